Source: an optimization exercise on an open RTL-to-GDS flow (aim: small area). Production flows keep margins and buffers that such runs may drop.
At most, simulation tests tie the RTL to the original design; equivalence was not proved.
Runs are listed by start time; runs that overlapped did not see each other's results, and the first one shown may already differ from the original design.
The series may have gaps, and a smaller design here may also do less where the tests do not look.
For runs 1 and 6 to 8, only the layout was checked, not whether the RTL still works.
Power and IR drop assume default switching activity.

## design/flow/config.mk

```make
export PLATFORM = sky130hd
export DESIGN_NAME = alt_sync_ram
export DESIGN_NICKNAME = alt_sync_ram
export VERILOG_FILES = /design/flow/design.v
export SDC_FILE = /design/flow/constraint.sdc
export NUM_CORES = 4
export LEC_CHECK = 0
export CAP_MARGIN = 20
export CORE_MARGIN = 2
export CORE_UTILIZATION = 40
export SLEW_MARGIN = 20
```

## design/flow/constraint.sdc

```tcl
create_clock -name core_clock -period 4.0 [get_ports {clock0}]
set_input_delay 0.8000 -clock core_clock [delete_from_list [all_inputs] [get_ports {clock0}]]
set_output_delay 0.8000 -clock core_clock [all_outputs]
set_load 0.01 [all_outputs]
```

## design/flow/design.v

```verilog
module alt_sync_ram #(
  parameter int WIDTH         = 64,
  parameter int WIDTHAD       = 4,
  parameter int NUMWORDS      = 1 << WIDTHAD,
  parameter int WIDTH_BYTEENA = 8,
  parameter int OUTDATA_REG   = 1
) (
  input  logic                     clock0,
  input  logic                     aclr0,
  input  logic                     clocken0,
  input  logic                     wren_a,
  input  logic                     wren_b,
  input  logic                     rden_a,
  input  logic                     rden_b,
  input  logic [WIDTHAD-1:0]       address_a,
  input  logic [WIDTHAD-1:0]       address_b,
  input  logic [WIDTH-1:0]         data_a,
  input  logic [WIDTH-1:0]         data_b,
  input  logic [WIDTH_BYTEENA-1:0] byteena_a,
  input  logic [WIDTH_BYTEENA-1:0] byteena_b,
  input  logic                     addressstall_a,
  input  logic                     addressstall_b,
  output logic [WIDTH-1:0]         q_a,
  output logic [WIDTH-1:0]         q_b
);
  localparam int LANE = WIDTH / WIDTH_BYTEENA;
  logic [NUMWORDS-1:0][WIDTH-1:0] mem;
  logic [WIDTHAD-1:0] addr_reg_a, addr_reg_b;
  logic [WIDTHAD-1:0] raddr_a, raddr_b;
  logic [WIDTH-1:0]   rword_a, rword_b;
  logic [WIDTH-1:0]   rdata_a, rdata_b;
  assign raddr_a = addressstall_a ? addr_reg_a : address_a;
  assign raddr_b = addressstall_b ? addr_reg_b : address_b;
  assign rword_a = mem[raddr_a];
  assign rword_b = mem[raddr_b];
  always_ff @(posedge clock0) begin
    if (clocken0) begin
      for (int w = 0; w < NUMWORDS; w++) begin
        for (int i = 0; i < WIDTH_BYTEENA; i++) begin
          if (wren_a && byteena_a[i] && address_a == WIDTHAD'(w))
            mem[w][i*LANE +: LANE] <= data_a[i*LANE +: LANE];
          else if (wren_b && byteena_b[i] && address_b == WIDTHAD'(w))
            mem[w][i*LANE +: LANE] <= data_b[i*LANE +: LANE];
        end
      end
    end
  end
  always_ff @(posedge clock0) begin
    if (clocken0) begin
      addr_reg_a <= raddr_a;
      addr_reg_b <= raddr_b;
    end
  end
  always_ff @(posedge clock0 or posedge aclr0) begin
    if (aclr0) begin
      rdata_a <= '0;
      rdata_b <= '0;
    end else if (clocken0) begin
      if (rden_a) rdata_a <= rword_a;
      if (rden_b) rdata_b <= rword_b;
    end
  end
  generate
    if (OUTDATA_REG != 0) begin : g_outreg
      always_ff @(posedge clock0 or posedge aclr0) begin
        if (aclr0) begin
          q_a <= '0;
          q_b <= '0;
        end else if (clocken0) begin
          q_a <= rdata_a;
          q_b <= rdata_b;
        end
      end
    end else begin : g_outcomb
      assign q_a = rdata_a;
      assign q_b = rdata_b;
    end
  endgenerate
endmodule
```

## design/flow/run.sh

```bash
#!/bin/bash
# synth_recipe.tcl (not shown) runs the flow's synth.tcl, then flattens the netlist and writes it again
# the make line also repeats each setting of config.mk as NAME=value (left out here)
make -C /OpenROAD-flow-scripts/flow DESIGN_CONFIG=/design/flow/config.mk WORK_HOME=/design/flow/orfs CLKGATE_MAP_FILE= SYNTH_SCRIPT=/design/flow/synth_recipe.tcl finish
```

==> impl_metrics.yaml, run 1 <==
synthesis:
  syn_area_per_cell_um2: 11.1
  synth_edf_count: 1032
  synth.distinct_cells: 53
  netlist_instances: 7179
  synth_top_area_share_pct: 38.7
  yosysSeqAreaShare_pct: 46.7
  synthTopCellsByCount: "mux2_2, edfxtp_1, nand2b_1, nand2_1, clkbuf_1"
  synthArstFlopShare_pct: 19.9
  syn_nets: 7340
  synth_ff_type: "edfxtp_1"
  synth_warnings: 1
  yosysMostFrequentCell: "mux2_2"
  ys_ff_latch: 1288
  synth_top_cell_by_area: "edfxtp_1"
  syn_area_um2: 80000
  synth_area_leaders: "edfxtp_1, mux2_2, dfrtp_1"
global_routing:
  grt_pass1_wl_mm: 459
  grt_max_degree: 187
  overflow: 0
  antenna_found_initial: 21
  first_global_vias: 65300
  track_usage_pct: 30.6
cts:
  cts_resized: 0
  cts_tree: "done"
  clk_pin_slew_ns: 0.06
  clkSinkCount: 1288
  cts_buffer_depth: 3
  root_buffer: "clkbuf_16"
  cts_setup_buffers: 0
  cts_htree_levels: 4
  cts_hold_buf: 0
  clock_latency_ns: 0.84
  numCtsBuffers: 154
critical_path:
  path_cells: "clkdlybuf4s50_1 -> nand2b_1 -> or2_2 -> nor2_2 -> buf_4 -> mux2_2"
  cp.arrival_ns: 3.68
  crit_buf_inv: 2
  critPathSlowestCell: "clkdlybuf4s50_1"
  cp.required_ns: 4.56
  slowest_delay_ns: 0.79
  cp_top_family: "simple AND/OR/NAND/NOR gates"
  crit_path_start_kind: "input port"
  end_kind: "register"
  ff2ff_setup_slack_ns: 1.27
  path_class: "input port to register"
  cp_max_fo: 8
finish:
  layout-drive-gt1-share_pct: 26.9
  utilization_pct: 46.9
  nNetsFinal: 7544
  final_area_um2: 93400
  instances_no_fill: 10200
  area_delta_synth_final_pct: 16.7
  n_fill_cell: 17900
timing:
  drv_slew: 0
  hold_violations: 0
  post-route-period-util_pct: 78.0
  fmax_ghz: 0.320
  finalCriticalPeriod_ns: 3.12
  rsz0062_at_grt: "false"
  setup_violations: 0
  setup_tns_ns: 0
  finalClockSkew_ns: 0.0476
  setup_ws_ns: 0.879
  tightest_slew_ns: 1.31
  slew_headroom_pct: 12.3
  whs_ns: 0.256
power:
  p_per_area_nw_per_um2: 405
  cellLeakagePower_nw: 31.5
  finalPower_mw: 37.8
  peakVddDrop_uv: 452
worst_hold_path:
  hold_class: "input port to async pin"
drt:
  avgViaCountPerCell: 6.54
  ant_nets: 0
  vias: 66600
  firstDrtPassIters: 8
  remaining_drc_errors: 0
  drt_iter0_drc: 8675
  wire_per_inst_um: 31.4
  wirelength_mm: 320
floorplanning:
  rows: 164
  die_h_um: 451
  die-area_um2: 204000
  start_util_pct: 40.2
  die_x_um: 451
  pin_count: 289
  core_um2: 199000
placed_design:
  dp_cells: 9883
  place_ws_ns: 0.204
  post_dp_cell_area_um2: 87900
  place_hpwl_mm: 198
  place_congestion: 0.907
  portBuffers: 288
run_status:
  status: "no timing/DRC/antenna violations"
flow_run:
  drv_cap: 0
==> sequential cells by signal, indices dropped and copies added (netlist names) <==
name	cells
mem	1024
q_a	64
q_b	64
rdata_a	64
rdata_b	64
addr_reg_a	4
addr_reg_b	4
==> final cells by class <==
type                    instances  area, µm²  area share, %
inverters                      37        150          0.161
multi-input cells            5192      40200           43.0
diodes                         17       42.5         0.0456
repair buffers                710       6880           7.37
well taps                    2656       3320           3.56
clock inverters                82       1050           1.13
clock buffers                 206       4360           4.67
flip-flops and latches       1288      37400           40.1
==> metal layers <==
metal / global-route usage, % / wire, µm
met1: 39.5 / 122000
met3: 7.37 / 34500
met4: 17.9 / 20000
met2: 46.5 / 143000
met5: 0 / 142
==> placed cells by master, fill, tap and decap left out, types with 85 or more instances in the layout <==
master	n
a21boi_0	87
a21oi_1	228
a22oi_1	521
a32oi_1	106
buf_4	356
clkbuf_16	162
clkdlybuf4s50_1	285
dfrtp_1	256
edfxtp_1	1032
mux2_2	1141
mux4_2	106
nand2_1	630
nand2b_1	898
nor2b_1	253
nor3_1	137
o221ai_1	85
o22ai_1	274
==> report_power, final <==
part / switching [mW] / internal (mW)
registers: 0.606 / 15.2
clock network: 6.14 / 9.20
logic: 3.73 / 2.89
==> cells by family (layout without fill, tap and decap cells) <==
kind of cell / count (synthesis) / in the layout / synth area share (%)
multiplexers: 1316 / 1316 / 19.9
buffers and inverters: 699 / 1035 / 3.46
AND/OR/NAND/NOR: 2139 / 2139 / 14.3
flip-flops: 1288 / 1288 / 46.7
other: 0 / 17 / 0
AO/OA/AOI/OAI: 1737 / 1737 / 15.5
==> final timing paths <==
kind / start / end / depth (start not counted)
worst max-delay path: address_a[3] / mem[750] / 6
worst min-delay path: aclr0 / q_b[35] / 2
min in group core_clock: clocken0 / addr_reg_a[0] / 1
max in group asynchronous: aclr0 / q_b[2] / 4
worst min register to register: rdata_a[36] / rdata_a[36] / 1
worst max register to register: addr_reg_a[0] / rdata_a[28] / 6
==> inputs of run 2 (changes only) <==
--- a/design/flow/design.v
+++ b/design/flow/design.v
@@ -1,3 +1,24 @@
+module asr_oai221 (input logic a1, a2, b1, b2, c1, output logic y);
+  assign y = ~((a1 | a2) & (b1 | b2) & c1);
+endmodule
+module asr_nand3 (input logic a, b, c, output logic y);
+  assign y = ~(a & b & c);
+endmodule
+module asr_and2 (input logic a, b, output logic y);
+  assign y = a & b;
+endmodule
+module asr_oai22 (input logic a1, a2, b1, b2, output logic y);
+  assign y = ~((a1 | a2) & (b1 | b2));
+endmodule
+module asr_nand2 (input logic a, b, output logic y);
+  assign y = ~(a & b);
+endmodule
+module asr_ao22 (input logic a1, a2, b1, b2, output logic y);
+  assign y = (a1 & a2) | (b1 & b2);
+endmodule
+module asr_rcomb (input logic [7:0] p, input logic hold, r, output logic y);
+  assign y = (|p) | (hold & r);
+endmodule
 module alt_sync_ram #(
   parameter int WIDTH         = 64,
   parameter int WIDTHAD       = 4,
@@ -23,27 +44,77 @@
   output logic [WIDTH-1:0]         q_a,
   output logic [WIDTH-1:0]         q_b
 );
-  localparam int LANE = WIDTH / WIDTH_BYTEENA;
-  logic [NUMWORDS-1:0][WIDTH-1:0] mem;
+  localparam int LANE  = WIDTH / WIDTH_BYTEENA;
+  localparam int PAIRS = NUMWORDS / 2;
+  logic [NUMWORDS-1:0][WIDTH-1:0] mem_n;
+  logic [NUMWORDS-1:0][WIDTH-1:0] keep_n;
+  logic [NUMWORDS-1:0][WIDTH-1:0] mem_n_nxt;
   logic [WIDTHAD-1:0] addr_reg_a, addr_reg_b;
   logic [WIDTHAD-1:0] raddr_a, raddr_b;
-  logic [WIDTH-1:0]   rword_a, rword_b;
   logic [WIDTH-1:0]   rdata_a, rdata_b;
+  logic [WIDTH-1:0]   rdata_a_nxt, rdata_b_nxt;
+  logic [WIDTH-1:0]   q_a_nxt, q_b_nxt;
+  logic [NUMWORDS-1:0] wdec_a, wdec_b;
+  logic [WIDTH_BYTEENA-1:0] wbe_a, wbe_b;
+  logic [NUMWORDS-1:0][WIDTH_BYTEENA-1:0] sel_a_n, sel_b_n, hold;
+  logic [NUMWORDS-1:0] rsel_a_n, rsel_b_n;
+  logic ren_a_n, ren_b_n;
+  logic cken_n;
   assign raddr_a = addressstall_a ? addr_reg_a : address_a;
   assign raddr_b = addressstall_b ? addr_reg_b : address_b;
-  assign rword_a = mem[raddr_a];
-  assign rword_b = mem[raddr_b];
-  always_ff @(posedge clock0) begin
-    if (clocken0) begin
-      for (int w = 0; w < NUMWORDS; w++) begin
-        for (int i = 0; i < WIDTH_BYTEENA; i++) begin
-          if (wren_a && byteena_a[i] && address_a == WIDTHAD'(w))
-            mem[w][i*LANE +: LANE] <= data_a[i*LANE +: LANE];
-          else if (wren_b && byteena_b[i] && address_b == WIDTHAD'(w))
-            mem[w][i*LANE +: LANE] <= data_b[i*LANE +: LANE];
-        end
+  assign ren_a_n = ~(clocken0 & rden_a);
+  assign ren_b_n = ~(clocken0 & rden_b);
+  assign cken_n  = ~clocken0;
+  always_comb begin
+    for (int w = 0; w < NUMWORDS; w++) begin
+      wdec_a[w] = (address_a == WIDTHAD'(w));
+      wdec_b[w] = (address_b == WIDTHAD'(w));
+      rsel_a_n[w] = ~(~ren_a_n & (raddr_a == WIDTHAD'(w)));
+      rsel_b_n[w] = ~(~ren_b_n & (raddr_b == WIDTHAD'(w)));
+    end
+    for (int i = 0; i < WIDTH_BYTEENA; i++) begin
+      wbe_a[i] = clocken0 & wren_a & byteena_a[i];
+      wbe_b[i] = clocken0 & wren_b & byteena_b[i];
+    end
+  end
+  genvar gw, gi, gb, gk;
+  generate
+    for (gw = 0; gw < NUMWORDS; gw++) begin : g_word
+      for (gi = 0; gi < WIDTH_BYTEENA; gi++) begin : g_lane
+        asr_nand2 u_sa (.a(wdec_a[gw]), .b(wbe_a[gi]), .y(sel_a_n[gw][gi]));
+        asr_nand3 u_sb (.a(wdec_b[gw]), .b(wbe_b[gi]), .c(sel_a_n[gw][gi]), .y(sel_b_n[gw][gi]));
+        asr_and2  u_h  (.a(sel_a_n[gw][gi]), .b(sel_b_n[gw][gi]), .y(hold[gw][gi]));
+      end
+      for (gb = 0; gb < WIDTH; gb++) begin : g_bit
+        asr_nand2 u_keep (.a(hold[gw][gb/LANE]), .b(mem_n[gw][gb]), .y(keep_n[gw][gb]));
+        asr_oai221 u_next (
+          .a1(sel_a_n[gw][gb/LANE]), .a2(data_a[gb]),
+          .b1(sel_b_n[gw][gb/LANE]), .b2(data_b[gb]),
+          .c1(keep_n[gw][gb]),
+          .y(mem_n_nxt[gw][gb])
+        );
       end
     end
+    for (gb = 0; gb < WIDTH; gb++) begin : g_rd
+      logic [PAIRS-1:0] pa, pb;
+      for (gk = 0; gk < PAIRS; gk++) begin : g_pair
+        asr_oai22 u_pa (
+          .a1(rsel_a_n[2*gk]),   .a2(mem_n[2*gk][gb]),
+          .b1(rsel_a_n[2*gk+1]), .b2(mem_n[2*gk+1][gb]), .y(pa[gk])
+        );
+        asr_oai22 u_pb (
+          .a1(rsel_b_n[2*gk]),   .a2(mem_n[2*gk][gb]),
+          .b1(rsel_b_n[2*gk+1]), .b2(mem_n[2*gk+1][gb]), .y(pb[gk])
+        );
+      end
+      asr_rcomb u_ra (.p(pa), .hold(ren_a_n), .r(rdata_a[gb]), .y(rdata_a_nxt[gb]));
+      asr_rcomb u_rb (.p(pb), .hold(ren_b_n), .r(rdata_b[gb]), .y(rdata_b_nxt[gb]));
+      asr_ao22  u_qa (.a1(clocken0), .a2(rdata_a[gb]), .b1(cken_n), .b2(q_a[gb]), .y(q_a_nxt[gb]));
+      asr_ao22  u_qb (.a1(clocken0), .a2(rdata_b[gb]), .b1(cken_n), .b2(q_b[gb]), .y(q_b_nxt[gb]));
+    end
+  endgenerate
+  always_ff @(posedge clock0) begin
+    mem_n <= mem_n_nxt;
   end
   always_ff @(posedge clock0) begin
     if (clocken0) begin
@@ -55,9 +126,9 @@
     if (aclr0) begin
       rdata_a <= '0;
       rdata_b <= '0;
-    end else if (clocken0) begin
-      if (rden_a) rdata_a <= rword_a;
-      if (rden_b) rdata_b <= rword_b;
+    end else begin
+      rdata_a <= rdata_a_nxt;
+      rdata_b <= rdata_b_nxt;
     end
   end
   generate
@@ -66,9 +137,9 @@
         if (aclr0) begin
           q_a <= '0;
           q_b <= '0;
-        end else if (clocken0) begin
-          q_a <= rdata_a;
-          q_b <= rdata_b;
+        end else begin
+          q_a <= q_a_nxt;
+          q_b <= q_b_nxt;
         end
       end
     end else begin : g_outcomb
==> design/flow/flow/run.sh (new file) <==
#!/bin/bash
# Layout flow: the standard flow (standard.sh) with two changes.
#  1. After the standard synthesis, the or-and-invert cells that ABC sized up inside the one-gate
#     modules go back to drive strength 1; later repair steps size them up again where timing
#     or slew needs it. Registers are not touched.
#  2. Ports are buffered with the smallest buffer instead of a delay cell.
# Each make run writes its full output to a log file here; ORFS keeps its per-step logs under
# orfs/logs.
set -euo pipefail
R=orfs/results/${FLOW_PLATFORM:-sky130hd}/alt_sync_ram/base

bash standard.sh synth > run_synth.log 2>&1

sed -i -E 's/\bsky130_fd_sc_hd__o221ai_2\b/sky130_fd_sc_hd__o221ai_1/g' "$R/1_2_yosys.v"
grep -c "sky130_fd_sc_hd__o221ai_1 " "$R/1_2_yosys.v" > run_resize.log || true

bash standard.sh "BUFFER_PORTS_ARGS=-buffer_cell sky130_fd_sc_hd__buf_1" finish > run_layout.log 2>&1
==> design/flow/standard.sh (new file) <==
#!/bin/bash
# synth_recipe.tcl (not shown) runs the flow's synth.tcl, then flattens the netlist and writes it again
# the make line also repeats each setting of config.mk as NAME=value (left out here)
make -C /OpenROAD-flow-scripts/flow DESIGN_CONFIG=/design/flow/config.mk WORK_HOME=/design/flow/orfs CLKGATE_MAP_FILE= SYNTH_SCRIPT=/design/flow/synth_recipe.tcl "${@:-finish}"
--- a/design/flow/config.mk
+++ b/design/flow/config.mk
@@ -9,3 +9,4 @@
 export CORE_MARGIN = 2
 export CORE_UTILIZATION = 40
 export SLEW_MARGIN = 20
+export SYNTH_HIERARCHICAL = 1
removed: design/flow/run.sh
==> impl_metrics.yaml, run 2 <==
floorplanning:
  start_util_pct: 40.3
  die_x_um: 368
  rows: 133
  die_h_um: 368
  die-area_um2: 135000
  core_um2: 131000
  pin_count: 289
synthesis:
  syn_area_um2: 53000
  syn_area_per_cell_um2: 9.58
  syn_nets: 5692
  netlist_instances: 5531
  synth_warnings: 7
drt:
  wire_per_inst_um: 31.5
  wirelength_mm: 258
  remaining_drc_errors: 0
  firstDrtPassIters: 9
  ant_nets: 0
  vias: 59100
  drt_iter0_drc: 8316
  avgViaCountPerCell: 7.21
worst_hold_path:
  hold_class: "input port to async pin"
cts:
  cts_setup_buffers: 0
  cts_tree: "done"
  clk_pin_slew_ns: 0.06
  cts_resized: 0
  cts_hold_buf: 0
  clkSinkCount: 1288
  cts_htree_levels: 4
  clock_latency_ns: 0.81
  cts_buffer_depth: 3
  numCtsBuffers: 140
  root_buffer: "clkbuf_16"
global_routing:
  grt_pass1_wl_mm: 373
  overflow: 0
  antenna_found_initial: 14
  grt_max_degree: 78
  track_usage_pct: 36.4
  first_global_vias: 54900
timing:
  fmax_ghz: 0.317
  whs_ns: 0.0653
  setup_tns_ns: 0
  tightest_slew_ns: 1.23
  slew_headroom_pct: 17.1
  finalClockSkew_ns: 0.0329
  finalCriticalPeriod_ns: 3.16
  setup_violations: 0
  drv_slew: 0
  post-route-period-util_pct: 78.9
  hold_violations: 0
  rsz0062_at_grt: "false"
placed_design:
  place_congestion: 0.991
  post_dp_cell_area_um2: 59900
  place_hpwl_mm: 174
  portBuffers: 288
finish:
  largest_reg_flops: 1024
  final_area_um2: 64800
  final_common_cell: "nand2_1"
  largest_register: "mem_n"
  most-common-layout-cells: "nand2_1, o22ai_1, o221ai_1, dfxtp_1, buf_4"
  area_delta_synth_final_pct: 22.3
  nNetsFinal: 6464
  layout-drive-gt1-share_pct: 10.2
critical_path:
  cp.required_ns: 4.71
  critPathCapture: "mem_n[97]"
  crit_path_start_kind: "input port"
  ff2ff_setup_slack_ns: 1.22
  worst_r2r_path_depth: 8
  cp.arrival_ns: 3.87
  cp_max_fo: 16
  timing.rr.start: "addr_reg_b[2]"
  r2r-end: "rdata_b[18]"
  crit_start: "wren_a"
  path_class: "input port to register"
  end_kind: "register"
run_status:
  status: "no timing/DRC/antenna violations"
power:
  p_per_area_nw_per_um2: 581
  cellLeakagePower_nw: 25.2
  peakVddDrop_uv: 416
flow_run:
  drv_cap: 0
-- run 2: worst min path at each step --
stage | cells after the start | start | end | slack (ns)
floorplan | 2 | mem_n[0] | mem_n[0] | 0.46
global placement | 2 | mem_n[274] | mem_n[274] | 0.47
detailed placement | 2 | mem_n[943] | mem_n[943] | 0.47
CTS | 2 | aclr0 | q_a[55] | 0.04
global route | 2 | aclr0 | q_a[55] | 0.09
finish | 2 | aclr0 | q_b[51] | 0.07
-- run 2: where the power goes --
group	internal [mW]	leakage [nW]	total [mW]	switching (mW)
Sequential	16.0	11.7	18.6	2.66
Clock	7.93	2.35	13.7	5.74
Combinational	2.38	11.1	5.35	2.97
Total	26.3	25.2	37.6	11.4
-- run 2: area by class of cell --
cell class,count,area (µm²)
fillers,12400,66700
flip-flops and latches,1288,27100
multi-input cells,4224,26100
repair buffers,639,4490
clock buffers,217,4210
well taps,1755,2200
clock inverters,42,586
inverters,10,48.8
diodes,14,35.0
-- run 2: critical path, stage by stage --
cell and delay [ns]:
buf_1 0.47, buf_4 0.39, and3_1 0.56, nand2_1 0.48, nand3_1 0.22, buf_4 0.23
and2_1 0.48, nand2_1 0.12, o221ai_1 0.09
-- run 2: stage by stage --
step | cells | power (mW) | util [%] | setup WS, ns
after global placement | 7913 | 23.7 | 45.6 | 0.292
after detailed placement | 7914 | 23.9 | 45.6 | 0.229
after global routing | 8177 | 39.0 | 49.3 | 0.856
after floorplan | 5531 | 21.2 | - | -0.172
final | 8189 | 37.6 | 49.3 | 0.842
after CTS | 8173 | 37.5 | 49.2 | 1.06
-- run 2: metal layers --
metal / routed length, µm / global-route usage (%)
met1: 100000 / 48.3
met2: 108000 / 52.4
met3: 35200 / 12.0
met4: 15400 / 19.3
met5: 54 / 0
==> inputs of run 3 (changes only) <==
--- a/design/flow/flow/run.sh
+++ b/design/flow/flow/run.sh
@@ -14,4 +14,6 @@
 sed -i -E 's/\bsky130_fd_sc_hd__o221ai_2\b/sky130_fd_sc_hd__o221ai_1/g' "$R/1_2_yosys.v"
 grep -c "sky130_fd_sc_hd__o221ai_1 " "$R/1_2_yosys.v" > run_resize.log || true
 
-bash standard.sh "BUFFER_PORTS_ARGS=-buffer_cell sky130_fd_sc_hd__buf_1" finish > run_layout.log 2>&1
+bash standard.sh "BUFFER_PORTS_ARGS=-buffer_cell sky130_fd_sc_hd__buf_1" \
+  "CTS_ARGS=-sink_clustering_enable -repair_clock_nets -dont_use_dummy_load -buf_list {sky130_fd_sc_hd__clkbuf_8}" \
+  finish > run_layout.log 2>&1
--- a/design/flow/config.mk
+++ b/design/flow/config.mk
@@ -5,8 +5,8 @@
 export SDC_FILE = /design/flow/constraint.sdc
 export NUM_CORES = 4
 export LEC_CHECK = 0
-export CAP_MARGIN = 20
+export CAP_MARGIN = 0
 export CORE_MARGIN = 2
 export CORE_UTILIZATION = 40
-export SLEW_MARGIN = 20
+export SLEW_MARGIN = 0
 export SYNTH_HIERARCHICAL = 1
==> impl_metrics.yaml, run 3 <==
power:
  peakVddDrop_uv: 346
  cellLeakagePower_nw: 24.3
  p_per_area_nw_per_um2: 536
floorplanning:
  core_um2: 131000
  die_h_um: 368
  rows: 133
  die_x_um: 368
  die-area_um2: 135000
  start_util_pct: 40.3
  pin_count: 289
critical_path:
  worst_r2r_path_depth: 8
  path_cells: "buf_1 -> buf_4 -> and3_1 -> nand2_1 -> nand3_1 -> buf_4 -> and2_1 -> nand2_1 -> o221ai_1"
  r2r-end: "rdata_b[18]"
  critPathSlowestCell: "and3_1"
  slowest_delay_ns: 0.53
  timing.rr.start: "addr_reg_b[2]"
  critPathCapture: "mem_n[101]"
  path_class: "input port to register"
  crit_start: "wren_a"
  cp_max_fo: 16
  crit_path_start_kind: "input port"
  end_kind: "register"
  cp.required_ns: 4.85
  cp.arrival_ns: 3.82
  ff2ff_setup_slack_ns: 1.14
timing:
  rsz0062_at_grt: "false"
  fmax_ghz: 0.337
  setup_ws_ns: 1.03
  drv_slew: 0
  slew_headroom_pct: 12.6
  tightest_slew_ns: 1.31
  finalCriticalPeriod_ns: 2.97
  post-route-period-util_pct: 74.2
  hold_violations: 0
  finalClockSkew_ns: 0.0799
  setup_violations: 0
global_routing:
  overflow: 0
  track_usage_pct: 36.5
  antenna_found_initial: 20
  first_global_vias: 55400
  grt_max_degree: 78
  grt_pass1_wl_mm: 373
finish:
  largest_reg_flops: 1024
  layout-drive-gt1-share_pct: 10.0
  instances_no_fill: 8139
  nNetsFinal: 6537
  largest_register: "mem_n"
  area_delta_synth_final_pct: 18.8
  most-common-layout-cells: "nand2_1, o22ai_1, o221ai_1, dfxtp_1, buf_4"
  final_common_cell: "nand2_1"
  final_area_um2: 62900
flow_run:
  drv_cap: 0
cts:
  clk_pin_slew_ns: 0.07
  cts_tree: "done"
  cts_resized: 0
  cts_buffer_depth: 3
  cts_htree_levels: 4
  root_buffer: "clkbuf_8"
  numCtsBuffers: 215
  clock_latency_ns: 0.99
  clkSinkCount: 1288
drt:
  wire_per_inst_um: 31.7
  ant_nets: 0
  vias: 58900
  wirelength_mm: 258
  avgViaCountPerCell: 7.24
  drt_iter0_drc: 7984
  remaining_drc_errors: 0
  firstDrtPassIters: 9
placed_design:
  post_dp_cell_area_um2: 59900
  place_congestion: 0.991
  place_ws_ns: 0.214
  portBuffers: 288
  place_hpwl_mm: 174
  dp_cells: 7913
synthesis:
  syn_area_per_cell_um2: 9.58
  syn_area_um2: 53000
  synth_warnings: 7
  syn_nets: 5692
  netlist_instances: 5531
run_status:
  status: "no timing/DRC/antenna violations"
worst_hold_path:
  hold_class: "input port to register"
run 3: area by class of cell:
class | count | area, µm²
Fill cell | 12500 | 68500
Sequential cell | 1288 | 27100
Multi-Input combinational cell | 4224 | 26100
Timing Repair Buffer | 637 | 4460
Clock buffer | 215 | 2960
Tap cell | 1755 | 2200
Inverter | 10 | 48.8
Antenna cell | 10 | 25.0
run 3: metal layers:
metal  vias up  GRT usage [%]  routed length (µm)
met4        14           20.8               16100
met1     28400           47.7               98900
met3       972           13.1               37000
met2      4757           51.6              106000
met5         -              0                  86
li1      24800              -                   -
run 3: worst max-delay path: cells and delay by family:
| family | cells | cell delay, ns |
|---|---|---|
| AND/OR/NAND/NOR | 5 | 1.84 |
| AO/OA/AOI/OAI | 1 | 0.08 |
| buffers and inverters | 3 | 1.07 |
run 3: report_power, final:
part | internal, mW | switching (mW) | leakage (nW)
Sequential | 16.0 | 2.66 | 11.7
Clock | 4.69 | 5.07 | 1.55
Combinational | 2.38 | 2.96 | 11.1
run 3: how the worst min path moves through the flow:
| stage | from | cells after the start | slack [ns] | end |
|---|---|---|---|---|
| after global placement | mem_n[274] | 2 | 0.47 | mem_n[274] |
| after floorplan | mem_n[0] | 2 | 0.46 | mem_n[0] |
| after global routing | address_a[2] | 3 | 0.30 | addr_reg_a[2] |
| after CTS | address_a[2] | 3 | 0.25 | addr_reg_a[2] |
| final | address_a[2] | 3 | 0.31 | addr_reg_a[2] |
| after detailed placement | mem_n[184] | 2 | 0.47 | mem_n[184] |
run 3: repair_timing:
action	CTS	global route
endpoints found under the hold margin	18	0
setup buffers	0	0
hold buffers	1	0
run 3: metrics by stage:
| step | setup TNS [ns] | hold WS, ns | util (%) | power, mW |
|---|---|---|---|---|
| after floorplan | -43.94 | 0.456 | - | 21.2 |
| after global placement | 0 | 0.466 | 45.6 | 23.7 |
| after detailed placement | 0 | 0.472 | 45.6 | 23.9 |
| after CTS | 0 | 0.246 | 47.9 | 33.6 |
| after global routing | 0 | 0.304 | 47.9 | 35.2 |
| final | 0 | 0.310 | 47.9 | 33.7 |
==> inputs of run 4 (changes only) <==
--- a/design/flow/flow/run.sh
+++ b/design/flow/flow/run.sh
@@ -15,5 +15,5 @@
 grep -c "sky130_fd_sc_hd__o221ai_1 " "$R/1_2_yosys.v" > run_resize.log || true
 
 bash standard.sh "BUFFER_PORTS_ARGS=-buffer_cell sky130_fd_sc_hd__buf_1" \
-  "CTS_ARGS=-sink_clustering_enable -repair_clock_nets -dont_use_dummy_load -buf_list {sky130_fd_sc_hd__clkbuf_8}" \
+  "CTS_ARGS=-sink_clustering_enable -repair_clock_nets -dont_use_dummy_load -buf_list {sky130_fd_sc_hd__clkbuf_4 sky130_fd_sc_hd__clkbuf_8}" \
   finish > run_layout.log 2>&1
--- a/design/flow/config.mk
+++ b/design/flow/config.mk
@@ -7,6 +7,6 @@
 export LEC_CHECK = 0
 export CAP_MARGIN = 0
 export CORE_MARGIN = 2
-export CORE_UTILIZATION = 40
+export CORE_UTILIZATION = 60
 export SLEW_MARGIN = 0
 export SYNTH_HIERARCHICAL = 1
==> impl_metrics.yaml, run 4 <==
timing:
  drv_slew: 0
  setup_ws_ns: 0.915
  slew_headroom_pct: 14.5
  tightest_slew_ns: 1.28
  setup_violations: 0
  rsz0062_at_grt: "false"
  fmax_ghz: 0.324
  finalCriticalPeriod_ns: 3.09
  post-route-period-util_pct: 77.1
  hold_violations: 0
  finalClockSkew_ns: 0.0279
finish:
  layout-drive-gt1-share_pct: 10.3
  nNetsFinal: 6555
  largest_reg_flops: 1024
  largest_register: "mem_n"
  final_area_um2: 62100
  most-common-layout-cells: "nand2_1, o22ai_1, o221ai_1, dfxtp_1, buf_4"
  utilization_pct: 71.2
  area_delta_synth_final_pct: 17.2
  instances_no_fill: 7569
  final_common_cell: "nand2_1"
placed_design:
  post_dp_cell_area_um2: 59300
  place_congestion: 1.03
  place_ws_ns: 0.329
  portBuffers: 288
  place_hpwl_mm: 160
  dp_cells: 7345
power:
  cellLeakagePower_nw: 24.3
  p_per_area_nw_per_um2: 533
  sw_frac_of_total_pct: 31.3
  p_comb_share_pct: 16.0
  peakVddDrop_uv: 446
  p_int_mw: 22.7
  power_frac_clock_pct: 27.8
  seq_power_share_pct: 56.2
  switchingPower_mw: 10.4
flow_run:
  drv_cap: 0
synthesis:
  syn_nets: 5692
  syn_area_per_cell_um2: 9.58
  synth_warnings: 7
  syn_area_um2: 53000
  netlist_instances: 5531
drt:
  ant_nets: 0
  wire_per_inst_um: 32.1
  firstDrtPassIters: 9
  remaining_drc_errors: 0
  vias: 60900
  wirelength_mm: 243
  drt_iter0_drc: 9943
  avgViaCountPerCell: 8.05
critical_path:
  path_cells: "clkbuf_4 -> nand2_4 -> nor3_1 -> nand2_4 -> buf_4 -> buf_4 -> o22ai_1 -> nor4_1 -> nand3_1"
  crit_path_start_kind: "input port"
  crit_buf_inv: 3
  slowest_delay_ns: 0.76
  cp_top_family: "simple AND/OR/NAND/NOR gates"
  end_kind: "register"
  cp.required_ns: 4.82
  critPathSlowestCell: "nor3_1"
  cp.arrival_ns: 3.90
  path_class: "input port to register"
  cp_max_fo: 21
run_status:
  status: "no timing/DRC/antenna violations"
cts:
  cts_tree: "done"
  cts_buffer_depth: 3
  numCtsBuffers: 201
  cts_resized: 0
  clkSinkCount: 1288
  clk_pin_slew_ns: 0.06
  root_buffer: "clkbuf_8"
  cts_htree_levels: 4
  clock_latency_ns: 0.91
floorplanning:
  pin_count: 289
  die-area_um2: 90700
  start_util_pct: 60.8
  core_um2: 87200
  die_x_um: 301
  rows: 108
  die_h_um: 301
global_routing:
  overflow: 0
  first_global_vias: 56700
  antenna_found_initial: 20
  grt_pass1_wl_mm: 354
  grt_max_degree: 83
  track_usage_pct: 51.5
worst_hold_path:
  hold_class: "input port to register"
run 4: final timing paths:
check                               from            end  slack, ns  depth (start not counted)
min                         address_a[2]  addr_reg_a[2]       0.41                          3
max reg2reg                addr_reg_b[1]    rdata_b[45]       1.00                          7
min reg2reg                   mem_n[378]     mem_n[378]       0.49                          2
max in group asynchronous          aclr0    rdata_a[15]       2.52                          5
min in group asynchronous          aclr0    rdata_b[54]       0.53                          3
max                             clocken0    rdata_a[47]       0.91                          9
run 4: area by class of cell:
class	instances	area, µm²
clock buffers	201	2770
multi-input cells	4224	26100
repair buffers	669	4540
flip-flops and latches	1288	27100
fillers	6866	25100
diodes	22	55.1
well taps	1155	1450
inverters	10	48.8
run 4: layer usage:
| layer | wire length, µm | track usage [%] | up-vias | part of all wire [%] |
|---|---|---|---|---|
| li1 | - | - | 24800 | - |
| met1 | 83300 | 64.2 | 28400 | 34 |
| met2 | 96800 | 72.3 | 6049 | 40 |
| met3 | 41800 | 21.6 | 1623 | 17 |
| met4 | 21000 | 34.8 | 20 | 8.6 |
| met5 | 281 | 0 | - | 0.12 |
run 4: repair_timing:
item,CTS,global route
endpoints found under the setup margin,0,0
setup buffers,0,0
endpoints found under the hold margin,21,0
hold buffers,1,0
run 4: worst register-to-register path, stage by stage, from the launching register on:
cell and delay (ns):
edfxtp_1 0.41, mux2i_4 0.22, nor2_1 0.14, nand3_4 0.44, buf_12 0.33, o22ai_1 0.13
nor4_1 0.99, nand3_1 0.17
run 4: power groups by stage:
stage	registers, mW	logic (mW)	clock network (mW)
6_report	18.6	5.30	9.20
2_1_floorplan	17.9	3.28	0
5_1_grt	18.9	5.78	9.66
3_5_place_dp	18.7	5.10	0
4_1_cts	18.4	5.13	9.12
3_3_place_gp	18.6	4.87	0
run 4: metrics by stage:
step | total power, mW | hold WS, ns | TNS (ns)
2_1_floorplan | 21.2 | 0.456 | -43.94
3_5_place_dp | 23.8 | 0.472 | 0
4_1_cts | 32.7 | 0.396 | 0
5_1_grt | 34.3 | 0.433 | 0
6_report | 33.1 | 0.407 | 0
3_3_place_gp | 23.5 | 0.466 | 0
==> inputs of run 5 (changes only) <==
--- a/design/flow/design.v
+++ b/design/flow/design.v
@@ -60,11 +60,15 @@
   logic [NUMWORDS-1:0] rsel_a_n, rsel_b_n;
   logic ren_a_n, ren_b_n;
   logic cken_n;
+  logic rclr_a, rclr_b;
+  logic qld_a, qld_b;
   assign raddr_a = addressstall_a ? addr_reg_a : address_a;
   assign raddr_b = addressstall_b ? addr_reg_b : address_b;
   assign ren_a_n = ~(clocken0 & rden_a);
   assign ren_b_n = ~(clocken0 & rden_b);
   assign cken_n  = ~clocken0;
+  assign qld_a   = clocken0 & ~rclr_a;
+  assign qld_b   = clocken0 & ~rclr_b;
   always_comb begin
     for (int w = 0; w < NUMWORDS; w++) begin
       wdec_a[w] = (address_a == WIDTHAD'(w));
@@ -109,8 +113,8 @@
       end
       asr_rcomb u_ra (.p(pa), .hold(ren_a_n), .r(rdata_a[gb]), .y(rdata_a_nxt[gb]));
       asr_rcomb u_rb (.p(pb), .hold(ren_b_n), .r(rdata_b[gb]), .y(rdata_b_nxt[gb]));
-      asr_ao22  u_qa (.a1(clocken0), .a2(rdata_a[gb]), .b1(cken_n), .b2(q_a[gb]), .y(q_a_nxt[gb]));
-      asr_ao22  u_qb (.a1(clocken0), .a2(rdata_b[gb]), .b1(cken_n), .b2(q_b[gb]), .y(q_b_nxt[gb]));
+      asr_ao22  u_qa (.a1(qld_a), .a2(rdata_a[gb]), .b1(cken_n), .b2(q_a[gb]), .y(q_a_nxt[gb]));
+      asr_ao22  u_qb (.a1(qld_b), .a2(rdata_b[gb]), .b1(cken_n), .b2(q_b[gb]), .y(q_b_nxt[gb]));
     end
   endgenerate
   always_ff @(posedge clock0) begin
@@ -122,13 +126,17 @@
       addr_reg_b <= raddr_b;
     end
   end
+  always_ff @(posedge clock0) begin
+    rdata_a <= rdata_a_nxt;
+    rdata_b <= rdata_b_nxt;
+  end
   always_ff @(posedge clock0 or posedge aclr0) begin
     if (aclr0) begin
-      rdata_a <= '0;
-      rdata_b <= '0;
+      rclr_a <= 1'b1;
+      rclr_b <= 1'b1;
     end else begin
-      rdata_a <= rdata_a_nxt;
-      rdata_b <= rdata_b_nxt;
+      if (~ren_a_n) rclr_a <= 1'b0;
+      if (~ren_b_n) rclr_b <= 1'b0;
     end
   end
   generate
==> design/flow/flow/run.sh (replaced) <==
#!/bin/bash
# Layout flow: the standard flow (standard.sh) with these changes.
#  1. After the standard synthesis, the or-and-invert cells that ABC sized up inside the one-gate
#     modules go back to drive strength 1; later repair steps size them up again where timing
#     or slew needs it. Registers are not touched.
#  2. Ports are buffered with the smallest buffer instead of a delay cell.
#  3. Clock tree: clkbuf_8 buffers, larger sink clusters, no dummy loads.
# Each make run writes its full output to a log file here; ORFS keeps its per-step logs under
# orfs/logs.
set -euo pipefail
R=orfs/results/${FLOW_PLATFORM:-sky130hd}/alt_sync_ram/base

bash standard.sh synth > run_synth.log 2>&1

sed -i -E 's/\bsky130_fd_sc_hd__o221ai_2\b/sky130_fd_sc_hd__o221ai_1/g' "$R/1_2_yosys.v"
grep -c "sky130_fd_sc_hd__o221ai_1 " "$R/1_2_yosys.v" > run_resize.log || true

CTS="-sink_clustering_enable -repair_clock_nets -dont_use_dummy_load"
CTS="$CTS -buf_list {sky130_fd_sc_hd__clkbuf_8} -sink_clustering_size 15 -sink_clustering_max_diameter 60"
bash standard.sh "BUFFER_PORTS_ARGS=-buffer_cell sky130_fd_sc_hd__buf_1" "CTS_ARGS=$CTS" \
  finish > run_layout.log 2>&1
--- a/design/flow/config.mk
+++ b/design/flow/config.mk
@@ -7,6 +7,8 @@
 export LEC_CHECK = 0
 export CAP_MARGIN = 0
 export CORE_MARGIN = 2
-export CORE_UTILIZATION = 60
+export CORE_UTILIZATION = 40
+export GPL_TIMING_DRIVEN = 0
+export SETUP_SLACK_MARGIN = 0.3
 export SLEW_MARGIN = 0
 export SYNTH_HIERARCHICAL = 1
==> impl_metrics.yaml, run 5 <==
finish:
  final_common_cell: "nand2_1"
  most-common-layout-cells: "nand2_1, dfxtp_1, o22ai_1"
  largest_register: "mem_n"
  area_delta_synth_final_pct: 13.6
  nNetsFinal: 6190
  layout-drive-gt1-share_pct: 5.14
  instances_no_fill: 7780
  n_fill_cell: 12600
  largest_reg_flops: 1024
drt:
  avgViaCountPerCell: 7.42
  wirelength_mm: 257
  drt_iter0_drc: 9170
  firstDrtPassIters: 10
  vias: 57800
  remaining_drc_errors: 0
  ant_nets: 0
  wire_per_inst_um: 33.1
timing:
  finalClockSkew_ns: 0.0823
  setup_violations: 0
  setup_ws_ns: 0.218
  hold_violations: 0
  post-route-period-util_pct: 94.5
  rsz0062_at_grt: "true"
  tightest_slew_ns: 1.41
  slew_headroom_pct: 5.69
  drv_slew: 0
  finalCriticalPeriod_ns: 3.78
  fmax_ghz: 0.264
global_routing:
  first_global_vias: 54700
  grtUsageMet3_pct: 13.9
  grt_pass1_wl_mm: 371
  busiest_layer: "met2"
  overflow: 0
  met2_usage_pct: 53.2
  track_usage_pct: 36.3
  use_met1_pct: 45.6
  antenna_found_initial: 20
  grt_max_degree: 71
critical_path:
  cp_max_fo: 70
  crit_start: "clocken0"
  worst_r2r_path_depth: 7
  cp.arrival_ns: 4.43
  cp.required_ns: 4.65
  crit_path_start_kind: "input port"
  timing.rr.start: "addr_reg_a[3]"
  end_kind: "register"
  ff2ff_setup_slack_ns: 0.60
  r2r-end: "rdata_a[39]"
  path_class: "input port to register"
cts:
  numCtsBuffers: 120
  cts_htree_levels: 3
  root_buffer: "clkbuf_8"
  clk_pin_slew_ns: 0.10
  cts_buffer_depth: 3
  cts_setup_buffers: 0
  clock_latency_ns: 0.87
  clkSinkCount: 1290
  cts_tree: "done"
floorplanning:
  pin_count: 289
  core_um2: 130000
  die_x_um: 366
  start_util_pct: 40.4
  die-area_um2: 134000
  die_h_um: 366
  rows: 132
placed_design:
  portBuffers: 280
  place_congestion: 0.893
  place_ws_ns: -0.654
  place_hpwl_mm: 164
  dp_cells: 7647
synthesis:
  netlist_instances: 5537
  syn_nets: 5698
  synth_warnings: 7
  syn_area_per_cell_um2: 9.46
  syn_area_um2: 52400
flow_run:
  drv_cap: 0
worst_hold_path:
  min_from: "addressstall_b"
  min_path_cells: 3
  hold_path_end: "addr_reg_b[2]"
  hold_class: "input port to register"
power:
  peakVddDrop_uv: 336
  p_per_area_nw_per_um2: 515
  cellLeakagePower_nw: 22.2
run_status:
  status: "no timing/DRC/antenna violations"
-- run 5: stage by stage --
step	hold WS, ns	setup TNS (ns)	instance area (µm²)	power [mW]	utilization (%)
2_1_floorplan	0.439	-108.52	52400	21.2	-
3_3_place_gp	0.458	-3145.14	55700	23.2	42.9
3_5_place_dp	0.460	-122.91	57800	23.6	44.5
4_1_cts	0.342	0	59500	30.5	45.8
5_1_grt	0.401	0	59500	32.1	45.9
6_report	0.389	0	59500	30.7	45.9
-- run 5: repair_timing --
item                                    4_1_cts  5_1_grt
hold buffers                                  1        0
pin swaps                                     0        1
cloned                                        0        1
endpoints found under the setup margin       30       34
hold endpoints to repair                      1        0
gates resized for setup                       2        5
-- run 5: worst max-delay path by stage --
stage | to | depth (start not counted)
after global routing | rdata_b[39] | 8
after CTS | rdata_a[28] | 8
after floorplan | q_b[0] | 4
after global placement | q_b[14] | 5
after detailed placement | rdata_b[10] | 8
final | rdata_b[32] | 8
-- run 5: layout make-up --
type	count	area (µm²)	share of cell area [%]
clock buffers	120	1650	2.77
diodes	11	27.5	0.0462
inverters	10	47.5	0.0798
flip-flops and latches	1290	26600	44.6
multi-input cells	4229	26200	44.0
repair buffers	369	2790	4.68
plain buffers	9	81.3	0.137
well taps	1742	2180	3.66
-- run 5: critical path: stages --
cell,delay (ns)
clkbuf_4,0.35
nand2_8,0.80
nor2_1,0.28
nand3_4,0.54
buf_16,0.34
o22ai_1,0.13
nor4_1,0.88
nand3_1,0.19
-- run 5: power by group --
group	leakage (nW)	internal, mW	switching (mW)
clock network	0.863	2.65	4.48
logic	10.1	2.33	2.93
registers	11.3	16.0	2.31
-- run 5: layer usage --
layer | vias to the layer above | wire length, µm
met5 | - | 111
met4 | 16 | 16800
met3 | 1178 | 36400
met2 | 4771 | 108000
met1 | 27700 | 96100
li1 | 24100 | -
==> inputs of run 6 (changes only) <==
--- a/design/flow/design.v
+++ b/design/flow/design.v
@@ -4,8 +4,17 @@
 module asr_nand3 (input logic a, b, c, output logic y);
   assign y = ~(a & b & c);
 endmodule
-module asr_and2 (input logic a, b, output logic y);
-  assign y = a & b;
+module asr_inv (input logic a, output logic y);
+  assign y = ~a;
+endmodule
+module asr_nor2 (input logic a, b, output logic y);
+  assign y = ~(a | b);
+endmodule
+module asr_nor3 (input logic a, b, c, output logic y);
+  assign y = ~(a | b | c);
+endmodule
+module asr_aoi22 (input logic a1, a2, b1, b2, output logic y);
+  assign y = ~((a1 & a2) | (b1 & b2));
 endmodule
 module asr_oai22 (input logic a1, a2, b1, b2, output logic y);
   assign y = ~((a1 | a2) & (b1 | b2));
@@ -49,6 +58,7 @@
   logic [NUMWORDS-1:0][WIDTH-1:0] mem_n;
   logic [NUMWORDS-1:0][WIDTH-1:0] keep_n;
   logic [NUMWORDS-1:0][WIDTH-1:0] mem_n_nxt;
+  genvar gw;
   logic [WIDTHAD-1:0] addr_reg_a, addr_reg_b;
   logic [WIDTHAD-1:0] raddr_a, raddr_b;
   logic [WIDTH-1:0]   rdata_a, rdata_b;
@@ -69,25 +79,60 @@
   assign cken_n  = ~clocken0;
   assign qld_a   = clocken0 & ~rclr_a;
   assign qld_b   = clocken0 & ~rclr_b;
-  always_comb begin
-    for (int w = 0; w < NUMWORDS; w++) begin
-      wdec_a[w] = (address_a == WIDTHAD'(w));
-      wdec_b[w] = (address_b == WIDTHAD'(w));
-      rsel_a_n[w] = ~(~ren_a_n & (raddr_a == WIDTHAD'(w)));
-      rsel_b_n[w] = ~(~ren_b_n & (raddr_b == WIDTHAD'(w)));
-    end
+  always_comb
     for (int i = 0; i < WIDTH_BYTEENA; i++) begin
       wbe_a[i] = clocken0 & wren_a & byteena_a[i];
       wbe_b[i] = clocken0 & wren_b & byteena_b[i];
     end
-  end
-  genvar gw, gi, gb, gk;
+  logic [3:0][WIDTHAD-1:0] dec_in, dec_in_n;
+  assign dec_in = {raddr_b, raddr_a, address_b, address_a};
+  logic [1:0][3:0] wlo_n, whi_n, rlo, rhi;
+  logic [1:0] ren;
+  assign ren = {~ren_b_n, ~ren_a_n};
+  genvar gp, gj, gx;
+  generate
+    for (gx = 0; gx < 4; gx++) begin : g_ainv
+      for (gj = 0; gj < WIDTHAD; gj++) begin : g_bit
+        asr_inv u_inv (.a(dec_in[gx][gj]), .y(dec_in_n[gx][gj]));
+      end
+    end
+    for (gp = 0; gp < 2; gp++) begin : g_pdec
+      for (gj = 0; gj < 4; gj++) begin : g_q
+        asr_nand2 u_wlo (
+          .a(gj[0] ? dec_in[gp][0] : dec_in_n[gp][0]),
+          .b(gj[1] ? dec_in[gp][1] : dec_in_n[gp][1]), .y(wlo_n[gp][gj])
+        );
+        asr_nand2 u_whi (
+          .a(gj[0] ? dec_in[gp][2] : dec_in_n[gp][2]),
+          .b(gj[1] ? dec_in[gp][3] : dec_in_n[gp][3]), .y(whi_n[gp][gj])
+        );
+        asr_nor2 u_rlo (
+          .a(gj[0] ? dec_in_n[gp+2][0] : dec_in[gp+2][0]),
+          .b(gj[1] ? dec_in_n[gp+2][1] : dec_in[gp+2][1]), .y(rlo[gp][gj])
+        );
+        asr_nor3 u_rhi (
+          .a(gj[0] ? dec_in_n[gp+2][2] : dec_in[gp+2][2]),
+          .b(gj[1] ? dec_in_n[gp+2][3] : dec_in[gp+2][3]),
+          .c(~ren[gp]), .y(rhi[gp][gj])
+        );
+      end
+    end
+    for (gw = 0; gw < NUMWORDS; gw++) begin : g_dec
+      asr_nor2  u_wdec_a (.a(wlo_n[0][gw % 4]), .b(whi_n[0][gw / 4]), .y(wdec_a[gw]));
+      asr_nor2  u_wdec_b (.a(wlo_n[1][gw % 4]), .b(whi_n[1][gw / 4]), .y(wdec_b[gw]));
+      asr_nand2 u_rsel_a (.a(rlo[0][gw % 4]),   .b(rhi[0][gw / 4]),   .y(rsel_a_n[gw]));
+      asr_nand2 u_rsel_b (.a(rlo[1][gw % 4]),   .b(rhi[1][gw / 4]),   .y(rsel_b_n[gw]));
+    end
+  endgenerate
+  genvar gi, gb, gk;
   generate
     for (gw = 0; gw < NUMWORDS; gw++) begin : g_word
       for (gi = 0; gi < WIDTH_BYTEENA; gi++) begin : g_lane
         asr_nand2 u_sa (.a(wdec_a[gw]), .b(wbe_a[gi]), .y(sel_a_n[gw][gi]));
         asr_nand3 u_sb (.a(wdec_b[gw]), .b(wbe_b[gi]), .c(sel_a_n[gw][gi]), .y(sel_b_n[gw][gi]));
-        asr_and2  u_h  (.a(sel_a_n[gw][gi]), .b(sel_b_n[gw][gi]), .y(hold[gw][gi]));
+        asr_aoi22 u_h (
+          .a1(wdec_a[gw]), .a2(wbe_a[gi]), .b1(wdec_b[gw]), .b2(wbe_b[gi]), .y(hold[gw][gi])
+        );
       end
       for (gb = 0; gb < WIDTH; gb++) begin : g_bit
         asr_nand2 u_keep (.a(hold[gw][gb/LANE]), .b(mem_n[gw][gb]), .y(keep_n[gw][gb]));
--- a/design/flow/flow/run.sh
+++ b/design/flow/flow/run.sh
@@ -1,6 +1,6 @@
 #!/bin/bash
 # Layout flow: the standard flow (standard.sh) with these changes.
-#  1. After the standard synthesis, the or-and-invert cells that ABC sized up inside the one-gate
+#  1. After the standard synthesis, the o221ai, nor3 and a22oi cells that ABC sized up inside the one-gate
 #     modules go back to drive strength 1; later repair steps size them up again where timing
 #     or slew needs it. Registers are not touched.
 #  2. Ports are buffered with the smallest buffer instead of a delay cell.
@@ -12,7 +12,7 @@
 
 bash standard.sh synth > run_synth.log 2>&1
 
-sed -i -E 's/\bsky130_fd_sc_hd__o221ai_2\b/sky130_fd_sc_hd__o221ai_1/g' "$R/1_2_yosys.v"
+sed -i -E 's/\bsky130_fd_sc_hd__(o221ai|nor3|a22oi)_2\b/sky130_fd_sc_hd__\1_1/g' "$R/1_2_yosys.v"
 grep -c "sky130_fd_sc_hd__o221ai_1 " "$R/1_2_yosys.v" > run_resize.log || true
 
 CTS="-sink_clustering_enable -repair_clock_nets -dont_use_dummy_load"
--- a/design/flow/config.mk
+++ b/design/flow/config.mk
@@ -9,6 +9,6 @@
 export CORE_MARGIN = 2
 export CORE_UTILIZATION = 40
 export GPL_TIMING_DRIVEN = 0
-export SETUP_SLACK_MARGIN = 0.3
+export SETUP_SLACK_MARGIN = 0.5
 export SLEW_MARGIN = 0
 export SYNTH_HIERARCHICAL = 1
==> impl_metrics.yaml, run 6 <==
run_status:
  status: "complete, but fails checks"
  violations: "capacitance limit, slew limit"
finish:
  nNetsFinal: 6162
  largest_register: "mem_n"
  layout-drive-gt1-share_pct: 4.87
  final_common_cell: "nand2_1"
  area_delta_synth_final_pct: 13.2
  largest_reg_flops: 1024
  most-common-layout-cells: "nand2_1, dfxtp_1, o22ai_1, o221ai_1, buf_1"
  instances_no_fill: 7752
critical_path:
  path_cells: "buf_2 -> buf_6 -> nand2_4 -> buf_16 -> nor3_4 -> nand2_4 -> buf_16 -> o22ai_1 -> nor4_1 -> nand3_1"
  crit_buf_inv: 4
  path_class: "input port to register"
  crit_path_start_kind: "input port"
  slowest_delay_ns: 0.76
  critPathSlowestCell: "nor4_1"
  cp_max_fo: 44
  cp.required_ns: 4.69
  cp_top_family: "simple AND/OR/NAND/NOR gates"
  end_kind: "register"
  cp.arrival_ns: 4.36
drt:
  remaining_drc_errors: 0
  avgViaCountPerCell: 7.36
  ant_nets: 0
  wire_per_inst_um: 31.8
  wirelength_mm: 246
  drt_iter0_drc: 8139
  firstDrtPassIters: 7
  vias: 57100
synthesis:
  synth_warnings: 7
  syn_nets: 5693
  syn_area_um2: 52400
  syn_area_per_cell_um2: 9.47
  netlist_instances: 5532
power:
  cellLeakagePower_nw: 21.9
  peakVddDrop_uv: 321
  finalPower_mw: 30.8
  p_per_area_nw_per_um2: 518
flow_run:
  drv_cap: 1
floorplanning:
  core_um2: 130000
  start_util_pct: 40.4
  rows: 132
  die_x_um: 366
  die-area_um2: 134000
  pin_count: 289
  die_h_um: 366
timing:
  finalCriticalPeriod_ns: 3.66
  setup_violations: 0
  slew_headroom_pct: -4.23
  drv_slew: 9
  post-route-period-util_pct: 91.6
  tightest_slew_ns: 1.56
  rsz0062_at_grt: "false"
  fmax_ghz: 0.273
  hold_violations: 0
  finalClockSkew_ns: 0.0946
  setup_tns_ns: 0
cts:
  numCtsBuffers: 116
  cts_buffer_depth: 3
  root_buffer: "clkbuf_8"
  cts_htree_levels: 3
  clkSinkCount: 1290
  cts_setup_buffers: 0
  clock_latency_ns: 0.89
  clk_pin_slew_ns: 0.10
  cts_tree: "done"
placed_design:
  dp_cells: 7625
  place_hpwl_mm: 161
  portBuffers: 288
  place_congestion: 0.897
global_routing:
  grt_max_degree: 76
  antenna_found_initial: 15
  track_usage_pct: 34.8
  first_global_vias: 54400
  grt_pass1_wl_mm: 360
  overflow: 0
worst_hold_path:
  hold_class: "input port to async pin"
## run 6: cell type report
type                       instances  area (µm²)
buffer                             2        22.5
fill                           12700       70500
clock buffer                     116        1600
multi-input combinational       4222       26300
tap                             1742        2180
inverter                          18        76.3
antenna                           11        27.5
sequential                      1290       26600
timing repair buffer             351        2610
## run 6: timing repair
action | CTS | global route
setup endpoints to repair | 175 | 171
endpoints found under the hold margin | 0 | 0
gates resized for setup | 11 | 13
hold buffers | 0 | 0
## run 6: worst paths after layout
kind                                    start    endpoint  slack, ns  depth (start not counted)
worst max register to register  addr_reg_b[1]  rdata_b[0]       0.94                          8
worst min-delay path                    aclr0      q_b[9]       0.06                          2
worst max-delay path                 clocken0  rdata_a[5]       0.34                         10
worst min register to register    rdata_b[34]     q_b[34]       0.42                          1
min in group core_clock                rden_a      rclr_a       0.21                          2
max in group asynchronous               aclr0     q_a[34]       2.88                          4
## run 6: per-stage QoR
stage | hold WS, ns | setup slack, ns | util, % | cell area (µm²)
2_1_floorplan | 0.439 | 0.333 | - | 52500
3_3_place_gp | 0.456 | -5.09 | 42.9 | 55800
3_5_place_dp | 0.460 | -1.09 | 44.4 | 57600
4_1_cts | 0.0349 | 0.503 | 45.6 | 59200
5_1_grt | 0.0948 | 0.490 | 45.7 | 59300
6_report | 0.0577 | 0.336 | 45.7 | 59300
## run 6: routing by layer
| layer | global-route usage [%] | part of all wire, % | up-vias |
|---|---|---|---|
| li1 | - | - | 24200 |
| met1 | 44.3 | 38 | 27600 |
| met2 | 52.5 | 43 | 4304 |
| met3 | 11.1 | 13 | 949 |
| met4 | 18.3 | 5.8 | 14 |
| met5 | 0 | 0.033 | - |
## run 6: power by group
part / leakage [nW] / switching [mW] / internal (mW)
logic: 9.86 / 2.97 / 2.33
clock network: 0.834 / 4.49 / 2.57
registers: 11.3 / 2.41 / 16.0
total: 21.9 / 9.87 / 20.9
==> inputs of run 7 (changes only) <==
--- a/design/flow/config.mk
+++ b/design/flow/config.mk
@@ -5,10 +5,10 @@
 export SDC_FILE = /design/flow/constraint.sdc
 export NUM_CORES = 4
 export LEC_CHECK = 0
-export CAP_MARGIN = 0
+export CAP_MARGIN = 15
 export CORE_MARGIN = 2
 export CORE_UTILIZATION = 40
 export GPL_TIMING_DRIVEN = 0
 export SETUP_SLACK_MARGIN = 0.5
-export SLEW_MARGIN = 0
+export SLEW_MARGIN = 15
 export SYNTH_HIERARCHICAL = 1
==> impl_metrics.yaml, run 7 <==
cts:
  root_buffer: "clkbuf_8"
  clock_latency_ns: 0.86
  cts_tree: "done"
  clk_pin_slew_ns: 0.09
  clkSinkCount: 1290
  cts_htree_levels: 3
  cts_buffer_depth: 3
  cts_setup_buffers: 0
  numCtsBuffers: 114
synthesis:
  syn_nets: 5693
  syn_area_per_cell_um2: 9.47
  synth_warnings: 7
  syn_area_um2: 52400
  netlist_instances: 5532
finish:
  largest_reg_flops: 1024
  largest_register: "mem_n"
  final_common_cell: "nand2_1"
  n_fill_cell: 12600
  final_area_um2: 59300
  nNetsFinal: 6156
  most-common-layout-cells: "nand2_1, dfxtp_1, o22ai_1, o221ai_1, buf_1"
  area_delta_synth_final_pct: 13.2
  layout-drive-gt1-share_pct: 4.69
timing:
  drv_slew: 0
  tightest_slew_ns: 1.26
  finalClockSkew_ns: 0.0569
  post-route-period-util_pct: 89.4
  finalCriticalPeriod_ns: 3.57
  rsz0062_at_grt: "false"
  setup_tns_ns: 0
  slew_headroom_pct: 15.7
  setup_violations: 0
  hold_violations: 0
  fmax_ghz: 0.280
worst_hold_path:
  hold_class: "input port to register"
  min_from: "rden_a"
floorplanning:
  die_x_um: 366
  pin_count: 289
  core_um2: 130000
  die-area_um2: 134000
  start_util_pct: 40.4
  die_h_um: 366
  rows: 132
global_routing:
  grt_max_degree: 76
  overflow: 0
  antenna_found_initial: 13
  track_usage_pct: 34.8
  grt_pass1_wl_mm: 360
  first_global_vias: 54300
flow_run:
  drv_cap: 0
critical_path:
  slowest_delay_ns: 0.71
  critPathSlowestCell: "nor4_1"
  timing.rr.start: "addr_reg_b[1]"
  cp.arrival_ns: 4.27
  cp.required_ns: 4.69
  crit_path_start_kind: "input port"
  cp_top_family: "simple AND/OR/NAND/NOR gates"
  crit_start: "clocken0"
  path_class: "input port to register"
  cp_max_fo: 36
  path_cells: "buf_2 -> buf_6 -> nand2_8 -> buf_16 -> nor3_4 -> nand2_4 -> buf_12 -> o22ai_1 -> nor4_1 -> nand3_1"
  end_kind: "register"
  crit_buf_inv: 4
placed_design:
  portBuffers: 288
  post_dp_cell_area_um2: 57600
  place_hpwl_mm: 160
  place_congestion: 0.897
power:
  p_per_area_nw_per_um2: 517
  finalPower_mw: 30.7
  switchingPower_mw: 9.84
  peakVddDrop_uv: 305
  seq_power_share_pct: 59.9
  sw_frac_of_total_pct: 32.1
  p_int_mw: 20.8
  power_frac_clock_pct: 22.8
  cellLeakagePower_nw: 21.9
  p_comb_share_pct: 17.3
drt:
  ant_nets: 0
  wire_per_inst_um: 31.7
  remaining_drc_errors: 0
  wirelength_mm: 246
  firstDrtPassIters: 10
  avgViaCountPerCell: 7.34
  drt_iter0_drc: 8432
  vias: 56800
run_status:
  status: "no timing/DRC/antenna violations"
## run 7: path summary, 6_finish.rpt
| kind | to | slack, ns | cells after the start |
|---|---|---|---|
| setup / recovery | rdata_b[28] | 0.43 | 10 |
| hold / removal | rclr_a | 0.20 | 2 |
| setup reg to reg | rdata_b[28] | 0.93 | 8 |
| hold reg to reg | rdata_a[42] | 0.47 | 2 |
| max in group asynchronous | q_b[56] | 2.59 | 5 |
| min in group asynchronous | q_b[30] | 0.53 | 3 |
## run 7: power by group through the flow
stage	clock, mW	sequential (mW)	combinational, mW
2_1_floorplan	0	18.0	3.32
3_3_place_gp	0	18.5	4.90
3_5_place_dp	0	18.6	5.17
4_1_cts	7.05	18.3	5.20
5_1_grt	7.48	18.8	5.85
6_report	6.99	18.4	5.30
## run 7: stage by stage
stage / hold WS, ns / instances / setup WS (ns) / util, %
6_report: 0.200 / 7747 / 0.425 / 45.7
5_1_grt: 0.182 / 7738 / 0.519 / 45.7
4_1_cts: 0.142 / 7734 / 0.524 / 45.7
3_5_place_dp: 0.460 / 7619 / -1.06 / 44.4
3_3_place_gp: 0.456 / 7562 / -5.09 / 42.9
2_1_floorplan: 0.439 / 5532 / 0.333 / -
## run 7: repair_timing
item | 4_1_cts | 5_1_grt
endpoints found under the setup margin | 128 | 49
endpoints found under the hold margin | 18 | 0
hold buffers | 1 | 0
resized for setup | 10 | 4
## run 7: final cells by class
| cell class | count | area [µm²] | share of cell area (%) |
|---|---|---|---|
| flip-flops and latches | 1290 | 26600 | 44.8 |
| inverters | 18 | 76.3 | 0.129 |
| diodes | 12 | 30.0 | 0.0506 |
| multi-input cells | 4222 | 26300 | 44.4 |
| repair buffers | 347 | 2560 | 4.31 |
| plain buffers | 2 | 22.5 | 0.0380 |
| well taps | 1742 | 2180 | 3.67 |
| clock buffers | 114 | 1570 | 2.64 |
## run 7: routing by layer
metal	wire length (µm)	share of wire, %	global-route usage [%]
met5	65	0.026	0
met4	15000	6.1	18.5
met3	32700	13	10.6
met2	105000	43	52.5
met1	92600	38	44.6
==> inputs of run 8 (changes only) <==
--- a/design/flow/flow/run.sh
+++ b/design/flow/flow/run.sh
@@ -4,7 +4,7 @@
 #     modules go back to drive strength 1; later repair steps size them up again where timing
 #     or slew needs it. Registers are not touched.
 #  2. Ports are buffered with the smallest buffer instead of a delay cell.
-#  3. Clock tree: clkbuf_8 buffers, larger sink clusters, no dummy loads.
+#  3. Clock tree: clkbuf_16 buffers, larger sink clusters, no dummy loads.
 # Each make run writes its full output to a log file here; ORFS keeps its per-step logs under
 # orfs/logs.
 set -euo pipefail
@@ -16,6 +16,6 @@
 grep -c "sky130_fd_sc_hd__o221ai_1 " "$R/1_2_yosys.v" > run_resize.log || true
 
 CTS="-sink_clustering_enable -repair_clock_nets -dont_use_dummy_load"
-CTS="$CTS -buf_list {sky130_fd_sc_hd__clkbuf_8} -sink_clustering_size 15 -sink_clustering_max_diameter 60"
+CTS="$CTS -buf_list {sky130_fd_sc_hd__clkbuf_16} -sink_clustering_size 30 -sink_clustering_max_diameter 80"
 bash standard.sh "BUFFER_PORTS_ARGS=-buffer_cell sky130_fd_sc_hd__buf_1" "CTS_ARGS=$CTS" \
   finish > run_layout.log 2>&1
==> impl_metrics.yaml, run 8 <==
run_status:
  status: "no timing/DRC/antenna violations"
cts:
  cts_buffer_depth: 3
  clk_pin_slew_ns: 0.12
  clkSinkCount: 1290
  numCtsBuffers: 60
  root_buffer: "clkbuf_16"
  clock_latency_ns: 0.76
  cts_htree_levels: 2
  cts_tree: "done"
placed_design:
  post_dp_cell_area_um2: 57600
  place_hpwl_mm: 160
  place_congestion: 0.897
  portBuffers: 288
  place_ws_ns: -1.06
critical_path:
  cp.required_ns: 4.58
  worst_r2r_path_depth: 8
  timing.rr.start: "addr_reg_a[0]"
  crit_start: "clocken0"
  slowest_delay_ns: 0.75
  crit_buf_inv: 4
  ff2ff_setup_slack_ns: 0.89
  path_class: "input port to register"
  critPathSlowestCell: "nor4_1"
  end_kind: "register"
  cp.arrival_ns: 4.21
  cp_max_fo: 40
  crit_path_start_kind: "input port"
  cpMostUsedCell: "nand2_4"
  cp.depth: 10
  path_cells: "buf_2 -> buf_6 -> nand2_4 -> buf_12 -> nor3_4 -> nand2_4 -> buf_16 -> o22ai_1 -> nor4_1 -> nand3_1"
  cp_top_family: "simple AND/OR/NAND/NOR gates"
floorplanning:
  pin_count: 289
  die_h_um: 366
  start_util_pct: 40.4
  rows: 132
  die-area_um2: 134000
  die_x_um: 366
  core_um2: 130000
power:
  power_frac_clock_pct: 22.8
  sw_frac_of_total_pct: 31.7
  p_per_area_nw_per_um2: 517
  peakVddDrop_uv: 403
  finalPower_mw: 30.7
  p_int_mw: 21.0
  switchingPower_mw: 9.74
  seq_power_share_pct: 59.8
  cellLeakagePower_nw: 21.8
  p_comb_share_pct: 17.3
drt:
  drt_iter0_drc: 8694
  avgViaCountPerCell: 7.38
  dr_wl_met3_mm: 32.3
  wire_per_inst_um: 31.9
  wirelength_mm: 246
  wl_met1_mm: 92.6
  vias: 56800
  ant_nets: 0
  dr.max_layer_used: "met5"
  wl_met2_mm: 107
  remaining_drc_errors: 0
  firstDrtPassIters: 9
finish:
  layout-drive-gt1-share_pct: 3.94
  final_common_cell: "nand2_1"
  nNetsFinal: 6101
  area_delta_synth_final_pct: 13.3
  n_fill_cell: 12500
  largest_reg_flops: 1024
  final_area_um2: 59400
  most-common-layout-cells: "nand2_1, dfxtp_1, o22ai_1, o221ai_1, buf_1"
  largest_register: "mem_n"
  multi_input_area_um2: 26400
  register_area_um2: 26600
global_routing:
  track_usage_pct: 34.5
  antenna_found_initial: 16
  grt_pass1_wl_mm: 358
  first_global_vias: 53800
  overflow: 0
  grt_max_degree: 76
timing:
  finalCriticalPeriod_ns: 3.63
  drv_slew: 0
  tightest_slew_ns: 1.26
  hold_violations: 0
  post-route-period-util_pct: 90.7
  whs_ns: 0.0914
  finalClockSkew_ns: 0.0558
  slew_headroom_pct: 15.8
  setup_violations: 0
  fmax_ghz: 0.275
  rsz0062_at_grt: "false"
  setup_ws_ns: 0.370
synthesis:
  syn_area_per_cell_um2: 9.47
  syn_nets: 5693
  netlist_instances: 5532
  synth_warnings: 7
  syn_area_um2: 52400
flow_run:
  drv_cap: 0
worst_hold_path:
  hold_class: "input port to async pin"
[run 8: path summary, 6_finish.rpt]
| path | end |
|---|---|
| worst max-delay path | rdata_a[4] |
| worst min-delay path | q_a[8] |
| worst max register to register | rdata_a[4] |
| worst min register to register | q_a[24] |
| max in group asynchronous | q_b[57] |
| min in group core_clock | rclr_a |
[run 8: area by class of cell]
type / count / share of cell area [%]
plain buffers: 2 / 0.0379
multi-input cells: 4222 / 44.5
inverters: 18 / 0.129
diodes: 13 / 0.0548
repair buffers: 346 / 4.31
flip-flops and latches: 1290 / 44.7
well taps: 1742 / 3.67
clock buffers: 60 / 2.53
[run 8: timing repair]
item	CTS	global route
resized for setup	16	14
hold endpoints to repair	0	0
hold buffers	0	0
setup endpoints to repair	128	77
setup buffers	1	0
[run 8: power by group through the flow]
stage	logic (mW)	clock network [mW]	registers (mW)
4_1_cts	5.20	7.06	18.3
3_3_place_gp	4.90	0	18.5
2_1_floorplan	3.32	0	18.0
5_1_grt	5.87	7.46	18.8
6_report	5.32	7.02	18.4
3_5_place_dp	5.17	0	18.6
[run 8: routing by layer]
layer / GRT usage, % / vias up
met1: 44.2 / 27300
met4: 16.9 / 20
met2: 53.0 / 4338
met5: 0.285 / -
li1: - / 24100
met3: 10.3 / 921
[run 8: through the flow]
stage                     instances   TNS, ns  util, %
after floorplan                5532         0        -
after global placement         7562  -1567.02     42.9
after detailed placement       7619    -92.76     44.4
after CTS                      7680         0     45.7
after global routing           7682         0     45.7
final                          7693         0     45.7
==> inputs of run 9 (changes only) <==
--- a/design/flow/design.v
+++ b/design/flow/design.v
@@ -64,10 +64,12 @@
   logic [WIDTH-1:0]   rdata_a, rdata_b;
   logic [WIDTH-1:0]   rdata_a_nxt, rdata_b_nxt;
   logic [WIDTH-1:0]   q_a_nxt, q_b_nxt;
-  logic [NUMWORDS-1:0] wdec_a, wdec_b;
+  localparam int WSL = 2;
+  localparam int RSL = 4;
+  logic [WSL-1:0][NUMWORDS-1:0] wdec_a, wdec_b;
   logic [WIDTH_BYTEENA-1:0] wbe_a, wbe_b;
   logic [NUMWORDS-1:0][WIDTH_BYTEENA-1:0] sel_a_n, sel_b_n, hold;
-  logic [NUMWORDS-1:0] rsel_a_n, rsel_b_n;
+  logic [RSL-1:0][NUMWORDS-1:0] rsel_a_n, rsel_b_n;
   logic ren_a_n, ren_b_n;
   logic cken_n;
   logic rclr_a, rclr_b;
@@ -118,20 +120,25 @@
       end
     end
     for (gw = 0; gw < NUMWORDS; gw++) begin : g_dec
-      asr_nor2  u_wdec_a (.a(wlo_n[0][gw % 4]), .b(whi_n[0][gw / 4]), .y(wdec_a[gw]));
-      asr_nor2  u_wdec_b (.a(wlo_n[1][gw % 4]), .b(whi_n[1][gw / 4]), .y(wdec_b[gw]));
-      asr_nand2 u_rsel_a (.a(rlo[0][gw % 4]),   .b(rhi[0][gw / 4]),   .y(rsel_a_n[gw]));
-      asr_nand2 u_rsel_b (.a(rlo[1][gw % 4]),   .b(rhi[1][gw / 4]),   .y(rsel_b_n[gw]));
+      for (gx = 0; gx < WSL; gx++) begin : g_ws
+        asr_nor2  u_wdec_a (.a(wlo_n[0][gw % 4]), .b(whi_n[0][gw / 4]), .y(wdec_a[gx][gw]));
+        asr_nor2  u_wdec_b (.a(wlo_n[1][gw % 4]), .b(whi_n[1][gw / 4]), .y(wdec_b[gx][gw]));
+      end
+      for (gx = 0; gx < RSL; gx++) begin : g_rs
+        asr_nand2 u_rsel_a (.a(rlo[0][gw % 4]), .b(rhi[0][gw / 4]), .y(rsel_a_n[gx][gw]));
+        asr_nand2 u_rsel_b (.a(rlo[1][gw % 4]), .b(rhi[1][gw / 4]), .y(rsel_b_n[gx][gw]));
+      end
     end
   endgenerate
   genvar gi, gb, gk;
   generate
     for (gw = 0; gw < NUMWORDS; gw++) begin : g_word
       for (gi = 0; gi < WIDTH_BYTEENA; gi++) begin : g_lane
-        asr_nand2 u_sa (.a(wdec_a[gw]), .b(wbe_a[gi]), .y(sel_a_n[gw][gi]));
-        asr_nand3 u_sb (.a(wdec_b[gw]), .b(wbe_b[gi]), .c(sel_a_n[gw][gi]), .y(sel_b_n[gw][gi]));
+        asr_nand2 u_sa (.a(wdec_a[gi*WSL/WIDTH_BYTEENA][gw]), .b(wbe_a[gi]), .y(sel_a_n[gw][gi]));
+        asr_nand3 u_sb (.a(wdec_b[gi*WSL/WIDTH_BYTEENA][gw]), .b(wbe_b[gi]), .c(sel_a_n[gw][gi]), .y(sel_b_n[gw][gi]));
         asr_aoi22 u_h (
-          .a1(wdec_a[gw]), .a2(wbe_a[gi]), .b1(wdec_b[gw]), .b2(wbe_b[gi]), .y(hold[gw][gi])
+          .a1(wdec_a[gi*WSL/WIDTH_BYTEENA][gw]), .a2(wbe_a[gi]),
+          .b1(wdec_b[gi*WSL/WIDTH_BYTEENA][gw]), .b2(wbe_b[gi]), .y(hold[gw][gi])
         );
       end
       for (gb = 0; gb < WIDTH; gb++) begin : g_bit
@@ -148,12 +155,12 @@
       logic [PAIRS-1:0] pa, pb;
       for (gk = 0; gk < PAIRS; gk++) begin : g_pair
         asr_oai22 u_pa (
-          .a1(rsel_a_n[2*gk]),   .a2(mem_n[2*gk][gb]),
-          .b1(rsel_a_n[2*gk+1]), .b2(mem_n[2*gk+1][gb]), .y(pa[gk])
+          .a1(rsel_a_n[gb*RSL/WIDTH][2*gk]),   .a2(mem_n[2*gk][gb]),
+          .b1(rsel_a_n[gb*RSL/WIDTH][2*gk+1]), .b2(mem_n[2*gk+1][gb]), .y(pa[gk])
         );
         asr_oai22 u_pb (
-          .a1(rsel_b_n[2*gk]),   .a2(mem_n[2*gk][gb]),
-          .b1(rsel_b_n[2*gk+1]), .b2(mem_n[2*gk+1][gb]), .y(pb[gk])
+          .a1(rsel_b_n[gb*RSL/WIDTH][2*gk]),   .a2(mem_n[2*gk][gb]),
+          .b1(rsel_b_n[gb*RSL/WIDTH][2*gk+1]), .b2(mem_n[2*gk+1][gb]), .y(pb[gk])
         );
       end
       asr_rcomb u_ra (.p(pa), .hold(ren_a_n), .r(rdata_a[gb]), .y(rdata_a_nxt[gb]));
--- a/design/flow/flow/run.sh
+++ b/design/flow/flow/run.sh
@@ -4,7 +4,7 @@
 #     modules go back to drive strength 1; later repair steps size them up again where timing
 #     or slew needs it. Registers are not touched.
 #  2. Ports are buffered with the smallest buffer instead of a delay cell.
-#  3. Clock tree: clkbuf_16 buffers, larger sink clusters, no dummy loads.
+#  3. Clock tree: clkbuf_4 and clkbuf_8 buffers, larger sink clusters, no dummy loads.
 # Each make run writes its full output to a log file here; ORFS keeps its per-step logs under
 # orfs/logs.
 set -euo pipefail
@@ -16,6 +16,6 @@
 grep -c "sky130_fd_sc_hd__o221ai_1 " "$R/1_2_yosys.v" > run_resize.log || true
 
 CTS="-sink_clustering_enable -repair_clock_nets -dont_use_dummy_load"
-CTS="$CTS -buf_list {sky130_fd_sc_hd__clkbuf_16} -sink_clustering_size 30 -sink_clustering_max_diameter 80"
+CTS="$CTS -buf_list {sky130_fd_sc_hd__clkbuf_4 sky130_fd_sc_hd__clkbuf_8} -sink_clustering_size 10 -sink_clustering_max_diameter 50"
 bash standard.sh "BUFFER_PORTS_ARGS=-buffer_cell sky130_fd_sc_hd__buf_1" "CTS_ARGS=$CTS" \
   finish > run_layout.log 2>&1
==> impl_metrics.yaml, run 9 <==
placed_design:
  portBuffers: 288
  place_ws_ns: -0.959
  post_dp_cell_area_um2: 56900
  place_hpwl_mm: 168
  place_congestion: 0.978
  dp_cells: 7737
finish:
  area_delta_synth_final_pct: 12.8
  nNetsFinal: 6318
  largest_register: "mem_n"
  utilization_pct: 45.5
  instances_no_fill: 7919
  final_area_um2: 59700
  final_common_cell: "nand2_1"
  layout-drive-gt1-share_pct: 5.64
  most-common-layout-cells: "nand2_1, dfxtp_1, o22ai_1, o221ai_1, buf_1"
  largest_reg_flops: 1024
power:
  switchingPower_mw: 10.5
  p_per_area_nw_per_um2: 544
  seq_power_share_pct: 56.9
  sw_frac_of_total_pct: 32.3
  cellLeakagePower_nw: 21.6
  power_frac_clock_pct: 26.0
  finalPower_mw: 32.5
  p_comb_share_pct: 17.1
  peakVddDrop_uv: 354
  p_int_mw: 22.0
drt:
  wire_per_inst_um: 31.7
  wirelength_mm: 251
  drt_iter0_drc: 8794
  firstDrtPassIters: 7
  vias: 58100
  ant_nets: 0
  remaining_drc_errors: 0
  avgViaCountPerCell: 7.34
timing:
  fmax_ghz: 0.274
  setup_violations: 0
  finalClockSkew_ns: 0.0964
  setup_tns_ns: 0
  slew_headroom_pct: 6.04
  hold_violations: 0
  setup_ws_ns: 0.345
  drv_slew: 0
  finalCriticalPeriod_ns: 3.66
  post-route-period-util_pct: 91.4
  rsz0062_at_grt: "true"
  whs_ns: 0.276
  tightest_slew_ns: 1.40
critical_path:
  crit_path_start_kind: "input port"
  cp.required_ns: 4.83
  cp_top_family: "simple AND/OR/NAND/NOR gates"
  critPathSlowestCell: "clkdlybuf4s15_2"
  cp.arrival_ns: 4.49
  slowest_delay_ns: 0.57
  cp_max_fo: 39
  worst_r2r_path_depth: 6
  path_cells: "clkdlybuf4s15_2 -> buf_6 -> nand2_8 -> buf_12 -> nor3_4 -> buf_4 -> nand2_1 -> o22ai_1 -> nor4_2 -> nand3_1"
  cp.depth: 10
  path_class: "input port to register"
  crit_buf_inv: 4
  end_kind: "register"
worst_hold_path:
  min_path_cells: 2
  hold_class: "input port to register"
cts:
  clock_latency_ns: 0.95
  clk_pin_slew_ns: 0.07
  cts_setup_buffers: 0
  root_buffer: "clkbuf_8"
  cts_htree_levels: 4
  clkSinkCount: 1290
  cts_buffer_depth: 3
  cts_tree: "done"
  numCtsBuffers: 165
flow_run:
  drv_cap: 0
global_routing:
  grt_pass1_wl_mm: 362
  track_usage_pct: 35.2
  grt_max_degree: 76
  first_global_vias: 53700
  antenna_found_initial: 15
  overflow: 0
run_status:
  status: "no timing/DRC/antenna violations"
synthesis:
  syn_area_um2: 52900
  netlist_instances: 5660
  syn_area_per_cell_um2: 9.34
  syn_nets: 5821
  synth_warnings: 7
floorplanning:
  core_um2: 131000
  rows: 133
  pin_count: 289
  die-area_um2: 135000
  die_h_um: 368
  start_util_pct: 40.3
  die_x_um: 368
-- run 9: final cells by class --
type | instances | area, µm²
Multi-Input combinational cell | 4350 | 26800
Antenna cell | 9 | 22.5
Inverter | 18 | 76.3
Tap cell | 1755 | 2200
Fill cell | 12600 | 71600
Clock buffer | 165 | 2270
Sequential cell | 1290 | 26600
Buffer | 2 | 22.5
Timing Repair Buffer | 330 | 1740
-- run 9: worst register-to-register path: stages (launching register included) --
cell and delay (ns):
edfxtp_1 0.38, mux2_2 0.35, nor2_4 0.84, nand2_1 0.80, o22ai_1 0.47, nor4_2 0.15, nand3_1 0.11
-- run 9: final timing paths --
path / from / endpoint / slack [ns]
max: clocken0 / rdata_b[20] / 0.34
max in group asynchronous: aclr0 / q_b[24] / 2.65
min: rden_b / rclr_b / 0.28
min in group asynchronous: aclr0 / q_b[4] / 0.44
min reg2reg: rdata_b[38] / q_b[38] / 0.46
max reg2reg: addr_reg_a[0] / rdata_a[8] / 0.83
-- run 9: timing repair --
item,4_1_cts,5_1_grt
pin swaps,0,0
setup endpoints to repair,127,54
endpoints found under the hold margin,13,0
resized for setup,55,20
hold buffers,1,0
-- run 9: power by group through the flow --
stage	Clock, mW	Sequential [mW]	Combinational (mW)
2_1_floorplan	0	18.0	3.34
3_3_place_gp	0	18.5	5.09
3_5_place_dp	0	18.6	5.33
4_1_cts	8.53	18.4	5.38
5_1_grt	9.02	18.8	6.06
6_report	8.44	18.5	5.55
-- run 9: per-layer routing --
layer	up-vias	routed length, µm	track usage [%]
met1	28200	97400	47.1
li1	24700	-	-
met2	4460	106000	51.6
met3	788	32600	9.79
met5	-	99	0
met4	16	14800	18.5
==> inputs of run 10 (changes only) <==
--- a/design/flow/flow/run.sh
+++ b/design/flow/flow/run.sh
@@ -4,7 +4,7 @@
 #     modules go back to drive strength 1; later repair steps size them up again where timing
 #     or slew needs it. Registers are not touched.
 #  2. Ports are buffered with the smallest buffer instead of a delay cell.
-#  3. Clock tree: clkbuf_4 and clkbuf_8 buffers, larger sink clusters, no dummy loads.
+#  3. Clock tree: clkbuf_8 buffers, larger sink clusters, no dummy loads.
 # Each make run writes its full output to a log file here; ORFS keeps its per-step logs under
 # orfs/logs.
 set -euo pipefail
@@ -16,6 +16,6 @@
 grep -c "sky130_fd_sc_hd__o221ai_1 " "$R/1_2_yosys.v" > run_resize.log || true
 
 CTS="-sink_clustering_enable -repair_clock_nets -dont_use_dummy_load"
-CTS="$CTS -buf_list {sky130_fd_sc_hd__clkbuf_4 sky130_fd_sc_hd__clkbuf_8} -sink_clustering_size 10 -sink_clustering_max_diameter 50"
+CTS="$CTS -buf_list {sky130_fd_sc_hd__clkbuf_8} -sink_clustering_size 15 -sink_clustering_max_diameter 60"
 bash standard.sh "BUFFER_PORTS_ARGS=-buffer_cell sky130_fd_sc_hd__buf_1" "CTS_ARGS=$CTS" \
   finish > run_layout.log 2>&1
==> impl_metrics.yaml, run 10 <==
run_status:
  status: "no timing/DRC/antenna violations"
critical_path:
  critPathSlowestCell: "nor4_1"
  cp.required_ns: 4.77
  cp.arrival_ns: 4.42
  timing.rr.start: "addr_reg_a[1]"
  ff2ff_setup_slack_ns: 0.81
  path_class: "input port to register"
  crit_path_start_kind: "input port"
  slowest_delay_ns: 0.78
  cp_max_fo: 39
  crit_buf_inv: 4
  worst_r2r_path_depth: 7
  path_cells: "clkdlybuf4s15_2 -> buf_6 -> nand2_8 -> buf_12 -> nor3_4 -> buf_4 -> nand2_1 -> o22ai_1 -> nor4_1 -> nand3_1"
  cp_top_family: "simple AND/OR/NAND/NOR gates"
  crit_start: "clocken0"
  end_kind: "register"
  r2r-end: "rdata_a[27]"
global_routing:
  track_usage_pct: 35.1
  overflow: 0
  grt_pass1_wl_mm: 361
  first_global_vias: 53400
  grt_max_degree: 76
  antenna_found_initial: 15
timing:
  finalCriticalPeriod_ns: 3.65
  setup_violations: 0
  tightest_slew_ns: 1.37
  whs_ns: 0.297
  hold_violations: 0
  rsz0062_at_grt: "true"
  fmax_ghz: 0.274
  slew_headroom_pct: 8.39
  finalClockSkew_ns: 0.0890
  setup_tns_ns: 0
  drv_slew: 0
  post-route-period-util_pct: 91.3
flow_run:
  drv_cap: 0
drt:
  avgViaCountPerCell: 7.35
  wirelength_mm: 250
  firstDrtPassIters: 6
  ant_nets: 0
  drt_iter0_drc: 8581
  remaining_drc_errors: 0
  wire_per_inst_um: 31.8
  vias: 57800
floorplanning:
  rows: 133
  start_util_pct: 40.3
  die_x_um: 368
  die_h_um: 368
  pin_count: 289
  die-area_um2: 135000
  core_um2: 131000
finish:
  utilization_pct: 44.9
  area_delta_synth_final_pct: 11.6
  most-common-layout-cells: "nand2_1, dfxtp_1, o22ai_1, o221ai_1, buf_1"
  final_common_cell: "nand2_1"
  nNetsFinal: 6268
  largest_register: "mem_n"
  layout-drive-gt1-share_pct: 5.05
  largest_reg_flops: 1024
worst_hold_path:
  min_path_cells: 2
  hold_path_end: "rclr_a"
  min_from: "rden_a"
  hold_class: "input port to register"
power:
  sw_frac_of_total_pct: 32.7
  p_per_area_nw_per_um2: 527
  switchingPower_mw: 10.2
  seq_power_share_pct: 59.4
  p_int_mw: 20.9
  p_comb_share_pct: 17.8
  power_frac_clock_pct: 22.8
  peakVddDrop_uv: 339
  cellLeakagePower_nw: 21.3
synthesis:
  syn_area_um2: 52900
  syn_nets: 5821
  synth_warnings: 7
  netlist_instances: 5660
  syn_area_per_cell_um2: 9.34
placed_design:
  place_congestion: 0.978
  place_hpwl_mm: 168
  portBuffers: 288
cts:
  numCtsBuffers: 117
  cts_setup_buffers: 0
  root_buffer: "clkbuf_8"
  cts_buffer_depth: 3
  clk_pin_slew_ns: 0.10
  clkSinkCount: 1290
  clock_latency_ns: 0.92
  cts_tree: "done"
  cts_htree_levels: 3
==> run 10: worst max-delay path by stage <==
stage                  end  cells after the start  slack [ns]
3_5_place_dp   rdata_b[10]                     10       -0.96
5_1_grt         rdata_b[8]                     10        0.45
4_1_cts        rdata_b[27]                     10        0.52
3_3_place_gp   rdata_a[34]                      8       -6.57
6_report       rdata_b[22]                     10        0.35
2_1_floorplan   rdata_a[0]                      7        0.13
==> run 10: what timing repair did <==
| action | 4_1_cts | 5_1_grt |
|---|---|---|
| resized for setup | 55 | 27 |
| hold buffers | 1 | 0 |
| setup endpoints to repair | 136 | 60 |
| hold endpoints to repair | 13 | 0 |
==> run 10: area by class of cell <==
cell class,instances,area (µm²)
Sequential cell,1290,26600
Inverter,18,76.3
Buffer,2,22.5
Fill cell,12600,72300
Multi-Input combinational cell,4350,26800
Tap cell,1755,2200
Timing Repair Buffer,328,1710
Clock buffer,117,1610
Antenna cell,7,17.5
==> run 10: power groups by stage <==
stage	clock (mW)	combinational (mW)	sequential, mW
floorplan	0	3.34	18.0
global placement	0	5.09	18.5
detailed placement	0	5.33	18.6
CTS	7.16	5.39	18.4
global route	7.61	6.07	18.8
finish	7.08	5.55	18.5
==> run 10: metal layers <==
layer,vias up,global-route usage (%),wire (µm)
li1,24600,-,-
met3,786,8.70,31800
met5,-,0,104
met4,18,18.3,15200
met1,27900,47.6,97400
met2,4506,51.4,105000
==> run 10: through the flow <==
| step | setup WS [ns] | power [mW] | cells | area [µm²] |
|---|---|---|---|---|
| after floorplan | 0.135 | 21.3 | 5660 | 52900 |
| after global placement | -6.57 | 23.6 | 7703 | 56200 |
| after detailed placement | -0.959 | 24.0 | 7737 | 56900 |
| after CTS | 0.518 | 30.9 | 7855 | 58800 |
| after global routing | 0.446 | 32.5 | 7863 | 59000 |
| final | 0.350 | 31.1 | 7867 | 59000 |
==> run 10: worst reg2reg max path: stages (launching register included) <==
cell      delay, ns
edfxtp_1       0.33
mux2_2         0.24
inv_1          0.14
nor2_4         0.85
nand2_1        0.77
o22ai_1        0.50
nor4_2         0.15
nand3_1        0.10
==> inputs of run 11 (changes only) <==
--- a/design/flow/config.mk
+++ b/design/flow/config.mk
@@ -9,6 +9,6 @@
 export CORE_MARGIN = 2
 export CORE_UTILIZATION = 40
 export GPL_TIMING_DRIVEN = 0
-export SETUP_SLACK_MARGIN = 0.5
+export SETUP_SLACK_MARGIN = 0.3
 export SLEW_MARGIN = 15
 export SYNTH_HIERARCHICAL = 1
==> impl_metrics.yaml, run 11 <==
power:
  sw_frac_of_total_pct: 32.7
  seq_power_share_pct: 59.4
  power_frac_clock_pct: 22.8
  cellLeakagePower_nw: 21.3
  p_comb_share_pct: 17.8
  peakVddDrop_uv: 339
  p_int_mw: 20.9
  p_per_area_nw_per_um2: 528
  switchingPower_mw: 10.2
floorplanning:
  rows: 133
  core_um2: 131000
  die_h_um: 368
  pin_count: 289
  die-area_um2: 135000
  start_util_pct: 40.3
  die_x_um: 368
drt:
  avgViaCountPerCell: 7.33
  drt_iter0_drc: 8669
  dr_wl_met3_mm: 31.8
  dr.max_layer_used: "met5"
  wl_met2_mm: 104
  wl_met1_mm: 97.4
  firstDrtPassIters: 9
  wire_per_inst_um: 31.7
  ant_nets: 0
  remaining_drc_errors: 0
  vias: 57700
  wirelength_mm: 249
critical_path:
  path_class: "input port to register"
  cp.required_ns: 4.80
  crit_path_start_kind: "input port"
  path_cells: "clkdlybuf4s15_2 -> buf_6 -> nand2_8 -> buf_12 -> nor3_2 -> buf_4 -> nand2_1 -> o22ai_1 -> nor4_1 -> nand3_1"
  worst_r2r_path_depth: 8
  cp.arrival_ns: 4.58
  timing.rr.start: "addr_reg_b[0]"
  ff2ff_setup_slack_ns: 0.77
  end_kind: "register"
  slowest_delay_ns: 0.56
  r2r-end: "rdata_b[48]"
  critPathSlowestCell: "clkdlybuf4s15_2"
  cp_max_fo: 39
global_routing:
  overflow: 0
  first_global_vias: 53400
  grt_max_degree: 76
  antenna_found_initial: 15
  grt_pass1_wl_mm: 362
  track_usage_pct: 35.1
synthesis:
  syn_nets: 5821
  netlist_instances: 5660
  syn_area_um2: 52900
  synth_warnings: 7
  syn_area_per_cell_um2: 9.34
cts:
  clk_pin_slew_ns: 0.10
  clock_latency_ns: 0.92
  cts_buffer_depth: 3
  cts_tree: "done"
  cts_htree_levels: 3
  root_buffer: "clkbuf_8"
  numCtsBuffers: 117
  clkSinkCount: 1290
finish:
  final_area_um2: 58900
  utilization_pct: 44.9
  instances_no_fill: 7866
  n_fill_cell: 12600
  area_delta_synth_final_pct: 11.4
  layout-drive-gt1-share_pct: 4.70
  most-common-layout-cells: "nand2_1, dfxtp_1, o22ai_1, o221ai_1, buf_1"
  largest_reg_flops: 1024
  multi_input_area_um2: 26700
  largest_register: "mem_n"
  nNetsFinal: 6268
  register_area_um2: 26600
  final_common_cell: "nand2_1"
worst_hold_path:
  min_path_cells: 2
  min_from: "rden_a"
  hold_path_end: "rclr_a"
  hold_class: "input port to register"
timing:
  tightest_slew_ns: 1.37
  setup_violations: 0
  slew_headroom_pct: 8.09
  hold_violations: 0
  fmax_ghz: 0.265
  rsz0062_at_grt: "true"
  finalClockSkew_ns: 0.0861
  post-route-period-util_pct: 94.4
  drv_slew: 0
  finalCriticalPeriod_ns: 3.78
flow_run:
  drv_cap: 0
placed_design:
  portBuffers: 288
  place_hpwl_mm: 168
  dp_cells: 7737
  place_congestion: 0.978
  post_dp_cell_area_um2: 56900
run_status:
  status: "no timing/DRC/antenna violations"
## run 11: final cells by class
cell class,instances,area share [%]
multi-input combinational,4350,45.4
sequential,1290,45.1
tap,1755,3.73
timing repair buffer,328,2.91
clock buffer,117,2.73
inverter,18,0.130
buffer,2,0.0382
antenna,6,0.0255
## run 11: routing by layer
| layer | global-route usage (%) | vias up |
|---|---|---|
| met4 | 18.2 | 20 |
| met2 | 51.4 | 4370 |
| met3 | 8.73 | 801 |
| li1 | - | 24600 |
| met5 | 0 | - |
| met1 | 47.7 | 27900 |
## run 11: worst max-delay path by stage
stage,from,to,slack [ns]
floorplan,clocken0,rdata_a[0],0.13
global placement,clocken0,rdata_a[34],-6.57
detailed placement,clocken0,rdata_b[10],-0.96
CTS,clocken0,rdata_a[36],0.46
global route,clocken0,rdata_b[50],0.29
finish,clocken0,rdata_b[57],0.22
## run 11: power groups by stage
stage	Sequential (mW)	Combinational [mW]	Clock [mW]
after CTS	18.4	5.39	7.16
after floorplan	18.0	3.34	0
final	18.5	5.54	7.08
after global placement	18.5	5.09	0
after global routing	18.8	6.05	7.61
after detailed placement	18.6	5.33	0
## run 11: metrics by stage
step / worst slack (ns) / hold slack [ns] / setup TNS, ns / total power [mW]
floorplan: 0.135 / 0.439 / 0 / 21.3
global placement: -6.57 / 0.453 / -1068.76 / 23.6
detailed placement: -0.959 / 0.460 / -143.83 / 24.0
CTS: 0.456 / 0.139 / 0 / 30.9
global route: 0.290 / 0.275 / 0 / 32.5
finish: 0.225 / 0.304 / 0 / 31.1
## run 11: critical path: cells and delay by family
kind	cells	cell delay, ns
AO/OA/AOI/OAI	1	0.52
buffers and inverters	4	1.51
AND/OR/NAND/NOR	5	1.65
## run 11: repair_timing
action                     in CTS  in global routing
resized for setup              54                  5
setup buffers                   0                  0
pin swaps                       0                  0
hold buffers                    1                  0
setup endpoints to repair     105                 28
hold endpoints to repair       13                  0
==> inputs of run 12 (changes only) <==
--- a/design/flow/config.mk
+++ b/design/flow/config.mk
@@ -9,6 +9,7 @@
 export CORE_MARGIN = 2
 export CORE_UTILIZATION = 40
 export GPL_TIMING_DRIVEN = 0
-export SETUP_SLACK_MARGIN = 0.3
+export PLACE_DENSITY = 0.7
+export SETUP_SLACK_MARGIN = 0.5
 export SLEW_MARGIN = 15
 export SYNTH_HIERARCHICAL = 1
==> impl_metrics.yaml, run 12 <==
synthesis:
  synth_warnings: 7
  syn_nets: 5821
  syn_area_per_cell_um2: 9.34
  netlist_instances: 5660
  syn_area_um2: 52900
finish:
  area_delta_synth_final_pct: 10.8
  instances_no_fill: 7853
  layout-drive-gt1-share_pct: 4.48
  most-common-layout-cells: "nand2_1, dfxtp_1, o22ai_1, o221ai_1, buf_1"
  nNetsFinal: 6250
  final_common_cell: "nand2_1"
  largest_reg_flops: 1024
  largest_register: "mem_n"
  n_fill_cell: 12800
power:
  cellLeakagePower_nw: 21.1
  finalPower_mw: 30.6
  p_per_area_nw_per_um2: 522
  peakVddDrop_uv: 347
run_status:
  status: "no timing/DRC/antenna violations"
drt:
  firstDrtPassIters: 9
  drt_iter0_drc: 9141
  ant_nets: 0
  wirelength_mm: 241
  vias: 58500
  remaining_drc_errors: 0
  avgViaCountPerCell: 7.44
  wire_per_inst_um: 30.7
timing:
  hold_violations: 0
  finalClockSkew_ns: 0.0758
  post-route-period-util_pct: 91.6
  setup_violations: 0
  rsz0062_at_grt: "true"
  setup_tns_ns: 0
  drv_slew: 0
  finalCriticalPeriod_ns: 3.67
  tightest_slew_ns: 1.36
  fmax_ghz: 0.273
  slew_headroom_pct: 9.45
cts:
  cts_htree_levels: 3
  cts_tree: "done"
  clk_pin_slew_ns: 0.10
  numCtsBuffers: 102
  clkSinkCount: 1290
  cts_buffer_depth: 3
  clock_latency_ns: 0.87
  root_buffer: "clkbuf_8"
global_routing:
  first_global_vias: 53500
  use_met1_pct: 43.4
  track_usage_pct: 33.7
  grt_max_degree: 69
  met2_usage_pct: 48.7
  busiest_layer: "met2"
  antenna_found_initial: 23
  overflow: 0
  grt_pass1_wl_mm: 349
  grtUsageMet3_pct: 11.7
worst_hold_path:
  hold_class: "input port to register"
floorplanning:
  die_x_um: 368
  pin_count: 289
  core_um2: 131000
  die_h_um: 368
  die-area_um2: 135000
  start_util_pct: 40.3
  rows: 133
placed_design:
  portBuffers: 288
  dp_cells: 7731
  place_congestion: 0.988
  place_hpwl_mm: 161
critical_path:
  crit_path_start_kind: "input port"
  cp.arrival_ns: 4.35
  end_kind: "register"
  cp_max_fo: 36
  cp.required_ns: 4.68
  path_class: "input port to register"
flow_run:
  drv_cap: 0
## run 12: final cells by class
class | count | area, µm² | share of cell area [%]
diodes | 11 | 27.5 | 0.0470
well taps | 1755 | 2200 | 3.75
multi-input cells | 4350 | 26700 | 45.5
plain buffers | 2 | 22.5 | 0.0384
clock buffers | 102 | 1400 | 2.39
inverters | 18 | 76.3 | 0.130
flip-flops and latches | 1290 | 26600 | 45.3
repair buffers | 325 | 1660 | 2.83
## run 12: stage by stage
stage	hold slack (ns)	cell area, µm²	util [%]	worst slack (ns)
after floorplan	0.439	52900	-	0.135
after global placement	0.452	56200	42.8	-5.95
after detailed placement	0.459	56800	43.2	-0.935
after CTS	0.139	58300	44.4	0.493
after global routing	0.167	58600	44.6	0.373
final	0.202	58600	44.6	0.335
## run 12: per-layer routing
layer / vias to the layer above / part of all wire (%)
li1: 24500 / -
met1: 27900 / 37
met2: 4996 / 42
met3: 954 / 15
met4: 24 / 6.8
met5: - / 0.060
## run 12: report_power, final
part,internal [mW],switching (mW)
sequential,16.0,2.51
clock,2.27,4.34
combinational,2.34,3.17
## run 12: path summary, 6_finish.rpt
path | end | start | slack, ns | cells past startpoint
setup reg to reg | rdata_b[51] | addr_reg_b[2] | 0.93 | 8
hold / removal | rclr_b | rden_b | 0.20 | 2
max in group asynchronous | q_a[47] | aclr0 | 2.63 | 6
min in group asynchronous | q_a[57] | aclr0 | 0.44 | 3
setup / recovery | rdata_a[17] | clocken0 | 0.33 | 10
hold reg to reg | rdata_b[47] | rdata_b[47] | 0.47 | 2
## run 12: critical path, stage by stage
cell,delay [ns]
clkdlybuf4s15_2,0.43
buf_6,0.29
nand2_4,0.49
buf_16,0.34
nor3_2,0.09
buf_4,0.21
nand2_1,0.62
o22ai_1,0.18
nor4_1,0.65
nand3_1,0.14
## run 12: timing repair
action	CTS	global route
pin swaps	0	1
endpoints found under the hold margin	7	0
resized for setup	18	52
setup endpoints to repair	128	108
setup buffers	0	3
hold buffers	1	0
==> inputs of run 13 (changes only) <==
--- a/design/flow/flow/run.sh
+++ b/design/flow/flow/run.sh
@@ -16,6 +16,6 @@
 grep -c "sky130_fd_sc_hd__o221ai_1 " "$R/1_2_yosys.v" > run_resize.log || true
 
 CTS="-sink_clustering_enable -repair_clock_nets -dont_use_dummy_load"
-CTS="$CTS -buf_list {sky130_fd_sc_hd__clkbuf_8} -sink_clustering_size 15 -sink_clustering_max_diameter 60"
+CTS="$CTS -buf_list {sky130_fd_sc_hd__clkbuf_8} -sink_clustering_size 18 -sink_clustering_max_diameter 45"
 bash standard.sh "BUFFER_PORTS_ARGS=-buffer_cell sky130_fd_sc_hd__buf_1" "CTS_ARGS=$CTS" \
   finish > run_layout.log 2>&1
--- a/design/flow/config.mk
+++ b/design/flow/config.mk
@@ -9,7 +9,6 @@
 export CORE_MARGIN = 2
 export CORE_UTILIZATION = 40
 export GPL_TIMING_DRIVEN = 0
-export PLACE_DENSITY = 0.7
 export SETUP_SLACK_MARGIN = 0.5
 export SLEW_MARGIN = 15
 export SYNTH_HIERARCHICAL = 1
==> impl_metrics.yaml, run 13 <==
timing:
  drv_slew: 0
  slew_headroom_pct: 4.75
  setup_tns_ns: 0
  post-route-period-util_pct: 90.7
  rsz0062_at_grt: "true"
  tightest_slew_ns: 1.42
  setup_violations: 0
  fmax_ghz: 0.276
  finalCriticalPeriod_ns: 3.63
  hold_violations: 0
  finalClockSkew_ns: 0.0805
floorplanning:
  rows: 133
  pin_count: 289
  die_x_um: 368
  core_um2: 131000
  die_h_um: 368
  start_util_pct: 40.3
  die-area_um2: 135000
critical_path:
  crit_path_start_kind: "input port"
  end_kind: "register"
  r2r-end: "rdata_a[8]"
  worst_r2r_path_depth: 6
  ff2ff_setup_slack_ns: 0.76
  timing.rr.start: "addr_reg_a[0]"
  cp.arrival_ns: 4.38
  path_class: "input port to register"
  cp_max_fo: 39
  cp.required_ns: 4.75
worst_hold_path:
  min_path_cells: 2
  min_from: "rden_a"
  hold_path_end: "rclr_a"
  hold_class: "input port to register"
power:
  finalPower_mw: 32.0
  cellLeakagePower_nw: 21.5
  peakVddDrop_uv: 352
  p_per_area_nw_per_um2: 538
finish:
  n_fill_cell: 12600
  register_area_um2: 26600
  utilization_pct: 45.3
  multi_input_area_um2: 26800
  most-common-layout-cells: "nand2_1, dfxtp_1, o22ai_1, o221ai_1, buf_1"
  layout-drive-gt1-share_pct: 5.49
  largest_register: "mem_n"
  largest_reg_flops: 1024
  area_delta_synth_final_pct: 12.4
  nNetsFinal: 6301
  final_common_cell: "nand2_1"
placed_design:
  place_congestion: 0.978
  portBuffers: 288
  place_hpwl_mm: 168
cts:
  cts_setup_buffers: 0
  root_buffer: "clkbuf_8"
  clkSinkCount: 1290
  cts_buffer_depth: 3
  cts_tree: "done"
  clock_latency_ns: 0.91
  cts_htree_levels: 4
  clk_pin_slew_ns: 0.09
  numCtsBuffers: 149
global_routing:
  antenna_found_initial: 13
  overflow: 0
  grt_pass1_wl_mm: 361
  grt_max_degree: 76
  track_usage_pct: 35.1
  first_global_vias: 53400
drt:
  wire_per_inst_um: 31.6
  remaining_drc_errors: 0
  avgViaCountPerCell: 7.32
  vias: 57800
  firstDrtPassIters: 8
  ant_nets: 0
  drt_iter0_drc: 8810
  wirelength_mm: 250
synthesis:
  synth_warnings: 7
  netlist_instances: 5660
  syn_area_per_cell_um2: 9.34
  syn_area_um2: 52900
  syn_nets: 5821
run_status:
  status: "no timing/DRC/antenna violations"
flow_run:
  drv_cap: 0
run 13: metrics by stage:
step | hold WS, ns | std cells | instance area [µm²] | worst slack, ns
after CTS | 0.197 | 7887 | 59200 | 0.558
final | 0.287 | 7903 | 59500 | 0.371
after global routing | 0.246 | 7896 | 59400 | 0.429
after floorplan | 0.439 | 5660 | 52900 | 0.135
after detailed placement | 0.460 | 7737 | 56900 | -0.959
after global placement | 0.453 | 7703 | 56200 | -6.57
run 13: layout make-up:
type / instances / area share [%]
sequential: 1290 / 44.7
buffer: 2 / 0.0379
inverter: 18 / 0.128
clock buffer: 149 / 3.45
timing repair buffer: 329 / 2.90
multi-input combinational: 4350 / 45.1
antenna: 10 / 0.0421
tap: 1755 / 3.69
run 13: power by group:
| group | switching (mW) | total (mW) | leakage, nW | internal (mW) |
|---|---|---|---|---|
| Sequential | 2.49 | 18.5 | 11.3 | 16.0 |
| Clock | 4.68 | 7.98 | 1.07 | 3.30 |
| Combinational | 3.20 | 5.55 | 9.21 | 2.35 |
run 13: worst max-delay path by stage:
stage                        start     endpoint  slack [ns]  cells past startpoint
final                     clocken0  rdata_b[41]        0.37                     10
after global routing      clocken0   rdata_b[2]        0.43                     10
after CTS                 clocken0  rdata_b[25]        0.56                     10
after detailed placement  clocken0  rdata_b[10]       -0.96                     10
after global placement    clocken0  rdata_a[34]       -6.57                      8
after floorplan           clocken0   rdata_a[0]        0.13                      7
run 13: layer usage:
layer	share of wire (%)	wire, µm	GRT usage [%]	up-vias
met5	0.027	67	0	-
met4	6.1	15200	19.2	12
met3	13	33000	9.77	799
met2	42	105000	51.1	4457
met1	39	96700	46.9	27900
li1	-	-	-	24600
run 13: repair_timing:
action | in CTS | in global routing
endpoints found under the setup margin | 129 | 57
resized for setup | 55 | 26
hold buffers | 1 | 0
endpoints found under the hold margin | 13 | 0
gates cloned | 0 | 0
run 13: worst max-delay path, cell delays in order:
cell	delay (ns)
clkdlybuf4s15_2	0.45
buf_6	0.32
nand2_8	0.33
buf_12	0.27
nor3_2	0.09
buf_4	0.20
nand2_1	0.61
o22ai_1	0.15
nor4_1	0.81
nand3_1	0.17
==> inputs of run 14 (changes only) <==
--- a/design/flow/flow/run.sh
+++ b/design/flow/flow/run.sh
@@ -16,6 +16,6 @@
 grep -c "sky130_fd_sc_hd__o221ai_1 " "$R/1_2_yosys.v" > run_resize.log || true
 
 CTS="-sink_clustering_enable -repair_clock_nets -dont_use_dummy_load"
-CTS="$CTS -buf_list {sky130_fd_sc_hd__clkbuf_8} -sink_clustering_size 18 -sink_clustering_max_diameter 45"
+CTS="$CTS -buf_list {sky130_fd_sc_hd__clkbuf_8} -sink_clustering_size 15 -sink_clustering_max_diameter 60"
 bash standard.sh "BUFFER_PORTS_ARGS=-buffer_cell sky130_fd_sc_hd__buf_1" "CTS_ARGS=$CTS" \
   finish > run_layout.log 2>&1
--- a/design/flow/config.mk
+++ b/design/flow/config.mk
@@ -9,6 +9,7 @@
 export CORE_MARGIN = 2
 export CORE_UTILIZATION = 40
 export GPL_TIMING_DRIVEN = 0
+export PLACE_DENSITY = 0.85
 export SETUP_SLACK_MARGIN = 0.5
 export SLEW_MARGIN = 15
 export SYNTH_HIERARCHICAL = 1
==> impl_metrics.yaml, run 14 <==
finish:
  layout-drive-gt1-share_pct: 4.89
  largest_register: "mem_n"
  nNetsFinal: 6255
  most-common-layout-cells: "nand2_1, dfxtp_1, o22ai_1, o221ai_1, buf_1"
  largest_reg_flops: 1024
  area_delta_synth_final_pct: 11.1
  n_fill_cell: 12500
  instances_no_fill: 7858
  final_common_cell: "nand2_1"
drt:
  wire_per_inst_um: 31.1
  wirelength_mm: 245
  vias: 60100
  remaining_drc_errors: 0
  avgViaCountPerCell: 7.64
  firstDrtPassIters: 10
  ant_nets: 0
  drt_iter0_drc: 12200
global_routing:
  first_global_vias: 54900
  grt_pass1_wl_mm: 354
  antenna_found_initial: 21
  overflow: 0
  track_usage_pct: 34.0
  grt_max_degree: 70
floorplanning:
  pin_count: 289
  die_x_um: 368
  rows: 133
  start_util_pct: 40.3
  die-area_um2: 135000
  die_h_um: 368
  core_um2: 131000
critical_path:
  crit_path_start_kind: "input port"
  path_class: "input port to register"
  timing.rr.start: "addr_reg_b[1]"
  crit_start: "clocken0"
  cp.arrival_ns: 4.40
  ff2ff_setup_slack_ns: 0.82
  worst_r2r_path_depth: 7
  cp_max_fo: 37
  r2r-end: "rdata_b[17]"
  end_kind: "register"
  cp.required_ns: 4.67
cts:
  cts_buffer_depth: 3
  cts_tree: "done"
  clkSinkCount: 1290
  root_buffer: "clkbuf_8"
  clock_latency_ns: 0.87
  cts_htree_levels: 3
  numCtsBuffers: 106
  clk_pin_slew_ns: 0.10
placed_design:
  portBuffers: 288
  place_hpwl_mm: 162
  dp_cells: 7730
  place_congestion: 1.03
power:
  finalPower_mw: 30.9
  p_per_area_nw_per_um2: 525
  cellLeakagePower_nw: 21.2
  peakVddDrop_uv: 302
timing:
  post-route-period-util_pct: 93.1
  tightest_slew_ns: 1.39
  finalClockSkew_ns: 0.0783
  fmax_ghz: 0.268
  drv_slew: 0
  hold_violations: 0
  finalCriticalPeriod_ns: 3.73
  rsz0062_at_grt: "true"
  slew_headroom_pct: 7.02
  setup_violations: 0
flow_run:
  drv_cap: 0
synthesis:
  syn_area_per_cell_um2: 9.34
  syn_area_um2: 52900
  syn_nets: 5821
  netlist_instances: 5660
  synth_warnings: 7
worst_hold_path:
  hold_class: "input port to async pin"
run_status:
  status: "no timing/DRC/antenna violations"
## run 14: how the worst max path moves through the flow
| stage | endpoint | slack (ns) |
|---|---|---|
| finish | rdata_b[18] | 0.27 |
| global route | rdata_a[23] | 0.31 |
| CTS | rdata_a[27] | 0.45 |
| detailed placement | rdata_b[57] | -1.06 |
| global placement | rdata_b[24] | -6.50 |
| floorplan | rdata_a[0] | 0.13 |
## run 14: area by class of cell
class | instances | area (µm²) | share of cell area, %
Inverter | 18 | 76.3 | 0.130
Timing Repair Buffer | 326 | 1600 | 2.72
Buffer | 2 | 22.5 | 0.0383
Tap cell | 1755 | 2200 | 3.74
Clock buffer | 106 | 1460 | 2.48
Antenna cell | 11 | 27.5 | 0.0469
Multi-Input combinational cell | 4350 | 26800 | 45.6
Sequential cell | 1290 | 26600 | 45.2
## run 14: power by group
group          total, mW  internal, mW  switching (mW)
logic               5.61          2.33            3.28
clock network       6.72          2.35            4.37
registers           18.5          16.0            2.55
total               30.9          20.7            10.2
## run 14: critical path, cell delays in order
cell and delay, ns:
clkdlybuf4s15_2 0.44, buf_6 0.31, nand2_8 0.33, buf_16 0.33
nor3_2 0.07, buf_4 0.21, buf_6 0.18, nand2_1 0.63
o22ai_1 0.17, nor4_1 0.66, nand3_1 0.17
## run 14: what timing repair did
| item | in CTS | in global routing |
|---|---|---|
| hold buffers | 0 | 0 |
| setup buffers | 0 | 5 |
| pin swaps | 0 | 1 |
| setup endpoints to repair | 128 | 132 |
| gates resized for setup | 22 | 66 |
| endpoints found under the hold margin | 0 | 0 |
## run 14: per-layer routing
layer / wire, µm / global-route usage (%) / vias to the layer above
li1: - / - / 24500
met1: 84400 / 42.5 / 28000
met2: 98300 / 48.4 / 6024
met3: 41000 / 13.6 / 1440
met4: 20700 / 21.2 / 26
met5: 176 / 0.107 / -
## run 14: through the flow
stage	util, %	setup WS (ns)	area, µm²	TNS (ns)	hold WS, ns
5_1_grt	44.7	0.310	58700	0	0.0560
2_1_floorplan	-	0.135	52900	0	0.439
6_report	44.7	0.275	58800	0	0.0516
3_5_place_dp	43.2	-1.06	56700	-154.68	0.462
4_1_cts	44.4	0.447	58300	0	0.0354
3_3_place_gp	42.8	-6.50	56200	-981.35	0.455
==> inputs of run 15 (changes only) <==
--- a/design/flow/flow/run.sh
+++ b/design/flow/flow/run.sh
@@ -16,6 +16,6 @@
 grep -c "sky130_fd_sc_hd__o221ai_1 " "$R/1_2_yosys.v" > run_resize.log || true
 
 CTS="-sink_clustering_enable -repair_clock_nets -dont_use_dummy_load"
-CTS="$CTS -buf_list {sky130_fd_sc_hd__clkbuf_8} -sink_clustering_size 15 -sink_clustering_max_diameter 60"
+CTS="$CTS -buf_list {sky130_fd_sc_hd__clkbuf_8} -sink_clustering_size 16 -sink_clustering_max_diameter 100"
 bash standard.sh "BUFFER_PORTS_ARGS=-buffer_cell sky130_fd_sc_hd__buf_1" "CTS_ARGS=$CTS" \
   finish > run_layout.log 2>&1
--- a/design/flow/config.mk
+++ b/design/flow/config.mk
@@ -9,7 +9,7 @@
 export CORE_MARGIN = 2
 export CORE_UTILIZATION = 40
 export GPL_TIMING_DRIVEN = 0
-export PLACE_DENSITY = 0.85
+export PLACE_DENSITY = 0.7
 export SETUP_SLACK_MARGIN = 0.5
 export SLEW_MARGIN = 15
 export SYNTH_HIERARCHICAL = 1
==> impl_metrics.yaml, run 15 <==
run_status:
  status: "no timing/DRC/antenna violations"
cts:
  cts_tree: "done"
  cts_buffer_depth: 3
  clkSinkCount: 1290
  cts_htree_levels: 3
  numCtsBuffers: 90
  clock_latency_ns: 0.85
  root_buffer: "clkbuf_8"
  clk_pin_slew_ns: 0.11
critical_path:
  crit_path_start_kind: "input port"
  critPathSlowestCell: "nand2_1"
  path_class: "input port to register"
  cp_max_fo: 36
  worst_r2r_path_depth: 8
  cp.arrival_ns: 4.43
  slowest_delay_ns: 0.72
  timing.rr.start: "addr_reg_b[2]"
  r2r-end: "rdata_b[51]"
  cp.required_ns: 4.70
  cp_top_family: "simple AND/OR/NAND/NOR gates"
  end_kind: "register"
  crit_buf_inv: 4
  path_cells: "clkdlybuf4s15_2 -> buf_6 -> nand2_4 -> buf_16 -> nor3_2 -> buf_4 -> nand2_1 -> o22ai_1 -> nor4_1 -> nand3_1"
  ff2ff_setup_slack_ns: 0.88
global_routing:
  track_usage_pct: 33.7
  overflow: 0
  first_global_vias: 53400
  grt_max_degree: 69
  antenna_found_initial: 17
  grt_pass1_wl_mm: 349
finish:
  instances_no_fill: 7837
  multi_input_area_um2: 26700
  register_area_um2: 26600
  largest_reg_flops: 1024
  nNetsFinal: 6234
  area_delta_synth_final_pct: 10.5
  layout-drive-gt1-share_pct: 4.33
  utilization_pct: 44.5
  final_common_cell: "nand2_1"
  largest_register: "mem_n"
  most-common-layout-cells: "nand2_1, dfxtp_1, o22ai_1, o221ai_1, buf_1"
  n_fill_cell: 12800
timing:
  slew_headroom_pct: 8.23
  tightest_slew_ns: 1.38
  finalCriticalPeriod_ns: 3.72
  hold_violations: 0
  post-route-period-util_pct: 93.1
  fmax_ghz: 0.269
  finalClockSkew_ns: 0.0400
  rsz0062_at_grt: "true"
  setup_violations: 0
  drv_slew: 0
floorplanning:
  pin_count: 289
  die_h_um: 368
  die-area_um2: 135000
  start_util_pct: 40.3
  die_x_um: 368
  rows: 133
  core_um2: 131000
drt:
  wire_per_inst_um: 30.7
  remaining_drc_errors: 0
  avgViaCountPerCell: 7.46
  drt_iter0_drc: 9032
  firstDrtPassIters: 9
  vias: 58400
  wirelength_mm: 241
  ant_nets: 0
worst_hold_path:
  min_from: "rden_b"
  min_path_cells: 2
  hold_class: "input port to register"
  hold_path_end: "rclr_b"
placed_design:
  place_congestion: 0.988
  place_hpwl_mm: 161
  portBuffers: 288
  dp_cells: 7731
synthesis:
  syn_nets: 5821
  netlist_instances: 5660
  syn_area_um2: 52900
  syn_area_per_cell_um2: 9.34
  synth_warnings: 7
power:
  peakVddDrop_uv: 361
  cellLeakagePower_nw: 21.0
  p_per_area_nw_per_um2: 518
flow_run:
  drv_cap: 0
-- run 15: per-stage QoR --
step	hold slack, ns	TNS, ns	worst slack (ns)	instance area (µm²)	total power [mW]
2_1_floorplan	0.439	0	0.135	52900	21.3
3_5_place_dp	0.459	-106.61	-0.935	56800	23.9
6_report	0.233	0	0.276	58400	30.3
3_3_place_gp	0.452	-985.99	-5.95	56200	23.6
5_1_grt	0.206	0	0.451	58400	31.6
4_1_cts	0.170	0	0.511	58100	30.0
-- run 15: routing by layer --
layer	part of all wire, %	vias to the layer above	global-route usage (%)	routed length [µm]
li1	-	24500	-	-
met1	37	27900	44.0	88900
met2	41	5024	48.4	98900
met3	15	994	10.7	34900
met4	7.4	20	19.8	17700
met5	0.054	-	0	131
-- run 15: final cells by class --
cell class,count,area share (%)
buffer,2,0.0385
sequential,1290,45.4
tap,1755,3.76
inverter,18,0.131
clock buffer,90,2.12
antenna,11,0.0471
multi-input combinational,4350,45.7
timing repair buffer,321,2.77
-- run 15: power breakdown --
part	leakage, nW	switching (mW)	internal, mW
Combinational	9.15	3.16	2.33
Sequential	11.3	2.51	16.0
Clock	0.647	4.27	2.02
-- run 15: worst max path at each step --
| stage | startpoint | endpoint | slack, ns | cells after the start |
|---|---|---|---|---|
| floorplan | clocken0 | rdata_a[0] | 0.13 | 7 |
| global placement | clocken0 | rdata_b[24] | -5.95 | 8 |
| detailed placement | clocken0 | rdata_a[53] | -0.94 | 10 |
| CTS | clocken0 | rdata_b[53] | 0.51 | 9 |
| global route | clocken0 | rdata_a[15] | 0.45 | 9 |
| finish | clocken0 | rdata_a[61] | 0.28 | 10 |
-- run 15: worst register-to-register path, cell delays in order, from the launching register on --
cell	delay (ns)
edfxtp_1	0.38
mux2_2	0.35
inv_1	0.18
nor3_4	0.13
buf_4	0.22
nand2_1	0.52
o22ai_1	0.25
nor4_1	0.77
nand3_1	0.15
-- run 15: repair_timing --
item / CTS / global route
setup endpoints to repair: 128 / 114
cloned: 0 / 0
hold endpoints to repair: 7 / 0
pin swaps: 0 / 1
hold buffers: 1 / 0
setup buffers: 0 / 1
resized for setup: 29 / 48
==> inputs of run 16 (changes only) <==
--- a/design/flow/config.mk
+++ b/design/flow/config.mk
@@ -7,7 +7,7 @@
 export LEC_CHECK = 0
 export CAP_MARGIN = 15
 export CORE_MARGIN = 2
-export CORE_UTILIZATION = 40
+export CORE_UTILIZATION = 55
 export GPL_TIMING_DRIVEN = 0
 export PLACE_DENSITY = 0.7
 export SETUP_SLACK_MARGIN = 0.5
==> impl_metrics.yaml, run 16 <==
run_status:
  status: "no timing/DRC/antenna violations"
cts:
  cts_tree: "done"
  cts_htree_levels: 3
  clkSinkCount: 1290
  root_buffer: "clkbuf_8"
  cts_buffer_depth: 3
  cts_hold_buf: 0
  numCtsBuffers: 90
  clock_latency_ns: 0.81
  clk_pin_slew_ns: 0.10
power:
  switchingPower_mw: 9.80
  power_frac_clock_pct: 20.8
  cellLeakagePower_nw: 21.0
  peakVddDrop_uv: 337
  p_per_area_nw_per_um2: 521
  finalPower_mw: 30.1
  seq_power_share_pct: 61.2
  p_int_mw: 20.3
  p_comb_share_pct: 17.9
  sw_frac_of_total_pct: 32.5
synthesis:
  syn_nets: 5821
  netlist_instances: 5660
  syn_area_um2: 52900
  syn_area_per_cell_um2: 9.34
  synth_warnings: 7
critical_path:
  path_cells: "clkdlybuf4s15_2 -> buf_6 -> nand2_4 -> buf_16 -> nor3_2 -> nand2_1 -> o22ai_1 -> nor4_1 -> nand3_1"
  r2r-end: "rdata_b[44]"
  critPathCapture: "rdata_a[41]"
  slowest_delay_ns: 0.77
  timing.rr.start: "addr_reg_b[0]"
  cp_max_fo: 42
  path_class: "input port to register"
  end_kind: "register"
  crit_start: "clocken0"
  cp_top_family: "simple AND/OR/NAND/NOR gates"
  crit_buf_inv: 3
  crit_path_start_kind: "input port"
  cp.arrival_ns: 4.33
  cp.depth: 9
  critPathSlowestCell: "nor4_1"
  cp.required_ns: 4.64
  worst_r2r_path_depth: 8
  ff2ff_setup_slack_ns: 0.84
floorplanning:
  die_h_um: 314
  core_um2: 95200
  die_x_um: 314
  pin_count: 289
  start_util_pct: 55.6
  rows: 113
  die-area_um2: 98700
finish:
  most-common-layout-cells: "nand2_1, dfxtp_1, o221ai_1"
  utilization_pct: 60.7
  final_area_um2: 57800
  instances_no_fill: 7334
  area_delta_synth_final_pct: 9.22
  layout-drive-gt1-share_pct: 4.32
  nNetsFinal: 6231
  largest_reg_flops: 1024
  final_common_cell: "nand2_1"
  largest_register: "mem_n"
timing:
  finalCriticalPeriod_ns: 3.69
  tightest_slew_ns: 1.45
  post-route-period-util_pct: 92.2
  hold_violations: 0
  slew_headroom_pct: 3.25
  rsz0062_at_grt: "true"
  drv_slew: 0
  setup_violations: 0
  finalClockSkew_ns: 0.0481
  fmax_ghz: 0.271
drt:
  wirelength_mm: 228
  wire_per_inst_um: 31.1
  avgViaCountPerCell: 7.85
  ant_nets: 0
  vias: 57600
  firstDrtPassIters: 8
  remaining_drc_errors: 0
  drt_iter0_drc: 9154
placed_design:
  portBuffers: 288
  place_congestion: 0.987
  dp_cells: 7241
  post_dp_cell_area_um2: 56100
  place_hpwl_mm: 154
global_routing:
  antenna_found_initial: 11
  overflow: 0
  first_global_vias: 53100
  track_usage_pct: 44.1
  grt_pass1_wl_mm: 336
  grt_max_degree: 69
flow_run:
  drv_cap: 0
worst_hold_path:
  hold_class: "input port to async pin"
-- run 16: area by class of cell --
cell class                      instances  area, µm²
Clock buffer                           90       1240
Antenna cell                            1       2.50
Fill cell                            8435      37400
Timing Repair Buffer                  318       1530
Buffer                                  2       22.5
Tap cell                             1265       1580
Sequential cell                      1290      26600
Multi-Input combinational cell       4350      26800
Inverter                               18       76.3
-- run 16: worst min-delay path by stage --
stage | startpoint | end | slack (ns)
2_1_floorplan | rdata_a[0] | rdata_a[0] | 0.44
3_3_place_gp | rdata_b[29] | rdata_b[29] | 0.45
3_5_place_dp | rdata_b[3] | rdata_b[3] | 0.46
4_1_cts | aclr0 | q_a[11] | 0.03
5_1_grt | aclr0 | q_a[11] | 0.10
6_report | aclr0 | q_b[11] | 0.05
-- run 16: layer usage --
layer | track usage, % | routed length, µm
met5 | 0.145 | 84
met4 | 26.5 | 16300
met3 | 12.3 | 31100
met2 | 64.3 | 95400
met1 | 58.1 | 85200
-- run 16: power groups by stage --
stage                     sequential [mW]  combinational (mW)  clock (mW)
after floorplan                      18.0                3.34           0
after global placement               18.5                4.93           0
after detailed placement             18.6                5.18           0
after CTS                            18.3                5.21        6.25
after global routing                 18.8                5.90        6.69
final                                18.4                5.40        6.27
-- run 16: worst register-to-register path, delay by kind of cell (launching register included) --
kind / cells / cell delay, ns
buffers and inverters: 2 / 0.36
AND/OR/NAND/NOR: 4 / 1.78
multiplexers: 1 / 0.33
flip-flops: 1 / 0.37
AO/OA/AOI/OAI: 1 / 0.14
-- run 16: what timing repair did --
item / in CTS / in global routing
cloned: 0 / 0
endpoints found under the setup margin: 144 / 123
setup buffers: 0 / 0
resized for setup: 37 / 46
-- run 16: stage by stage --
stage / setup WS [ns] / TNS (ns) / hold slack, ns
CTS: 0.417 / 0 / 0.0337
global route: 0.396 / 0 / 0.100
floorplan: 0.135 / 0 / 0.439
detailed placement: -0.802 / -131.53 / 0.460
global placement: -5.92 / -939.33 / 0.452
finish: 0.312 / 0 / 0.0494
==> inputs of run 17 (changes only) <==
--- a/design/flow/config.mk
+++ b/design/flow/config.mk
@@ -7,7 +7,8 @@
 export LEC_CHECK = 0
 export CAP_MARGIN = 15
 export CORE_MARGIN = 2
-export CORE_UTILIZATION = 55
+export CORE_UTILIZATION = 40
+export GPL_ROUTABILITY_DRIVEN = 0
 export GPL_TIMING_DRIVEN = 0
 export PLACE_DENSITY = 0.7
 export SETUP_SLACK_MARGIN = 0.5
==> impl_metrics.yaml, run 17 <==
critical_path:
  crit_start: "clocken0"
  worst_r2r_path_depth: 9
  path_class: "input port to register"
  ff2ff_setup_slack_ns: 0.86
  r2r-end: "rdata_b[35]"
  crit_path_start_kind: "input port"
  end_kind: "register"
  cp.required_ns: 4.68
  timing.rr.start: "addr_reg_b[3]"
  cp.arrival_ns: 4.28
  cp_max_fo: 36
floorplanning:
  die_h_um: 368
  core_um2: 131000
  die_x_um: 368
  start_util_pct: 40.3
  rows: 133
  die-area_um2: 135000
  pin_count: 289
timing:
  setup_ws_ns: 0.397
  fmax_ghz: 0.278
  tightest_slew_ns: 1.39
  finalClockSkew_ns: 0.0425
  finalCriticalPeriod_ns: 3.60
  whs_ns: 0.227
  rsz0062_at_grt: "true"
  drv_slew: 0
  post-route-period-util_pct: 90.1
  setup_violations: 0
  setup_tns_ns: 0
  hold_violations: 0
  slew_headroom_pct: 6.80
global_routing:
  first_global_vias: 53900
  track_usage_pct: 33.5
  grt_pass1_wl_mm: 350
  overflow: 0
  antenna_found_initial: 26
  grt_max_degree: 69
worst_hold_path:
  hold_class: "input port to register"
  min_from: "rden_a"
  hold_path_end: "rclr_a"
  min_path_cells: 2
placed_design:
  place_ws_ns: -0.844
  place_hpwl_mm: 161
  portBuffers: 288
drt:
  wirelength_mm: 241
  firstDrtPassIters: 10
  drt_iter0_drc: 10300
  wire_per_inst_um: 30.6
  remaining_drc_errors: 0
  ant_nets: 0
  avgViaCountPerCell: 7.48
  vias: 58700
cts:
  cts_buffer_depth: 3
  clock_latency_ns: 0.86
  cts_tree: "done"
  cts_htree_levels: 3
  root_buffer: "clkbuf_8"
  clkSinkCount: 1290
  numCtsBuffers: 90
  clk_pin_slew_ns: 0.10
power:
  cellLeakagePower_nw: 21.1
  p_per_area_nw_per_um2: 518
  peakVddDrop_uv: 291
finish:
  nNetsFinal: 6241
  utilization_pct: 44.6
  largest_reg_flops: 1024
  final_common_cell: "nand2_1"
  register_area_um2: 26600
  layout-drive-gt1-share_pct: 4.24
  n_fill_cell: 12800
  largest_register: "mem_n"
  most-common-layout-cells: "nand2_1, dfxtp_1, o22ai_1, o221ai_1, buf_1"
  multi_input_area_um2: 26700
  area_delta_synth_final_pct: 10.7
synthesis:
  syn_area_um2: 52900
  syn_nets: 5821
  netlist_instances: 5660
  synth_warnings: 7
  syn_area_per_cell_um2: 9.34
flow_run:
  drv_cap: 0
run_status:
  status: "no timing/DRC/antenna violations"
[run 17: cell count changes in the layout (fill, tap and decap cells not counted), moves of 3 or more]
cell / before / now
nand2_1: 1385 / 1394
nor2_2: 16 / 23
diode_2: 1 / 16
nand2_2: 39 / 30
buf_16: 3 / 6
buf_8: 4 / 11
nor2_4: 6 / 0
[run 17: repair_timing]
action                     CTS  global route
setup buffers                0             2
resized for setup           32            41
gates cloned                 0             0
hold endpoints to repair     7             0
hold buffers                 1             0
pin swaps                    0             1
setup endpoints to repair   92            79
[run 17: cell type report]
cell class | count | area share, %
sequential | 1290 | 45.4
timing repair buffer | 328 | 2.92
antenna | 16 | 0.0684
tap | 1755 | 3.75
inverter | 18 | 0.130
buffer | 2 | 0.0385
clock buffer | 90 | 2.12
multi-input combinational | 4350 | 45.6
[run 17: worst max path at each step]
stage	endpoint	slack [ns]
2_1_floorplan	rdata_a[0]	0.13
3_3_place_gp	rdata_b[24]	-5.78
3_5_place_dp	rdata_a[34]	-0.84
4_1_cts	rdata_a[17]	0.48
5_1_grt	rdata_a[13]	0.47
6_report	rdata_a[13]	0.40
[run 17: metal layers]
metal / global-route usage (%) / wire (µm)
met1: 44.1 / 88300
met2: 48.8 / 99700
met3: 9.94 / 35100
met4: 19.2 / 17300
met5: 0 / 104
[run 17: worst max-delay path, stage by stage]
cell             delay, ns
clkdlybuf4s15_2       0.43
buf_6                 0.29
nand2_4               0.49
buf_16                0.32
nor3_4                0.15
buf_6                 0.19
nand2_1               0.58
o22ai_1               0.15
nor4_1                0.59
nand3_1               0.15
[run 17: metrics by stage]
step                      power, mW  std cells  cell area, µm²
after floorplan                21.3       5660           52900
after global placement         23.5       7703           56200
after detailed placement       23.9       7734           56800
after CTS                      30.0       7825           58200
after global routing           31.6       7837           58500
final                          30.3       7849           58500
[run 17: where the power goes]
part,leakage (nW),switching (mW),internal [mW]
clock network,0.647,4.29,2.02
logic,9.18,3.19,2.34
registers,11.3,2.51,16.0
==> inputs of run 18 (changes only) <==
==> design/flow/config.mk (replaced) <==
export PLATFORM = sky130hd
export DESIGN_NAME = alt_sync_ram
export DESIGN_NICKNAME = alt_sync_ram
export VERILOG_FILES = /design/flow/design.v
export SDC_FILE = /design/flow/constraint.sdc
export NUM_CORES = 4
export LEC_CHECK = 0
export CAP_MARGIN = 10
export CORE_MARGIN = 2
export CORE_UTILIZATION = 40
export GPL_TIMING_DRIVEN = 0
export PLACE_DENSITY = 0.7
export SETUP_SLACK_MARGIN = 0.35
export SLEW_MARGIN = 10
export SYNTH_HIERARCHICAL = 1
==> impl_metrics.yaml, run 18 <==
critical_path:
  cp_max_fo: 36
  crit_path_start_kind: "input port"
  critPathSlowestCell: "nor4_1"
  cpMostUsedCell: "buf_6"
  path_class: "input port to register"
  timing.rr.start: "addr_reg_b[2]"
  crit_start: "clocken0"
  crit_buf_inv: 4
  path_cells: "clkdlybuf4s15_2 -> buf_6 -> nand2_4 -> buf_16 -> nor3_4 -> buf_6 -> nand2_1 -> o22ai_1 -> nor4_1 -> nand3_1"
  cp_top_family: "simple AND/OR/NAND/NOR gates"
  slowest_delay_ns: 0.76
  end_kind: "register"
  cp.required_ns: 4.69
  cp.arrival_ns: 4.45
drt:
  wirelength_mm: 240
  avgViaCountPerCell: 7.41
  wire_per_inst_um: 30.6
  ant_nets: 0
  remaining_drc_errors: 0
  drt_iter0_drc: 9759
  vias: 58100
  firstDrtPassIters: 10
floorplanning:
  rows: 133
  die_x_um: 368
  pin_count: 289
  die-area_um2: 135000
  start_util_pct: 40.3
  die_h_um: 368
  core_um2: 131000
power:
  peakVddDrop_uv: 360
  p_per_area_nw_per_um2: 519
  finalPower_mw: 30.3
  cellLeakagePower_nw: 21.0
global_routing:
  overflow: 0
  grt_pass1_wl_mm: 348
  grt_max_degree: 69
  first_global_vias: 53500
  antenna_found_initial: 19
  track_usage_pct: 33.5
cts:
  clk_pin_slew_ns: 0.10
  root_buffer: "clkbuf_8"
  clkSinkCount: 1290
  cts_buffer_depth: 3
  numCtsBuffers: 90
  clock_latency_ns: 0.86
  cts_tree: "done"
  cts_hold_buf: 0
  cts_htree_levels: 3
timing:
  setup_violations: 0
  rsz0062_at_grt: "false"
  finalCriticalPeriod_ns: 3.76
  whs_ns: 0.0391
  tightest_slew_ns: 1.36
  fmax_ghz: 0.266
  post-route-period-util_pct: 93.9
  finalClockSkew_ns: 0.0503
  hold_violations: 0
  drv_slew: 0
  slew_headroom_pct: 9.02
flow_run:
  drv_cap: 0
finish:
  most-common-layout-cells: "nand2_1, dfxtp_1, o22ai_1, o221ai_1, buf_1"
  utilization_pct: 44.4
  area_delta_synth_final_pct: 10.2
  largest_register: "mem_n"
  layout-drive-gt1-share_pct: 3.67
  nNetsFinal: 6233
  final_area_um2: 58300
  final_common_cell: "nand2_1"
  largest_reg_flops: 1024
synthesis:
  synth_warnings: 7
  syn_nets: 5821
  syn_area_per_cell_um2: 9.34
  syn_area_um2: 52900
  netlist_instances: 5660
placed_design:
  place_congestion: 0.988
  place_hpwl_mm: 161
  post_dp_cell_area_um2: 56700
  portBuffers: 288
worst_hold_path:
  hold_class: "input port to async pin"
run_status:
  status: "no timing/DRC/antenna violations"
==> run 18: stage by stage <==
stage,setup slack [ns],setup TNS [ns],std cells
after floorplan,0.135,0,5660
after global placement,-5.95,-985.99,7703
after detailed placement,-1.05,-151.98,7730
after CTS,0.507,0,7820
after global routing,0.365,0,7831
final,0.244,0,7841
==> run 18: final timing paths <==
check / endpoint / slack (ns) / depth (start not counted)
worst max-delay path: rdata_a[48] / 0.24 / 10
worst min-delay path: q_a[23] / 0.04 / 2
worst max register to register: rdata_b[51] / 0.89 / 8
worst min register to register: rdata_b[27] / 0.48 / 2
max in group asynchronous: q_a[38] / 3.14 / 4
min in group core_clock: rclr_a / 0.19 / 2
==> run 18: final cells by class <==
cell class	instances	area [µm²]
timing repair buffer	320	1600
clock buffer	90	1240
multi-input combinational	4350	26600
sequential	1290	26600
antenna	16	40.0
fill	12700	73000
tap	1755	2200
inverter	18	76.3
buffer	2	22.5
==> run 18: layer usage <==
| layer | part of all wire (%) | up-vias | GRT usage, % |
|---|---|---|---|
| met1 | 37 | 27700 | 44.2 |
| met5 | 0.085 | - | 0 |
| met3 | 14 | 990 | 9.97 |
| met4 | 6.9 | 20 | 19.6 |
| met2 | 42 | 4922 | 48.5 |
| li1 | - | 24500 | - |
==> run 18: what timing repair did <==
item | 4_1_cts | 5_1_grt
setup endpoints to repair | 120 | 32
pin swaps | 0 | 1
resized for setup | 25 | 18
endpoints found under the hold margin | 0 | 0
setup buffers | 0 | 3
==> run 18: report_power, final <==
part           internal, mW  switching [mW]
sequential             16.0            2.50
clock                  2.02            4.30
combinational          2.32            3.16
==> inputs of run 19 (changes only) <==
==> design/flow/config.mk (replaced) <==
export PLATFORM = sky130hd
export DESIGN_NAME = alt_sync_ram
export DESIGN_NICKNAME = alt_sync_ram
export VERILOG_FILES = /design/flow/design.v
export SDC_FILE = /design/flow/constraint.sdc
export NUM_CORES = 4
export LEC_CHECK = 0
export CAP_MARGIN = 5
export CORE_MARGIN = 2
export CORE_UTILIZATION = 40
export GPL_TIMING_DRIVEN = 0
export PLACE_DENSITY = 0.7
export SETUP_SLACK_MARGIN = 0.25
export SLEW_MARGIN = 5
export SYNTH_HIERARCHICAL = 1
==> impl_metrics.yaml, run 19 <==
run_status:
  status: "complete, but fails checks"
  violations: "capacitance limit, slew limit"
finish:
  largest_reg_flops: 1024
  final_common_cell: "nand2_1"
  most-common-layout-cells: "nand2_1, dfxtp_1, o22ai_1, o221ai_1, buf_1"
  n_fill_cell: 12800
  instances_no_fill: 7838
  area_delta_synth_final_pct: 9.83
  largest_register: "mem_n"
  layout-drive-gt1-share_pct: 2.97
  nNetsFinal: 6228
  final_area_um2: 58100
cts:
  root_buffer: "clkbuf_8"
  clkSinkCount: 1290
  cts_htree_levels: 3
  cts_setup_buffers: 0
  clock_latency_ns: 0.84
  numCtsBuffers: 90
  cts_tree: "done"
  cts_buffer_depth: 3
  clk_pin_slew_ns: 0.10
placed_design:
  post_dp_cell_area_um2: 56700
  place_hpwl_mm: 161
  portBuffers: 288
  place_ws_ns: -1.04
  place_congestion: 0.988
  dp_cells: 7728
critical_path:
  end_kind: "register"
  ff2ff_setup_slack_ns: 0.86
  cp_max_fo: 36
  crit_path_start_kind: "input port"
  cp.required_ns: 4.70
  r2r-end: "rdata_b[36]"
  path_class: "input port to register"
  cp.arrival_ns: 4.51
  timing.rr.start: "addr_reg_b[2]"
  worst_r2r_path_depth: 7
drt:
  firstDrtPassIters: 18
  drt_iter0_drc: 9174
  avgViaCountPerCell: 7.43
  vias: 58200
  ant_nets: 0
  wire_per_inst_um: 30.7
  remaining_drc_errors: 0
  wirelength_mm: 240
power:
  finalPower_mw: 30.2
  p_per_area_nw_per_um2: 521
  cellLeakagePower_nw: 20.9
  peakVddDrop_uv: 307
floorplanning:
  pin_count: 289
  die-area_um2: 135000
  die_h_um: 368
  die_x_um: 368
  rows: 133
  start_util_pct: 40.3
  core_um2: 131000
synthesis:
  syn_nets: 5821
  synth_warnings: 7
  netlist_instances: 5660
  syn_area_per_cell_um2: 9.34
  syn_area_um2: 52900
global_routing:
  antenna_found_initial: 19
  use_met1_pct: 43.4
  grtUsageMet3_pct: 11.5
  grt_max_degree: 69
  track_usage_pct: 33.6
  busiest_layer: "met2"
  met2_usage_pct: 48.9
  grt_pass1_wl_mm: 349
  overflow: 0
  first_global_vias: 53600
timing:
  tightest_slew_ns: 1.58
  drv_slew: 45
  rsz0062_at_grt: "false"
  finalClockSkew_ns: 0.0428
  hold_violations: 0
  post-route-period-util_pct: 95.1
  fmax_ghz: 0.263
  slew_headroom_pct: -5.78
  setup_tns_ns: 0
  setup_ws_ns: 0.196
  setup_violations: 0
  finalCriticalPeriod_ns: 3.80
worst_hold_path:
  hold_class: "input port to register"
  min_path_cells: 2
  min_from: "rden_a"
  hold_path_end: "rclr_a"
flow_run:
  drv_cap: 7
## run 19: repair_timing
item,CTS,global route
endpoints found under the setup margin,122,29
hold buffers,1,0
resized for setup,8,4
cloned,0,0
endpoints found under the hold margin,6,0
## run 19: worst max-delay path: stages
cell	delay, ns
clkdlybuf4s15_2	0.44
buf_6	0.30
nand2_4	0.49
buf_16	0.35
nor3_4	0.15
buf_6	0.19
nand2_1	0.57
o22ai_1	0.17
nor4_1	0.80
nand3_1	0.15
## run 19: layout make-up
cell class	count	area, µm²	share of cell area, %
flip-flops and latches	1290	26600	45.7
well taps	1755	2200	3.78
inverters	18	76.3	0.131
plain buffers	2	22.5	0.0388
repair buffers	315	1550	2.66
clock buffers	90	1240	2.13
multi-input cells	4350	26400	45.5
diodes	18	45.0	0.0775
## run 19: per-stage QoR
| step | hold WS [ns] | utilization, % |
|---|---|---|
| after CTS | 0.188 | 44.2 |
| final | 0.227 | 44.2 |
| after floorplan | 0.439 | - |
| after global placement | 0.452 | 42.8 |
| after global routing | 0.225 | 44.2 |
| after detailed placement | 0.461 | 43.2 |
## run 19: how the worst max path moves through the flow
stage                   from           to  slack (ns)  cells after the start
global route        clocken0   rdata_a[3]        0.27                     10
detailed placement  clocken0  rdata_a[24]       -1.04                      9
CTS                 clocken0  rdata_a[14]        0.34                      9
floorplan           clocken0   rdata_a[0]        0.13                      7
finish              clocken0  rdata_a[24]        0.20                     10
global placement    clocken0  rdata_b[24]       -5.95                      8
## run 19: per-layer routing
metal | wire length, µm | vias up
met5 | 184 | -
met4 | 16300 | 20
met3 | 34700 | 1010
met2 | 99900 | 4919
met1 | 89300 | 27800
li1 | - | 24500
## run 19: where the power goes
group	leakage [nW]	internal [mW]	total, mW	switching, mW
Combinational	9.02	2.31	5.46	3.14
Sequential	11.3	16.0	18.5	2.51
Clock	0.647	2.02	6.30	4.28
==> inputs of run 20 (changes only) <==
--- a/design/flow/config.mk
+++ b/design/flow/config.mk
@@ -5,11 +5,11 @@
 export SDC_FILE = /design/flow/constraint.sdc
 export NUM_CORES = 4
 export LEC_CHECK = 0
-export CAP_MARGIN = 5
+export CAP_MARGIN = 10
 export CORE_MARGIN = 2
 export CORE_UTILIZATION = 40
 export GPL_TIMING_DRIVEN = 0
 export PLACE_DENSITY = 0.7
 export SETUP_SLACK_MARGIN = 0.25
-export SLEW_MARGIN = 5
+export SLEW_MARGIN = 10
 export SYNTH_HIERARCHICAL = 1
==> impl_metrics.yaml, run 20 <==
global_routing:
  grt_max_degree: 69
  track_usage_pct: 33.5
  busiest_layer: "met2"
  antenna_found_initial: 19
  met2_usage_pct: 48.4
  use_met1_pct: 44.3
  first_global_vias: 53500
  grt_pass1_wl_mm: 348
  grtUsageMet3_pct: 9.86
  overflow: 0
critical_path:
  critPathSlowestCell: "nor3_2"
  path_class: "input port to register"
  cpMostUsedCell: "buf_6"
  path_cells: "clkdlybuf4s15_2 -> buf_6 -> nand2_4 -> buf_16 -> nor3_2 -> buf_6 -> nand2_1 -> o22ai_1 -> nor4_1 -> nand3_1"
  cp_top_family: "simple AND/OR/NAND/NOR gates"
  slowest_delay_ns: 0.66
  crit_path_start_kind: "input port"
  crit_buf_inv: 4
  cp.arrival_ns: 4.64
  end_kind: "register"
  cp.required_ns: 4.80
  cp_max_fo: 36
cts:
  numCtsBuffers: 90
  clk_pin_slew_ns: 0.10
  cts_tree: "done"
  clkSinkCount: 1290
  cts_hold_buf: 0
  clock_latency_ns: 0.85
  cts_htree_levels: 3
  cts_buffer_depth: 3
  root_buffer: "clkbuf_8"
timing:
  slew_headroom_pct: 4.59
  finalClockSkew_ns: 0.0464
  setup_violations: 0
  post-route-period-util_pct: 95.9
  finalCriticalPeriod_ns: 3.84
  fmax_ghz: 0.261
  hold_violations: 0
  tightest_slew_ns: 1.43
  rsz0062_at_grt: "true"
  drv_slew: 0
  setup_ws_ns: 0.164
floorplanning:
  pin_count: 289
  die_h_um: 368
  start_util_pct: 40.3
  die-area_um2: 135000
  rows: 133
  core_um2: 131000
  die_x_um: 368
drt:
  wirelength_mm: 239
  wire_per_inst_um: 30.5
  avgViaCountPerCell: 7.42
  ant_nets: 0
  vias: 58100
  firstDrtPassIters: 9
  remaining_drc_errors: 0
  drt_iter0_drc: 9696
run_status:
  status: "no timing/DRC/antenna violations"
worst_hold_path:
  hold_class: "input port to async pin"
finish:
  nNetsFinal: 6230
  n_fill_cell: 12700
  final_area_um2: 58100
  largest_register: "mem_n"
  layout-drive-gt1-share_pct: 3.26
  most-common-layout-cells: "nand2_1, dfxtp_1, o22ai_1, o221ai_1, buf_1"
  final_common_cell: "nand2_1"
  area_delta_synth_final_pct: 9.93
  largest_reg_flops: 1024
placed_design:
  portBuffers: 288
  place_hpwl_mm: 161
  place_congestion: 0.988
  place_ws_ns: -1.05
  post_dp_cell_area_um2: 56700
power:
  cellLeakagePower_nw: 20.9
  peakVddDrop_uv: 360
  p_per_area_nw_per_um2: 520
synthesis:
  syn_area_per_cell_um2: 9.34
  syn_area_um2: 52900
  synth_warnings: 7
  syn_nets: 5821
  netlist_instances: 5660
flow_run:
  drv_cap: 0
==> run 20: worst paths after layout <==
path / cells past startpoint / endpoint / slack, ns / from
worst min register to register: 2 / rdata_b[27] / 0.48 / rdata_b[27]
max in group asynchronous: 4 / q_a[38] / 3.14 / aclr0
worst max register to register: 8 / rdata_b[51] / 0.89 / addr_reg_b[2]
worst min-delay path: 2 / q_a[23] / 0.04 / aclr0
min in group core_clock: 2 / rclr_a / 0.19 / rden_a
worst max-delay path: 10 / rdata_a[31] / 0.16 / clocken0
==> run 20: through the flow <==
step	hold slack (ns)	power [mW]	util [%]	setup TNS [ns]	cells
finish	0.0448	30.3	44.3	0	7835
detailed placement	0.461	23.9	43.2	-151.98	7730
CTS	0.0327	30.0	44.2	0	7820
global route	0.0707	31.6	44.3	0	7827
global placement	0.452	23.6	42.8	-985.99	7703
floorplan	0.439	21.3	-	0	5660
==> run 20: worst reg2reg max path, cell delays in order (launching register included) <==
cell      delay [ns]
edfxtp_1        0.38
mux2_2          0.33
inv_1           0.12
nor3_2          0.15
buf_4           0.24
nand2_1         0.53
o22ai_1         0.26
nor4_1          0.81
nand3_1         0.13
==> run 20: area by class of cell <==
class                   count  area [µm²]  share of cell area [%]
inverters                  18        76.3                   0.131
plain buffers               2        22.5                  0.0387
well taps                1755        2200                    3.78
multi-input cells        4350       26400                    45.5
diodes                     13        32.5                  0.0560
repair buffers            317        1570                    2.71
clock buffers              90        1240                    2.13
flip-flops and latches   1290       26600                    45.7
==> run 20: per-layer routing <==
metal | part of all wire (%) | wire length (µm) | up-vias
li1 | - | - | 24500
met1 | 37 | 89400 | 27600
met2 | 41 | 98500 | 5009
met3 | 14 | 34100 | 1000
met4 | 7.1 | 17100 | 18
met5 | 0.076 | 182 | -
==> run 20: report_power, final <==
group,total [mW],internal (mW),switching (mW)
clock,6.31,2.02,4.30
sequential,18.5,16.0,2.50
combinational,5.46,2.32,3.15
total,30.3,20.3,9.94
==> run 20: what timing repair did <==
item	CTS	global route
gates resized for setup	16	2
setup buffers	0	0
endpoints found under the setup margin	80	11
==> inputs of run 21 (changes only) <==
--- a/design/flow/flow/run.sh
+++ b/design/flow/flow/run.sh
@@ -16,6 +16,6 @@
 grep -c "sky130_fd_sc_hd__o221ai_1 " "$R/1_2_yosys.v" > run_resize.log || true
 
 CTS="-sink_clustering_enable -repair_clock_nets -dont_use_dummy_load"
-CTS="$CTS -buf_list {sky130_fd_sc_hd__clkbuf_8} -sink_clustering_size 16 -sink_clustering_max_diameter 100"
+CTS="$CTS -buf_list {sky130_fd_sc_hd__clkbuf_8} -sink_clustering_size 17 -sink_clustering_max_diameter 100"
 bash standard.sh "BUFFER_PORTS_ARGS=-buffer_cell sky130_fd_sc_hd__buf_1" "CTS_ARGS=$CTS" \
   finish > run_layout.log 2>&1
--- a/design/flow/config.mk
+++ b/design/flow/config.mk
@@ -10,6 +10,6 @@
 export CORE_UTILIZATION = 40
 export GPL_TIMING_DRIVEN = 0
 export PLACE_DENSITY = 0.7
-export SETUP_SLACK_MARGIN = 0.25
+export SETUP_SLACK_MARGIN = 0.35
 export SLEW_MARGIN = 10
 export SYNTH_HIERARCHICAL = 1
==> impl_metrics.yaml, run 21 <==
run_status:
  status: "no timing/DRC/antenna violations"
critical_path:
  path_class: "input port to register"
  worst_r2r_path_depth: 8
  end_kind: "register"
  cp_max_fo: 36
  r2r-end: "rdata_b[51]"
  ff2ff_setup_slack_ns: 0.92
  cp.arrival_ns: 4.50
  timing.rr.start: "addr_reg_b[2]"
  cp.required_ns: 4.67
  crit_path_start_kind: "input port"
floorplanning:
  core_um2: 131000
  die_x_um: 368
  pin_count: 289
  start_util_pct: 40.3
  die-area_um2: 135000
  rows: 133
  die_h_um: 368
drt:
  remaining_drc_errors: 0
  drt_iter0_drc: 9991
  firstDrtPassIters: 7
  wirelength_mm: 240
  ant_nets: 0
  avgViaCountPerCell: 7.42
  vias: 58100
  wire_per_inst_um: 30.6
finish:
  largest_reg_flops: 1024
  largest_register: "mem_n"
  n_fill_cell: 12700
  register_area_um2: 26600
  layout-drive-gt1-share_pct: 3.55
  most-common-layout-cells: "nand2_1, dfxtp_1, o22ai_1, o221ai_1, buf_1"
  multi_input_area_um2: 26600
  final_area_um2: 58200
  area_delta_synth_final_pct: 9.96
  nNetsFinal: 6224
  final_common_cell: "nand2_1"
global_routing:
  grt_max_degree: 69
  use_met1_pct: 43.5
  antenna_found_initial: 24
  grtUsageMet3_pct: 10.9
  busiest_layer: "met2"
  first_global_vias: 53500
  track_usage_pct: 33.5
  grt_pass1_wl_mm: 347
  overflow: 0
  met2_usage_pct: 48.4
power:
  cellLeakagePower_nw: 20.9
  finalPower_mw: 30.1
  peakVddDrop_uv: 368
  p_per_area_nw_per_um2: 518
synthesis:
  syn_area_per_cell_um2: 9.34
  netlist_instances: 5660
  syn_nets: 5821
  synth_warnings: 7
  syn_area_um2: 52900
timing:
  setup_violations: 0
  finalCriticalPeriod_ns: 3.83
  rsz0062_at_grt: "true"
  tightest_slew_ns: 1.38
  hold_violations: 0
  slew_headroom_pct: 7.86
  drv_slew: 0
  fmax_ghz: 0.261
  post-route-period-util_pct: 95.7
  whs_ns: 0.0724
  finalClockSkew_ns: 0.0305
placed_design:
  portBuffers: 288
  post_dp_cell_area_um2: 56700
  place_congestion: 0.988
  place_hpwl_mm: 161
cts:
  cts_buffer_depth: 3
  cts_setup_buffers: 0
  clk_pin_slew_ns: 0.11
  clkSinkCount: 1290
  root_buffer: "clkbuf_8"
  clock_latency_ns: 0.83
  numCtsBuffers: 85
  cts_htree_levels: 3
  cts_tree: "done"
flow_run:
  drv_cap: 0
worst_hold_path:
  hold_class: "input port to async pin"
==> run 21: through the flow <==
stage | setup WS, ns | setup TNS (ns) | instances | util, %
finish | 0.173 | 0 | 7824 | 44.3
global route | 0.325 | 0 | 7819 | 44.3
CTS | 0.418 | 0 | 7815 | 44.2
detailed placement | -1.05 | -151.98 | 7730 | 43.2
global placement | -5.95 | -985.99 | 7703 | 42.8
floorplan | 0.135 | 0 | 5660 | -
==> run 21: worst max-delay path by stage <==
stage | from | endpoint
after floorplan | clocken0 | rdata_a[0]
after global placement | clocken0 | rdata_b[24]
after detailed placement | clocken0 | rdata_a[24]
after CTS | clocken0 | rdata_a[14]
after global routing | clocken0 | rdata_a[50]
final | clocken0 | rdata_a[7]
==> run 21: metal layers <==
layer	routed length [µm]	share of wire [%]	vias to the layer above
li1	-	-	24500
met1	89200	37	27700
met2	99200	41	4918
met3	34100	14	983
met4	16900	7.1	28
met5	163	0.068	-
==> run 21: cell type report <==
class | count | share of cell area, %
antenna | 8 | 0.0344
buffer | 2 | 0.0387
clock buffer | 85 | 2.01
inverter | 18 | 0.131
multi-input combinational | 4350 | 45.7
sequential | 1290 | 45.7
tap | 1755 | 3.78
timing repair buffer | 316 | 2.68
==> run 21: critical path, cell delays in order <==
cell             delay (ns)
clkdlybuf4s15_2        0.45
buf_6                  0.30
nand2_4                0.49
buf_16                 0.33
nor3_4                 0.17
buf_6                  0.19
nand2_1                0.53
o22ai_1                0.18
nor4_1                 0.80
nand3_1                0.16
==> run 21: timing repair <==
item                                    in CTS  in global routing
endpoints found under the setup margin     121                 62
hold buffers                                 0                  0
cloned                                       0                  0
endpoints found under the hold margin        0                  0
resized for setup                           30                 11
==> run 21: report_power, final <==
part / switching [mW] / internal (mW)
Sequential: 2.51 / 16.0
Combinational: 3.15 / 2.32
Clock: 4.24 / 1.91
==> inputs of run 22 (changes only) <==
--- a/design/flow/config.mk
+++ b/design/flow/config.mk
@@ -10,6 +10,6 @@
 export CORE_UTILIZATION = 40
 export GPL_TIMING_DRIVEN = 0
 export PLACE_DENSITY = 0.7
-export SETUP_SLACK_MARGIN = 0.35
+export SETUP_SLACK_MARGIN = 0.3
 export SLEW_MARGIN = 10
 export SYNTH_HIERARCHICAL = 1
==> impl_metrics.yaml, run 22 <==
run_status:
  status: "no timing/DRC/antenna violations"
critical_path:
  crit_buf_inv: 4
  cp.required_ns: 4.67
  cp.arrival_ns: 4.49
  cpMostUsedCell: "buf_6"
  end_kind: "register"
  timing.rr.start: "addr_reg_b[3]"
  cp_top_family: "simple AND/OR/NAND/NOR gates"
  cp_max_fo: 36
  path_cells: "clkdlybuf4s15_2 -> buf_6 -> nand2_4 -> buf_16 -> nor3_4 -> buf_6 -> nand2_1 -> o22ai_1 -> nor4_1 -> nand3_1"
  path_class: "input port to register"
  crit_start: "clocken0"
  critPathSlowestCell: "nor4_1"
  slowest_delay_ns: 0.81
  crit_path_start_kind: "input port"
global_routing:
  first_global_vias: 53500
  track_usage_pct: 33.5
  antenna_found_initial: 23
  grt_pass1_wl_mm: 347
  overflow: 0
  grt_max_degree: 69
cts:
  clk_pin_slew_ns: 0.11
  cts_tree: "done"
  cts_htree_levels: 3
  clock_latency_ns: 0.84
  numCtsBuffers: 85
  cts_hold_buf: 0
  root_buffer: "clkbuf_8"
  clkSinkCount: 1290
  cts_buffer_depth: 3
finish:
  nNetsFinal: 6224
  area_delta_synth_final_pct: 9.90
  layout-drive-gt1-share_pct: 3.40
  largest_reg_flops: 1024
  most-common-layout-cells: "nand2_1, dfxtp_1, o22ai_1, o221ai_1, buf_1"
  largest_register: "mem_n"
  n_fill_cell: 12700
  final_common_cell: "nand2_1"
timing:
  whs_ns: 0.0755
  rsz0062_at_grt: "false"
  slew_headroom_pct: 7.75
  drv_slew: 0
  tightest_slew_ns: 1.38
  setup_violations: 0
  hold_violations: 0
  finalCriticalPeriod_ns: 3.82
  post-route-period-util_pct: 95.6
  finalClockSkew_ns: 0.0399
  fmax_ghz: 0.262
synthesis:
  syn_nets: 5821
  syn_area_um2: 52900
  synth_warnings: 7
  syn_area_per_cell_um2: 9.34
  netlist_instances: 5660
power:
  peakVddDrop_uv: 369
  cellLeakagePower_nw: 20.9
  finalPower_mw: 30.1
  p_per_area_nw_per_um2: 518
drt:
  ant_nets: 0
  remaining_drc_errors: 0
  wirelength_mm: 239
  vias: 58200
  wire_per_inst_um: 30.6
  drt_iter0_drc: 9690
  firstDrtPassIters: 9
  avgViaCountPerCell: 7.43
floorplanning:
  pin_count: 289
  start_util_pct: 40.3
  core_um2: 131000
  die_h_um: 368
  rows: 133
  die-area_um2: 135000
  die_x_um: 368
placed_design:
  portBuffers: 288
  place_congestion: 0.988
  place_hpwl_mm: 161
worst_hold_path:
  hold_class: "input port to async pin"
flow_run:
  drv_cap: 0
## run 22: cell type report
class	count	area (µm²)	area share [%]
well taps	1755	2200	3.78
repair buffers	316	1560	2.68
plain buffers	2	22.5	0.0387
flip-flops and latches	1290	26600	45.7
diodes	13	32.5	0.0560
clock buffers	85	1170	2.01
multi-input cells	4350	26500	45.6
inverters	18	76.3	0.131
## run 22: path summary, 6_finish.rpt
kind / endpoint / slack, ns / cells after the start
max: rdata_a[3] / 0.18 / 10
min: q_b[63] / 0.08 / 2
max reg2reg: rdata_b[36] / 0.91 / 7
min reg2reg: rdata_b[21] / 0.48 / 2
max in group asynchronous: q_a[46] / 3.09 / 4
min in group core_clock: rclr_a / 0.22 / 2
## run 22: power breakdown
part           switching, mW  internal (mW)
registers               2.50           16.0
logic                   3.15           2.32
clock network           4.23           1.92
## run 22: through the flow
step	instances	worst slack, ns	setup TNS (ns)	utilization (%)	instance area, µm²
3_5_place_dp	7730	-1.05	-151.98	43.2	56700
3_3_place_gp	7703	-5.95	-985.99	42.8	56200
5_1_grt	7819	0.304	0	44.3	58100
2_1_floorplan	5660	0.135	0	-	52900
4_1_cts	7815	0.418	0	44.2	58000
6_report	7829	0.177	0	44.3	58100
## run 22: repair_timing
| item | CTS | global route |
|---|---|---|
| resized for setup | 24 | 8 |
| setup buffers | 0 | 0 |
| endpoints found under the setup margin | 114 | 28 |
## run 22: metal layers
layer	share of wire, %	global-route usage (%)
met5	0.056	0.107
met4	6.9	19.4
met3	14	10.9
met2	42	48.4
met1	37	43.5

re-timing with driven ports:
The flow's constraints put no driver on any port. The routed layouts listed below were extracted and timed again, unchanged, in two steps. Step 1: set_driving_cell puts a clkbuf_16 on clock0 and a buf_2 on each other input, an assumption about the parent block. Step 2 moves the port delays by t, midway between the first and last clock arrival at a register: inputs arrive t later, outputs are due t later. That takes back most of the time a late clock gives input paths. a / b / c = ideal ports / drivers / drivers and shift; a / b = the first two.
| run | shift t [ns] | slack for setup (ns) | hold WS [ns] | worst setup path after step 2 |
|---|---|---|---|---|
| run 1 | 0.906 | 0.879 / 0.941 / 0.035 | 0.256 / 0.194 / 0.495 | input to register |
| run 2 | 0.882 | 0.842 / 0.901 / 0.019 | 0.065 / 0.001 / 0.488 | input to register |
| run 3 | 1.034 | 1.032 / 1.092 / 0.057 | 0.310 / 0.325 / 0.491 | input to register |
| run 4 | 0.965 | 0.915 / 0.860 / -0.105 | 0.407 / 0.434 / 0.487 | input to register |
| run 5 | 0.899 | 0.218 / 0.234 / -0.665 | 0.389 / 0.364 / 0.471 | input to register |
| run 6 | 0.912 | 0.336 / 0.389 / -0.524 | 0.058 / 0.007 / 0.421 | input to register |
| run 7 | 0.918 | 0.425 / 0.479 / -0.439 | 0.200 / 0.160 / 0.473 | input to register |
| run 8 | 0.805 | 0.370 / 0.425 / -0.381 | 0.091 / 0.039 / 0.468 | input to register |
| run 9 | 0.977 | 0.345 / 0.396 / -0.581 | 0.276 / 0.223 / 0.457 | input to register |
| run 10 | 0.945 | 0.350 / 0.404 / -0.541 | 0.297 / 0.244 / 0.454 | input to register |
| run 11 | 0.950 | 0.225 / 0.280 / -0.670 | 0.304 / 0.249 / 0.461 | input to register |
| run 12 | 0.900 | 0.335 / 0.376 / -0.525 | 0.202 / 0.176 / 0.475 | input to register |
| run 13 | 0.963 | 0.371 / 0.429 / -0.534 | 0.287 / 0.230 / 0.471 | input to register |
| run 14 | 0.908 | 0.275 / 0.322 / -0.586 | 0.052 / 0.012 / 0.464 | input to register |
| run 15 | 0.911 | 0.276 / 0.330 / -0.582 | 0.233 / 0.194 / 0.477 | input to register |
| run 16 | 0.869 | 0.312 / 0.369 / -0.501 | 0.049 / -0.009 / 0.476 | input to register |
| run 17 | 0.909 | 0.397 / 0.443 / -0.466 | 0.227 / 0.190 / 0.475 | input to register |
| run 18 | 0.909 | 0.244 / 0.295 / -0.614 | 0.039 / 0.001 / 0.477 | input to register |
| run 19 | 0.901 | 0.196 / 0.248 / -0.653 | 0.227 / 0.183 / 0.477 | input to register |
| run 20 | 0.905 | 0.164 / 0.216 / -0.690 | 0.045 / 0.005 / 0.477 | input to register |
| run 21 | 0.889 | 0.173 / 0.224 / -0.666 | 0.072 / 0.033 / 0.478 | input to register |
| run 22 | 0.890 | 0.177 / 0.231 / -0.659 | 0.076 / 0.034 / 0.479 | input to register |
For run 4, which loses most, drivers alone change the setup slack by -0.055 ns; drivers and shift together by -1.020 ns.
